From an optimization exercise on the open Yosys and OpenROAD flow, aimed at a short achievable clock period and few clock cycles; shortcuts taken in it are not production practice.
Only simulation tests tie the RTL to the original design; equivalence was not proved.
Runs are listed by start time; runs that overlapped did not see each other's results, and the first one shown may already differ from the original design.
The series may have gaps, and a smaller design here may also do less where the tests do not look.

`flow/run.sh`:
```
#!/bin/bash
# synth_recipe.tcl (not shown) runs the flow's synth.tcl, then flattens the netlist and writes it again
# the make line also repeats each setting of config.mk as NAME=value (left out here)
make -C /OpenROAD-flow-scripts/flow DESIGN_CONFIG=/design/flow/config.mk WORK_HOME=/design/flow/orfs CLKGATE_MAP_FILE= SYNTH_SCRIPT=/design/flow/synth_recipe.tcl finish
```
`flow/config.mk`:
```
export PLATFORM = sky130hd
export DESIGN_NAME = alu_cmd_responder
export DESIGN_NICKNAME = alu_cmd_responder
export VERILOG_FILES = /design/flow/design.v
export SDC_FILE = /design/flow/constraint.sdc
export NUM_CORES = 4
export LEC_CHECK = 0
export ABC_CLOCK_PERIOD_IN_PS = 4500
export CAP_MARGIN = 20
export CORE_MARGIN = 2
export CORE_UTILIZATION = 40
export PLACE_DENSITY = 0.6
export SETUP_SLACK_MARGIN = 5
export SLEW_MARGIN = 20
```
`flow/constraint.sdc`:
```
create_clock -name core_clock -period 11.0 [get_ports {clk}]
set_input_delay 2.2000 -clock core_clock [delete_from_list [all_inputs] [get_ports {clk}]]
set_output_delay 2.2000 -clock core_clock [all_outputs]
set_load 0.01 [all_outputs]
```
`flow/design.v`:
```
module alu_cmd_responder #(
   parameter int WIDTH = 32
) (
   input  logic             clk,
   input  logic             rst,
   input  logic             cmd_valid,
   output logic             cmd_ready,
   input  logic [3:0]       cmd_op,
   input  logic [WIDTH-1:0] cmd_p,
   input  logic [WIDTH-1:0] cmd_q,
   output logic             rsp_valid,
   input  logic             rsp_ready,
   output logic [WIDTH-1:0] rsp_result,
   output logic [1:0]       rsp_error,
   output logic             busy
);
   localparam logic [3:0] OP_NOP = 4'b0000;
   localparam logic [3:0] OP_ADD = 4'b0001;
   localparam logic [3:0] OP_MUL = 4'b0010;
   localparam logic [3:0] OP_DIV = 4'b0011;
   localparam logic [3:0] OP_SUB = 4'b0100;
   localparam logic [3:0] OP_CLR = 4'b1100;
   localparam logic [3:0] OP_POW = 4'b1111;
   localparam logic [1:0] ERR_OK  = 2'b00;
   localparam logic [1:0] ERR_OVF = 2'b01;
   localparam logic [1:0] ERR_DIV = 2'b10;
   localparam logic [1:0] ERR_ILL = 2'b11;
   localparam logic [1:0] ES_KNOWN = 2'd0;
   localparam logic [1:0] ES_ADD   = 2'd1;
   localparam logic [1:0] ES_SUB   = 2'd2;
   localparam logic [1:0] ES_MUL   = 2'd3;
   localparam int FIFO_N = 6;
   logic adv;         
   logic creditOk;    
   logic xv, xLast;
   logic v0;
   assign adv       = creditOk && (!xv || xLast);
   assign cmd_ready = !v0 || adv;
   logic cmdHs, rspHs;
   assign cmdHs = cmd_valid && cmd_ready;
   logic [3:0]  op0;
   logic [31:0] p0, q0;
   always_ff @(posedge clk or posedge rst) begin
      if (rst)            v0 <= 1'b0;
      else if (cmd_ready) v0 <= cmd_valid;
   end
   always_ff @(posedge clk) begin
      if (cmd_ready) begin
         op0 <= cmd_op;
         p0  <= cmd_p;
         q0  <= cmd_q;
      end
   end
   typedef enum logic [2:0] {K_KEEP, K_SET, K_ADD, K_MUL, K_DIV} kindT;
   logic        v1;
   kindT        kind1;
   logic [1:0]  err1, es1;
   logic        isClr1;
   logic [31:0] p1;
   logic [4:0]  qb1;
   logic [31:0] sq1, r1;
   logic [3:0]  divC1;    
   logic [31:0] powTh;
   always_comb begin
      case (q0[4:0])
         5'd2:  powTh = 32'd65536;
         5'd3:  powTh = 32'd1626;
         5'd4:  powTh = 32'd256;
         5'd5:  powTh = 32'd85;
         5'd6:  powTh = 32'd41;
         5'd7:  powTh = 32'd24;
         5'd8:  powTh = 32'd16;
         5'd9:  powTh = 32'd12;
         5'd10: powTh = 32'd10;
         5'd11: powTh = 32'd8;
         5'd12: powTh = 32'd7;
         5'd13: powTh = 32'd6;
         5'd14: powTh = 32'd5;
         5'd15: powTh = 32'd5;
         5'd16, 5'd17, 5'd18, 5'd19, 5'd20: powTh = 32'd4;
         5'd0, 5'd1: powTh = 32'hFFFF_FFFF;    
         default: powTh = 32'd3;
      endcase
   end
   logic [5:0] blP0;
   always_comb begin
      blP0 = 6'd0;
      for (int i = 0; i < 32; i++) if (p0[i]) blP0 = 6'(i + 1);
   end
   kindT       kindD;
   logic [1:0] errD, esD;
   always_comb begin
      kindD = K_KEEP;
      errD  = ERR_OK;
      esD   = ES_KNOWN;
      case (op0)
         OP_NOP: ;
         OP_ADD: begin kindD = K_ADD; esD = ES_ADD; end
         OP_SUB: begin kindD = K_ADD; esD = ES_SUB; end
         OP_MUL: begin kindD = K_MUL; esD = ES_MUL; end
         OP_DIV: begin
            if (p0 == '0) errD = ERR_DIV;
            else kindD = K_DIV;
         end
         OP_CLR: kindD = K_SET;
         OP_POW: begin
            if (|q0[31:5]) errD = ERR_ILL;
            else begin
               kindD = K_SET;
               if (q0[4:1] != 4'd0 && p0 >= powTh) errD = ERR_OVF;
            end
         end
         default: errD = ERR_ILL;
      endcase
   end
   always_ff @(posedge clk or posedge rst) begin
      if (rst) begin
         v1 <= 1'b0; kind1 <= K_KEEP; err1 <= '0; es1 <= '0; divC1 <= '0;
      end else if (adv) begin
         v1     <= v0;
         kind1  <= kindD;
         err1   <= errD;
         es1    <= esD;
         divC1  <= (blP0 >= 6'd29) ? 4'd1 :
                   (blP0 >= 6'd25) ? 4'd2 :
                   (blP0 >= 6'd21) ? 4'd3 :
                   (blP0 >= 6'd17) ? 4'd4 :
                   (blP0 >= 6'd13) ? 4'd5 :
                   (blP0 >= 6'd9)  ? 4'd6 :
                   (blP0 >= 6'd5)  ? 4'd7 : 4'd8;
      end
   end
   always_ff @(posedge clk) begin
      if (adv) begin
         isClr1 <= (op0 == OP_CLR);
         p1     <= p0;
         qb1    <= q0[4:0];
         sq1    <= sq1D;
         r1     <= q0[0] ? p0 : 32'd1;
      end
   end
   logic        v2, v3, v4, v5;
   kindT        kind2, kind3, kind4, kind5;
   logic [1:0]  err2, err3, err4, err5, es2, es3, es4, es5;
   logic        isClr2, isClr3, isClr4, isClr5;
   logic [31:0] p2, p3, p4, p5;
   logic [4:0]  qb2, qb3, qb4;
   logic [31:0] sq2, sq3, sq4;
   logic [31:0] r2, r3, r4, r5;
   logic [3:0]  divC2, divC3, divC4, divC5;
   logic [15*36-1:0] km5;     
   logic [31:0] sq1D, sq2D, sq3D, sq4D, r2D, r3D, r4D, r5D;
   mul32x32_lo uSq1 (.a(p0),  .b(p0),  .y(sq1D));
   mul32x32_lo uSq2 (.a(sq1), .b(sq1), .y(sq2D));
   mul32x32_lo uSq3 (.a(sq2), .b(sq2), .y(sq3D));
   mul32x32_lo uSq4 (.a(sq3), .b(sq3), .y(sq4D));
   mul32x32_lo uR2  (.a(r1),  .b(qb1[1] ? sq1 : 32'd1), .y(r2D));
   mul32x32_lo uR3  (.a(r2),  .b(qb2[2] ? sq2 : 32'd1), .y(r3D));
   mul32x32_lo uR4  (.a(r3),  .b(qb3[3] ? sq3 : 32'd1), .y(r4D));
   mul32x32_lo uR5  (.a(r4),  .b(qb4[4] ? sq4 : 32'd1), .y(r5D));
   always_ff @(posedge clk or posedge rst) begin
      if (rst) begin
         v2 <= 1'b0; v3 <= 1'b0; v4 <= 1'b0; v5 <= 1'b0;
         kind2 <= K_KEEP; kind3 <= K_KEEP; kind4 <= K_KEEP; kind5 <= K_KEEP;
         err2 <= '0; err3 <= '0; err4 <= '0; err5 <= '0;
         es2 <= '0; es3 <= '0; es4 <= '0; es5 <= '0;
         divC2 <= '0; divC3 <= '0; divC4 <= '0; divC5 <= '0;
      end else if (adv) begin
         v2 <= v1; v3 <= v2; v4 <= v3; v5 <= v4;
         kind2 <= kind1; kind3 <= kind2; kind4 <= kind3; kind5 <= kind4;
         err2 <= err1; err3 <= err2; err4 <= err3; err5 <= err4;
         es2 <= es1; es3 <= es2; es4 <= es3; es5 <= es4;
         divC2 <= divC1; divC3 <= divC2; divC4 <= divC3; divC5 <= divC4;
      end
   end
   always_ff @(posedge clk) begin
      if (adv) begin
         isClr2 <= isClr1; isClr3 <= isClr2; isClr4 <= isClr3; isClr5 <= isClr4;
         p2 <= p1; p3 <= p2; p4 <= p3; p5 <= p4;
         qb2 <= qb1; qb3 <= qb2; qb4 <= qb3;
         sq2 <= sq2D;
         r2  <= r2D;
         sq3 <= sq3D;
         r3  <= r3D;
         sq4 <= sq4D;
         r4  <= r4D;
         r5  <= r5D;
         for (int k = 1; k < 16; k++) km5[(k-1)*36 +: 36] <= 36'(p4) * 36'(k);
      end
   end
   logic [31:0] acc;
   logic        xFirst;
   logic        xSelAdd, xSelMul, xSelDiv, xSelSet;
   logic [31:0] xAddB;
   logic        xCin;
   logic [31:0] xP;
   logic [31:0] xSet;
   logic [1:0]  xErr, xEs;
   logic        xWide;         
   logic [3:0]  xDivLeft;
   logic [15*44-1:0] xM;
   logic [31:0] xQ;
   logic [31:0] aBefore;
   logic step;
   assign step = xv && creditOk;
   logic [31:0] addRes;
   assign addRes = acc + xAddB + {31'd0, xCin};
   logic [31:0] mulRes;
   logic [15:0] mulHiRes;
   mul32x16_lo uMul   (.a(acc), .b(xP[15:0]), .y(mulRes));
   mul16x16_lo uMulHi (.a(acc[15:0]), .b(xP[31:16]), .y(mulHiRes));
   function automatic logic [35:0] divDigit(input logic [31:0] r, input logic [15*44-1:0] m);
      logic [15:0] ge;
      logic [32:0] dif [0:15];
      logic [31:0] rn;
      logic [3:0]  d;
      ge[0]  = 1'b1;
      dif[0] = {1'b0, r};
      for (int k = 1; k < 16; k++) begin
         dif[k] = {1'b0, r} - {1'b0, m[(k-1)*44 +: 32]};
         ge[k]  = (m[(k-1)*44+32 +: 12] == 12'd0) && !dif[k][32];
      end
      rn = '0;
      d  = '0;
      for (int k = 0; k < 16; k++) begin
         if (ge[k] && (k == 15 || !ge[(k + 1) % 16])) begin
            rn = rn | dif[k][31:0];
            d  = d | 4'(k);
         end
      end
      divDigit = {d, rn};
   endfunction
   logic [35:0] dg1;
   assign dg1 = divDigit(acc, xM);
   logic [31:0] qIn, qNext;
   assign qIn   = xFirst ? 32'd0 : xQ;
   assign qNext = {qIn[27:0], dg1[35:32]};
   logic [31:0] accNext;
   always_comb begin
      accNext = acc;
      if (xSelAdd) accNext = addRes;
      if (xSelMul) accNext = mulRes;
      if (xSelDiv) accNext = xLast ? qNext : dg1[31:0];
      if (xSelSet) accNext = xSet;
   end
   always_ff @(posedge clk or posedge rst) begin
      if (rst) begin
         xv <= 1'b0; xLast <= 1'b0; xFirst <= 1'b0;
         xSelAdd <= 1'b0; xSelMul <= 1'b0; xSelDiv <= 1'b0; xSelSet <= 1'b0;
         xErr <= '0; xEs <= '0; xWide <= 1'b0; xDivLeft <= '0; acc <= '0;
      end else begin
         if (step) acc <= accNext;
         if (adv) begin
            xv      <= v5;
            xFirst  <= 1'b1;
            xSelAdd <= (kind5 == K_ADD);
            xSelMul <= (kind5 == K_MUL);
            xSelDiv <= (kind5 == K_DIV);
            xSelSet <= (kind5 == K_SET);
            xErr    <= err5;
            xEs     <= es5;
            xWide   <= (kind5 == K_MUL) && (p5[31:16] != 16'd0);
            xLast   <= (kind5 == K_DIV) ? (divC5 == 4'd1) :
                       (kind5 == K_MUL) ? (p5[31:16] == 16'd0) : 1'b1;
            xDivLeft <= divC5;
         end else if (step) begin
            xFirst <= 1'b0;
            if (xSelDiv) begin
               xDivLeft <= xDivLeft - 4'd1;
               xLast    <= (xDivLeft == 4'd2);
            end
            if (xSelMul) begin
               xSelMul <= 1'b0;
               xSelAdd <= 1'b1;
               xLast   <= 1'b1;
            end
         end
      end
   end
   always_ff @(posedge clk) begin
      if (adv) begin
         xAddB <= (es5 == ES_SUB) ? ~p5 : p5;
         xCin  <= (es5 == ES_SUB);
         xP    <= p5;
         xSet  <= isClr5 ? 32'd0 : r5;
         for (int k = 1; k < 16; k++) begin
            case (divC5)
               4'd1:    xM[(k-1)*44 +: 44] <= 44'(km5[(k-1)*36 +: 36]);
               4'd2:    xM[(k-1)*44 +: 44] <= 44'(km5[(k-1)*36 +: 36]) << 4;
               4'd3:    xM[(k-1)*44 +: 44] <= 44'(km5[(k-1)*36 +: 36]) << 8;
               4'd4:    xM[(k-1)*44 +: 44] <= 44'(km5[(k-1)*36 +: 36]) << 12;
               4'd5:    xM[(k-1)*44 +: 44] <= 44'(km5[(k-1)*36 +: 36]) << 16;
               4'd6:    xM[(k-1)*44 +: 44] <= 44'(km5[(k-1)*36 +: 36]) << 20;
               4'd7:    xM[(k-1)*44 +: 44] <= 44'(km5[(k-1)*36 +: 36]) << 24;
               default: xM[(k-1)*44 +: 44] <= 44'(km5[(k-1)*36 +: 36]) << 28;
            endcase
         end
      end else if (step) begin
         if (xFirst) aBefore <= acc;
         if (xSelDiv) begin
            for (int k = 1; k < 16; k++) xM[(k-1)*44 +: 44] <= xM[(k-1)*44 +: 44] >> 4;
            xQ <= qNext;
         end
         if (xSelMul) begin
            xAddB <= {mulHiRes, 16'd0};
            xCin  <= 1'b0;
         end
      end
   end
   logic        done;
   assign done = step && xLast;
   logic        pv1, pv2;
   logic [31:0] pRes1, pRes2;
   logic [31:0] pA1, pP1;
   logic [1:0]  pErr1, pEs1;
   logic [1:0]  pErr2;
   logic        addC, subB, hhNz;
   logic [31:0] ll, lh, hl;
   logic        pAddC, pSubB, pHhNz;
   logic [31:0] pLl, pLh, pHl;
   logic [1:0]  pEs2, pErrK2;
   always_ff @(posedge clk or posedge rst) begin
      if (rst) pv1 <= 1'b0;
      else     pv1 <= done;
   end
   always_ff @(posedge clk) begin
      begin
         if (done) begin
            pRes1 <= accNext;
            pA1   <= xFirst ? acc : aBefore;
            pP1   <= xP;
            pErr1 <= xErr;
            pEs1  <= xEs;
         end
      end
   end
   always_comb begin
      logic [32:0] s;
      s    = {1'b0, pA1} + {1'b0, pP1};
      addC = s[32];
      subB = pP1 > pA1;
      hhNz = (pA1[31:16] != 16'd0) && (pP1[31:16] != 16'd0);
   end
   mul16x16 uLl (.a(pA1[15:0]),  .b(pP1[15:0]),  .y(ll));
   mul16x16 uLh (.a(pA1[15:0]),  .b(pP1[31:16]), .y(lh));
   mul16x16 uHl (.a(pA1[31:16]), .b(pP1[15:0]),  .y(hl));
   always_ff @(posedge clk or posedge rst) begin
      if (rst) pv2 <= 1'b0;
      else     pv2 <= pv1;
   end
   always_ff @(posedge clk) begin
      begin
         if (pv1) begin
            pRes2  <= pRes1;
            pAddC  <= addC;
            pSubB  <= subB;
            pHhNz  <= hhNz;
            pLl    <= ll;
            pLh    <= lh;
            pHl    <= hl;
            pEs2   <= pEs1;
            pErrK2 <= pErr1;
         end
      end
   end
   logic [33:0] midSum;
   logic        mulOvf;
   always_comb begin
      midSum = {2'b0, pLh} + {2'b0, pHl} + {18'd0, pLl[31:16]};
      mulOvf = pHhNz || (midSum[33:16] != 18'd0);
      case (pEs2)
         ES_ADD:  pErr2 = pAddC ? ERR_OVF : ERR_OK;
         ES_SUB:  pErr2 = pSubB ? ERR_OVF : ERR_OK;
         ES_MUL:  pErr2 = mulOvf ? ERR_OVF : ERR_OK;
         default: pErr2 = pErrK2;
      endcase
   end
   logic [33:0] fifo [0:FIFO_N-1];
   logic [2:0]  fRd, fWr;
   logic [2:0]  fCnt;
   logic        ov;
   logic [33:0] od;
   logic [3:0]  postCnt;      
   logic [4:0]  outst;        
   assign rspHs      = ov && rsp_ready;
   assign rsp_valid  = ov;
   assign rsp_result = od[31:0];
   assign rsp_error  = od[33:32];
   logic        outFree, fromFifo, bypass, toFifo;
   assign outFree  = !ov || rsp_ready;
   assign fromFifo = outFree && (fCnt != 3'd0);
   assign bypass   = outFree && (fCnt == 3'd0) && pv2;
   assign toFifo   = pv2 && !bypass;
   logic [3:0] postCntNext;
   assign postCntNext = postCnt + {3'd0, done} - {3'd0, rspHs};
   always_ff @(posedge clk or posedge rst) begin
      if (rst) begin
         fRd <= '0; fWr <= '0; fCnt <= '0; ov <= 1'b0; od <= '0;
         postCnt <= '0; creditOk <= 1'b1; outst <= '0; busy <= 1'b0;
         for (int i = 0; i < FIFO_N; i++) fifo[i] <= '0;
      end else begin
         if (toFifo) begin
            fifo[fWr] <= {pErr2, pRes2};
            fWr <= (fWr == 3'(FIFO_N - 1)) ? 3'd0 : fWr + 3'd1;
         end
         if (fromFifo) begin
            od  <= fifo[fRd];
            fRd <= (fRd == 3'(FIFO_N - 1)) ? 3'd0 : fRd + 3'd1;
            ov  <= 1'b1;
         end else if (bypass) begin
            od <= {pErr2, pRes2};
            ov <= 1'b1;
         end else if (outFree) begin
            ov <= 1'b0;
         end
         fCnt     <= fCnt + {2'd0, toFifo} - {2'd0, fromFifo};
         postCnt  <= postCntNext;
         creditOk <= (postCntNext <= 4'(FIFO_N));
         outst    <= outst + {4'd0, cmdHs} - {4'd0, rspHs};
         busy     <= (outst + {4'd0, cmdHs} - {4'd0, rspHs}) != 5'd0;
      end
   end
endmodule
module mul32x32_lo (
   input  logic [31:0] a,
   input  logic [31:0] b,
   output logic [31:0] y
);
   wire t1 = (a[0] & b[0]);
   wire t2 = (a[1] & b[0]);
   wire t3 = (a[0] & b[1]);
   wire t4 = (a[2] & b[0]);
   wire t5 = (a[1] & b[1]);
   wire t6 = (a[0] & b[2]);
   wire t7 = (a[3] & b[0]);
   wire t8 = (a[2] & b[1]);
   wire t9 = (a[1] & b[2]);
   wire t10 = (a[0] & b[3]);
   wire t11 = (a[4] & b[0]);
   wire t12 = (a[3] & b[1]);
   wire t13 = (a[2] & b[2]);
   wire t14 = (a[1] & b[3]);
   wire t15 = (a[0] & b[4]);
   wire t16 = (a[5] & b[0]);
   wire t17 = (a[4] & b[1]);
   wire t18 = (a[3] & b[2]);
   wire t19 = (a[2] & b[3]);
   wire t20 = (a[1] & b[4]);
   wire t21 = (a[0] & b[5]);
   wire t22 = (a[6] & b[0]);
   wire t23 = (a[5] & b[1]);
   wire t24 = (a[4] & b[2]);
   wire t25 = (a[3] & b[3]);
   wire t26 = (a[2] & b[4]);
   wire t27 = (a[1] & b[5]);
   wire t28 = (a[0] & b[6]);
   wire t29 = (a[7] & b[0]);
   wire t30 = (a[6] & b[1]);
   wire t31 = (a[5] & b[2]);
   wire t32 = (a[4] & b[3]);
   wire t33 = (a[3] & b[4]);
   wire t34 = (a[2] & b[5]);
   wire t35 = (a[1] & b[6]);
   wire t36 = (a[0] & b[7]);
   wire t37 = (a[8] & b[0]);
   wire t38 = (a[7] & b[1]);
   wire t39 = (a[6] & b[2]);
   wire t40 = (a[5] & b[3]);
   wire t41 = (a[4] & b[4]);
   wire t42 = (a[3] & b[5]);
   wire t43 = (a[2] & b[6]);
   wire t44 = (a[1] & b[7]);
   wire t45 = (a[0] & b[8]);
   wire t46 = (a[9] & b[0]);
   wire t47 = (a[8] & b[1]);
   wire t48 = (a[7] & b[2]);
   wire t49 = (a[6] & b[3]);
   wire t50 = (a[5] & b[4]);
   wire t51 = (a[4] & b[5]);
   wire t52 = (a[3] & b[6]);
   wire t53 = (a[2] & b[7]);
   wire t54 = (a[1] & b[8]);
   wire t55 = (a[0] & b[9]);
   wire t56 = (a[10] & b[0]);
   wire t57 = (a[9] & b[1]);
   wire t58 = (a[8] & b[2]);
   wire t59 = (a[7] & b[3]);
   wire t60 = (a[6] & b[4]);
   wire t61 = (a[5] & b[5]);
   wire t62 = (a[4] & b[6]);
   wire t63 = (a[3] & b[7]);
   wire t64 = (a[2] & b[8]);
   wire t65 = (a[1] & b[9]);
   wire t66 = (a[0] & b[10]);
   wire t67 = (a[11] & b[0]);
   wire t68 = (a[10] & b[1]);
   wire t69 = (a[9] & b[2]);
   wire t70 = (a[8] & b[3]);
   wire t71 = (a[7] & b[4]);
   wire t72 = (a[6] & b[5]);
   wire t73 = (a[5] & b[6]);
   wire t74 = (a[4] & b[7]);
   wire t75 = (a[3] & b[8]);
   wire t76 = (a[2] & b[9]);
   wire t77 = (a[1] & b[10]);
   wire t78 = (a[0] & b[11]);
   wire t79 = (a[12] & b[0]);
   wire t80 = (a[11] & b[1]);
   wire t81 = (a[10] & b[2]);
   wire t82 = (a[9] & b[3]);
   wire t83 = (a[8] & b[4]);
   wire t84 = (a[7] & b[5]);
   wire t85 = (a[6] & b[6]);
   wire t86 = (a[5] & b[7]);
   wire t87 = (a[4] & b[8]);
   wire t88 = (a[3] & b[9]);
   wire t89 = (a[2] & b[10]);
   wire t90 = (a[1] & b[11]);
   wire t91 = (a[0] & b[12]);
   wire t92 = (a[13] & b[0]);
   wire t93 = (a[12] & b[1]);
   wire t94 = (a[11] & b[2]);
   wire t95 = (a[10] & b[3]);
   wire t96 = (a[9] & b[4]);
   wire t97 = (a[8] & b[5]);
   wire t98 = (a[7] & b[6]);
   wire t99 = (a[6] & b[7]);
   wire t100 = (a[5] & b[8]);
   wire t101 = (a[4] & b[9]);
   wire t102 = (a[3] & b[10]);
   wire t103 = (a[2] & b[11]);
   wire t104 = (a[1] & b[12]);
   wire t105 = (a[0] & b[13]);
   wire t106 = (a[14] & b[0]);
   wire t107 = (a[13] & b[1]);
   wire t108 = (a[12] & b[2]);
   wire t109 = (a[11] & b[3]);
   wire t110 = (a[10] & b[4]);
   wire t111 = (a[9] & b[5]);
   wire t112 = (a[8] & b[6]);
   wire t113 = (a[7] & b[7]);
   wire t114 = (a[6] & b[8]);
   wire t115 = (a[5] & b[9]);
   wire t116 = (a[4] & b[10]);
   wire t117 = (a[3] & b[11]);
   wire t118 = (a[2] & b[12]);
   wire t119 = (a[1] & b[13]);
   wire t120 = (a[0] & b[14]);
   wire t121 = (a[15] & b[0]);
   wire t122 = (a[14] & b[1]);
   wire t123 = (a[13] & b[2]);
   wire t124 = (a[12] & b[3]);
   wire t125 = (a[11] & b[4]);
   wire t126 = (a[10] & b[5]);
   wire t127 = (a[9] & b[6]);
   wire t128 = (a[8] & b[7]);
   wire t129 = (a[7] & b[8]);
   wire t130 = (a[6] & b[9]);
   wire t131 = (a[5] & b[10]);
   wire t132 = (a[4] & b[11]);
   wire t133 = (a[3] & b[12]);
   wire t134 = (a[2] & b[13]);
   wire t135 = (a[1] & b[14]);
   wire t136 = (a[0] & b[15]);
   wire t137 = (a[16] & b[0]);
   wire t138 = (a[15] & b[1]);
   wire t139 = (a[14] & b[2]);
   wire t140 = (a[13] & b[3]);
   wire t141 = (a[12] & b[4]);
   wire t142 = (a[11] & b[5]);
   wire t143 = (a[10] & b[6]);
   wire t144 = (a[9] & b[7]);
   wire t145 = (a[8] & b[8]);
   wire t146 = (a[7] & b[9]);
   wire t147 = (a[6] & b[10]);
   wire t148 = (a[5] & b[11]);
   wire t149 = (a[4] & b[12]);
   wire t150 = (a[3] & b[13]);
   wire t151 = (a[2] & b[14]);
   wire t152 = (a[1] & b[15]);
   wire t153 = (a[0] & b[16]);
   wire t154 = (a[17] & b[0]);
   wire t155 = (a[16] & b[1]);
   wire t156 = (a[15] & b[2]);
   wire t157 = (a[14] & b[3]);
   wire t158 = (a[13] & b[4]);
   wire t159 = (a[12] & b[5]);
   wire t160 = (a[11] & b[6]);
   wire t161 = (a[10] & b[7]);
   wire t162 = (a[9] & b[8]);
   wire t163 = (a[8] & b[9]);
   wire t164 = (a[7] & b[10]);
   wire t165 = (a[6] & b[11]);
   wire t166 = (a[5] & b[12]);
   wire t167 = (a[4] & b[13]);
   wire t168 = (a[3] & b[14]);
   wire t169 = (a[2] & b[15]);
   wire t170 = (a[1] & b[16]);
   wire t171 = (a[0] & b[17]);
   wire t172 = (a[18] & b[0]);
   wire t173 = (a[17] & b[1]);
   wire t174 = (a[16] & b[2]);
   wire t175 = (a[15] & b[3]);
   wire t176 = (a[14] & b[4]);
   wire t177 = (a[13] & b[5]);
   wire t178 = (a[12] & b[6]);
   wire t179 = (a[11] & b[7]);
   wire t180 = (a[10] & b[8]);
   wire t181 = (a[9] & b[9]);
   wire t182 = (a[8] & b[10]);
   wire t183 = (a[7] & b[11]);
   wire t184 = (a[6] & b[12]);
   wire t185 = (a[5] & b[13]);
   wire t186 = (a[4] & b[14]);
   wire t187 = (a[3] & b[15]);
   wire t188 = (a[2] & b[16]);
   wire t189 = (a[1] & b[17]);
   wire t190 = (a[0] & b[18]);
   wire t191 = (a[19] & b[0]);
   wire t192 = (a[18] & b[1]);
   wire t193 = (a[17] & b[2]);
   wire t194 = (a[16] & b[3]);
   wire t195 = (a[15] & b[4]);
   wire t196 = (a[14] & b[5]);
   wire t197 = (a[13] & b[6]);
   wire t198 = (a[12] & b[7]);
   wire t199 = (a[11] & b[8]);
   wire t200 = (a[10] & b[9]);
   wire t201 = (a[9] & b[10]);
   wire t202 = (a[8] & b[11]);
   wire t203 = (a[7] & b[12]);
   wire t204 = (a[6] & b[13]);
   wire t205 = (a[5] & b[14]);
   wire t206 = (a[4] & b[15]);
   wire t207 = (a[3] & b[16]);
   wire t208 = (a[2] & b[17]);
   wire t209 = (a[1] & b[18]);
   wire t210 = (a[0] & b[19]);
   wire t211 = (a[20] & b[0]);
   wire t212 = (a[19] & b[1]);
   wire t213 = (a[18] & b[2]);
   wire t214 = (a[17] & b[3]);
   wire t215 = (a[16] & b[4]);
   wire t216 = (a[15] & b[5]);
   wire t217 = (a[14] & b[6]);
   wire t218 = (a[13] & b[7]);
   wire t219 = (a[12] & b[8]);
   wire t220 = (a[11] & b[9]);
   wire t221 = (a[10] & b[10]);
   wire t222 = (a[9] & b[11]);
   wire t223 = (a[8] & b[12]);
   wire t224 = (a[7] & b[13]);
   wire t225 = (a[6] & b[14]);
   wire t226 = (a[5] & b[15]);
   wire t227 = (a[4] & b[16]);
   wire t228 = (a[3] & b[17]);
   wire t229 = (a[2] & b[18]);
   wire t230 = (a[1] & b[19]);
   wire t231 = (a[0] & b[20]);
   wire t232 = (a[21] & b[0]);
   wire t233 = (a[20] & b[1]);
   wire t234 = (a[19] & b[2]);
   wire t235 = (a[18] & b[3]);
   wire t236 = (a[17] & b[4]);
   wire t237 = (a[16] & b[5]);
   wire t238 = (a[15] & b[6]);
   wire t239 = (a[14] & b[7]);
   wire t240 = (a[13] & b[8]);
   wire t241 = (a[12] & b[9]);
   wire t242 = (a[11] & b[10]);
   wire t243 = (a[10] & b[11]);
   wire t244 = (a[9] & b[12]);
   wire t245 = (a[8] & b[13]);
   wire t246 = (a[7] & b[14]);
   wire t247 = (a[6] & b[15]);
   wire t248 = (a[5] & b[16]);
   wire t249 = (a[4] & b[17]);
   wire t250 = (a[3] & b[18]);
   wire t251 = (a[2] & b[19]);
   wire t252 = (a[1] & b[20]);
   wire t253 = (a[0] & b[21]);
   wire t254 = (a[22] & b[0]);
   wire t255 = (a[21] & b[1]);
   wire t256 = (a[20] & b[2]);
   wire t257 = (a[19] & b[3]);
   wire t258 = (a[18] & b[4]);
   wire t259 = (a[17] & b[5]);
   wire t260 = (a[16] & b[6]);
   wire t261 = (a[15] & b[7]);
   wire t262 = (a[14] & b[8]);
   wire t263 = (a[13] & b[9]);
   wire t264 = (a[12] & b[10]);
   wire t265 = (a[11] & b[11]);
   wire t266 = (a[10] & b[12]);
   wire t267 = (a[9] & b[13]);
   wire t268 = (a[8] & b[14]);
   wire t269 = (a[7] & b[15]);
   wire t270 = (a[6] & b[16]);
   wire t271 = (a[5] & b[17]);
   wire t272 = (a[4] & b[18]);
   wire t273 = (a[3] & b[19]);
   wire t274 = (a[2] & b[20]);
   wire t275 = (a[1] & b[21]);
   wire t276 = (a[0] & b[22]);
   wire t277 = (a[23] & b[0]);
   wire t278 = (a[22] & b[1]);
   wire t279 = (a[21] & b[2]);
   wire t280 = (a[20] & b[3]);
   wire t281 = (a[19] & b[4]);
   wire t282 = (a[18] & b[5]);
   wire t283 = (a[17] & b[6]);
   wire t284 = (a[16] & b[7]);
   wire t285 = (a[15] & b[8]);
   wire t286 = (a[14] & b[9]);
   wire t287 = (a[13] & b[10]);
   wire t288 = (a[12] & b[11]);
   wire t289 = (a[11] & b[12]);
   wire t290 = (a[10] & b[13]);
   wire t291 = (a[9] & b[14]);
   wire t292 = (a[8] & b[15]);
   wire t293 = (a[7] & b[16]);
   wire t294 = (a[6] & b[17]);
   wire t295 = (a[5] & b[18]);
   wire t296 = (a[4] & b[19]);
   wire t297 = (a[3] & b[20]);
   wire t298 = (a[2] & b[21]);
   wire t299 = (a[1] & b[22]);
   wire t300 = (a[0] & b[23]);
   wire t301 = (a[24] & b[0]);
   wire t302 = (a[23] & b[1]);
   wire t303 = (a[22] & b[2]);
   wire t304 = (a[21] & b[3]);
   wire t305 = (a[20] & b[4]);
   wire t306 = (a[19] & b[5]);
   wire t307 = (a[18] & b[6]);
   wire t308 = (a[17] & b[7]);
   wire t309 = (a[16] & b[8]);
   wire t310 = (a[15] & b[9]);
   wire t311 = (a[14] & b[10]);
   wire t312 = (a[13] & b[11]);
   wire t313 = (a[12] & b[12]);
   wire t314 = (a[11] & b[13]);
   wire t315 = (a[10] & b[14]);
   wire t316 = (a[9] & b[15]);
   wire t317 = (a[8] & b[16]);
   wire t318 = (a[7] & b[17]);
   wire t319 = (a[6] & b[18]);
   wire t320 = (a[5] & b[19]);
   wire t321 = (a[4] & b[20]);
   wire t322 = (a[3] & b[21]);
   wire t323 = (a[2] & b[22]);
   wire t324 = (a[1] & b[23]);
   wire t325 = (a[0] & b[24]);
   wire t326 = (a[25] & b[0]);
   wire t327 = (a[24] & b[1]);
   wire t328 = (a[23] & b[2]);
   wire t329 = (a[22] & b[3]);
   wire t330 = (a[21] & b[4]);
   wire t331 = (a[20] & b[5]);
   wire t332 = (a[19] & b[6]);
   wire t333 = (a[18] & b[7]);
   wire t334 = (a[17] & b[8]);
   wire t335 = (a[16] & b[9]);
   wire t336 = (a[15] & b[10]);
   wire t337 = (a[14] & b[11]);
   wire t338 = (a[13] & b[12]);
   wire t339 = (a[12] & b[13]);
   wire t340 = (a[11] & b[14]);
   wire t341 = (a[10] & b[15]);
   wire t342 = (a[9] & b[16]);
   wire t343 = (a[8] & b[17]);
   wire t344 = (a[7] & b[18]);
   wire t345 = (a[6] & b[19]);
   wire t346 = (a[5] & b[20]);
   wire t347 = (a[4] & b[21]);
   wire t348 = (a[3] & b[22]);
   wire t349 = (a[2] & b[23]);
   wire t350 = (a[1] & b[24]);
   wire t351 = (a[0] & b[25]);
   wire t352 = (a[26] & b[0]);
   wire t353 = (a[25] & b[1]);
   wire t354 = (a[24] & b[2]);
   wire t355 = (a[23] & b[3]);
   wire t356 = (a[22] & b[4]);
   wire t357 = (a[21] & b[5]);
   wire t358 = (a[20] & b[6]);
   wire t359 = (a[19] & b[7]);
   wire t360 = (a[18] & b[8]);
   wire t361 = (a[17] & b[9]);
   wire t362 = (a[16] & b[10]);
   wire t363 = (a[15] & b[11]);
   wire t364 = (a[14] & b[12]);
   wire t365 = (a[13] & b[13]);
   wire t366 = (a[12] & b[14]);
   wire t367 = (a[11] & b[15]);
   wire t368 = (a[10] & b[16]);
   wire t369 = (a[9] & b[17]);
   wire t370 = (a[8] & b[18]);
   wire t371 = (a[7] & b[19]);
   wire t372 = (a[6] & b[20]);
   wire t373 = (a[5] & b[21]);
   wire t374 = (a[4] & b[22]);
   wire t375 = (a[3] & b[23]);
   wire t376 = (a[2] & b[24]);
   wire t377 = (a[1] & b[25]);
   wire t378 = (a[0] & b[26]);
   wire t379 = (a[27] & b[0]);
   wire t380 = (a[26] & b[1]);
   wire t381 = (a[25] & b[2]);
   wire t382 = (a[24] & b[3]);
   wire t383 = (a[23] & b[4]);
   wire t384 = (a[22] & b[5]);
   wire t385 = (a[21] & b[6]);
   wire t386 = (a[20] & b[7]);
   wire t387 = (a[19] & b[8]);
   wire t388 = (a[18] & b[9]);
   wire t389 = (a[17] & b[10]);
   wire t390 = (a[16] & b[11]);
   wire t391 = (a[15] & b[12]);
   wire t392 = (a[14] & b[13]);
   wire t393 = (a[13] & b[14]);
   wire t394 = (a[12] & b[15]);
   wire t395 = (a[11] & b[16]);
   wire t396 = (a[10] & b[17]);
   wire t397 = (a[9] & b[18]);
   wire t398 = (a[8] & b[19]);
   wire t399 = (a[7] & b[20]);
   wire t400 = (a[6] & b[21]);
   wire t401 = (a[5] & b[22]);
   wire t402 = (a[4] & b[23]);
   wire t403 = (a[3] & b[24]);
   wire t404 = (a[2] & b[25]);
   wire t405 = (a[1] & b[26]);
   wire t406 = (a[0] & b[27]);
   wire t407 = (a[28] & b[0]);
   wire t408 = (a[27] & b[1]);
   wire t409 = (a[26] & b[2]);
   wire t410 = (a[25] & b[3]);
   wire t411 = (a[24] & b[4]);
   wire t412 = (a[23] & b[5]);
   wire t413 = (a[22] & b[6]);
   wire t414 = (a[21] & b[7]);
   wire t415 = (a[20] & b[8]);
   wire t416 = (a[19] & b[9]);
   wire t417 = (a[18] & b[10]);
   wire t418 = (a[17] & b[11]);
   wire t419 = (a[16] & b[12]);
   wire t420 = (a[15] & b[13]);
   wire t421 = (a[14] & b[14]);
   wire t422 = (a[13] & b[15]);
   wire t423 = (a[12] & b[16]);
   wire t424 = (a[11] & b[17]);
   wire t425 = (a[10] & b[18]);
   wire t426 = (a[9] & b[19]);
   wire t427 = (a[8] & b[20]);
   wire t428 = (a[7] & b[21]);
   wire t429 = (a[6] & b[22]);
   wire t430 = (a[5] & b[23]);
   wire t431 = (a[4] & b[24]);
   wire t432 = (a[3] & b[25]);
   wire t433 = (a[2] & b[26]);
   wire t434 = (a[1] & b[27]);
   wire t435 = (a[0] & b[28]);
   wire t436 = (a[29] & b[0]);
   wire t437 = (a[28] & b[1]);
   wire t438 = (a[27] & b[2]);
   wire t439 = (a[26] & b[3]);
   wire t440 = (a[25] & b[4]);
   wire t441 = (a[24] & b[5]);
   wire t442 = (a[23] & b[6]);
   wire t443 = (a[22] & b[7]);
   wire t444 = (a[21] & b[8]);
   wire t445 = (a[20] & b[9]);
   wire t446 = (a[19] & b[10]);
   wire t447 = (a[18] & b[11]);
   wire t448 = (a[17] & b[12]);
   wire t449 = (a[16] & b[13]);
   wire t450 = (a[15] & b[14]);
   wire t451 = (a[14] & b[15]);
   wire t452 = (a[13] & b[16]);
   wire t453 = (a[12] & b[17]);
   wire t454 = (a[11] & b[18]);
   wire t455 = (a[10] & b[19]);
   wire t456 = (a[9] & b[20]);
   wire t457 = (a[8] & b[21]);
   wire t458 = (a[7] & b[22]);
   wire t459 = (a[6] & b[23]);
   wire t460 = (a[5] & b[24]);
   wire t461 = (a[4] & b[25]);
   wire t462 = (a[3] & b[26]);
   wire t463 = (a[2] & b[27]);
   wire t464 = (a[1] & b[28]);
   wire t465 = (a[0] & b[29]);
   wire t466 = (a[30] & b[0]);
   wire t467 = (a[29] & b[1]);
   wire t468 = (a[28] & b[2]);
   wire t469 = (a[27] & b[3]);
   wire t470 = (a[26] & b[4]);
   wire t471 = (a[25] & b[5]);
   wire t472 = (a[24] & b[6]);
   wire t473 = (a[23] & b[7]);
   wire t474 = (a[22] & b[8]);
   wire t475 = (a[21] & b[9]);
   wire t476 = (a[20] & b[10]);
   wire t477 = (a[19] & b[11]);
   wire t478 = (a[18] & b[12]);
   wire t479 = (a[17] & b[13]);
   wire t480 = (a[16] & b[14]);
   wire t481 = (a[15] & b[15]);
   wire t482 = (a[14] & b[16]);
   wire t483 = (a[13] & b[17]);
   wire t484 = (a[12] & b[18]);
   wire t485 = (a[11] & b[19]);
   wire t486 = (a[10] & b[20]);
   wire t487 = (a[9] & b[21]);
   wire t488 = (a[8] & b[22]);
   wire t489 = (a[7] & b[23]);
   wire t490 = (a[6] & b[24]);
   wire t491 = (a[5] & b[25]);
   wire t492 = (a[4] & b[26]);
   wire t493 = (a[3] & b[27]);
   wire t494 = (a[2] & b[28]);
   wire t495 = (a[1] & b[29]);
   wire t496 = (a[0] & b[30]);
   wire t497 = (a[31] & b[0]);
   wire t498 = (a[30] & b[1]);
   wire t499 = (a[29] & b[2]);
   wire t500 = (a[28] & b[3]);
   wire t501 = (a[27] & b[4]);
   wire t502 = (a[26] & b[5]);
   wire t503 = (a[25] & b[6]);
   wire t504 = (a[24] & b[7]);
   wire t505 = (a[23] & b[8]);
   wire t506 = (a[22] & b[9]);
   wire t507 = (a[21] & b[10]);
   wire t508 = (a[20] & b[11]);
   wire t509 = (a[19] & b[12]);
   wire t510 = (a[18] & b[13]);
   wire t511 = (a[17] & b[14]);
   wire t512 = (a[16] & b[15]);
   wire t513 = (a[15] & b[16]);
   wire t514 = (a[14] & b[17]);
   wire t515 = (a[13] & b[18]);
   wire t516 = (a[12] & b[19]);
   wire t517 = (a[11] & b[20]);
   wire t518 = (a[10] & b[21]);
   wire t519 = (a[9] & b[22]);
   wire t520 = (a[8] & b[23]);
   wire t521 = (a[7] & b[24]);
   wire t522 = (a[6] & b[25]);
   wire t523 = (a[5] & b[26]);
   wire t524 = (a[4] & b[27]);
   wire t525 = (a[3] & b[28]);
   wire t526 = (a[2] & b[29]);
   wire t527 = (a[1] & b[30]);
   wire t528 = (a[0] & b[31]);
   wire t529 = t407 ^ t408;
   wire t530 = t407 & t408;
   wire t531 = t436 ^ t437 ^ t438;
   wire t532 = (t436 & t437) | (t436 & t438) | (t437 & t438);
   wire t533 = t439 ^ t440;
   wire t534 = t439 & t440;
   wire t535 = t466 ^ t467 ^ t468;
   wire t536 = (t466 & t467) | (t466 & t468) | (t467 & t468);
   wire t537 = t469 ^ t470 ^ t471;
   wire t538 = (t469 & t470) | (t469 & t471) | (t470 & t471);
   wire t539 = t472 ^ t473;
   wire t540 = t472 & t473;
   wire t541 = t497 ^ t498 ^ t499;
   wire t542 = (t497 & t498) | (t497 & t499) | (t498 & t499);
   wire t543 = t500 ^ t501 ^ t502;
   wire t544 = (t500 & t501) | (t500 & t502) | (t501 & t502);
   wire t545 = t503 ^ t504 ^ t505;
   wire t546 = (t503 & t504) | (t503 & t505) | (t504 & t505);
   wire t547 = t506 ^ t507;
   wire t548 = t506 & t507;
   wire t549 = t191 ^ t192;
   wire t550 = t191 & t192;
   wire t551 = t211 ^ t212 ^ t213;
   wire t552 = (t211 & t212) | (t211 & t213) | (t212 & t213);
   wire t553 = t214 ^ t215;
   wire t554 = t214 & t215;
   wire t555 = t232 ^ t233 ^ t234;
   wire t556 = (t232 & t233) | (t232 & t234) | (t233 & t234);
   wire t557 = t235 ^ t236 ^ t237;
   wire t558 = (t235 & t236) | (t235 & t237) | (t236 & t237);
   wire t559 = t238 ^ t239;
   wire t560 = t238 & t239;
   wire t561 = t254 ^ t255 ^ t256;
   wire t562 = (t254 & t255) | (t254 & t256) | (t255 & t256);
   wire t563 = t257 ^ t258 ^ t259;
   wire t564 = (t257 & t258) | (t257 & t259) | (t258 & t259);
   wire t565 = t260 ^ t261 ^ t262;
   wire t566 = (t260 & t261) | (t260 & t262) | (t261 & t262);
   wire t567 = t263 ^ t264;
   wire t568 = t263 & t264;
   wire t569 = t277 ^ t278 ^ t279;
   wire t570 = (t277 & t278) | (t277 & t279) | (t278 & t279);
   wire t571 = t280 ^ t281 ^ t282;
   wire t572 = (t280 & t281) | (t280 & t282) | (t281 & t282);
   wire t573 = t283 ^ t284 ^ t285;
   wire t574 = (t283 & t284) | (t283 & t285) | (t284 & t285);
   wire t575 = t286 ^ t287 ^ t288;
   wire t576 = (t286 & t287) | (t286 & t288) | (t287 & t288);
   wire t577 = t289 ^ t290;
   wire t578 = t289 & t290;
   wire t579 = t301 ^ t302 ^ t303;
   wire t580 = (t301 & t302) | (t301 & t303) | (t302 & t303);
   wire t581 = t304 ^ t305 ^ t306;
   wire t582 = (t304 & t305) | (t304 & t306) | (t305 & t306);
   wire t583 = t307 ^ t308 ^ t309;
   wire t584 = (t307 & t308) | (t307 & t309) | (t308 & t309);
   wire t585 = t310 ^ t311 ^ t312;
   wire t586 = (t310 & t311) | (t310 & t312) | (t311 & t312);
   wire t587 = t313 ^ t314 ^ t315;
   wire t588 = (t313 & t314) | (t313 & t315) | (t314 & t315);
   wire t589 = t316 ^ t317;
   wire t590 = t316 & t317;
   wire t591 = t326 ^ t327 ^ t328;
   wire t592 = (t326 & t327) | (t326 & t328) | (t327 & t328);
   wire t593 = t329 ^ t330 ^ t331;
   wire t594 = (t329 & t330) | (t329 & t331) | (t330 & t331);
   wire t595 = t332 ^ t333 ^ t334;
   wire t596 = (t332 & t333) | (t332 & t334) | (t333 & t334);
   wire t597 = t335 ^ t336 ^ t337;
   wire t598 = (t335 & t336) | (t335 & t337) | (t336 & t337);
   wire t599 = t338 ^ t339 ^ t340;
   wire t600 = (t338 & t339) | (t338 & t340) | (t339 & t340);
   wire t601 = t341 ^ t342 ^ t343;
   wire t602 = (t341 & t342) | (t341 & t343) | (t342 & t343);
   wire t603 = t344 ^ t345;
   wire t604 = t344 & t345;
   wire t605 = t352 ^ t353 ^ t354;
   wire t606 = (t352 & t353) | (t352 & t354) | (t353 & t354);
   wire t607 = t355 ^ t356 ^ t357;
   wire t608 = (t355 & t356) | (t355 & t357) | (t356 & t357);
   wire t609 = t358 ^ t359 ^ t360;
   wire t610 = (t358 & t359) | (t358 & t360) | (t359 & t360);
   wire t611 = t361 ^ t362 ^ t363;
   wire t612 = (t361 & t362) | (t361 & t363) | (t362 & t363);
   wire t613 = t364 ^ t365 ^ t366;
   wire t614 = (t364 & t365) | (t364 & t366) | (t365 & t366);
   wire t615 = t367 ^ t368 ^ t369;
   wire t616 = (t367 & t368) | (t367 & t369) | (t368 & t369);
   wire t617 = t370 ^ t371 ^ t372;
   wire t618 = (t370 & t371) | (t370 & t372) | (t371 & t372);
   wire t619 = t373 ^ t374;
   wire t620 = t373 & t374;
   wire t621 = t379 ^ t380 ^ t381;
   wire t622 = (t379 & t380) | (t379 & t381) | (t380 & t381);
   wire t623 = t382 ^ t383 ^ t384;
   wire t624 = (t382 & t383) | (t382 & t384) | (t383 & t384);
   wire t625 = t385 ^ t386 ^ t387;
   wire t626 = (t385 & t386) | (t385 & t387) | (t386 & t387);
   wire t627 = t388 ^ t389 ^ t390;
   wire t628 = (t388 & t389) | (t388 & t390) | (t389 & t390);
   wire t629 = t391 ^ t392 ^ t393;
   wire t630 = (t391 & t392) | (t391 & t393) | (t392 & t393);
   wire t631 = t394 ^ t395 ^ t396;
   wire t632 = (t394 & t395) | (t394 & t396) | (t395 & t396);
   wire t633 = t397 ^ t398 ^ t399;
   wire t634 = (t397 & t398) | (t397 & t399) | (t398 & t399);
   wire t635 = t400 ^ t401 ^ t402;
   wire t636 = (t400 & t401) | (t400 & t402) | (t401 & t402);
   wire t637 = t403 ^ t404;
   wire t638 = t403 & t404;
   wire t639 = t529 ^ t409 ^ t410;
   wire t640 = (t529 & t409) | (t529 & t410) | (t409 & t410);
   wire t641 = t411 ^ t412 ^ t413;
   wire t642 = (t411 & t412) | (t411 & t413) | (t412 & t413);
   wire t643 = t414 ^ t415 ^ t416;
   wire t644 = (t414 & t415) | (t414 & t416) | (t415 & t416);
   wire t645 = t417 ^ t418 ^ t419;
   wire t646 = (t417 & t418) | (t417 & t419) | (t418 & t419);
   wire t647 = t420 ^ t421 ^ t422;
   wire t648 = (t420 & t421) | (t420 & t422) | (t421 & t422);
   wire t649 = t423 ^ t424 ^ t425;
   wire t650 = (t423 & t424) | (t423 & t425) | (t424 & t425);
   wire t651 = t426 ^ t427 ^ t428;
   wire t652 = (t426 & t427) | (t426 & t428) | (t427 & t428);
   wire t653 = t429 ^ t430 ^ t431;
   wire t654 = (t429 & t430) | (t429 & t431) | (t430 & t431);
   wire t655 = t432 ^ t433 ^ t434;
   wire t656 = (t432 & t433) | (t432 & t434) | (t433 & t434);
   wire t657 = t530 ^ t531 ^ t533;
   wire t658 = (t530 & t531) | (t530 & t533) | (t531 & t533);
   wire t659 = t441 ^ t442 ^ t443;
   wire t660 = (t441 & t442) | (t441 & t443) | (t442 & t443);
   wire t661 = t444 ^ t445 ^ t446;
   wire t662 = (t444 & t445) | (t444 & t446) | (t445 & t446);
   wire t663 = t447 ^ t448 ^ t449;
   wire t664 = (t447 & t448) | (t447 & t449) | (t448 & t449);
   wire t665 = t450 ^ t451 ^ t452;
   wire t666 = (t450 & t451) | (t450 & t452) | (t451 & t452);
   wire t667 = t453 ^ t454 ^ t455;
   wire t668 = (t453 & t454) | (t453 & t455) | (t454 & t455);
   wire t669 = t456 ^ t457 ^ t458;
   wire t670 = (t456 & t457) | (t456 & t458) | (t457 & t458);
   wire t671 = t459 ^ t460 ^ t461;
   wire t672 = (t459 & t460) | (t459 & t461) | (t460 & t461);
   wire t673 = t462 ^ t463 ^ t464;
   wire t674 = (t462 & t463) | (t462 & t464) | (t463 & t464);
   wire t675 = t532 ^ t534 ^ t535;
   wire t676 = (t532 & t534) | (t532 & t535) | (t534 & t535);
   wire t677 = t537 ^ t539 ^ t474;
   wire t678 = (t537 & t539) | (t537 & t474) | (t539 & t474);
   wire t679 = t475 ^ t476 ^ t477;
   wire t680 = (t475 & t476) | (t475 & t477) | (t476 & t477);
   wire t681 = t478 ^ t479 ^ t480;
   wire t682 = (t478 & t479) | (t478 & t480) | (t479 & t480);
   wire t683 = t481 ^ t482 ^ t483;
   wire t684 = (t481 & t482) | (t481 & t483) | (t482 & t483);
   wire t685 = t484 ^ t485 ^ t486;
   wire t686 = (t484 & t485) | (t484 & t486) | (t485 & t486);
   wire t687 = t487 ^ t488 ^ t489;
   wire t688 = (t487 & t488) | (t487 & t489) | (t488 & t489);
   wire t689 = t490 ^ t491 ^ t492;
   wire t690 = (t490 & t491) | (t490 & t492) | (t491 & t492);
   wire t691 = t493 ^ t494 ^ t495;
   wire t692 = (t493 & t494) | (t493 & t495) | (t494 & t495);
   wire t693 = t536 ^ t538 ^ t540;
   wire t694 = (t536 & t538) | (t536 & t540) | (t538 & t540);
   wire t695 = t541 ^ t543 ^ t545;
   wire t696 = (t541 & t543) | (t541 & t545) | (t543 & t545);
   wire t697 = t547 ^ t508 ^ t509;
   wire t698 = (t547 & t508) | (t547 & t509) | (t508 & t509);
   wire t699 = t510 ^ t511 ^ t512;
   wire t700 = (t510 & t511) | (t510 & t512) | (t511 & t512);
   wire t701 = t513 ^ t514 ^ t515;
   wire t702 = (t513 & t514) | (t513 & t515) | (t514 & t515);
   wire t703 = t516 ^ t517 ^ t518;
   wire t704 = (t516 & t517) | (t516 & t518) | (t517 & t518);
   wire t705 = t519 ^ t520 ^ t521;
   wire t706 = (t519 & t520) | (t519 & t521) | (t520 & t521);
   wire t707 = t522 ^ t523 ^ t524;
   wire t708 = (t522 & t523) | (t522 & t524) | (t523 & t524);
   wire t709 = t525 ^ t526 ^ t527;
   wire t710 = (t525 & t526) | (t525 & t527) | (t526 & t527);
   wire t711 = t92 ^ t93;
   wire t712 = t92 & t93;
   wire t713 = t106 ^ t107 ^ t108;
   wire t714 = (t106 & t107) | (t106 & t108) | (t107 & t108);
   wire t715 = t109 ^ t110;
   wire t716 = t109 & t110;
   wire t717 = t121 ^ t122 ^ t123;
   wire t718 = (t121 & t122) | (t121 & t123) | (t122 & t123);
   wire t719 = t124 ^ t125 ^ t126;
   wire t720 = (t124 & t125) | (t124 & t126) | (t125 & t126);
   wire t721 = t127 ^ t128;
   wire t722 = t127 & t128;
   wire t723 = t137 ^ t138 ^ t139;
   wire t724 = (t137 & t138) | (t137 & t139) | (t138 & t139);
   wire t725 = t140 ^ t141 ^ t142;
   wire t726 = (t140 & t141) | (t140 & t142) | (t141 & t142);
   wire t727 = t143 ^ t144 ^ t145;
   wire t728 = (t143 & t144) | (t143 & t145) | (t144 & t145);
   wire t729 = t146 ^ t147;
   wire t730 = t146 & t147;
   wire t731 = t154 ^ t155 ^ t156;
   wire t732 = (t154 & t155) | (t154 & t156) | (t155 & t156);
   wire t733 = t157 ^ t158 ^ t159;
   wire t734 = (t157 & t158) | (t157 & t159) | (t158 & t159);
   wire t735 = t160 ^ t161 ^ t162;
   wire t736 = (t160 & t161) | (t160 & t162) | (t161 & t162);
   wire t737 = t163 ^ t164 ^ t165;
   wire t738 = (t163 & t164) | (t163 & t165) | (t164 & t165);
   wire t739 = t166 ^ t167;
   wire t740 = t166 & t167;
   wire t741 = t172 ^ t173 ^ t174;
   wire t742 = (t172 & t173) | (t172 & t174) | (t173 & t174);
   wire t743 = t175 ^ t176 ^ t177;
   wire t744 = (t175 & t176) | (t175 & t177) | (t176 & t177);
   wire t745 = t178 ^ t179 ^ t180;
   wire t746 = (t178 & t179) | (t178 & t180) | (t179 & t180);
   wire t747 = t181 ^ t182 ^ t183;
   wire t748 = (t181 & t182) | (t181 & t183) | (t182 & t183);
   wire t749 = t184 ^ t185 ^ t186;
   wire t750 = (t184 & t185) | (t184 & t186) | (t185 & t186);
   wire t751 = t187 ^ t188;
   wire t752 = t187 & t188;
   wire t753 = t549 ^ t193 ^ t194;
   wire t754 = (t549 & t193) | (t549 & t194) | (t193 & t194);
   wire t755 = t195 ^ t196 ^ t197;
   wire t756 = (t195 & t196) | (t195 & t197) | (t196 & t197);
   wire t757 = t198 ^ t199 ^ t200;
   wire t758 = (t198 & t199) | (t198 & t200) | (t199 & t200);
   wire t759 = t201 ^ t202 ^ t203;
   wire t760 = (t201 & t202) | (t201 & t203) | (t202 & t203);
   wire t761 = t204 ^ t205 ^ t206;
   wire t762 = (t204 & t205) | (t204 & t206) | (t205 & t206);
   wire t763 = t207 ^ t208 ^ t209;
   wire t764 = (t207 & t208) | (t207 & t209) | (t208 & t209);
   wire t765 = t550 ^ t551 ^ t553;
   wire t766 = (t550 & t551) | (t550 & t553) | (t551 & t553);
   wire t767 = t216 ^ t217 ^ t218;
   wire t768 = (t216 & t217) | (t216 & t218) | (t217 & t218);
   wire t769 = t219 ^ t220 ^ t221;
   wire t770 = (t219 & t220) | (t219 & t221) | (t220 & t221);
   wire t771 = t222 ^ t223 ^ t224;
   wire t772 = (t222 & t223) | (t222 & t224) | (t223 & t224);
   wire t773 = t225 ^ t226 ^ t227;
   wire t774 = (t225 & t226) | (t225 & t227) | (t226 & t227);
   wire t775 = t228 ^ t229 ^ t230;
   wire t776 = (t228 & t229) | (t228 & t230) | (t229 & t230);
   wire t777 = t552 ^ t554 ^ t555;
   wire t778 = (t552 & t554) | (t552 & t555) | (t554 & t555);
   wire t779 = t557 ^ t559 ^ t240;
   wire t780 = (t557 & t559) | (t557 & t240) | (t559 & t240);
   wire t781 = t241 ^ t242 ^ t243;
   wire t782 = (t241 & t242) | (t241 & t243) | (t242 & t243);
   wire t783 = t244 ^ t245 ^ t246;
   wire t784 = (t244 & t245) | (t244 & t246) | (t245 & t246);
   wire t785 = t247 ^ t248 ^ t249;
   wire t786 = (t247 & t248) | (t247 & t249) | (t248 & t249);
   wire t787 = t250 ^ t251 ^ t252;
   wire t788 = (t250 & t251) | (t250 & t252) | (t251 & t252);
   wire t789 = t556 ^ t558 ^ t560;
   wire t790 = (t556 & t558) | (t556 & t560) | (t558 & t560);
   wire t791 = t561 ^ t563 ^ t565;
   wire t792 = (t561 & t563) | (t561 & t565) | (t563 & t565);
   wire t793 = t567 ^ t265 ^ t266;
   wire t794 = (t567 & t265) | (t567 & t266) | (t265 & t266);
   wire t795 = t267 ^ t268 ^ t269;
   wire t796 = (t267 & t268) | (t267 & t269) | (t268 & t269);
   wire t797 = t270 ^ t271 ^ t272;
   wire t798 = (t270 & t271) | (t270 & t272) | (t271 & t272);
   wire t799 = t273 ^ t274 ^ t275;
   wire t800 = (t273 & t274) | (t273 & t275) | (t274 & t275);
   wire t801 = t562 ^ t564 ^ t566;
   wire t802 = (t562 & t564) | (t562 & t566) | (t564 & t566);
   wire t803 = t568 ^ t569 ^ t571;
   wire t804 = (t568 & t569) | (t568 & t571) | (t569 & t571);
   wire t805 = t573 ^ t575 ^ t577;
   wire t806 = (t573 & t575) | (t573 & t577) | (t575 & t577);
   wire t807 = t291 ^ t292 ^ t293;
   wire t808 = (t291 & t292) | (t291 & t293) | (t292 & t293);
   wire t809 = t294 ^ t295 ^ t296;
   wire t810 = (t294 & t295) | (t294 & t296) | (t295 & t296);
   wire t811 = t297 ^ t298 ^ t299;
   wire t812 = (t297 & t298) | (t297 & t299) | (t298 & t299);
   wire t813 = t570 ^ t572 ^ t574;
   wire t814 = (t570 & t572) | (t570 & t574) | (t572 & t574);
   wire t815 = t576 ^ t578 ^ t579;
   wire t816 = (t576 & t578) | (t576 & t579) | (t578 & t579);
   wire t817 = t581 ^ t583 ^ t585;
   wire t818 = (t581 & t583) | (t581 & t585) | (t583 & t585);
   wire t819 = t587 ^ t589 ^ t318;
   wire t820 = (t587 & t589) | (t587 & t318) | (t589 & t318);
   wire t821 = t319 ^ t320 ^ t321;
   wire t822 = (t319 & t320) | (t319 & t321) | (t320 & t321);
   wire t823 = t322 ^ t323 ^ t324;
   wire t824 = (t322 & t323) | (t322 & t324) | (t323 & t324);
   wire t825 = t580 ^ t582 ^ t584;
   wire t826 = (t580 & t582) | (t580 & t584) | (t582 & t584);
   wire t827 = t586 ^ t588 ^ t590;
   wire t828 = (t586 & t588) | (t586 & t590) | (t588 & t590);
   wire t829 = t591 ^ t593 ^ t595;
   wire t830 = (t591 & t593) | (t591 & t595) | (t593 & t595);
   wire t831 = t597 ^ t599 ^ t601;
   wire t832 = (t597 & t599) | (t597 & t601) | (t599 & t601);
   wire t833 = t603 ^ t346 ^ t347;
   wire t834 = (t603 & t346) | (t603 & t347) | (t346 & t347);
   wire t835 = t348 ^ t349 ^ t350;
   wire t836 = (t348 & t349) | (t348 & t350) | (t349 & t350);
   wire t837 = t592 ^ t594 ^ t596;
   wire t838 = (t592 & t594) | (t592 & t596) | (t594 & t596);
   wire t839 = t598 ^ t600 ^ t602;
   wire t840 = (t598 & t600) | (t598 & t602) | (t600 & t602);
   wire t841 = t604 ^ t605 ^ t607;
   wire t842 = (t604 & t605) | (t604 & t607) | (t605 & t607);
   wire t843 = t609 ^ t611 ^ t613;
   wire t844 = (t609 & t611) | (t609 & t613) | (t611 & t613);
   wire t845 = t615 ^ t617 ^ t619;
   wire t846 = (t615 & t617) | (t615 & t619) | (t617 & t619);
   wire t847 = t375 ^ t376 ^ t377;
   wire t848 = (t375 & t376) | (t375 & t377) | (t376 & t377);
   wire t849 = t606 ^ t608 ^ t610;
   wire t850 = (t606 & t608) | (t606 & t610) | (t608 & t610);
   wire t851 = t612 ^ t614 ^ t616;
   wire t852 = (t612 & t614) | (t612 & t616) | (t614 & t616);
   wire t853 = t618 ^ t620 ^ t621;
   wire t854 = (t618 & t620) | (t618 & t621) | (t620 & t621);
   wire t855 = t623 ^ t625 ^ t627;
   wire t856 = (t623 & t625) | (t623 & t627) | (t625 & t627);
   wire t857 = t629 ^ t631 ^ t633;
   wire t858 = (t629 & t631) | (t629 & t633) | (t631 & t633);
   wire t859 = t635 ^ t637 ^ t405;
   wire t860 = (t635 & t637) | (t635 & t405) | (t637 & t405);
   wire t861 = t622 ^ t624 ^ t626;
   wire t862 = (t622 & t624) | (t622 & t626) | (t624 & t626);
   wire t863 = t628 ^ t630 ^ t632;
   wire t864 = (t628 & t630) | (t628 & t632) | (t630 & t632);
   wire t865 = t634 ^ t636 ^ t638;
   wire t866 = (t634 & t636) | (t634 & t638) | (t636 & t638);
   wire t867 = t639 ^ t641 ^ t643;
   wire t868 = (t639 & t641) | (t639 & t643) | (t641 & t643);
   wire t869 = t645 ^ t647 ^ t649;
   wire t870 = (t645 & t647) | (t645 & t649) | (t647 & t649);
   wire t871 = t651 ^ t653 ^ t655;
   wire t872 = (t651 & t653) | (t651 & t655) | (t653 & t655);
   wire t873 = t640 ^ t642 ^ t644;
   wire t874 = (t640 & t642) | (t640 & t644) | (t642 & t644);
   wire t875 = t646 ^ t648 ^ t650;
   wire t876 = (t646 & t648) | (t646 & t650) | (t648 & t650);
   wire t877 = t652 ^ t654 ^ t656;
   wire t878 = (t652 & t654) | (t652 & t656) | (t654 & t656);
   wire t879 = t657 ^ t659 ^ t661;
   wire t880 = (t657 & t659) | (t657 & t661) | (t659 & t661);
   wire t881 = t663 ^ t665 ^ t667;
   wire t882 = (t663 & t665) | (t663 & t667) | (t665 & t667);
   wire t883 = t669 ^ t671 ^ t673;
   wire t884 = (t669 & t671) | (t669 & t673) | (t671 & t673);
   wire t885 = t658 ^ t660 ^ t662;
   wire t886 = (t658 & t660) | (t658 & t662) | (t660 & t662);
   wire t887 = t664 ^ t666 ^ t668;
   wire t888 = (t664 & t666) | (t664 & t668) | (t666 & t668);
   wire t889 = t670 ^ t672 ^ t674;
   wire t890 = (t670 & t672) | (t670 & t674) | (t672 & t674);
   wire t891 = t675 ^ t677 ^ t679;
   wire t892 = (t675 & t677) | (t675 & t679) | (t677 & t679);
   wire t893 = t681 ^ t683 ^ t685;
   wire t894 = (t681 & t683) | (t681 & t685) | (t683 & t685);
   wire t895 = t687 ^ t689 ^ t691;
   wire t896 = (t687 & t689) | (t687 & t691) | (t689 & t691);
   wire t897 = t676 ^ t678 ^ t680;
   wire t898 = (t676 & t678) | (t676 & t680) | (t678 & t680);
   wire t899 = t682 ^ t684 ^ t686;
   wire t900 = (t682 & t684) | (t682 & t686) | (t684 & t686);
   wire t901 = t688 ^ t690 ^ t692;
   wire t902 = (t688 & t690) | (t688 & t692) | (t690 & t692);
   wire t903 = t693 ^ t695 ^ t697;
   wire t904 = (t693 & t695) | (t693 & t697) | (t695 & t697);
   wire t905 = t699 ^ t701 ^ t703;
   wire t906 = (t699 & t701) | (t699 & t703) | (t701 & t703);
   wire t907 = t705 ^ t707 ^ t709;
   wire t908 = (t705 & t707) | (t705 & t709) | (t707 & t709);
   wire t909 = t46 ^ t47;
   wire t910 = t46 & t47;
   wire t911 = t56 ^ t57 ^ t58;
   wire t912 = (t56 & t57) | (t56 & t58) | (t57 & t58);
   wire t913 = t59 ^ t60;
   wire t914 = t59 & t60;
   wire t915 = t67 ^ t68 ^ t69;
   wire t916 = (t67 & t68) | (t67 & t69) | (t68 & t69);
   wire t917 = t70 ^ t71 ^ t72;
   wire t918 = (t70 & t71) | (t70 & t72) | (t71 & t72);
   wire t919 = t73 ^ t74;
   wire t920 = t73 & t74;
   wire t921 = t79 ^ t80 ^ t81;
   wire t922 = (t79 & t80) | (t79 & t81) | (t80 & t81);
   wire t923 = t82 ^ t83 ^ t84;
   wire t924 = (t82 & t83) | (t82 & t84) | (t83 & t84);
   wire t925 = t85 ^ t86 ^ t87;
   wire t926 = (t85 & t86) | (t85 & t87) | (t86 & t87);
   wire t927 = t88 ^ t89;
   wire t928 = t88 & t89;
   wire t929 = t711 ^ t94 ^ t95;
   wire t930 = (t711 & t94) | (t711 & t95) | (t94 & t95);
   wire t931 = t96 ^ t97 ^ t98;
   wire t932 = (t96 & t97) | (t96 & t98) | (t97 & t98);
   wire t933 = t99 ^ t100 ^ t101;
   wire t934 = (t99 & t100) | (t99 & t101) | (t100 & t101);
   wire t935 = t102 ^ t103 ^ t104;
   wire t936 = (t102 & t103) | (t102 & t104) | (t103 & t104);
   wire t937 = t712 ^ t713 ^ t715;
   wire t938 = (t712 & t713) | (t712 & t715) | (t713 & t715);
   wire t939 = t111 ^ t112 ^ t113;
   wire t940 = (t111 & t112) | (t111 & t113) | (t112 & t113);
   wire t941 = t114 ^ t115 ^ t116;
   wire t942 = (t114 & t115) | (t114 & t116) | (t115 & t116);
   wire t943 = t117 ^ t118 ^ t119;
   wire t944 = (t117 & t118) | (t117 & t119) | (t118 & t119);
   wire t945 = t714 ^ t716 ^ t717;
   wire t946 = (t714 & t716) | (t714 & t717) | (t716 & t717);
   wire t947 = t719 ^ t721 ^ t129;
   wire t948 = (t719 & t721) | (t719 & t129) | (t721 & t129);
   wire t949 = t130 ^ t131 ^ t132;
   wire t950 = (t130 & t131) | (t130 & t132) | (t131 & t132);
   wire t951 = t133 ^ t134 ^ t135;
   wire t952 = (t133 & t134) | (t133 & t135) | (t134 & t135);
   wire t953 = t718 ^ t720 ^ t722;
   wire t954 = (t718 & t720) | (t718 & t722) | (t720 & t722);
   wire t955 = t723 ^ t725 ^ t727;
   wire t956 = (t723 & t725) | (t723 & t727) | (t725 & t727);
   wire t957 = t729 ^ t148 ^ t149;
   wire t958 = (t729 & t148) | (t729 & t149) | (t148 & t149);
   wire t959 = t150 ^ t151 ^ t152;
   wire t960 = (t150 & t151) | (t150 & t152) | (t151 & t152);
   wire t961 = t724 ^ t726 ^ t728;
   wire t962 = (t724 & t726) | (t724 & t728) | (t726 & t728);
   wire t963 = t730 ^ t731 ^ t733;
   wire t964 = (t730 & t731) | (t730 & t733) | (t731 & t733);
   wire t965 = t735 ^ t737 ^ t739;
   wire t966 = (t735 & t737) | (t735 & t739) | (t737 & t739);
   wire t967 = t168 ^ t169 ^ t170;
   wire t968 = (t168 & t169) | (t168 & t170) | (t169 & t170);
   wire t969 = t732 ^ t734 ^ t736;
   wire t970 = (t732 & t734) | (t732 & t736) | (t734 & t736);
   wire t971 = t738 ^ t740 ^ t741;
   wire t972 = (t738 & t740) | (t738 & t741) | (t740 & t741);
   wire t973 = t743 ^ t745 ^ t747;
   wire t974 = (t743 & t745) | (t743 & t747) | (t745 & t747);
   wire t975 = t749 ^ t751 ^ t189;
   wire t976 = (t749 & t751) | (t749 & t189) | (t751 & t189);
   wire t977 = t742 ^ t744 ^ t746;
   wire t978 = (t742 & t744) | (t742 & t746) | (t744 & t746);
   wire t979 = t748 ^ t750 ^ t752;
   wire t980 = (t748 & t750) | (t748 & t752) | (t750 & t752);
   wire t981 = t753 ^ t755 ^ t757;
   wire t982 = (t753 & t755) | (t753 & t757) | (t755 & t757);
   wire t983 = t759 ^ t761 ^ t763;
   wire t984 = (t759 & t761) | (t759 & t763) | (t761 & t763);
   wire t985 = t754 ^ t756 ^ t758;
   wire t986 = (t754 & t756) | (t754 & t758) | (t756 & t758);
   wire t987 = t760 ^ t762 ^ t764;
   wire t988 = (t760 & t762) | (t760 & t764) | (t762 & t764);
   wire t989 = t765 ^ t767 ^ t769;
   wire t990 = (t765 & t767) | (t765 & t769) | (t767 & t769);
   wire t991 = t771 ^ t773 ^ t775;
   wire t992 = (t771 & t773) | (t771 & t775) | (t773 & t775);
   wire t993 = t766 ^ t768 ^ t770;
   wire t994 = (t766 & t768) | (t766 & t770) | (t768 & t770);
   wire t995 = t772 ^ t774 ^ t776;
   wire t996 = (t772 & t774) | (t772 & t776) | (t774 & t776);
   wire t997 = t777 ^ t779 ^ t781;
   wire t998 = (t777 & t779) | (t777 & t781) | (t779 & t781);
   wire t999 = t783 ^ t785 ^ t787;
   wire t1000 = (t783 & t785) | (t783 & t787) | (t785 & t787);
   wire t1001 = t778 ^ t780 ^ t782;
   wire t1002 = (t778 & t780) | (t778 & t782) | (t780 & t782);
   wire t1003 = t784 ^ t786 ^ t788;
   wire t1004 = (t784 & t786) | (t784 & t788) | (t786 & t788);
   wire t1005 = t789 ^ t791 ^ t793;
   wire t1006 = (t789 & t791) | (t789 & t793) | (t791 & t793);
   wire t1007 = t795 ^ t797 ^ t799;
   wire t1008 = (t795 & t797) | (t795 & t799) | (t797 & t799);
   wire t1009 = t790 ^ t792 ^ t794;
   wire t1010 = (t790 & t792) | (t790 & t794) | (t792 & t794);
   wire t1011 = t796 ^ t798 ^ t800;
   wire t1012 = (t796 & t798) | (t796 & t800) | (t798 & t800);
   wire t1013 = t801 ^ t803 ^ t805;
   wire t1014 = (t801 & t803) | (t801 & t805) | (t803 & t805);
   wire t1015 = t807 ^ t809 ^ t811;
   wire t1016 = (t807 & t809) | (t807 & t811) | (t809 & t811);
   wire t1017 = t802 ^ t804 ^ t806;
   wire t1018 = (t802 & t804) | (t802 & t806) | (t804 & t806);
   wire t1019 = t808 ^ t810 ^ t812;
   wire t1020 = (t808 & t810) | (t808 & t812) | (t810 & t812);
   wire t1021 = t813 ^ t815 ^ t817;
   wire t1022 = (t813 & t815) | (t813 & t817) | (t815 & t817);
   wire t1023 = t819 ^ t821 ^ t823;
   wire t1024 = (t819 & t821) | (t819 & t823) | (t821 & t823);
   wire t1025 = t814 ^ t816 ^ t818;
   wire t1026 = (t814 & t816) | (t814 & t818) | (t816 & t818);
   wire t1027 = t820 ^ t822 ^ t824;
   wire t1028 = (t820 & t822) | (t820 & t824) | (t822 & t824);
   wire t1029 = t825 ^ t827 ^ t829;
   wire t1030 = (t825 & t827) | (t825 & t829) | (t827 & t829);
   wire t1031 = t831 ^ t833 ^ t835;
   wire t1032 = (t831 & t833) | (t831 & t835) | (t833 & t835);
   wire t1033 = t826 ^ t828 ^ t830;
   wire t1034 = (t826 & t828) | (t826 & t830) | (t828 & t830);
   wire t1035 = t832 ^ t834 ^ t836;
   wire t1036 = (t832 & t834) | (t832 & t836) | (t834 & t836);
   wire t1037 = t837 ^ t839 ^ t841;
   wire t1038 = (t837 & t839) | (t837 & t841) | (t839 & t841);
   wire t1039 = t843 ^ t845 ^ t847;
   wire t1040 = (t843 & t845) | (t843 & t847) | (t845 & t847);
   wire t1041 = t838 ^ t840 ^ t842;
   wire t1042 = (t838 & t840) | (t838 & t842) | (t840 & t842);
   wire t1043 = t844 ^ t846 ^ t848;
   wire t1044 = (t844 & t846) | (t844 & t848) | (t846 & t848);
   wire t1045 = t849 ^ t851 ^ t853;
   wire t1046 = (t849 & t851) | (t849 & t853) | (t851 & t853);
   wire t1047 = t855 ^ t857 ^ t859;
   wire t1048 = (t855 & t857) | (t855 & t859) | (t857 & t859);
   wire t1049 = t850 ^ t852 ^ t854;
   wire t1050 = (t850 & t852) | (t850 & t854) | (t852 & t854);
   wire t1051 = t856 ^ t858 ^ t860;
   wire t1052 = (t856 & t858) | (t856 & t860) | (t858 & t860);
   wire t1053 = t861 ^ t863 ^ t865;
   wire t1054 = (t861 & t863) | (t861 & t865) | (t863 & t865);
   wire t1055 = t867 ^ t869 ^ t871;
   wire t1056 = (t867 & t869) | (t867 & t871) | (t869 & t871);
   wire t1057 = t862 ^ t864 ^ t866;
   wire t1058 = (t862 & t864) | (t862 & t866) | (t864 & t866);
   wire t1059 = t868 ^ t870 ^ t872;
   wire t1060 = (t868 & t870) | (t868 & t872) | (t870 & t872);
   wire t1061 = t873 ^ t875 ^ t877;
   wire t1062 = (t873 & t875) | (t873 & t877) | (t875 & t877);
   wire t1063 = t879 ^ t881 ^ t883;
   wire t1064 = (t879 & t881) | (t879 & t883) | (t881 & t883);
   wire t1065 = t874 ^ t876 ^ t878;
   wire t1066 = (t874 & t876) | (t874 & t878) | (t876 & t878);
   wire t1067 = t880 ^ t882 ^ t884;
   wire t1068 = (t880 & t882) | (t880 & t884) | (t882 & t884);
   wire t1069 = t885 ^ t887 ^ t889;
   wire t1070 = (t885 & t887) | (t885 & t889) | (t887 & t889);
   wire t1071 = t891 ^ t893 ^ t895;
   wire t1072 = (t891 & t893) | (t891 & t895) | (t893 & t895);
   wire t1073 = t886 ^ t888 ^ t890;
   wire t1074 = (t886 & t888) | (t886 & t890) | (t888 & t890);
   wire t1075 = t892 ^ t894 ^ t896;
   wire t1076 = (t892 & t894) | (t892 & t896) | (t894 & t896);
   wire t1077 = t897 ^ t899 ^ t901;
   wire t1078 = (t897 & t899) | (t897 & t901) | (t899 & t901);
   wire t1079 = t903 ^ t905 ^ t907;
   wire t1080 = (t903 & t905) | (t903 & t907) | (t905 & t907);
   wire t1081 = t22 ^ t23;
   wire t1082 = t22 & t23;
   wire t1083 = t29 ^ t30 ^ t31;
   wire t1084 = (t29 & t30) | (t29 & t31) | (t30 & t31);
   wire t1085 = t32 ^ t33;
   wire t1086 = t32 & t33;
   wire t1087 = t37 ^ t38 ^ t39;
   wire t1088 = (t37 & t38) | (t37 & t39) | (t38 & t39);
   wire t1089 = t40 ^ t41 ^ t42;
   wire t1090 = (t40 & t41) | (t40 & t42) | (t41 & t42);
   wire t1091 = t43 ^ t44;
   wire t1092 = t43 & t44;
   wire t1093 = t909 ^ t48 ^ t49;
   wire t1094 = (t909 & t48) | (t909 & t49) | (t48 & t49);
   wire t1095 = t50 ^ t51 ^ t52;
   wire t1096 = (t50 & t51) | (t50 & t52) | (t51 & t52);
   wire t1097 = t53 ^ t54 ^ t55;
   wire t1098 = (t53 & t54) | (t53 & t55) | (t54 & t55);
   wire t1099 = t910 ^ t911 ^ t913;
   wire t1100 = (t910 & t911) | (t910 & t913) | (t911 & t913);
   wire t1101 = t61 ^ t62 ^ t63;
   wire t1102 = (t61 & t62) | (t61 & t63) | (t62 & t63);
   wire t1103 = t64 ^ t65 ^ t66;
   wire t1104 = (t64 & t65) | (t64 & t66) | (t65 & t66);
   wire t1105 = t912 ^ t914 ^ t915;
   wire t1106 = (t912 & t914) | (t912 & t915) | (t914 & t915);
   wire t1107 = t917 ^ t919 ^ t75;
   wire t1108 = (t917 & t919) | (t917 & t75) | (t919 & t75);
   wire t1109 = t76 ^ t77 ^ t78;
   wire t1110 = (t76 & t77) | (t76 & t78) | (t77 & t78);
   wire t1111 = t916 ^ t918 ^ t920;
   wire t1112 = (t916 & t918) | (t916 & t920) | (t918 & t920);
   wire t1113 = t921 ^ t923 ^ t925;
   wire t1114 = (t921 & t923) | (t921 & t925) | (t923 & t925);
   wire t1115 = t927 ^ t90 ^ t91;
   wire t1116 = (t927 & t90) | (t927 & t91) | (t90 & t91);
   wire t1117 = t922 ^ t924 ^ t926;
   wire t1118 = (t922 & t924) | (t922 & t926) | (t924 & t926);
   wire t1119 = t928 ^ t929 ^ t931;
   wire t1120 = (t928 & t929) | (t928 & t931) | (t929 & t931);
   wire t1121 = t933 ^ t935 ^ t105;
   wire t1122 = (t933 & t935) | (t933 & t105) | (t935 & t105);
   wire t1123 = t930 ^ t932 ^ t934;
   wire t1124 = (t930 & t932) | (t930 & t934) | (t932 & t934);
   wire t1125 = t936 ^ t937 ^ t939;
   wire t1126 = (t936 & t937) | (t936 & t939) | (t937 & t939);
   wire t1127 = t941 ^ t943 ^ t120;
   wire t1128 = (t941 & t943) | (t941 & t120) | (t943 & t120);
   wire t1129 = t938 ^ t940 ^ t942;
   wire t1130 = (t938 & t940) | (t938 & t942) | (t940 & t942);
   wire t1131 = t944 ^ t945 ^ t947;
   wire t1132 = (t944 & t945) | (t944 & t947) | (t945 & t947);
   wire t1133 = t949 ^ t951 ^ t136;
   wire t1134 = (t949 & t951) | (t949 & t136) | (t951 & t136);
   wire t1135 = t946 ^ t948 ^ t950;
   wire t1136 = (t946 & t948) | (t946 & t950) | (t948 & t950);
   wire t1137 = t952 ^ t953 ^ t955;
   wire t1138 = (t952 & t953) | (t952 & t955) | (t953 & t955);
   wire t1139 = t957 ^ t959 ^ t153;
   wire t1140 = (t957 & t959) | (t957 & t153) | (t959 & t153);
   wire t1141 = t954 ^ t956 ^ t958;
   wire t1142 = (t954 & t956) | (t954 & t958) | (t956 & t958);
   wire t1143 = t960 ^ t961 ^ t963;
   wire t1144 = (t960 & t961) | (t960 & t963) | (t961 & t963);
   wire t1145 = t965 ^ t967 ^ t171;
   wire t1146 = (t965 & t967) | (t965 & t171) | (t967 & t171);
   wire t1147 = t962 ^ t964 ^ t966;
   wire t1148 = (t962 & t964) | (t962 & t966) | (t964 & t966);
   wire t1149 = t968 ^ t969 ^ t971;
   wire t1150 = (t968 & t969) | (t968 & t971) | (t969 & t971);
   wire t1151 = t973 ^ t975 ^ t190;
   wire t1152 = (t973 & t975) | (t973 & t190) | (t975 & t190);
   wire t1153 = t970 ^ t972 ^ t974;
   wire t1154 = (t970 & t972) | (t970 & t974) | (t972 & t974);
   wire t1155 = t976 ^ t977 ^ t979;
   wire t1156 = (t976 & t977) | (t976 & t979) | (t977 & t979);
   wire t1157 = t981 ^ t983 ^ t210;
   wire t1158 = (t981 & t983) | (t981 & t210) | (t983 & t210);
   wire t1159 = t978 ^ t980 ^ t982;
   wire t1160 = (t978 & t980) | (t978 & t982) | (t980 & t982);
   wire t1161 = t984 ^ t985 ^ t987;
   wire t1162 = (t984 & t985) | (t984 & t987) | (t985 & t987);
   wire t1163 = t989 ^ t991 ^ t231;
   wire t1164 = (t989 & t991) | (t989 & t231) | (t991 & t231);
   wire t1165 = t986 ^ t988 ^ t990;
   wire t1166 = (t986 & t988) | (t986 & t990) | (t988 & t990);
   wire t1167 = t992 ^ t993 ^ t995;
   wire t1168 = (t992 & t993) | (t992 & t995) | (t993 & t995);
   wire t1169 = t997 ^ t999 ^ t253;
   wire t1170 = (t997 & t999) | (t997 & t253) | (t999 & t253);
   wire t1171 = t994 ^ t996 ^ t998;
   wire t1172 = (t994 & t996) | (t994 & t998) | (t996 & t998);
   wire t1173 = t1000 ^ t1001 ^ t1003;
   wire t1174 = (t1000 & t1001) | (t1000 & t1003) | (t1001 & t1003);
   wire t1175 = t1005 ^ t1007 ^ t276;
   wire t1176 = (t1005 & t1007) | (t1005 & t276) | (t1007 & t276);
   wire t1177 = t1002 ^ t1004 ^ t1006;
   wire t1178 = (t1002 & t1004) | (t1002 & t1006) | (t1004 & t1006);
   wire t1179 = t1008 ^ t1009 ^ t1011;
   wire t1180 = (t1008 & t1009) | (t1008 & t1011) | (t1009 & t1011);
   wire t1181 = t1013 ^ t1015 ^ t300;
   wire t1182 = (t1013 & t1015) | (t1013 & t300) | (t1015 & t300);
   wire t1183 = t1010 ^ t1012 ^ t1014;
   wire t1184 = (t1010 & t1012) | (t1010 & t1014) | (t1012 & t1014);
   wire t1185 = t1016 ^ t1017 ^ t1019;
   wire t1186 = (t1016 & t1017) | (t1016 & t1019) | (t1017 & t1019);
   wire t1187 = t1021 ^ t1023 ^ t325;
   wire t1188 = (t1021 & t1023) | (t1021 & t325) | (t1023 & t325);
   wire t1189 = t1018 ^ t1020 ^ t1022;
   wire t1190 = (t1018 & t1020) | (t1018 & t1022) | (t1020 & t1022);
   wire t1191 = t1024 ^ t1025 ^ t1027;
   wire t1192 = (t1024 & t1025) | (t1024 & t1027) | (t1025 & t1027);
   wire t1193 = t1029 ^ t1031 ^ t351;
   wire t1194 = (t1029 & t1031) | (t1029 & t351) | (t1031 & t351);
   wire t1195 = t1026 ^ t1028 ^ t1030;
   wire t1196 = (t1026 & t1028) | (t1026 & t1030) | (t1028 & t1030);
   wire t1197 = t1032 ^ t1033 ^ t1035;
   wire t1198 = (t1032 & t1033) | (t1032 & t1035) | (t1033 & t1035);
   wire t1199 = t1037 ^ t1039 ^ t378;
   wire t1200 = (t1037 & t1039) | (t1037 & t378) | (t1039 & t378);
   wire t1201 = t1034 ^ t1036 ^ t1038;
   wire t1202 = (t1034 & t1036) | (t1034 & t1038) | (t1036 & t1038);
   wire t1203 = t1040 ^ t1041 ^ t1043;
   wire t1204 = (t1040 & t1041) | (t1040 & t1043) | (t1041 & t1043);
   wire t1205 = t1045 ^ t1047 ^ t406;
   wire t1206 = (t1045 & t1047) | (t1045 & t406) | (t1047 & t406);
   wire t1207 = t1042 ^ t1044 ^ t1046;
   wire t1208 = (t1042 & t1044) | (t1042 & t1046) | (t1044 & t1046);
   wire t1209 = t1048 ^ t1049 ^ t1051;
   wire t1210 = (t1048 & t1049) | (t1048 & t1051) | (t1049 & t1051);
   wire t1211 = t1053 ^ t1055 ^ t435;
   wire t1212 = (t1053 & t1055) | (t1053 & t435) | (t1055 & t435);
   wire t1213 = t1050 ^ t1052 ^ t1054;
   wire t1214 = (t1050 & t1052) | (t1050 & t1054) | (t1052 & t1054);
   wire t1215 = t1056 ^ t1057 ^ t1059;
   wire t1216 = (t1056 & t1057) | (t1056 & t1059) | (t1057 & t1059);
   wire t1217 = t1061 ^ t1063 ^ t465;
   wire t1218 = (t1061 & t1063) | (t1061 & t465) | (t1063 & t465);
   wire t1219 = t1058 ^ t1060 ^ t1062;
   wire t1220 = (t1058 & t1060) | (t1058 & t1062) | (t1060 & t1062);
   wire t1221 = t1064 ^ t1065 ^ t1067;
   wire t1222 = (t1064 & t1065) | (t1064 & t1067) | (t1065 & t1067);
   wire t1223 = t1069 ^ t1071 ^ t496;
   wire t1224 = (t1069 & t1071) | (t1069 & t496) | (t1071 & t496);
   wire t1225 = t1066 ^ t1068 ^ t1070;
   wire t1226 = (t1066 & t1068) | (t1066 & t1070) | (t1068 & t1070);
   wire t1227 = t1072 ^ t1073 ^ t1075;
   wire t1228 = (t1072 & t1073) | (t1072 & t1075) | (t1073 & t1075);
   wire t1229 = t1077 ^ t1079 ^ t528;
   wire t1230 = (t1077 & t1079) | (t1077 & t528) | (t1079 & t528);
   wire t1231 = t11 ^ t12;
   wire t1232 = t11 & t12;
   wire t1233 = t16 ^ t17 ^ t18;
   wire t1234 = (t16 & t17) | (t16 & t18) | (t17 & t18);
   wire t1235 = t19 ^ t20;
   wire t1236 = t19 & t20;
   wire t1237 = t1081 ^ t24 ^ t25;
   wire t1238 = (t1081 & t24) | (t1081 & t25) | (t24 & t25);
   wire t1239 = t26 ^ t27 ^ t28;
   wire t1240 = (t26 & t27) | (t26 & t28) | (t27 & t28);
   wire t1241 = t1082 ^ t1083 ^ t1085;
   wire t1242 = (t1082 & t1083) | (t1082 & t1085) | (t1083 & t1085);
   wire t1243 = t34 ^ t35 ^ t36;
   wire t1244 = (t34 & t35) | (t34 & t36) | (t35 & t36);
   wire t1245 = t1084 ^ t1086 ^ t1087;
   wire t1246 = (t1084 & t1086) | (t1084 & t1087) | (t1086 & t1087);
   wire t1247 = t1089 ^ t1091 ^ t45;
   wire t1248 = (t1089 & t1091) | (t1089 & t45) | (t1091 & t45);
   wire t1249 = t1088 ^ t1090 ^ t1092;
   wire t1250 = (t1088 & t1090) | (t1088 & t1092) | (t1090 & t1092);
   wire t1251 = t1093 ^ t1095 ^ t1097;
   wire t1252 = (t1093 & t1095) | (t1093 & t1097) | (t1095 & t1097);
   wire t1253 = t1094 ^ t1096 ^ t1098;
   wire t1254 = (t1094 & t1096) | (t1094 & t1098) | (t1096 & t1098);
   wire t1255 = t1099 ^ t1101 ^ t1103;
   wire t1256 = (t1099 & t1101) | (t1099 & t1103) | (t1101 & t1103);
   wire t1257 = t1100 ^ t1102 ^ t1104;
   wire t1258 = (t1100 & t1102) | (t1100 & t1104) | (t1102 & t1104);
   wire t1259 = t1105 ^ t1107 ^ t1109;
   wire t1260 = (t1105 & t1107) | (t1105 & t1109) | (t1107 & t1109);
   wire t1261 = t1106 ^ t1108 ^ t1110;
   wire t1262 = (t1106 & t1108) | (t1106 & t1110) | (t1108 & t1110);
   wire t1263 = t1111 ^ t1113 ^ t1115;
   wire t1264 = (t1111 & t1113) | (t1111 & t1115) | (t1113 & t1115);
   wire t1265 = t1112 ^ t1114 ^ t1116;
   wire t1266 = (t1112 & t1114) | (t1112 & t1116) | (t1114 & t1116);
   wire t1267 = t1117 ^ t1119 ^ t1121;
   wire t1268 = (t1117 & t1119) | (t1117 & t1121) | (t1119 & t1121);
   wire t1269 = t1118 ^ t1120 ^ t1122;
   wire t1270 = (t1118 & t1120) | (t1118 & t1122) | (t1120 & t1122);
   wire t1271 = t1123 ^ t1125 ^ t1127;
   wire t1272 = (t1123 & t1125) | (t1123 & t1127) | (t1125 & t1127);
   wire t1273 = t1124 ^ t1126 ^ t1128;
   wire t1274 = (t1124 & t1126) | (t1124 & t1128) | (t1126 & t1128);
   wire t1275 = t1129 ^ t1131 ^ t1133;
   wire t1276 = (t1129 & t1131) | (t1129 & t1133) | (t1131 & t1133);
   wire t1277 = t1130 ^ t1132 ^ t1134;
   wire t1278 = (t1130 & t1132) | (t1130 & t1134) | (t1132 & t1134);
   wire t1279 = t1135 ^ t1137 ^ t1139;
   wire t1280 = (t1135 & t1137) | (t1135 & t1139) | (t1137 & t1139);
   wire t1281 = t1136 ^ t1138 ^ t1140;
   wire t1282 = (t1136 & t1138) | (t1136 & t1140) | (t1138 & t1140);
   wire t1283 = t1141 ^ t1143 ^ t1145;
   wire t1284 = (t1141 & t1143) | (t1141 & t1145) | (t1143 & t1145);
   wire t1285 = t1142 ^ t1144 ^ t1146;
   wire t1286 = (t1142 & t1144) | (t1142 & t1146) | (t1144 & t1146);
   wire t1287 = t1147 ^ t1149 ^ t1151;
   wire t1288 = (t1147 & t1149) | (t1147 & t1151) | (t1149 & t1151);
   wire t1289 = t1148 ^ t1150 ^ t1152;
   wire t1290 = (t1148 & t1150) | (t1148 & t1152) | (t1150 & t1152);
   wire t1291 = t1153 ^ t1155 ^ t1157;
   wire t1292 = (t1153 & t1155) | (t1153 & t1157) | (t1155 & t1157);
   wire t1293 = t1154 ^ t1156 ^ t1158;
   wire t1294 = (t1154 & t1156) | (t1154 & t1158) | (t1156 & t1158);
   wire t1295 = t1159 ^ t1161 ^ t1163;
   wire t1296 = (t1159 & t1161) | (t1159 & t1163) | (t1161 & t1163);
   wire t1297 = t1160 ^ t1162 ^ t1164;
   wire t1298 = (t1160 & t1162) | (t1160 & t1164) | (t1162 & t1164);
   wire t1299 = t1165 ^ t1167 ^ t1169;
   wire t1300 = (t1165 & t1167) | (t1165 & t1169) | (t1167 & t1169);
   wire t1301 = t1166 ^ t1168 ^ t1170;
   wire t1302 = (t1166 & t1168) | (t1166 & t1170) | (t1168 & t1170);
   wire t1303 = t1171 ^ t1173 ^ t1175;
   wire t1304 = (t1171 & t1173) | (t1171 & t1175) | (t1173 & t1175);
   wire t1305 = t1172 ^ t1174 ^ t1176;
   wire t1306 = (t1172 & t1174) | (t1172 & t1176) | (t1174 & t1176);
   wire t1307 = t1177 ^ t1179 ^ t1181;
   wire t1308 = (t1177 & t1179) | (t1177 & t1181) | (t1179 & t1181);
   wire t1309 = t1178 ^ t1180 ^ t1182;
   wire t1310 = (t1178 & t1180) | (t1178 & t1182) | (t1180 & t1182);
   wire t1311 = t1183 ^ t1185 ^ t1187;
   wire t1312 = (t1183 & t1185) | (t1183 & t1187) | (t1185 & t1187);
   wire t1313 = t1184 ^ t1186 ^ t1188;
   wire t1314 = (t1184 & t1186) | (t1184 & t1188) | (t1186 & t1188);
   wire t1315 = t1189 ^ t1191 ^ t1193;
   wire t1316 = (t1189 & t1191) | (t1189 & t1193) | (t1191 & t1193);
   wire t1317 = t1190 ^ t1192 ^ t1194;
   wire t1318 = (t1190 & t1192) | (t1190 & t1194) | (t1192 & t1194);
   wire t1319 = t1195 ^ t1197 ^ t1199;
   wire t1320 = (t1195 & t1197) | (t1195 & t1199) | (t1197 & t1199);
   wire t1321 = t1196 ^ t1198 ^ t1200;
   wire t1322 = (t1196 & t1198) | (t1196 & t1200) | (t1198 & t1200);
   wire t1323 = t1201 ^ t1203 ^ t1205;
   wire t1324 = (t1201 & t1203) | (t1201 & t1205) | (t1203 & t1205);
   wire t1325 = t1202 ^ t1204 ^ t1206;
   wire t1326 = (t1202 & t1204) | (t1202 & t1206) | (t1204 & t1206);
   wire t1327 = t1207 ^ t1209 ^ t1211;
   wire t1328 = (t1207 & t1209) | (t1207 & t1211) | (t1209 & t1211);
   wire t1329 = t1208 ^ t1210 ^ t1212;
   wire t1330 = (t1208 & t1210) | (t1208 & t1212) | (t1210 & t1212);
   wire t1331 = t1213 ^ t1215 ^ t1217;
   wire t1332 = (t1213 & t1215) | (t1213 & t1217) | (t1215 & t1217);
   wire t1333 = t1214 ^ t1216 ^ t1218;
   wire t1334 = (t1214 & t1216) | (t1214 & t1218) | (t1216 & t1218);
   wire t1335 = t1219 ^ t1221 ^ t1223;
   wire t1336 = (t1219 & t1221) | (t1219 & t1223) | (t1221 & t1223);
   wire t1337 = t1220 ^ t1222 ^ t1224;
   wire t1338 = (t1220 & t1222) | (t1220 & t1224) | (t1222 & t1224);
   wire t1339 = t1225 ^ t1227 ^ t1229;
   wire t1340 = (t1225 & t1227) | (t1225 & t1229) | (t1227 & t1229);
   wire t1341 = t7 ^ t8;
   wire t1342 = t7 & t8;
   wire t1343 = t1231 ^ t13 ^ t14;
   wire t1344 = (t1231 & t13) | (t1231 & t14) | (t13 & t14);
   wire t1345 = t1232 ^ t1233 ^ t1235;
   wire t1346 = (t1232 & t1233) | (t1232 & t1235) | (t1233 & t1235);
   wire t1347 = t1234 ^ t1236 ^ t1237;
   wire t1348 = (t1234 & t1236) | (t1234 & t1237) | (t1236 & t1237);
   wire t1349 = t1238 ^ t1240 ^ t1241;
   wire t1350 = (t1238 & t1240) | (t1238 & t1241) | (t1240 & t1241);
   wire t1351 = t1242 ^ t1244 ^ t1245;
   wire t1352 = (t1242 & t1244) | (t1242 & t1245) | (t1244 & t1245);
   wire t1353 = t1246 ^ t1248 ^ t1249;
   wire t1354 = (t1246 & t1248) | (t1246 & t1249) | (t1248 & t1249);
   wire t1355 = t1250 ^ t1252 ^ t1253;
   wire t1356 = (t1250 & t1252) | (t1250 & t1253) | (t1252 & t1253);
   wire t1357 = t1254 ^ t1256 ^ t1257;
   wire t1358 = (t1254 & t1256) | (t1254 & t1257) | (t1256 & t1257);
   wire t1359 = t1258 ^ t1260 ^ t1261;
   wire t1360 = (t1258 & t1260) | (t1258 & t1261) | (t1260 & t1261);
   wire t1361 = t1262 ^ t1264 ^ t1265;
   wire t1362 = (t1262 & t1264) | (t1262 & t1265) | (t1264 & t1265);
   wire t1363 = t1266 ^ t1268 ^ t1269;
   wire t1364 = (t1266 & t1268) | (t1266 & t1269) | (t1268 & t1269);
   wire t1365 = t1270 ^ t1272 ^ t1273;
   wire t1366 = (t1270 & t1272) | (t1270 & t1273) | (t1272 & t1273);
   wire t1367 = t1274 ^ t1276 ^ t1277;
   wire t1368 = (t1274 & t1276) | (t1274 & t1277) | (t1276 & t1277);
   wire t1369 = t1278 ^ t1280 ^ t1281;
   wire t1370 = (t1278 & t1280) | (t1278 & t1281) | (t1280 & t1281);
   wire t1371 = t1282 ^ t1284 ^ t1285;
   wire t1372 = (t1282 & t1284) | (t1282 & t1285) | (t1284 & t1285);
   wire t1373 = t1286 ^ t1288 ^ t1289;
   wire t1374 = (t1286 & t1288) | (t1286 & t1289) | (t1288 & t1289);
   wire t1375 = t1290 ^ t1292 ^ t1293;
   wire t1376 = (t1290 & t1292) | (t1290 & t1293) | (t1292 & t1293);
   wire t1377 = t1294 ^ t1296 ^ t1297;
   wire t1378 = (t1294 & t1296) | (t1294 & t1297) | (t1296 & t1297);
   wire t1379 = t1298 ^ t1300 ^ t1301;
   wire t1380 = (t1298 & t1300) | (t1298 & t1301) | (t1300 & t1301);
   wire t1381 = t1302 ^ t1304 ^ t1305;
   wire t1382 = (t1302 & t1304) | (t1302 & t1305) | (t1304 & t1305);
   wire t1383 = t1306 ^ t1308 ^ t1309;
   wire t1384 = (t1306 & t1308) | (t1306 & t1309) | (t1308 & t1309);
   wire t1385 = t1310 ^ t1312 ^ t1313;
   wire t1386 = (t1310 & t1312) | (t1310 & t1313) | (t1312 & t1313);
   wire t1387 = t1314 ^ t1316 ^ t1317;
   wire t1388 = (t1314 & t1316) | (t1314 & t1317) | (t1316 & t1317);
   wire t1389 = t1318 ^ t1320 ^ t1321;
   wire t1390 = (t1318 & t1320) | (t1318 & t1321) | (t1320 & t1321);
   wire t1391 = t1322 ^ t1324 ^ t1325;
   wire t1392 = (t1322 & t1324) | (t1322 & t1325) | (t1324 & t1325);
   wire t1393 = t1326 ^ t1328 ^ t1329;
   wire t1394 = (t1326 & t1328) | (t1326 & t1329) | (t1328 & t1329);
   wire t1395 = t1330 ^ t1332 ^ t1333;
   wire t1396 = (t1330 & t1332) | (t1330 & t1333) | (t1332 & t1333);
   wire t1397 = t1334 ^ t1336 ^ t1337;
   wire t1398 = (t1334 & t1336) | (t1334 & t1337) | (t1336 & t1337);
   wire t1399 = t4 ^ t5;
   wire t1400 = t4 & t5;
   wire t1401 = t1341 ^ t9 ^ t10;
   wire t1402 = (t1341 & t9) | (t1341 & t10) | (t9 & t10);
   wire t1403 = t1342 ^ t1343 ^ t15;
   wire t1404 = (t1342 & t1343) | (t1342 & t15) | (t1343 & t15);
   wire t1405 = t1344 ^ t1345 ^ t21;
   wire t1406 = (t1344 & t1345) | (t1344 & t21) | (t1345 & t21);
   wire t1407 = t1346 ^ t1347 ^ t1239;
   wire t1408 = (t1346 & t1347) | (t1346 & t1239) | (t1347 & t1239);
   wire t1409 = t1348 ^ t1349 ^ t1243;
   wire t1410 = (t1348 & t1349) | (t1348 & t1243) | (t1349 & t1243);
   wire t1411 = t1350 ^ t1351 ^ t1247;
   wire t1412 = (t1350 & t1351) | (t1350 & t1247) | (t1351 & t1247);
   wire t1413 = t1352 ^ t1353 ^ t1251;
   wire t1414 = (t1352 & t1353) | (t1352 & t1251) | (t1353 & t1251);
   wire t1415 = t1354 ^ t1355 ^ t1255;
   wire t1416 = (t1354 & t1355) | (t1354 & t1255) | (t1355 & t1255);
   wire t1417 = t1356 ^ t1357 ^ t1259;
   wire t1418 = (t1356 & t1357) | (t1356 & t1259) | (t1357 & t1259);
   wire t1419 = t1358 ^ t1359 ^ t1263;
   wire t1420 = (t1358 & t1359) | (t1358 & t1263) | (t1359 & t1263);
   wire t1421 = t1360 ^ t1361 ^ t1267;
   wire t1422 = (t1360 & t1361) | (t1360 & t1267) | (t1361 & t1267);
   wire t1423 = t1362 ^ t1363 ^ t1271;
   wire t1424 = (t1362 & t1363) | (t1362 & t1271) | (t1363 & t1271);
   wire t1425 = t1364 ^ t1365 ^ t1275;
   wire t1426 = (t1364 & t1365) | (t1364 & t1275) | (t1365 & t1275);
   wire t1427 = t1366 ^ t1367 ^ t1279;
   wire t1428 = (t1366 & t1367) | (t1366 & t1279) | (t1367 & t1279);
   wire t1429 = t1368 ^ t1369 ^ t1283;
   wire t1430 = (t1368 & t1369) | (t1368 & t1283) | (t1369 & t1283);
   wire t1431 = t1370 ^ t1371 ^ t1287;
   wire t1432 = (t1370 & t1371) | (t1370 & t1287) | (t1371 & t1287);
   wire t1433 = t1372 ^ t1373 ^ t1291;
   wire t1434 = (t1372 & t1373) | (t1372 & t1291) | (t1373 & t1291);
   wire t1435 = t1374 ^ t1375 ^ t1295;
   wire t1436 = (t1374 & t1375) | (t1374 & t1295) | (t1375 & t1295);
   wire t1437 = t1376 ^ t1377 ^ t1299;
   wire t1438 = (t1376 & t1377) | (t1376 & t1299) | (t1377 & t1299);
   wire t1439 = t1378 ^ t1379 ^ t1303;
   wire t1440 = (t1378 & t1379) | (t1378 & t1303) | (t1379 & t1303);
   wire t1441 = t1380 ^ t1381 ^ t1307;
   wire t1442 = (t1380 & t1381) | (t1380 & t1307) | (t1381 & t1307);
   wire t1443 = t1382 ^ t1383 ^ t1311;
   wire t1444 = (t1382 & t1383) | (t1382 & t1311) | (t1383 & t1311);
   wire t1445 = t1384 ^ t1385 ^ t1315;
   wire t1446 = (t1384 & t1385) | (t1384 & t1315) | (t1385 & t1315);
   wire t1447 = t1386 ^ t1387 ^ t1319;
   wire t1448 = (t1386 & t1387) | (t1386 & t1319) | (t1387 & t1319);
   wire t1449 = t1388 ^ t1389 ^ t1323;
   wire t1450 = (t1388 & t1389) | (t1388 & t1323) | (t1389 & t1323);
   wire t1451 = t1390 ^ t1391 ^ t1327;
   wire t1452 = (t1390 & t1391) | (t1390 & t1327) | (t1391 & t1327);
   wire t1453 = t1392 ^ t1393 ^ t1331;
   wire t1454 = (t1392 & t1393) | (t1392 & t1331) | (t1393 & t1331);
   wire t1455 = t1394 ^ t1395 ^ t1335;
   wire t1456 = (t1394 & t1395) | (t1394 & t1335) | (t1395 & t1335);
   wire t1457 = t1396 ^ t1397 ^ t1339;
   wire t1458 = (t1396 & t1397) | (t1396 & t1339) | (t1397 & t1339);
   wire [31:0] r0 = {t1456, t1454, t1452, t1450, t1448, t1446, t1444, t1442, t1440, t1438, t1436, t1434, t1432, t1430, t1428, t1426, t1424, t1422, t1420, t1418, t1416, t1414, t1412, t1410, t1408, t1406, t1404, t1402, t1400, t1399, t2, t1};
   wire [31:0] r1 = {t1457, t1455, t1453, t1451, t1449, t1447, t1445, t1443, t1441, t1439, t1437, t1435, t1433, t1431, t1429, t1427, t1425, t1423, t1421, t1419, t1417, t1415, t1413, t1411, t1409, t1407, t1405, t1403, t1401, t6, t3, 1'b0};
   assign y = r0 + r1;
endmodule
module mul32x16_lo (
   input  logic [31:0] a,
   input  logic [15:0] b,
   output logic [31:0] y
);
   wire t1 = (a[0] & b[0]);
   wire t2 = (a[1] & b[0]);
   wire t3 = (a[0] & b[1]);
   wire t4 = (a[2] & b[0]);
   wire t5 = (a[1] & b[1]);
   wire t6 = (a[0] & b[2]);
   wire t7 = (a[3] & b[0]);
   wire t8 = (a[2] & b[1]);
   wire t9 = (a[1] & b[2]);
   wire t10 = (a[0] & b[3]);
   wire t11 = (a[4] & b[0]);
   wire t12 = (a[3] & b[1]);
   wire t13 = (a[2] & b[2]);
   wire t14 = (a[1] & b[3]);
   wire t15 = (a[0] & b[4]);
   wire t16 = (a[5] & b[0]);
   wire t17 = (a[4] & b[1]);
   wire t18 = (a[3] & b[2]);
   wire t19 = (a[2] & b[3]);
   wire t20 = (a[1] & b[4]);
   wire t21 = (a[0] & b[5]);
   wire t22 = (a[6] & b[0]);
   wire t23 = (a[5] & b[1]);
   wire t24 = (a[4] & b[2]);
   wire t25 = (a[3] & b[3]);
   wire t26 = (a[2] & b[4]);
   wire t27 = (a[1] & b[5]);
   wire t28 = (a[0] & b[6]);
   wire t29 = (a[7] & b[0]);
   wire t30 = (a[6] & b[1]);
   wire t31 = (a[5] & b[2]);
   wire t32 = (a[4] & b[3]);
   wire t33 = (a[3] & b[4]);
   wire t34 = (a[2] & b[5]);
   wire t35 = (a[1] & b[6]);
   wire t36 = (a[0] & b[7]);
   wire t37 = (a[8] & b[0]);
   wire t38 = (a[7] & b[1]);
   wire t39 = (a[6] & b[2]);
   wire t40 = (a[5] & b[3]);
   wire t41 = (a[4] & b[4]);
   wire t42 = (a[3] & b[5]);
   wire t43 = (a[2] & b[6]);
   wire t44 = (a[1] & b[7]);
   wire t45 = (a[0] & b[8]);
   wire t46 = (a[9] & b[0]);
   wire t47 = (a[8] & b[1]);
   wire t48 = (a[7] & b[2]);
   wire t49 = (a[6] & b[3]);
   wire t50 = (a[5] & b[4]);
   wire t51 = (a[4] & b[5]);
   wire t52 = (a[3] & b[6]);
   wire t53 = (a[2] & b[7]);
   wire t54 = (a[1] & b[8]);
   wire t55 = (a[0] & b[9]);
   wire t56 = (a[10] & b[0]);
   wire t57 = (a[9] & b[1]);
   wire t58 = (a[8] & b[2]);
   wire t59 = (a[7] & b[3]);
   wire t60 = (a[6] & b[4]);
   wire t61 = (a[5] & b[5]);
   wire t62 = (a[4] & b[6]);
   wire t63 = (a[3] & b[7]);
   wire t64 = (a[2] & b[8]);
   wire t65 = (a[1] & b[9]);
   wire t66 = (a[0] & b[10]);
   wire t67 = (a[11] & b[0]);
   wire t68 = (a[10] & b[1]);
   wire t69 = (a[9] & b[2]);
   wire t70 = (a[8] & b[3]);
   wire t71 = (a[7] & b[4]);
   wire t72 = (a[6] & b[5]);
   wire t73 = (a[5] & b[6]);
   wire t74 = (a[4] & b[7]);
   wire t75 = (a[3] & b[8]);
   wire t76 = (a[2] & b[9]);
   wire t77 = (a[1] & b[10]);
   wire t78 = (a[0] & b[11]);
   wire t79 = (a[12] & b[0]);
   wire t80 = (a[11] & b[1]);
   wire t81 = (a[10] & b[2]);
   wire t82 = (a[9] & b[3]);
   wire t83 = (a[8] & b[4]);
   wire t84 = (a[7] & b[5]);
   wire t85 = (a[6] & b[6]);
   wire t86 = (a[5] & b[7]);
   wire t87 = (a[4] & b[8]);
   wire t88 = (a[3] & b[9]);
   wire t89 = (a[2] & b[10]);
   wire t90 = (a[1] & b[11]);
   wire t91 = (a[0] & b[12]);
   wire t92 = (a[13] & b[0]);
   wire t93 = (a[12] & b[1]);
   wire t94 = (a[11] & b[2]);
   wire t95 = (a[10] & b[3]);
   wire t96 = (a[9] & b[4]);
   wire t97 = (a[8] & b[5]);
   wire t98 = (a[7] & b[6]);
   wire t99 = (a[6] & b[7]);
   wire t100 = (a[5] & b[8]);
   wire t101 = (a[4] & b[9]);
   wire t102 = (a[3] & b[10]);
   wire t103 = (a[2] & b[11]);
   wire t104 = (a[1] & b[12]);
   wire t105 = (a[0] & b[13]);
   wire t106 = (a[14] & b[0]);
   wire t107 = (a[13] & b[1]);
   wire t108 = (a[12] & b[2]);
   wire t109 = (a[11] & b[3]);
   wire t110 = (a[10] & b[4]);
   wire t111 = (a[9] & b[5]);
   wire t112 = (a[8] & b[6]);
   wire t113 = (a[7] & b[7]);
   wire t114 = (a[6] & b[8]);
   wire t115 = (a[5] & b[9]);
   wire t116 = (a[4] & b[10]);
   wire t117 = (a[3] & b[11]);
   wire t118 = (a[2] & b[12]);
   wire t119 = (a[1] & b[13]);
   wire t120 = (a[0] & b[14]);
   wire t121 = (a[15] & b[0]);
   wire t122 = (a[14] & b[1]);
   wire t123 = (a[13] & b[2]);
   wire t124 = (a[12] & b[3]);
   wire t125 = (a[11] & b[4]);
   wire t126 = (a[10] & b[5]);
   wire t127 = (a[9] & b[6]);
   wire t128 = (a[8] & b[7]);
   wire t129 = (a[7] & b[8]);
   wire t130 = (a[6] & b[9]);
   wire t131 = (a[5] & b[10]);
   wire t132 = (a[4] & b[11]);
   wire t133 = (a[3] & b[12]);
   wire t134 = (a[2] & b[13]);
   wire t135 = (a[1] & b[14]);
   wire t136 = (a[0] & b[15]);
   wire t137 = (a[16] & b[0]);
   wire t138 = (a[15] & b[1]);
   wire t139 = (a[14] & b[2]);
   wire t140 = (a[13] & b[3]);
   wire t141 = (a[12] & b[4]);
   wire t142 = (a[11] & b[5]);
   wire t143 = (a[10] & b[6]);
   wire t144 = (a[9] & b[7]);
   wire t145 = (a[8] & b[8]);
   wire t146 = (a[7] & b[9]);
   wire t147 = (a[6] & b[10]);
   wire t148 = (a[5] & b[11]);
   wire t149 = (a[4] & b[12]);
   wire t150 = (a[3] & b[13]);
   wire t151 = (a[2] & b[14]);
   wire t152 = (a[1] & b[15]);
   wire t153 = (a[17] & b[0]);
   wire t154 = (a[16] & b[1]);
   wire t155 = (a[15] & b[2]);
   wire t156 = (a[14] & b[3]);
   wire t157 = (a[13] & b[4]);
   wire t158 = (a[12] & b[5]);
   wire t159 = (a[11] & b[6]);
   wire t160 = (a[10] & b[7]);
   wire t161 = (a[9] & b[8]);
   wire t162 = (a[8] & b[9]);
   wire t163 = (a[7] & b[10]);
   wire t164 = (a[6] & b[11]);
   wire t165 = (a[5] & b[12]);
   wire t166 = (a[4] & b[13]);
   wire t167 = (a[3] & b[14]);
   wire t168 = (a[2] & b[15]);
   wire t169 = (a[18] & b[0]);
   wire t170 = (a[17] & b[1]);
   wire t171 = (a[16] & b[2]);
   wire t172 = (a[15] & b[3]);
   wire t173 = (a[14] & b[4]);
   wire t174 = (a[13] & b[5]);
   wire t175 = (a[12] & b[6]);
   wire t176 = (a[11] & b[7]);
   wire t177 = (a[10] & b[8]);
   wire t178 = (a[9] & b[9]);
   wire t179 = (a[8] & b[10]);
   wire t180 = (a[7] & b[11]);
   wire t181 = (a[6] & b[12]);
   wire t182 = (a[5] & b[13]);
   wire t183 = (a[4] & b[14]);
   wire t184 = (a[3] & b[15]);
   wire t185 = (a[19] & b[0]);
   wire t186 = (a[18] & b[1]);
   wire t187 = (a[17] & b[2]);
   wire t188 = (a[16] & b[3]);
   wire t189 = (a[15] & b[4]);
   wire t190 = (a[14] & b[5]);
   wire t191 = (a[13] & b[6]);
   wire t192 = (a[12] & b[7]);
   wire t193 = (a[11] & b[8]);
   wire t194 = (a[10] & b[9]);
   wire t195 = (a[9] & b[10]);
   wire t196 = (a[8] & b[11]);
   wire t197 = (a[7] & b[12]);
   wire t198 = (a[6] & b[13]);
   wire t199 = (a[5] & b[14]);
   wire t200 = (a[4] & b[15]);
   wire t201 = (a[20] & b[0]);
   wire t202 = (a[19] & b[1]);
   wire t203 = (a[18] & b[2]);
   wire t204 = (a[17] & b[3]);
   wire t205 = (a[16] & b[4]);
   wire t206 = (a[15] & b[5]);
   wire t207 = (a[14] & b[6]);
   wire t208 = (a[13] & b[7]);
   wire t209 = (a[12] & b[8]);
   wire t210 = (a[11] & b[9]);
   wire t211 = (a[10] & b[10]);
   wire t212 = (a[9] & b[11]);
   wire t213 = (a[8] & b[12]);
   wire t214 = (a[7] & b[13]);
   wire t215 = (a[6] & b[14]);
   wire t216 = (a[5] & b[15]);
   wire t217 = (a[21] & b[0]);
   wire t218 = (a[20] & b[1]);
   wire t219 = (a[19] & b[2]);
   wire t220 = (a[18] & b[3]);
   wire t221 = (a[17] & b[4]);
   wire t222 = (a[16] & b[5]);
   wire t223 = (a[15] & b[6]);
   wire t224 = (a[14] & b[7]);
   wire t225 = (a[13] & b[8]);
   wire t226 = (a[12] & b[9]);
   wire t227 = (a[11] & b[10]);
   wire t228 = (a[10] & b[11]);
   wire t229 = (a[9] & b[12]);
   wire t230 = (a[8] & b[13]);
   wire t231 = (a[7] & b[14]);
   wire t232 = (a[6] & b[15]);
   wire t233 = (a[22] & b[0]);
   wire t234 = (a[21] & b[1]);
   wire t235 = (a[20] & b[2]);
   wire t236 = (a[19] & b[3]);
   wire t237 = (a[18] & b[4]);
   wire t238 = (a[17] & b[5]);
   wire t239 = (a[16] & b[6]);
   wire t240 = (a[15] & b[7]);
   wire t241 = (a[14] & b[8]);
   wire t242 = (a[13] & b[9]);
   wire t243 = (a[12] & b[10]);
   wire t244 = (a[11] & b[11]);
   wire t245 = (a[10] & b[12]);
   wire t246 = (a[9] & b[13]);
   wire t247 = (a[8] & b[14]);
   wire t248 = (a[7] & b[15]);
   wire t249 = (a[23] & b[0]);
   wire t250 = (a[22] & b[1]);
   wire t251 = (a[21] & b[2]);
   wire t252 = (a[20] & b[3]);
   wire t253 = (a[19] & b[4]);
   wire t254 = (a[18] & b[5]);
   wire t255 = (a[17] & b[6]);
   wire t256 = (a[16] & b[7]);
   wire t257 = (a[15] & b[8]);
   wire t258 = (a[14] & b[9]);
   wire t259 = (a[13] & b[10]);
   wire t260 = (a[12] & b[11]);
   wire t261 = (a[11] & b[12]);
   wire t262 = (a[10] & b[13]);
   wire t263 = (a[9] & b[14]);
   wire t264 = (a[8] & b[15]);
   wire t265 = (a[24] & b[0]);
   wire t266 = (a[23] & b[1]);
   wire t267 = (a[22] & b[2]);
   wire t268 = (a[21] & b[3]);
   wire t269 = (a[20] & b[4]);
   wire t270 = (a[19] & b[5]);
   wire t271 = (a[18] & b[6]);
   wire t272 = (a[17] & b[7]);
   wire t273 = (a[16] & b[8]);
   wire t274 = (a[15] & b[9]);
   wire t275 = (a[14] & b[10]);
   wire t276 = (a[13] & b[11]);
   wire t277 = (a[12] & b[12]);
   wire t278 = (a[11] & b[13]);
   wire t279 = (a[10] & b[14]);
   wire t280 = (a[9] & b[15]);
   wire t281 = (a[25] & b[0]);
   wire t282 = (a[24] & b[1]);
   wire t283 = (a[23] & b[2]);
   wire t284 = (a[22] & b[3]);
   wire t285 = (a[21] & b[4]);
   wire t286 = (a[20] & b[5]);
   wire t287 = (a[19] & b[6]);
   wire t288 = (a[18] & b[7]);
   wire t289 = (a[17] & b[8]);
   wire t290 = (a[16] & b[9]);
   wire t291 = (a[15] & b[10]);
   wire t292 = (a[14] & b[11]);
   wire t293 = (a[13] & b[12]);
   wire t294 = (a[12] & b[13]);
   wire t295 = (a[11] & b[14]);
   wire t296 = (a[10] & b[15]);
   wire t297 = (a[26] & b[0]);
   wire t298 = (a[25] & b[1]);
   wire t299 = (a[24] & b[2]);
   wire t300 = (a[23] & b[3]);
   wire t301 = (a[22] & b[4]);
   wire t302 = (a[21] & b[5]);
   wire t303 = (a[20] & b[6]);
   wire t304 = (a[19] & b[7]);
   wire t305 = (a[18] & b[8]);
   wire t306 = (a[17] & b[9]);
   wire t307 = (a[16] & b[10]);
   wire t308 = (a[15] & b[11]);
   wire t309 = (a[14] & b[12]);
   wire t310 = (a[13] & b[13]);
   wire t311 = (a[12] & b[14]);
   wire t312 = (a[11] & b[15]);
   wire t313 = (a[27] & b[0]);
   wire t314 = (a[26] & b[1]);
   wire t315 = (a[25] & b[2]);
   wire t316 = (a[24] & b[3]);
   wire t317 = (a[23] & b[4]);
   wire t318 = (a[22] & b[5]);
   wire t319 = (a[21] & b[6]);
   wire t320 = (a[20] & b[7]);
   wire t321 = (a[19] & b[8]);
   wire t322 = (a[18] & b[9]);
   wire t323 = (a[17] & b[10]);
   wire t324 = (a[16] & b[11]);
   wire t325 = (a[15] & b[12]);
   wire t326 = (a[14] & b[13]);
   wire t327 = (a[13] & b[14]);
   wire t328 = (a[12] & b[15]);
   wire t329 = (a[28] & b[0]);
   wire t330 = (a[27] & b[1]);
   wire t331 = (a[26] & b[2]);
   wire t332 = (a[25] & b[3]);
   wire t333 = (a[24] & b[4]);
   wire t334 = (a[23] & b[5]);
   wire t335 = (a[22] & b[6]);
   wire t336 = (a[21] & b[7]);
   wire t337 = (a[20] & b[8]);
   wire t338 = (a[19] & b[9]);
   wire t339 = (a[18] & b[10]);
   wire t340 = (a[17] & b[11]);
   wire t341 = (a[16] & b[12]);
   wire t342 = (a[15] & b[13]);
   wire t343 = (a[14] & b[14]);
   wire t344 = (a[13] & b[15]);
   wire t345 = (a[29] & b[0]);
   wire t346 = (a[28] & b[1]);
   wire t347 = (a[27] & b[2]);
   wire t348 = (a[26] & b[3]);
   wire t349 = (a[25] & b[4]);
   wire t350 = (a[24] & b[5]);
   wire t351 = (a[23] & b[6]);
   wire t352 = (a[22] & b[7]);
   wire t353 = (a[21] & b[8]);
   wire t354 = (a[20] & b[9]);
   wire t355 = (a[19] & b[10]);
   wire t356 = (a[18] & b[11]);
   wire t357 = (a[17] & b[12]);
   wire t358 = (a[16] & b[13]);
   wire t359 = (a[15] & b[14]);
   wire t360 = (a[14] & b[15]);
   wire t361 = (a[30] & b[0]);
   wire t362 = (a[29] & b[1]);
   wire t363 = (a[28] & b[2]);
   wire t364 = (a[27] & b[3]);
   wire t365 = (a[26] & b[4]);
   wire t366 = (a[25] & b[5]);
   wire t367 = (a[24] & b[6]);
   wire t368 = (a[23] & b[7]);
   wire t369 = (a[22] & b[8]);
   wire t370 = (a[21] & b[9]);
   wire t371 = (a[20] & b[10]);
   wire t372 = (a[19] & b[11]);
   wire t373 = (a[18] & b[12]);
   wire t374 = (a[17] & b[13]);
   wire t375 = (a[16] & b[14]);
   wire t376 = (a[15] & b[15]);
   wire t377 = (a[31] & b[0]);
   wire t378 = (a[30] & b[1]);
   wire t379 = (a[29] & b[2]);
   wire t380 = (a[28] & b[3]);
   wire t381 = (a[27] & b[4]);
   wire t382 = (a[26] & b[5]);
   wire t383 = (a[25] & b[6]);
   wire t384 = (a[24] & b[7]);
   wire t385 = (a[23] & b[8]);
   wire t386 = (a[22] & b[9]);
   wire t387 = (a[21] & b[10]);
   wire t388 = (a[20] & b[11]);
   wire t389 = (a[19] & b[12]);
   wire t390 = (a[18] & b[13]);
   wire t391 = (a[17] & b[14]);
   wire t392 = (a[16] & b[15]);
   wire t393 = t92 ^ t93;
   wire t394 = t92 & t93;
   wire t395 = t106 ^ t107 ^ t108;
   wire t396 = (t106 & t107) | (t106 & t108) | (t107 & t108);
   wire t397 = t109 ^ t110;
   wire t398 = t109 & t110;
   wire t399 = t121 ^ t122 ^ t123;
   wire t400 = (t121 & t122) | (t121 & t123) | (t122 & t123);
   wire t401 = t124 ^ t125 ^ t126;
   wire t402 = (t124 & t125) | (t124 & t126) | (t125 & t126);
   wire t403 = t127 ^ t128;
   wire t404 = t127 & t128;
   wire t405 = t137 ^ t138 ^ t139;
   wire t406 = (t137 & t138) | (t137 & t139) | (t138 & t139);
   wire t407 = t140 ^ t141 ^ t142;
   wire t408 = (t140 & t141) | (t140 & t142) | (t141 & t142);
   wire t409 = t143 ^ t144 ^ t145;
   wire t410 = (t143 & t144) | (t143 & t145) | (t144 & t145);
   wire t411 = t153 ^ t154 ^ t155;
   wire t412 = (t153 & t154) | (t153 & t155) | (t154 & t155);
   wire t413 = t156 ^ t157 ^ t158;
   wire t414 = (t156 & t157) | (t156 & t158) | (t157 & t158);
   wire t415 = t159 ^ t160 ^ t161;
   wire t416 = (t159 & t160) | (t159 & t161) | (t160 & t161);
   wire t417 = t169 ^ t170 ^ t171;
   wire t418 = (t169 & t170) | (t169 & t171) | (t170 & t171);
   wire t419 = t172 ^ t173 ^ t174;
   wire t420 = (t172 & t173) | (t172 & t174) | (t173 & t174);
   wire t421 = t175 ^ t176 ^ t177;
   wire t422 = (t175 & t176) | (t175 & t177) | (t176 & t177);
   wire t423 = t185 ^ t186 ^ t187;
   wire t424 = (t185 & t186) | (t185 & t187) | (t186 & t187);
   wire t425 = t188 ^ t189 ^ t190;
   wire t426 = (t188 & t189) | (t188 & t190) | (t189 & t190);
   wire t427 = t191 ^ t192 ^ t193;
   wire t428 = (t191 & t192) | (t191 & t193) | (t192 & t193);
   wire t429 = t201 ^ t202 ^ t203;
   wire t430 = (t201 & t202) | (t201 & t203) | (t202 & t203);
   wire t431 = t204 ^ t205 ^ t206;
   wire t432 = (t204 & t205) | (t204 & t206) | (t205 & t206);
   wire t433 = t207 ^ t208 ^ t209;
   wire t434 = (t207 & t208) | (t207 & t209) | (t208 & t209);
   wire t435 = t217 ^ t218 ^ t219;
   wire t436 = (t217 & t218) | (t217 & t219) | (t218 & t219);
   wire t437 = t220 ^ t221 ^ t222;
   wire t438 = (t220 & t221) | (t220 & t222) | (t221 & t222);
   wire t439 = t223 ^ t224 ^ t225;
   wire t440 = (t223 & t224) | (t223 & t225) | (t224 & t225);
   wire t441 = t233 ^ t234 ^ t235;
   wire t442 = (t233 & t234) | (t233 & t235) | (t234 & t235);
   wire t443 = t236 ^ t237 ^ t238;
   wire t444 = (t236 & t237) | (t236 & t238) | (t237 & t238);
   wire t445 = t239 ^ t240 ^ t241;
   wire t446 = (t239 & t240) | (t239 & t241) | (t240 & t241);
   wire t447 = t249 ^ t250 ^ t251;
   wire t448 = (t249 & t250) | (t249 & t251) | (t250 & t251);
   wire t449 = t252 ^ t253 ^ t254;
   wire t450 = (t252 & t253) | (t252 & t254) | (t253 & t254);
   wire t451 = t255 ^ t256 ^ t257;
   wire t452 = (t255 & t256) | (t255 & t257) | (t256 & t257);
   wire t453 = t265 ^ t266 ^ t267;
   wire t454 = (t265 & t266) | (t265 & t267) | (t266 & t267);
   wire t455 = t268 ^ t269 ^ t270;
   wire t456 = (t268 & t269) | (t268 & t270) | (t269 & t270);
   wire t457 = t271 ^ t272 ^ t273;
   wire t458 = (t271 & t272) | (t271 & t273) | (t272 & t273);
   wire t459 = t281 ^ t282 ^ t283;
   wire t460 = (t281 & t282) | (t281 & t283) | (t282 & t283);
   wire t461 = t284 ^ t285 ^ t286;
   wire t462 = (t284 & t285) | (t284 & t286) | (t285 & t286);
   wire t463 = t287 ^ t288 ^ t289;
   wire t464 = (t287 & t288) | (t287 & t289) | (t288 & t289);
   wire t465 = t297 ^ t298 ^ t299;
   wire t466 = (t297 & t298) | (t297 & t299) | (t298 & t299);
   wire t467 = t300 ^ t301 ^ t302;
   wire t468 = (t300 & t301) | (t300 & t302) | (t301 & t302);
   wire t469 = t303 ^ t304 ^ t305;
   wire t470 = (t303 & t304) | (t303 & t305) | (t304 & t305);
   wire t471 = t313 ^ t314 ^ t315;
   wire t472 = (t313 & t314) | (t313 & t315) | (t314 & t315);
   wire t473 = t316 ^ t317 ^ t318;
   wire t474 = (t316 & t317) | (t316 & t318) | (t317 & t318);
   wire t475 = t319 ^ t320 ^ t321;
   wire t476 = (t319 & t320) | (t319 & t321) | (t320 & t321);
   wire t477 = t329 ^ t330 ^ t331;
   wire t478 = (t329 & t330) | (t329 & t331) | (t330 & t331);
   wire t479 = t332 ^ t333 ^ t334;
   wire t480 = (t332 & t333) | (t332 & t334) | (t333 & t334);
   wire t481 = t335 ^ t336 ^ t337;
   wire t482 = (t335 & t336) | (t335 & t337) | (t336 & t337);
   wire t483 = t345 ^ t346 ^ t347;
   wire t484 = (t345 & t346) | (t345 & t347) | (t346 & t347);
   wire t485 = t348 ^ t349 ^ t350;
   wire t486 = (t348 & t349) | (t348 & t350) | (t349 & t350);
   wire t487 = t351 ^ t352 ^ t353;
   wire t488 = (t351 & t352) | (t351 & t353) | (t352 & t353);
   wire t489 = t361 ^ t362 ^ t363;
   wire t490 = (t361 & t362) | (t361 & t363) | (t362 & t363);
   wire t491 = t364 ^ t365 ^ t366;
   wire t492 = (t364 & t365) | (t364 & t366) | (t365 & t366);
   wire t493 = t367 ^ t368 ^ t369;
   wire t494 = (t367 & t368) | (t367 & t369) | (t368 & t369);
   wire t495 = t377 ^ t378 ^ t379;
   wire t496 = (t377 & t378) | (t377 & t379) | (t378 & t379);
   wire t497 = t380 ^ t381 ^ t382;
   wire t498 = (t380 & t381) | (t380 & t382) | (t381 & t382);
   wire t499 = t383 ^ t384 ^ t385;
   wire t500 = (t383 & t384) | (t383 & t385) | (t384 & t385);
   wire t501 = t46 ^ t47;
   wire t502 = t46 & t47;
   wire t503 = t56 ^ t57 ^ t58;
   wire t504 = (t56 & t57) | (t56 & t58) | (t57 & t58);
   wire t505 = t59 ^ t60;
   wire t506 = t59 & t60;
   wire t507 = t67 ^ t68 ^ t69;
   wire t508 = (t67 & t68) | (t67 & t69) | (t68 & t69);
   wire t509 = t70 ^ t71 ^ t72;
   wire t510 = (t70 & t71) | (t70 & t72) | (t71 & t72);
   wire t511 = t73 ^ t74;
   wire t512 = t73 & t74;
   wire t513 = t79 ^ t80 ^ t81;
   wire t514 = (t79 & t80) | (t79 & t81) | (t80 & t81);
   wire t515 = t82 ^ t83 ^ t84;
   wire t516 = (t82 & t83) | (t82 & t84) | (t83 & t84);
   wire t517 = t85 ^ t86 ^ t87;
   wire t518 = (t85 & t86) | (t85 & t87) | (t86 & t87);
   wire t519 = t88 ^ t89;
   wire t520 = t88 & t89;
   wire t521 = t393 ^ t94 ^ t95;
   wire t522 = (t393 & t94) | (t393 & t95) | (t94 & t95);
   wire t523 = t96 ^ t97 ^ t98;
   wire t524 = (t96 & t97) | (t96 & t98) | (t97 & t98);
   wire t525 = t99 ^ t100 ^ t101;
   wire t526 = (t99 & t100) | (t99 & t101) | (t100 & t101);
   wire t527 = t102 ^ t103 ^ t104;
   wire t528 = (t102 & t103) | (t102 & t104) | (t103 & t104);
   wire t529 = t394 ^ t395 ^ t397;
   wire t530 = (t394 & t395) | (t394 & t397) | (t395 & t397);
   wire t531 = t111 ^ t112 ^ t113;
   wire t532 = (t111 & t112) | (t111 & t113) | (t112 & t113);
   wire t533 = t114 ^ t115 ^ t116;
   wire t534 = (t114 & t115) | (t114 & t116) | (t115 & t116);
   wire t535 = t117 ^ t118 ^ t119;
   wire t536 = (t117 & t118) | (t117 & t119) | (t118 & t119);
   wire t537 = t396 ^ t398 ^ t399;
   wire t538 = (t396 & t398) | (t396 & t399) | (t398 & t399);
   wire t539 = t401 ^ t403 ^ t129;
   wire t540 = (t401 & t403) | (t401 & t129) | (t403 & t129);
   wire t541 = t130 ^ t131 ^ t132;
   wire t542 = (t130 & t131) | (t130 & t132) | (t131 & t132);
   wire t543 = t133 ^ t134 ^ t135;
   wire t544 = (t133 & t134) | (t133 & t135) | (t134 & t135);
   wire t545 = t400 ^ t402 ^ t404;
   wire t546 = (t400 & t402) | (t400 & t404) | (t402 & t404);
   wire t547 = t405 ^ t407 ^ t409;
   wire t548 = (t405 & t407) | (t405 & t409) | (t407 & t409);
   wire t549 = t146 ^ t147 ^ t148;
   wire t550 = (t146 & t147) | (t146 & t148) | (t147 & t148);
   wire t551 = t149 ^ t150 ^ t151;
   wire t552 = (t149 & t150) | (t149 & t151) | (t150 & t151);
   wire t553 = t406 ^ t408 ^ t410;
   wire t554 = (t406 & t408) | (t406 & t410) | (t408 & t410);
   wire t555 = t411 ^ t413 ^ t415;
   wire t556 = (t411 & t413) | (t411 & t415) | (t413 & t415);
   wire t557 = t162 ^ t163 ^ t164;
   wire t558 = (t162 & t163) | (t162 & t164) | (t163 & t164);
   wire t559 = t165 ^ t166 ^ t167;
   wire t560 = (t165 & t166) | (t165 & t167) | (t166 & t167);
   wire t561 = t412 ^ t414 ^ t416;
   wire t562 = (t412 & t414) | (t412 & t416) | (t414 & t416);
   wire t563 = t417 ^ t419 ^ t421;
   wire t564 = (t417 & t419) | (t417 & t421) | (t419 & t421);
   wire t565 = t178 ^ t179 ^ t180;
   wire t566 = (t178 & t179) | (t178 & t180) | (t179 & t180);
   wire t567 = t181 ^ t182 ^ t183;
   wire t568 = (t181 & t182) | (t181 & t183) | (t182 & t183);
   wire t569 = t418 ^ t420 ^ t422;
   wire t570 = (t418 & t420) | (t418 & t422) | (t420 & t422);
   wire t571 = t423 ^ t425 ^ t427;
   wire t572 = (t423 & t425) | (t423 & t427) | (t425 & t427);
   wire t573 = t194 ^ t195 ^ t196;
   wire t574 = (t194 & t195) | (t194 & t196) | (t195 & t196);
   wire t575 = t197 ^ t198 ^ t199;
   wire t576 = (t197 & t198) | (t197 & t199) | (t198 & t199);
   wire t577 = t424 ^ t426 ^ t428;
   wire t578 = (t424 & t426) | (t424 & t428) | (t426 & t428);
   wire t579 = t429 ^ t431 ^ t433;
   wire t580 = (t429 & t431) | (t429 & t433) | (t431 & t433);
   wire t581 = t210 ^ t211 ^ t212;
   wire t582 = (t210 & t211) | (t210 & t212) | (t211 & t212);
   wire t583 = t213 ^ t214 ^ t215;
   wire t584 = (t213 & t214) | (t213 & t215) | (t214 & t215);
   wire t585 = t430 ^ t432 ^ t434;
   wire t586 = (t430 & t432) | (t430 & t434) | (t432 & t434);
   wire t587 = t435 ^ t437 ^ t439;
   wire t588 = (t435 & t437) | (t435 & t439) | (t437 & t439);
   wire t589 = t226 ^ t227 ^ t228;
   wire t590 = (t226 & t227) | (t226 & t228) | (t227 & t228);
   wire t591 = t229 ^ t230 ^ t231;
   wire t592 = (t229 & t230) | (t229 & t231) | (t230 & t231);
   wire t593 = t436 ^ t438 ^ t440;
   wire t594 = (t436 & t438) | (t436 & t440) | (t438 & t440);
   wire t595 = t441 ^ t443 ^ t445;
   wire t596 = (t441 & t443) | (t441 & t445) | (t443 & t445);
   wire t597 = t242 ^ t243 ^ t244;
   wire t598 = (t242 & t243) | (t242 & t244) | (t243 & t244);
   wire t599 = t245 ^ t246 ^ t247;
   wire t600 = (t245 & t246) | (t245 & t247) | (t246 & t247);
   wire t601 = t442 ^ t444 ^ t446;
   wire t602 = (t442 & t444) | (t442 & t446) | (t444 & t446);
   wire t603 = t447 ^ t449 ^ t451;
   wire t604 = (t447 & t449) | (t447 & t451) | (t449 & t451);
   wire t605 = t258 ^ t259 ^ t260;
   wire t606 = (t258 & t259) | (t258 & t260) | (t259 & t260);
   wire t607 = t261 ^ t262 ^ t263;
   wire t608 = (t261 & t262) | (t261 & t263) | (t262 & t263);
   wire t609 = t448 ^ t450 ^ t452;
   wire t610 = (t448 & t450) | (t448 & t452) | (t450 & t452);
   wire t611 = t453 ^ t455 ^ t457;
   wire t612 = (t453 & t455) | (t453 & t457) | (t455 & t457);
   wire t613 = t274 ^ t275 ^ t276;
   wire t614 = (t274 & t275) | (t274 & t276) | (t275 & t276);
   wire t615 = t277 ^ t278 ^ t279;
   wire t616 = (t277 & t278) | (t277 & t279) | (t278 & t279);
   wire t617 = t454 ^ t456 ^ t458;
   wire t618 = (t454 & t456) | (t454 & t458) | (t456 & t458);
   wire t619 = t459 ^ t461 ^ t463;
   wire t620 = (t459 & t461) | (t459 & t463) | (t461 & t463);
   wire t621 = t290 ^ t291 ^ t292;
   wire t622 = (t290 & t291) | (t290 & t292) | (t291 & t292);
   wire t623 = t293 ^ t294 ^ t295;
   wire t624 = (t293 & t294) | (t293 & t295) | (t294 & t295);
   wire t625 = t460 ^ t462 ^ t464;
   wire t626 = (t460 & t462) | (t460 & t464) | (t462 & t464);
   wire t627 = t465 ^ t467 ^ t469;
   wire t628 = (t465 & t467) | (t465 & t469) | (t467 & t469);
   wire t629 = t306 ^ t307 ^ t308;
   wire t630 = (t306 & t307) | (t306 & t308) | (t307 & t308);
   wire t631 = t309 ^ t310 ^ t311;
   wire t632 = (t309 & t310) | (t309 & t311) | (t310 & t311);
   wire t633 = t466 ^ t468 ^ t470;
   wire t634 = (t466 & t468) | (t466 & t470) | (t468 & t470);
   wire t635 = t471 ^ t473 ^ t475;
   wire t636 = (t471 & t473) | (t471 & t475) | (t473 & t475);
   wire t637 = t322 ^ t323 ^ t324;
   wire t638 = (t322 & t323) | (t322 & t324) | (t323 & t324);
   wire t639 = t325 ^ t326 ^ t327;
   wire t640 = (t325 & t326) | (t325 & t327) | (t326 & t327);
   wire t641 = t472 ^ t474 ^ t476;
   wire t642 = (t472 & t474) | (t472 & t476) | (t474 & t476);
   wire t643 = t477 ^ t479 ^ t481;
   wire t644 = (t477 & t479) | (t477 & t481) | (t479 & t481);
   wire t645 = t338 ^ t339 ^ t340;
   wire t646 = (t338 & t339) | (t338 & t340) | (t339 & t340);
   wire t647 = t341 ^ t342 ^ t343;
   wire t648 = (t341 & t342) | (t341 & t343) | (t342 & t343);
   wire t649 = t478 ^ t480 ^ t482;
   wire t650 = (t478 & t480) | (t478 & t482) | (t480 & t482);
   wire t651 = t483 ^ t485 ^ t487;
   wire t652 = (t483 & t485) | (t483 & t487) | (t485 & t487);
   wire t653 = t354 ^ t355 ^ t356;
   wire t654 = (t354 & t355) | (t354 & t356) | (t355 & t356);
   wire t655 = t357 ^ t358 ^ t359;
   wire t656 = (t357 & t358) | (t357 & t359) | (t358 & t359);
   wire t657 = t484 ^ t486 ^ t488;
   wire t658 = (t484 & t486) | (t484 & t488) | (t486 & t488);
   wire t659 = t489 ^ t491 ^ t493;
   wire t660 = (t489 & t491) | (t489 & t493) | (t491 & t493);
   wire t661 = t370 ^ t371 ^ t372;
   wire t662 = (t370 & t371) | (t370 & t372) | (t371 & t372);
   wire t663 = t373 ^ t374 ^ t375;
   wire t664 = (t373 & t374) | (t373 & t375) | (t374 & t375);
   wire t665 = t490 ^ t492 ^ t494;
   wire t666 = (t490 & t492) | (t490 & t494) | (t492 & t494);
   wire t667 = t495 ^ t497 ^ t499;
   wire t668 = (t495 & t497) | (t495 & t499) | (t497 & t499);
   wire t669 = t386 ^ t387 ^ t388;
   wire t670 = (t386 & t387) | (t386 & t388) | (t387 & t388);
   wire t671 = t389 ^ t390 ^ t391;
   wire t672 = (t389 & t390) | (t389 & t391) | (t390 & t391);
   wire t673 = t22 ^ t23;
   wire t674 = t22 & t23;
   wire t675 = t29 ^ t30 ^ t31;
   wire t676 = (t29 & t30) | (t29 & t31) | (t30 & t31);
   wire t677 = t32 ^ t33;
   wire t678 = t32 & t33;
   wire t679 = t37 ^ t38 ^ t39;
   wire t680 = (t37 & t38) | (t37 & t39) | (t38 & t39);
   wire t681 = t40 ^ t41 ^ t42;
   wire t682 = (t40 & t41) | (t40 & t42) | (t41 & t42);
   wire t683 = t43 ^ t44;
   wire t684 = t43 & t44;
   wire t685 = t501 ^ t48 ^ t49;
   wire t686 = (t501 & t48) | (t501 & t49) | (t48 & t49);
   wire t687 = t50 ^ t51 ^ t52;
   wire t688 = (t50 & t51) | (t50 & t52) | (t51 & t52);
   wire t689 = t53 ^ t54 ^ t55;
   wire t690 = (t53 & t54) | (t53 & t55) | (t54 & t55);
   wire t691 = t502 ^ t503 ^ t505;
   wire t692 = (t502 & t503) | (t502 & t505) | (t503 & t505);
   wire t693 = t61 ^ t62 ^ t63;
   wire t694 = (t61 & t62) | (t61 & t63) | (t62 & t63);
   wire t695 = t64 ^ t65 ^ t66;
   wire t696 = (t64 & t65) | (t64 & t66) | (t65 & t66);
   wire t697 = t504 ^ t506 ^ t507;
   wire t698 = (t504 & t506) | (t504 & t507) | (t506 & t507);
   wire t699 = t509 ^ t511 ^ t75;
   wire t700 = (t509 & t511) | (t509 & t75) | (t511 & t75);
   wire t701 = t76 ^ t77 ^ t78;
   wire t702 = (t76 & t77) | (t76 & t78) | (t77 & t78);
   wire t703 = t508 ^ t510 ^ t512;
   wire t704 = (t508 & t510) | (t508 & t512) | (t510 & t512);
   wire t705 = t513 ^ t515 ^ t517;
   wire t706 = (t513 & t515) | (t513 & t517) | (t515 & t517);
   wire t707 = t519 ^ t90 ^ t91;
   wire t708 = (t519 & t90) | (t519 & t91) | (t90 & t91);
   wire t709 = t514 ^ t516 ^ t518;
   wire t710 = (t514 & t516) | (t514 & t518) | (t516 & t518);
   wire t711 = t520 ^ t521 ^ t523;
   wire t712 = (t520 & t521) | (t520 & t523) | (t521 & t523);
   wire t713 = t525 ^ t527 ^ t105;
   wire t714 = (t525 & t527) | (t525 & t105) | (t527 & t105);
   wire t715 = t522 ^ t524 ^ t526;
   wire t716 = (t522 & t524) | (t522 & t526) | (t524 & t526);
   wire t717 = t528 ^ t529 ^ t531;
   wire t718 = (t528 & t529) | (t528 & t531) | (t529 & t531);
   wire t719 = t533 ^ t535 ^ t120;
   wire t720 = (t533 & t535) | (t533 & t120) | (t535 & t120);
   wire t721 = t530 ^ t532 ^ t534;
   wire t722 = (t530 & t532) | (t530 & t534) | (t532 & t534);
   wire t723 = t536 ^ t537 ^ t539;
   wire t724 = (t536 & t537) | (t536 & t539) | (t537 & t539);
   wire t725 = t541 ^ t543 ^ t136;
   wire t726 = (t541 & t543) | (t541 & t136) | (t543 & t136);
   wire t727 = t538 ^ t540 ^ t542;
   wire t728 = (t538 & t540) | (t538 & t542) | (t540 & t542);
   wire t729 = t544 ^ t545 ^ t547;
   wire t730 = (t544 & t545) | (t544 & t547) | (t545 & t547);
   wire t731 = t549 ^ t551 ^ t152;
   wire t732 = (t549 & t551) | (t549 & t152) | (t551 & t152);
   wire t733 = t546 ^ t548 ^ t550;
   wire t734 = (t546 & t548) | (t546 & t550) | (t548 & t550);
   wire t735 = t552 ^ t553 ^ t555;
   wire t736 = (t552 & t553) | (t552 & t555) | (t553 & t555);
   wire t737 = t557 ^ t559 ^ t168;
   wire t738 = (t557 & t559) | (t557 & t168) | (t559 & t168);
   wire t739 = t554 ^ t556 ^ t558;
   wire t740 = (t554 & t556) | (t554 & t558) | (t556 & t558);
   wire t741 = t560 ^ t561 ^ t563;
   wire t742 = (t560 & t561) | (t560 & t563) | (t561 & t563);
   wire t743 = t565 ^ t567 ^ t184;
   wire t744 = (t565 & t567) | (t565 & t184) | (t567 & t184);
   wire t745 = t562 ^ t564 ^ t566;
   wire t746 = (t562 & t564) | (t562 & t566) | (t564 & t566);
   wire t747 = t568 ^ t569 ^ t571;
   wire t748 = (t568 & t569) | (t568 & t571) | (t569 & t571);
   wire t749 = t573 ^ t575 ^ t200;
   wire t750 = (t573 & t575) | (t573 & t200) | (t575 & t200);
   wire t751 = t570 ^ t572 ^ t574;
   wire t752 = (t570 & t572) | (t570 & t574) | (t572 & t574);
   wire t753 = t576 ^ t577 ^ t579;
   wire t754 = (t576 & t577) | (t576 & t579) | (t577 & t579);
   wire t755 = t581 ^ t583 ^ t216;
   wire t756 = (t581 & t583) | (t581 & t216) | (t583 & t216);
   wire t757 = t578 ^ t580 ^ t582;
   wire t758 = (t578 & t580) | (t578 & t582) | (t580 & t582);
   wire t759 = t584 ^ t585 ^ t587;
   wire t760 = (t584 & t585) | (t584 & t587) | (t585 & t587);
   wire t761 = t589 ^ t591 ^ t232;
   wire t762 = (t589 & t591) | (t589 & t232) | (t591 & t232);
   wire t763 = t586 ^ t588 ^ t590;
   wire t764 = (t586 & t588) | (t586 & t590) | (t588 & t590);
   wire t765 = t592 ^ t593 ^ t595;
   wire t766 = (t592 & t593) | (t592 & t595) | (t593 & t595);
   wire t767 = t597 ^ t599 ^ t248;
   wire t768 = (t597 & t599) | (t597 & t248) | (t599 & t248);
   wire t769 = t594 ^ t596 ^ t598;
   wire t770 = (t594 & t596) | (t594 & t598) | (t596 & t598);
   wire t771 = t600 ^ t601 ^ t603;
   wire t772 = (t600 & t601) | (t600 & t603) | (t601 & t603);
   wire t773 = t605 ^ t607 ^ t264;
   wire t774 = (t605 & t607) | (t605 & t264) | (t607 & t264);
   wire t775 = t602 ^ t604 ^ t606;
   wire t776 = (t602 & t604) | (t602 & t606) | (t604 & t606);
   wire t777 = t608 ^ t609 ^ t611;
   wire t778 = (t608 & t609) | (t608 & t611) | (t609 & t611);
   wire t779 = t613 ^ t615 ^ t280;
   wire t780 = (t613 & t615) | (t613 & t280) | (t615 & t280);
   wire t781 = t610 ^ t612 ^ t614;
   wire t782 = (t610 & t612) | (t610 & t614) | (t612 & t614);
   wire t783 = t616 ^ t617 ^ t619;
   wire t784 = (t616 & t617) | (t616 & t619) | (t617 & t619);
   wire t785 = t621 ^ t623 ^ t296;
   wire t786 = (t621 & t623) | (t621 & t296) | (t623 & t296);
   wire t787 = t618 ^ t620 ^ t622;
   wire t788 = (t618 & t620) | (t618 & t622) | (t620 & t622);
   wire t789 = t624 ^ t625 ^ t627;
   wire t790 = (t624 & t625) | (t624 & t627) | (t625 & t627);
   wire t791 = t629 ^ t631 ^ t312;
   wire t792 = (t629 & t631) | (t629 & t312) | (t631 & t312);
   wire t793 = t626 ^ t628 ^ t630;
   wire t794 = (t626 & t628) | (t626 & t630) | (t628 & t630);
   wire t795 = t632 ^ t633 ^ t635;
   wire t796 = (t632 & t633) | (t632 & t635) | (t633 & t635);
   wire t797 = t637 ^ t639 ^ t328;
   wire t798 = (t637 & t639) | (t637 & t328) | (t639 & t328);
   wire t799 = t634 ^ t636 ^ t638;
   wire t800 = (t634 & t636) | (t634 & t638) | (t636 & t638);
   wire t801 = t640 ^ t641 ^ t643;
   wire t802 = (t640 & t641) | (t640 & t643) | (t641 & t643);
   wire t803 = t645 ^ t647 ^ t344;
   wire t804 = (t645 & t647) | (t645 & t344) | (t647 & t344);
   wire t805 = t642 ^ t644 ^ t646;
   wire t806 = (t642 & t644) | (t642 & t646) | (t644 & t646);
   wire t807 = t648 ^ t649 ^ t651;
   wire t808 = (t648 & t649) | (t648 & t651) | (t649 & t651);
   wire t809 = t653 ^ t655 ^ t360;
   wire t810 = (t653 & t655) | (t653 & t360) | (t655 & t360);
   wire t811 = t650 ^ t652 ^ t654;
   wire t812 = (t650 & t652) | (t650 & t654) | (t652 & t654);
   wire t813 = t656 ^ t657 ^ t659;
   wire t814 = (t656 & t657) | (t656 & t659) | (t657 & t659);
   wire t815 = t661 ^ t663 ^ t376;
   wire t816 = (t661 & t663) | (t661 & t376) | (t663 & t376);
   wire t817 = t658 ^ t660 ^ t662;
   wire t818 = (t658 & t660) | (t658 & t662) | (t660 & t662);
   wire t819 = t664 ^ t665 ^ t667;
   wire t820 = (t664 & t665) | (t664 & t667) | (t665 & t667);
   wire t821 = t669 ^ t671 ^ t392;
   wire t822 = (t669 & t671) | (t669 & t392) | (t671 & t392);
   wire t823 = t11 ^ t12;
   wire t824 = t11 & t12;
   wire t825 = t16 ^ t17 ^ t18;
   wire t826 = (t16 & t17) | (t16 & t18) | (t17 & t18);
   wire t827 = t19 ^ t20;
   wire t828 = t19 & t20;
   wire t829 = t673 ^ t24 ^ t25;
   wire t830 = (t673 & t24) | (t673 & t25) | (t24 & t25);
   wire t831 = t26 ^ t27 ^ t28;
   wire t832 = (t26 & t27) | (t26 & t28) | (t27 & t28);
   wire t833 = t674 ^ t675 ^ t677;
   wire t834 = (t674 & t675) | (t674 & t677) | (t675 & t677);
   wire t835 = t34 ^ t35 ^ t36;
   wire t836 = (t34 & t35) | (t34 & t36) | (t35 & t36);
   wire t837 = t676 ^ t678 ^ t679;
   wire t838 = (t676 & t678) | (t676 & t679) | (t678 & t679);
   wire t839 = t681 ^ t683 ^ t45;
   wire t840 = (t681 & t683) | (t681 & t45) | (t683 & t45);
   wire t841 = t680 ^ t682 ^ t684;
   wire t842 = (t680 & t682) | (t680 & t684) | (t682 & t684);
   wire t843 = t685 ^ t687 ^ t689;
   wire t844 = (t685 & t687) | (t685 & t689) | (t687 & t689);
   wire t845 = t686 ^ t688 ^ t690;
   wire t846 = (t686 & t688) | (t686 & t690) | (t688 & t690);
   wire t847 = t691 ^ t693 ^ t695;
   wire t848 = (t691 & t693) | (t691 & t695) | (t693 & t695);
   wire t849 = t692 ^ t694 ^ t696;
   wire t850 = (t692 & t694) | (t692 & t696) | (t694 & t696);
   wire t851 = t697 ^ t699 ^ t701;
   wire t852 = (t697 & t699) | (t697 & t701) | (t699 & t701);
   wire t853 = t698 ^ t700 ^ t702;
   wire t854 = (t698 & t700) | (t698 & t702) | (t700 & t702);
   wire t855 = t703 ^ t705 ^ t707;
   wire t856 = (t703 & t705) | (t703 & t707) | (t705 & t707);
   wire t857 = t704 ^ t706 ^ t708;
   wire t858 = (t704 & t706) | (t704 & t708) | (t706 & t708);
   wire t859 = t709 ^ t711 ^ t713;
   wire t860 = (t709 & t711) | (t709 & t713) | (t711 & t713);
   wire t861 = t710 ^ t712 ^ t714;
   wire t862 = (t710 & t712) | (t710 & t714) | (t712 & t714);
   wire t863 = t715 ^ t717 ^ t719;
   wire t864 = (t715 & t717) | (t715 & t719) | (t717 & t719);
   wire t865 = t716 ^ t718 ^ t720;
   wire t866 = (t716 & t718) | (t716 & t720) | (t718 & t720);
   wire t867 = t721 ^ t723 ^ t725;
   wire t868 = (t721 & t723) | (t721 & t725) | (t723 & t725);
   wire t869 = t722 ^ t724 ^ t726;
   wire t870 = (t722 & t724) | (t722 & t726) | (t724 & t726);
   wire t871 = t727 ^ t729 ^ t731;
   wire t872 = (t727 & t729) | (t727 & t731) | (t729 & t731);
   wire t873 = t728 ^ t730 ^ t732;
   wire t874 = (t728 & t730) | (t728 & t732) | (t730 & t732);
   wire t875 = t733 ^ t735 ^ t737;
   wire t876 = (t733 & t735) | (t733 & t737) | (t735 & t737);
   wire t877 = t734 ^ t736 ^ t738;
   wire t878 = (t734 & t736) | (t734 & t738) | (t736 & t738);
   wire t879 = t739 ^ t741 ^ t743;
   wire t880 = (t739 & t741) | (t739 & t743) | (t741 & t743);
   wire t881 = t740 ^ t742 ^ t744;
   wire t882 = (t740 & t742) | (t740 & t744) | (t742 & t744);
   wire t883 = t745 ^ t747 ^ t749;
   wire t884 = (t745 & t747) | (t745 & t749) | (t747 & t749);
   wire t885 = t746 ^ t748 ^ t750;
   wire t886 = (t746 & t748) | (t746 & t750) | (t748 & t750);
   wire t887 = t751 ^ t753 ^ t755;
   wire t888 = (t751 & t753) | (t751 & t755) | (t753 & t755);
   wire t889 = t752 ^ t754 ^ t756;
   wire t890 = (t752 & t754) | (t752 & t756) | (t754 & t756);
   wire t891 = t757 ^ t759 ^ t761;
   wire t892 = (t757 & t759) | (t757 & t761) | (t759 & t761);
   wire t893 = t758 ^ t760 ^ t762;
   wire t894 = (t758 & t760) | (t758 & t762) | (t760 & t762);
   wire t895 = t763 ^ t765 ^ t767;
   wire t896 = (t763 & t765) | (t763 & t767) | (t765 & t767);
   wire t897 = t764 ^ t766 ^ t768;
   wire t898 = (t764 & t766) | (t764 & t768) | (t766 & t768);
   wire t899 = t769 ^ t771 ^ t773;
   wire t900 = (t769 & t771) | (t769 & t773) | (t771 & t773);
   wire t901 = t770 ^ t772 ^ t774;
   wire t902 = (t770 & t772) | (t770 & t774) | (t772 & t774);
   wire t903 = t775 ^ t777 ^ t779;
   wire t904 = (t775 & t777) | (t775 & t779) | (t777 & t779);
   wire t905 = t776 ^ t778 ^ t780;
   wire t906 = (t776 & t778) | (t776 & t780) | (t778 & t780);
   wire t907 = t781 ^ t783 ^ t785;
   wire t908 = (t781 & t783) | (t781 & t785) | (t783 & t785);
   wire t909 = t782 ^ t784 ^ t786;
   wire t910 = (t782 & t784) | (t782 & t786) | (t784 & t786);
   wire t911 = t787 ^ t789 ^ t791;
   wire t912 = (t787 & t789) | (t787 & t791) | (t789 & t791);
   wire t913 = t788 ^ t790 ^ t792;
   wire t914 = (t788 & t790) | (t788 & t792) | (t790 & t792);
   wire t915 = t793 ^ t795 ^ t797;
   wire t916 = (t793 & t795) | (t793 & t797) | (t795 & t797);
   wire t917 = t794 ^ t796 ^ t798;
   wire t918 = (t794 & t796) | (t794 & t798) | (t796 & t798);
   wire t919 = t799 ^ t801 ^ t803;
   wire t920 = (t799 & t801) | (t799 & t803) | (t801 & t803);
   wire t921 = t800 ^ t802 ^ t804;
   wire t922 = (t800 & t802) | (t800 & t804) | (t802 & t804);
   wire t923 = t805 ^ t807 ^ t809;
   wire t924 = (t805 & t807) | (t805 & t809) | (t807 & t809);
   wire t925 = t806 ^ t808 ^ t810;
   wire t926 = (t806 & t808) | (t806 & t810) | (t808 & t810);
   wire t927 = t811 ^ t813 ^ t815;
   wire t928 = (t811 & t813) | (t811 & t815) | (t813 & t815);
   wire t929 = t812 ^ t814 ^ t816;
   wire t930 = (t812 & t814) | (t812 & t816) | (t814 & t816);
   wire t931 = t817 ^ t819 ^ t821;
   wire t932 = (t817 & t819) | (t817 & t821) | (t819 & t821);
   wire t933 = t7 ^ t8;
   wire t934 = t7 & t8;
   wire t935 = t823 ^ t13 ^ t14;
   wire t936 = (t823 & t13) | (t823 & t14) | (t13 & t14);
   wire t937 = t824 ^ t825 ^ t827;
   wire t938 = (t824 & t825) | (t824 & t827) | (t825 & t827);
   wire t939 = t826 ^ t828 ^ t829;
   wire t940 = (t826 & t828) | (t826 & t829) | (t828 & t829);
   wire t941 = t830 ^ t832 ^ t833;
   wire t942 = (t830 & t832) | (t830 & t833) | (t832 & t833);
   wire t943 = t834 ^ t836 ^ t837;
   wire t944 = (t834 & t836) | (t834 & t837) | (t836 & t837);
   wire t945 = t838 ^ t840 ^ t841;
   wire t946 = (t838 & t840) | (t838 & t841) | (t840 & t841);
   wire t947 = t842 ^ t844 ^ t845;
   wire t948 = (t842 & t844) | (t842 & t845) | (t844 & t845);
   wire t949 = t846 ^ t848 ^ t849;
   wire t950 = (t846 & t848) | (t846 & t849) | (t848 & t849);
   wire t951 = t850 ^ t852 ^ t853;
   wire t952 = (t850 & t852) | (t850 & t853) | (t852 & t853);
   wire t953 = t854 ^ t856 ^ t857;
   wire t954 = (t854 & t856) | (t854 & t857) | (t856 & t857);
   wire t955 = t858 ^ t860 ^ t861;
   wire t956 = (t858 & t860) | (t858 & t861) | (t860 & t861);
   wire t957 = t862 ^ t864 ^ t865;
   wire t958 = (t862 & t864) | (t862 & t865) | (t864 & t865);
   wire t959 = t866 ^ t868 ^ t869;
   wire t960 = (t866 & t868) | (t866 & t869) | (t868 & t869);
   wire t961 = t870 ^ t872 ^ t873;
   wire t962 = (t870 & t872) | (t870 & t873) | (t872 & t873);
   wire t963 = t874 ^ t876 ^ t877;
   wire t964 = (t874 & t876) | (t874 & t877) | (t876 & t877);
   wire t965 = t878 ^ t880 ^ t881;
   wire t966 = (t878 & t880) | (t878 & t881) | (t880 & t881);
   wire t967 = t882 ^ t884 ^ t885;
   wire t968 = (t882 & t884) | (t882 & t885) | (t884 & t885);
   wire t969 = t886 ^ t888 ^ t889;
   wire t970 = (t886 & t888) | (t886 & t889) | (t888 & t889);
   wire t971 = t890 ^ t892 ^ t893;
   wire t972 = (t890 & t892) | (t890 & t893) | (t892 & t893);
   wire t973 = t894 ^ t896 ^ t897;
   wire t974 = (t894 & t896) | (t894 & t897) | (t896 & t897);
   wire t975 = t898 ^ t900 ^ t901;
   wire t976 = (t898 & t900) | (t898 & t901) | (t900 & t901);
   wire t977 = t902 ^ t904 ^ t905;
   wire t978 = (t902 & t904) | (t902 & t905) | (t904 & t905);
   wire t979 = t906 ^ t908 ^ t909;
   wire t980 = (t906 & t908) | (t906 & t909) | (t908 & t909);
   wire t981 = t910 ^ t912 ^ t913;
   wire t982 = (t910 & t912) | (t910 & t913) | (t912 & t913);
   wire t983 = t914 ^ t916 ^ t917;
   wire t984 = (t914 & t916) | (t914 & t917) | (t916 & t917);
   wire t985 = t918 ^ t920 ^ t921;
   wire t986 = (t918 & t920) | (t918 & t921) | (t920 & t921);
   wire t987 = t922 ^ t924 ^ t925;
   wire t988 = (t922 & t924) | (t922 & t925) | (t924 & t925);
   wire t989 = t926 ^ t928 ^ t929;
   wire t990 = (t926 & t928) | (t926 & t929) | (t928 & t929);
   wire t991 = t4 ^ t5;
   wire t992 = t4 & t5;
   wire t993 = t933 ^ t9 ^ t10;
   wire t994 = (t933 & t9) | (t933 & t10) | (t9 & t10);
   wire t995 = t934 ^ t935 ^ t15;
   wire t996 = (t934 & t935) | (t934 & t15) | (t935 & t15);
   wire t997 = t936 ^ t937 ^ t21;
   wire t998 = (t936 & t937) | (t936 & t21) | (t937 & t21);
   wire t999 = t938 ^ t939 ^ t831;
   wire t1000 = (t938 & t939) | (t938 & t831) | (t939 & t831);
   wire t1001 = t940 ^ t941 ^ t835;
   wire t1002 = (t940 & t941) | (t940 & t835) | (t941 & t835);
   wire t1003 = t942 ^ t943 ^ t839;
   wire t1004 = (t942 & t943) | (t942 & t839) | (t943 & t839);
   wire t1005 = t944 ^ t945 ^ t843;
   wire t1006 = (t944 & t945) | (t944 & t843) | (t945 & t843);
   wire t1007 = t946 ^ t947 ^ t847;
   wire t1008 = (t946 & t947) | (t946 & t847) | (t947 & t847);
   wire t1009 = t948 ^ t949 ^ t851;
   wire t1010 = (t948 & t949) | (t948 & t851) | (t949 & t851);
   wire t1011 = t950 ^ t951 ^ t855;
   wire t1012 = (t950 & t951) | (t950 & t855) | (t951 & t855);
   wire t1013 = t952 ^ t953 ^ t859;
   wire t1014 = (t952 & t953) | (t952 & t859) | (t953 & t859);
   wire t1015 = t954 ^ t955 ^ t863;
   wire t1016 = (t954 & t955) | (t954 & t863) | (t955 & t863);
   wire t1017 = t956 ^ t957 ^ t867;
   wire t1018 = (t956 & t957) | (t956 & t867) | (t957 & t867);
   wire t1019 = t958 ^ t959 ^ t871;
   wire t1020 = (t958 & t959) | (t958 & t871) | (t959 & t871);
   wire t1021 = t960 ^ t961 ^ t875;
   wire t1022 = (t960 & t961) | (t960 & t875) | (t961 & t875);
   wire t1023 = t962 ^ t963 ^ t879;
   wire t1024 = (t962 & t963) | (t962 & t879) | (t963 & t879);
   wire t1025 = t964 ^ t965 ^ t883;
   wire t1026 = (t964 & t965) | (t964 & t883) | (t965 & t883);
   wire t1027 = t966 ^ t967 ^ t887;
   wire t1028 = (t966 & t967) | (t966 & t887) | (t967 & t887);
   wire t1029 = t968 ^ t969 ^ t891;
   wire t1030 = (t968 & t969) | (t968 & t891) | (t969 & t891);
   wire t1031 = t970 ^ t971 ^ t895;
   wire t1032 = (t970 & t971) | (t970 & t895) | (t971 & t895);
   wire t1033 = t972 ^ t973 ^ t899;
   wire t1034 = (t972 & t973) | (t972 & t899) | (t973 & t899);
   wire t1035 = t974 ^ t975 ^ t903;
   wire t1036 = (t974 & t975) | (t974 & t903) | (t975 & t903);
   wire t1037 = t976 ^ t977 ^ t907;
   wire t1038 = (t976 & t977) | (t976 & t907) | (t977 & t907);
   wire t1039 = t978 ^ t979 ^ t911;
   wire t1040 = (t978 & t979) | (t978 & t911) | (t979 & t911);
   wire t1041 = t980 ^ t981 ^ t915;
   wire t1042 = (t980 & t981) | (t980 & t915) | (t981 & t915);
   wire t1043 = t982 ^ t983 ^ t919;
   wire t1044 = (t982 & t983) | (t982 & t919) | (t983 & t919);
   wire t1045 = t984 ^ t985 ^ t923;
   wire t1046 = (t984 & t985) | (t984 & t923) | (t985 & t923);
   wire t1047 = t986 ^ t987 ^ t927;
   wire t1048 = (t986 & t987) | (t986 & t927) | (t987 & t927);
   wire t1049 = t988 ^ t989 ^ t931;
   wire t1050 = (t988 & t989) | (t988 & t931) | (t989 & t931);
   wire [31:0] r0 = {t1048, t1046, t1044, t1042, t1040, t1038, t1036, t1034, t1032, t1030, t1028, t1026, t1024, t1022, t1020, t1018, t1016, t1014, t1012, t1010, t1008, t1006, t1004, t1002, t1000, t998, t996, t994, t992, t991, t2, t1};
   wire [31:0] r1 = {t1049, t1047, t1045, t1043, t1041, t1039, t1037, t1035, t1033, t1031, t1029, t1027, t1025, t1023, t1021, t1019, t1017, t1015, t1013, t1011, t1009, t1007, t1005, t1003, t1001, t999, t997, t995, t993, t6, t3, 1'b0};
   assign y = r0 + r1;
endmodule
module mul16x16_lo (
   input  logic [15:0] a,
   input  logic [15:0] b,
   output logic [15:0] y
);
   wire t1 = (a[0] & b[0]);
   wire t2 = (a[1] & b[0]);
   wire t3 = (a[0] & b[1]);
   wire t4 = (a[2] & b[0]);
   wire t5 = (a[1] & b[1]);
   wire t6 = (a[0] & b[2]);
   wire t7 = (a[3] & b[0]);
   wire t8 = (a[2] & b[1]);
   wire t9 = (a[1] & b[2]);
   wire t10 = (a[0] & b[3]);
   wire t11 = (a[4] & b[0]);
   wire t12 = (a[3] & b[1]);
   wire t13 = (a[2] & b[2]);
   wire t14 = (a[1] & b[3]);
   wire t15 = (a[0] & b[4]);
   wire t16 = (a[5] & b[0]);
   wire t17 = (a[4] & b[1]);
   wire t18 = (a[3] & b[2]);
   wire t19 = (a[2] & b[3]);
   wire t20 = (a[1] & b[4]);
   wire t21 = (a[0] & b[5]);
   wire t22 = (a[6] & b[0]);
   wire t23 = (a[5] & b[1]);
   wire t24 = (a[4] & b[2]);
   wire t25 = (a[3] & b[3]);
   wire t26 = (a[2] & b[4]);
   wire t27 = (a[1] & b[5]);
   wire t28 = (a[0] & b[6]);
   wire t29 = (a[7] & b[0]);
   wire t30 = (a[6] & b[1]);
   wire t31 = (a[5] & b[2]);
   wire t32 = (a[4] & b[3]);
   wire t33 = (a[3] & b[4]);
   wire t34 = (a[2] & b[5]);
   wire t35 = (a[1] & b[6]);
   wire t36 = (a[0] & b[7]);
   wire t37 = (a[8] & b[0]);
   wire t38 = (a[7] & b[1]);
   wire t39 = (a[6] & b[2]);
   wire t40 = (a[5] & b[3]);
   wire t41 = (a[4] & b[4]);
   wire t42 = (a[3] & b[5]);
   wire t43 = (a[2] & b[6]);
   wire t44 = (a[1] & b[7]);
   wire t45 = (a[0] & b[8]);
   wire t46 = (a[9] & b[0]);
   wire t47 = (a[8] & b[1]);
   wire t48 = (a[7] & b[2]);
   wire t49 = (a[6] & b[3]);
   wire t50 = (a[5] & b[4]);
   wire t51 = (a[4] & b[5]);
   wire t52 = (a[3] & b[6]);
   wire t53 = (a[2] & b[7]);
   wire t54 = (a[1] & b[8]);
   wire t55 = (a[0] & b[9]);
   wire t56 = (a[10] & b[0]);
   wire t57 = (a[9] & b[1]);
   wire t58 = (a[8] & b[2]);
   wire t59 = (a[7] & b[3]);
   wire t60 = (a[6] & b[4]);
   wire t61 = (a[5] & b[5]);
   wire t62 = (a[4] & b[6]);
   wire t63 = (a[3] & b[7]);
   wire t64 = (a[2] & b[8]);
   wire t65 = (a[1] & b[9]);
   wire t66 = (a[0] & b[10]);
   wire t67 = (a[11] & b[0]);
   wire t68 = (a[10] & b[1]);
   wire t69 = (a[9] & b[2]);
   wire t70 = (a[8] & b[3]);
   wire t71 = (a[7] & b[4]);
   wire t72 = (a[6] & b[5]);
   wire t73 = (a[5] & b[6]);
   wire t74 = (a[4] & b[7]);
   wire t75 = (a[3] & b[8]);
   wire t76 = (a[2] & b[9]);
   wire t77 = (a[1] & b[10]);
   wire t78 = (a[0] & b[11]);
   wire t79 = (a[12] & b[0]);
   wire t80 = (a[11] & b[1]);
   wire t81 = (a[10] & b[2]);
   wire t82 = (a[9] & b[3]);
   wire t83 = (a[8] & b[4]);
   wire t84 = (a[7] & b[5]);
   wire t85 = (a[6] & b[6]);
   wire t86 = (a[5] & b[7]);
   wire t87 = (a[4] & b[8]);
   wire t88 = (a[3] & b[9]);
   wire t89 = (a[2] & b[10]);
   wire t90 = (a[1] & b[11]);
   wire t91 = (a[0] & b[12]);
   wire t92 = (a[13] & b[0]);
   wire t93 = (a[12] & b[1]);
   wire t94 = (a[11] & b[2]);
   wire t95 = (a[10] & b[3]);
   wire t96 = (a[9] & b[4]);
   wire t97 = (a[8] & b[5]);
   wire t98 = (a[7] & b[6]);
   wire t99 = (a[6] & b[7]);
   wire t100 = (a[5] & b[8]);
   wire t101 = (a[4] & b[9]);
   wire t102 = (a[3] & b[10]);
   wire t103 = (a[2] & b[11]);
   wire t104 = (a[1] & b[12]);
   wire t105 = (a[0] & b[13]);
   wire t106 = (a[14] & b[0]);
   wire t107 = (a[13] & b[1]);
   wire t108 = (a[12] & b[2]);
   wire t109 = (a[11] & b[3]);
   wire t110 = (a[10] & b[4]);
   wire t111 = (a[9] & b[5]);
   wire t112 = (a[8] & b[6]);
   wire t113 = (a[7] & b[7]);
   wire t114 = (a[6] & b[8]);
   wire t115 = (a[5] & b[9]);
   wire t116 = (a[4] & b[10]);
   wire t117 = (a[3] & b[11]);
   wire t118 = (a[2] & b[12]);
   wire t119 = (a[1] & b[13]);
   wire t120 = (a[0] & b[14]);
   wire t121 = (a[15] & b[0]);
   wire t122 = (a[14] & b[1]);
   wire t123 = (a[13] & b[2]);
   wire t124 = (a[12] & b[3]);
   wire t125 = (a[11] & b[4]);
   wire t126 = (a[10] & b[5]);
   wire t127 = (a[9] & b[6]);
   wire t128 = (a[8] & b[7]);
   wire t129 = (a[7] & b[8]);
   wire t130 = (a[6] & b[9]);
   wire t131 = (a[5] & b[10]);
   wire t132 = (a[4] & b[11]);
   wire t133 = (a[3] & b[12]);
   wire t134 = (a[2] & b[13]);
   wire t135 = (a[1] & b[14]);
   wire t136 = (a[0] & b[15]);
   wire t137 = t92 ^ t93;
   wire t138 = t92 & t93;
   wire t139 = t106 ^ t107 ^ t108;
   wire t140 = (t106 & t107) | (t106 & t108) | (t107 & t108);
   wire t141 = t109 ^ t110;
   wire t142 = t109 & t110;
   wire t143 = t121 ^ t122 ^ t123;
   wire t144 = (t121 & t122) | (t121 & t123) | (t122 & t123);
   wire t145 = t124 ^ t125 ^ t126;
   wire t146 = (t124 & t125) | (t124 & t126) | (t125 & t126);
   wire t147 = t127 ^ t128;
   wire t148 = t127 & t128;
   wire t149 = t46 ^ t47;
   wire t150 = t46 & t47;
   wire t151 = t56 ^ t57 ^ t58;
   wire t152 = (t56 & t57) | (t56 & t58) | (t57 & t58);
   wire t153 = t59 ^ t60;
   wire t154 = t59 & t60;
   wire t155 = t67 ^ t68 ^ t69;
   wire t156 = (t67 & t68) | (t67 & t69) | (t68 & t69);
   wire t157 = t70 ^ t71 ^ t72;
   wire t158 = (t70 & t71) | (t70 & t72) | (t71 & t72);
   wire t159 = t73 ^ t74;
   wire t160 = t73 & t74;
   wire t161 = t79 ^ t80 ^ t81;
   wire t162 = (t79 & t80) | (t79 & t81) | (t80 & t81);
   wire t163 = t82 ^ t83 ^ t84;
   wire t164 = (t82 & t83) | (t82 & t84) | (t83 & t84);
   wire t165 = t85 ^ t86 ^ t87;
   wire t166 = (t85 & t86) | (t85 & t87) | (t86 & t87);
   wire t167 = t88 ^ t89;
   wire t168 = t88 & t89;
   wire t169 = t137 ^ t94 ^ t95;
   wire t170 = (t137 & t94) | (t137 & t95) | (t94 & t95);
   wire t171 = t96 ^ t97 ^ t98;
   wire t172 = (t96 & t97) | (t96 & t98) | (t97 & t98);
   wire t173 = t99 ^ t100 ^ t101;
   wire t174 = (t99 & t100) | (t99 & t101) | (t100 & t101);
   wire t175 = t102 ^ t103 ^ t104;
   wire t176 = (t102 & t103) | (t102 & t104) | (t103 & t104);
   wire t177 = t138 ^ t139 ^ t141;
   wire t178 = (t138 & t139) | (t138 & t141) | (t139 & t141);
   wire t179 = t111 ^ t112 ^ t113;
   wire t180 = (t111 & t112) | (t111 & t113) | (t112 & t113);
   wire t181 = t114 ^ t115 ^ t116;
   wire t182 = (t114 & t115) | (t114 & t116) | (t115 & t116);
   wire t183 = t117 ^ t118 ^ t119;
   wire t184 = (t117 & t118) | (t117 & t119) | (t118 & t119);
   wire t185 = t140 ^ t142 ^ t143;
   wire t186 = (t140 & t142) | (t140 & t143) | (t142 & t143);
   wire t187 = t145 ^ t147 ^ t129;
   wire t188 = (t145 & t147) | (t145 & t129) | (t147 & t129);
   wire t189 = t130 ^ t131 ^ t132;
   wire t190 = (t130 & t131) | (t130 & t132) | (t131 & t132);
   wire t191 = t133 ^ t134 ^ t135;
   wire t192 = (t133 & t134) | (t133 & t135) | (t134 & t135);
   wire t193 = t22 ^ t23;
   wire t194 = t22 & t23;
   wire t195 = t29 ^ t30 ^ t31;
   wire t196 = (t29 & t30) | (t29 & t31) | (t30 & t31);
   wire t197 = t32 ^ t33;
   wire t198 = t32 & t33;
   wire t199 = t37 ^ t38 ^ t39;
   wire t200 = (t37 & t38) | (t37 & t39) | (t38 & t39);
   wire t201 = t40 ^ t41 ^ t42;
   wire t202 = (t40 & t41) | (t40 & t42) | (t41 & t42);
   wire t203 = t43 ^ t44;
   wire t204 = t43 & t44;
   wire t205 = t149 ^ t48 ^ t49;
   wire t206 = (t149 & t48) | (t149 & t49) | (t48 & t49);
   wire t207 = t50 ^ t51 ^ t52;
   wire t208 = (t50 & t51) | (t50 & t52) | (t51 & t52);
   wire t209 = t53 ^ t54 ^ t55;
   wire t210 = (t53 & t54) | (t53 & t55) | (t54 & t55);
   wire t211 = t150 ^ t151 ^ t153;
   wire t212 = (t150 & t151) | (t150 & t153) | (t151 & t153);
   wire t213 = t61 ^ t62 ^ t63;
   wire t214 = (t61 & t62) | (t61 & t63) | (t62 & t63);
   wire t215 = t64 ^ t65 ^ t66;
   wire t216 = (t64 & t65) | (t64 & t66) | (t65 & t66);
   wire t217 = t152 ^ t154 ^ t155;
   wire t218 = (t152 & t154) | (t152 & t155) | (t154 & t155);
   wire t219 = t157 ^ t159 ^ t75;
   wire t220 = (t157 & t159) | (t157 & t75) | (t159 & t75);
   wire t221 = t76 ^ t77 ^ t78;
   wire t222 = (t76 & t77) | (t76 & t78) | (t77 & t78);
   wire t223 = t156 ^ t158 ^ t160;
   wire t224 = (t156 & t158) | (t156 & t160) | (t158 & t160);
   wire t225 = t161 ^ t163 ^ t165;
   wire t226 = (t161 & t163) | (t161 & t165) | (t163 & t165);
   wire t227 = t167 ^ t90 ^ t91;
   wire t228 = (t167 & t90) | (t167 & t91) | (t90 & t91);
   wire t229 = t162 ^ t164 ^ t166;
   wire t230 = (t162 & t164) | (t162 & t166) | (t164 & t166);
   wire t231 = t168 ^ t169 ^ t171;
   wire t232 = (t168 & t169) | (t168 & t171) | (t169 & t171);
   wire t233 = t173 ^ t175 ^ t105;
   wire t234 = (t173 & t175) | (t173 & t105) | (t175 & t105);
   wire t235 = t170 ^ t172 ^ t174;
   wire t236 = (t170 & t172) | (t170 & t174) | (t172 & t174);
   wire t237 = t176 ^ t177 ^ t179;
   wire t238 = (t176 & t177) | (t176 & t179) | (t177 & t179);
   wire t239 = t181 ^ t183 ^ t120;
   wire t240 = (t181 & t183) | (t181 & t120) | (t183 & t120);
   wire t241 = t178 ^ t180 ^ t182;
   wire t242 = (t178 & t180) | (t178 & t182) | (t180 & t182);
   wire t243 = t184 ^ t185 ^ t187;
   wire t244 = (t184 & t185) | (t184 & t187) | (t185 & t187);
   wire t245 = t189 ^ t191 ^ t136;
   wire t246 = (t189 & t191) | (t189 & t136) | (t191 & t136);
   wire t247 = t11 ^ t12;
   wire t248 = t11 & t12;
   wire t249 = t16 ^ t17 ^ t18;
   wire t250 = (t16 & t17) | (t16 & t18) | (t17 & t18);
   wire t251 = t19 ^ t20;
   wire t252 = t19 & t20;
   wire t253 = t193 ^ t24 ^ t25;
   wire t254 = (t193 & t24) | (t193 & t25) | (t24 & t25);
   wire t255 = t26 ^ t27 ^ t28;
   wire t256 = (t26 & t27) | (t26 & t28) | (t27 & t28);
   wire t257 = t194 ^ t195 ^ t197;
   wire t258 = (t194 & t195) | (t194 & t197) | (t195 & t197);
   wire t259 = t34 ^ t35 ^ t36;
   wire t260 = (t34 & t35) | (t34 & t36) | (t35 & t36);
   wire t261 = t196 ^ t198 ^ t199;
   wire t262 = (t196 & t198) | (t196 & t199) | (t198 & t199);
   wire t263 = t201 ^ t203 ^ t45;
   wire t264 = (t201 & t203) | (t201 & t45) | (t203 & t45);
   wire t265 = t200 ^ t202 ^ t204;
   wire t266 = (t200 & t202) | (t200 & t204) | (t202 & t204);
   wire t267 = t205 ^ t207 ^ t209;
   wire t268 = (t205 & t207) | (t205 & t209) | (t207 & t209);
   wire t269 = t206 ^ t208 ^ t210;
   wire t270 = (t206 & t208) | (t206 & t210) | (t208 & t210);
   wire t271 = t211 ^ t213 ^ t215;
   wire t272 = (t211 & t213) | (t211 & t215) | (t213 & t215);
   wire t273 = t212 ^ t214 ^ t216;
   wire t274 = (t212 & t214) | (t212 & t216) | (t214 & t216);
   wire t275 = t217 ^ t219 ^ t221;
   wire t276 = (t217 & t219) | (t217 & t221) | (t219 & t221);
   wire t277 = t218 ^ t220 ^ t222;
   wire t278 = (t218 & t220) | (t218 & t222) | (t220 & t222);
   wire t279 = t223 ^ t225 ^ t227;
   wire t280 = (t223 & t225) | (t223 & t227) | (t225 & t227);
   wire t281 = t224 ^ t226 ^ t228;
   wire t282 = (t224 & t226) | (t224 & t228) | (t226 & t228);
   wire t283 = t229 ^ t231 ^ t233;
   wire t284 = (t229 & t231) | (t229 & t233) | (t231 & t233);
   wire t285 = t230 ^ t232 ^ t234;
   wire t286 = (t230 & t232) | (t230 & t234) | (t232 & t234);
   wire t287 = t235 ^ t237 ^ t239;
   wire t288 = (t235 & t237) | (t235 & t239) | (t237 & t239);
   wire t289 = t236 ^ t238 ^ t240;
   wire t290 = (t236 & t238) | (t236 & t240) | (t238 & t240);
   wire t291 = t241 ^ t243 ^ t245;
   wire t292 = (t241 & t243) | (t241 & t245) | (t243 & t245);
   wire t293 = t7 ^ t8;
   wire t294 = t7 & t8;
   wire t295 = t247 ^ t13 ^ t14;
   wire t296 = (t247 & t13) | (t247 & t14) | (t13 & t14);
   wire t297 = t248 ^ t249 ^ t251;
   wire t298 = (t248 & t249) | (t248 & t251) | (t249 & t251);
   wire t299 = t250 ^ t252 ^ t253;
   wire t300 = (t250 & t252) | (t250 & t253) | (t252 & t253);
   wire t301 = t254 ^ t256 ^ t257;
   wire t302 = (t254 & t256) | (t254 & t257) | (t256 & t257);
   wire t303 = t258 ^ t260 ^ t261;
   wire t304 = (t258 & t260) | (t258 & t261) | (t260 & t261);
   wire t305 = t262 ^ t264 ^ t265;
   wire t306 = (t262 & t264) | (t262 & t265) | (t264 & t265);
   wire t307 = t266 ^ t268 ^ t269;
   wire t308 = (t266 & t268) | (t266 & t269) | (t268 & t269);
   wire t309 = t270 ^ t272 ^ t273;
   wire t310 = (t270 & t272) | (t270 & t273) | (t272 & t273);
   wire t311 = t274 ^ t276 ^ t277;
   wire t312 = (t274 & t276) | (t274 & t277) | (t276 & t277);
   wire t313 = t278 ^ t280 ^ t281;
   wire t314 = (t278 & t280) | (t278 & t281) | (t280 & t281);
   wire t315 = t282 ^ t284 ^ t285;
   wire t316 = (t282 & t284) | (t282 & t285) | (t284 & t285);
   wire t317 = t286 ^ t288 ^ t289;
   wire t318 = (t286 & t288) | (t286 & t289) | (t288 & t289);
   wire t319 = t4 ^ t5;
   wire t320 = t4 & t5;
   wire t321 = t293 ^ t9 ^ t10;
   wire t322 = (t293 & t9) | (t293 & t10) | (t9 & t10);
   wire t323 = t294 ^ t295 ^ t15;
   wire t324 = (t294 & t295) | (t294 & t15) | (t295 & t15);
   wire t325 = t296 ^ t297 ^ t21;
   wire t326 = (t296 & t297) | (t296 & t21) | (t297 & t21);
   wire t327 = t298 ^ t299 ^ t255;
   wire t328 = (t298 & t299) | (t298 & t255) | (t299 & t255);
   wire t329 = t300 ^ t301 ^ t259;
   wire t330 = (t300 & t301) | (t300 & t259) | (t301 & t259);
   wire t331 = t302 ^ t303 ^ t263;
   wire t332 = (t302 & t303) | (t302 & t263) | (t303 & t263);
   wire t333 = t304 ^ t305 ^ t267;
   wire t334 = (t304 & t305) | (t304 & t267) | (t305 & t267);
   wire t335 = t306 ^ t307 ^ t271;
   wire t336 = (t306 & t307) | (t306 & t271) | (t307 & t271);
   wire t337 = t308 ^ t309 ^ t275;
   wire t338 = (t308 & t309) | (t308 & t275) | (t309 & t275);
   wire t339 = t310 ^ t311 ^ t279;
   wire t340 = (t310 & t311) | (t310 & t279) | (t311 & t279);
   wire t341 = t312 ^ t313 ^ t283;
   wire t342 = (t312 & t313) | (t312 & t283) | (t313 & t283);
   wire t343 = t314 ^ t315 ^ t287;
   wire t344 = (t314 & t315) | (t314 & t287) | (t315 & t287);
   wire t345 = t316 ^ t317 ^ t291;
   wire t346 = (t316 & t317) | (t316 & t291) | (t317 & t291);
   wire [15:0] r0 = {t344, t342, t340, t338, t336, t334, t332, t330, t328, t326, t324, t322, t320, t319, t2, t1};
   wire [15:0] r1 = {t345, t343, t341, t339, t337, t335, t333, t331, t329, t327, t325, t323, t321, t6, t3, 1'b0};
   assign y = r0 + r1;
endmodule
module mul16x16 (
   input  logic [15:0] a,
   input  logic [15:0] b,
   output logic [31:0] y
);
   wire t1 = (a[0] & b[0]);
   wire t2 = (a[1] & b[0]);
   wire t3 = (a[0] & b[1]);
   wire t4 = (a[2] & b[0]);
   wire t5 = (a[1] & b[1]);
   wire t6 = (a[0] & b[2]);
   wire t7 = (a[3] & b[0]);
   wire t8 = (a[2] & b[1]);
   wire t9 = (a[1] & b[2]);
   wire t10 = (a[0] & b[3]);
   wire t11 = (a[4] & b[0]);
   wire t12 = (a[3] & b[1]);
   wire t13 = (a[2] & b[2]);
   wire t14 = (a[1] & b[3]);
   wire t15 = (a[0] & b[4]);
   wire t16 = (a[5] & b[0]);
   wire t17 = (a[4] & b[1]);
   wire t18 = (a[3] & b[2]);
   wire t19 = (a[2] & b[3]);
   wire t20 = (a[1] & b[4]);
   wire t21 = (a[0] & b[5]);
   wire t22 = (a[6] & b[0]);
   wire t23 = (a[5] & b[1]);
   wire t24 = (a[4] & b[2]);
   wire t25 = (a[3] & b[3]);
   wire t26 = (a[2] & b[4]);
   wire t27 = (a[1] & b[5]);
   wire t28 = (a[0] & b[6]);
   wire t29 = (a[7] & b[0]);
   wire t30 = (a[6] & b[1]);
   wire t31 = (a[5] & b[2]);
   wire t32 = (a[4] & b[3]);
   wire t33 = (a[3] & b[4]);
   wire t34 = (a[2] & b[5]);
   wire t35 = (a[1] & b[6]);
   wire t36 = (a[0] & b[7]);
   wire t37 = (a[8] & b[0]);
   wire t38 = (a[7] & b[1]);
   wire t39 = (a[6] & b[2]);
   wire t40 = (a[5] & b[3]);
   wire t41 = (a[4] & b[4]);
   wire t42 = (a[3] & b[5]);
   wire t43 = (a[2] & b[6]);
   wire t44 = (a[1] & b[7]);
   wire t45 = (a[0] & b[8]);
   wire t46 = (a[9] & b[0]);
   wire t47 = (a[8] & b[1]);
   wire t48 = (a[7] & b[2]);
   wire t49 = (a[6] & b[3]);
   wire t50 = (a[5] & b[4]);
   wire t51 = (a[4] & b[5]);
   wire t52 = (a[3] & b[6]);
   wire t53 = (a[2] & b[7]);
   wire t54 = (a[1] & b[8]);
   wire t55 = (a[0] & b[9]);
   wire t56 = (a[10] & b[0]);
   wire t57 = (a[9] & b[1]);
   wire t58 = (a[8] & b[2]);
   wire t59 = (a[7] & b[3]);
   wire t60 = (a[6] & b[4]);
   wire t61 = (a[5] & b[5]);
   wire t62 = (a[4] & b[6]);
   wire t63 = (a[3] & b[7]);
   wire t64 = (a[2] & b[8]);
   wire t65 = (a[1] & b[9]);
   wire t66 = (a[0] & b[10]);
   wire t67 = (a[11] & b[0]);
   wire t68 = (a[10] & b[1]);
   wire t69 = (a[9] & b[2]);
   wire t70 = (a[8] & b[3]);
   wire t71 = (a[7] & b[4]);
   wire t72 = (a[6] & b[5]);
   wire t73 = (a[5] & b[6]);
   wire t74 = (a[4] & b[7]);
   wire t75 = (a[3] & b[8]);
   wire t76 = (a[2] & b[9]);
   wire t77 = (a[1] & b[10]);
   wire t78 = (a[0] & b[11]);
   wire t79 = (a[12] & b[0]);
   wire t80 = (a[11] & b[1]);
   wire t81 = (a[10] & b[2]);
   wire t82 = (a[9] & b[3]);
   wire t83 = (a[8] & b[4]);
   wire t84 = (a[7] & b[5]);
   wire t85 = (a[6] & b[6]);
   wire t86 = (a[5] & b[7]);
   wire t87 = (a[4] & b[8]);
   wire t88 = (a[3] & b[9]);
   wire t89 = (a[2] & b[10]);
   wire t90 = (a[1] & b[11]);
   wire t91 = (a[0] & b[12]);
   wire t92 = (a[13] & b[0]);
   wire t93 = (a[12] & b[1]);
   wire t94 = (a[11] & b[2]);
   wire t95 = (a[10] & b[3]);
   wire t96 = (a[9] & b[4]);
   wire t97 = (a[8] & b[5]);
   wire t98 = (a[7] & b[6]);
   wire t99 = (a[6] & b[7]);
   wire t100 = (a[5] & b[8]);
   wire t101 = (a[4] & b[9]);
   wire t102 = (a[3] & b[10]);
   wire t103 = (a[2] & b[11]);
   wire t104 = (a[1] & b[12]);
   wire t105 = (a[0] & b[13]);
   wire t106 = (a[14] & b[0]);
   wire t107 = (a[13] & b[1]);
   wire t108 = (a[12] & b[2]);
   wire t109 = (a[11] & b[3]);
   wire t110 = (a[10] & b[4]);
   wire t111 = (a[9] & b[5]);
   wire t112 = (a[8] & b[6]);
   wire t113 = (a[7] & b[7]);
   wire t114 = (a[6] & b[8]);
   wire t115 = (a[5] & b[9]);
   wire t116 = (a[4] & b[10]);
   wire t117 = (a[3] & b[11]);
   wire t118 = (a[2] & b[12]);
   wire t119 = (a[1] & b[13]);
   wire t120 = (a[0] & b[14]);
   wire t121 = (a[15] & b[0]);
   wire t122 = (a[14] & b[1]);
   wire t123 = (a[13] & b[2]);
   wire t124 = (a[12] & b[3]);
   wire t125 = (a[11] & b[4]);
   wire t126 = (a[10] & b[5]);
   wire t127 = (a[9] & b[6]);
   wire t128 = (a[8] & b[7]);
   wire t129 = (a[7] & b[8]);
   wire t130 = (a[6] & b[9]);
   wire t131 = (a[5] & b[10]);
   wire t132 = (a[4] & b[11]);
   wire t133 = (a[3] & b[12]);
   wire t134 = (a[2] & b[13]);
   wire t135 = (a[1] & b[14]);
   wire t136 = (a[0] & b[15]);
   wire t137 = (a[15] & b[1]);
   wire t138 = (a[14] & b[2]);
   wire t139 = (a[13] & b[3]);
   wire t140 = (a[12] & b[4]);
   wire t141 = (a[11] & b[5]);
   wire t142 = (a[10] & b[6]);
   wire t143 = (a[9] & b[7]);
   wire t144 = (a[8] & b[8]);
   wire t145 = (a[7] & b[9]);
   wire t146 = (a[6] & b[10]);
   wire t147 = (a[5] & b[11]);
   wire t148 = (a[4] & b[12]);
   wire t149 = (a[3] & b[13]);
   wire t150 = (a[2] & b[14]);
   wire t151 = (a[1] & b[15]);
   wire t152 = (a[15] & b[2]);
   wire t153 = (a[14] & b[3]);
   wire t154 = (a[13] & b[4]);
   wire t155 = (a[12] & b[5]);
   wire t156 = (a[11] & b[6]);
   wire t157 = (a[10] & b[7]);
   wire t158 = (a[9] & b[8]);
   wire t159 = (a[8] & b[9]);
   wire t160 = (a[7] & b[10]);
   wire t161 = (a[6] & b[11]);
   wire t162 = (a[5] & b[12]);
   wire t163 = (a[4] & b[13]);
   wire t164 = (a[3] & b[14]);
   wire t165 = (a[2] & b[15]);
   wire t166 = (a[15] & b[3]);
   wire t167 = (a[14] & b[4]);
   wire t168 = (a[13] & b[5]);
   wire t169 = (a[12] & b[6]);
   wire t170 = (a[11] & b[7]);
   wire t171 = (a[10] & b[8]);
   wire t172 = (a[9] & b[9]);
   wire t173 = (a[8] & b[10]);
   wire t174 = (a[7] & b[11]);
   wire t175 = (a[6] & b[12]);
   wire t176 = (a[5] & b[13]);
   wire t177 = (a[4] & b[14]);
   wire t178 = (a[3] & b[15]);
   wire t179 = (a[15] & b[4]);
   wire t180 = (a[14] & b[5]);
   wire t181 = (a[13] & b[6]);
   wire t182 = (a[12] & b[7]);
   wire t183 = (a[11] & b[8]);
   wire t184 = (a[10] & b[9]);
   wire t185 = (a[9] & b[10]);
   wire t186 = (a[8] & b[11]);
   wire t187 = (a[7] & b[12]);
   wire t188 = (a[6] & b[13]);
   wire t189 = (a[5] & b[14]);
   wire t190 = (a[4] & b[15]);
   wire t191 = (a[15] & b[5]);
   wire t192 = (a[14] & b[6]);
   wire t193 = (a[13] & b[7]);
   wire t194 = (a[12] & b[8]);
   wire t195 = (a[11] & b[9]);
   wire t196 = (a[10] & b[10]);
   wire t197 = (a[9] & b[11]);
   wire t198 = (a[8] & b[12]);
   wire t199 = (a[7] & b[13]);
   wire t200 = (a[6] & b[14]);
   wire t201 = (a[5] & b[15]);
   wire t202 = (a[15] & b[6]);
   wire t203 = (a[14] & b[7]);
   wire t204 = (a[13] & b[8]);
   wire t205 = (a[12] & b[9]);
   wire t206 = (a[11] & b[10]);
   wire t207 = (a[10] & b[11]);
   wire t208 = (a[9] & b[12]);
   wire t209 = (a[8] & b[13]);
   wire t210 = (a[7] & b[14]);
   wire t211 = (a[6] & b[15]);
   wire t212 = (a[15] & b[7]);
   wire t213 = (a[14] & b[8]);
   wire t214 = (a[13] & b[9]);
   wire t215 = (a[12] & b[10]);
   wire t216 = (a[11] & b[11]);
   wire t217 = (a[10] & b[12]);
   wire t218 = (a[9] & b[13]);
   wire t219 = (a[8] & b[14]);
   wire t220 = (a[7] & b[15]);
   wire t221 = (a[15] & b[8]);
   wire t222 = (a[14] & b[9]);
   wire t223 = (a[13] & b[10]);
   wire t224 = (a[12] & b[11]);
   wire t225 = (a[11] & b[12]);
   wire t226 = (a[10] & b[13]);
   wire t227 = (a[9] & b[14]);
   wire t228 = (a[8] & b[15]);
   wire t229 = (a[15] & b[9]);
   wire t230 = (a[14] & b[10]);
   wire t231 = (a[13] & b[11]);
   wire t232 = (a[12] & b[12]);
   wire t233 = (a[11] & b[13]);
   wire t234 = (a[10] & b[14]);
   wire t235 = (a[9] & b[15]);
   wire t236 = (a[15] & b[10]);
   wire t237 = (a[14] & b[11]);
   wire t238 = (a[13] & b[12]);
   wire t239 = (a[12] & b[13]);
   wire t240 = (a[11] & b[14]);
   wire t241 = (a[10] & b[15]);
   wire t242 = (a[15] & b[11]);
   wire t243 = (a[14] & b[12]);
   wire t244 = (a[13] & b[13]);
   wire t245 = (a[12] & b[14]);
   wire t246 = (a[11] & b[15]);
   wire t247 = (a[15] & b[12]);
   wire t248 = (a[14] & b[13]);
   wire t249 = (a[13] & b[14]);
   wire t250 = (a[12] & b[15]);
   wire t251 = (a[15] & b[13]);
   wire t252 = (a[14] & b[14]);
   wire t253 = (a[13] & b[15]);
   wire t254 = (a[15] & b[14]);
   wire t255 = (a[14] & b[15]);
   wire t256 = (a[15] & b[15]);
   wire t257 = t92 ^ t93;
   wire t258 = t92 & t93;
   wire t259 = t106 ^ t107 ^ t108;
   wire t260 = (t106 & t107) | (t106 & t108) | (t107 & t108);
   wire t261 = t109 ^ t110;
   wire t262 = t109 & t110;
   wire t263 = t121 ^ t122 ^ t123;
   wire t264 = (t121 & t122) | (t121 & t123) | (t122 & t123);
   wire t265 = t124 ^ t125 ^ t126;
   wire t266 = (t124 & t125) | (t124 & t126) | (t125 & t126);
   wire t267 = t127 ^ t128;
   wire t268 = t127 & t128;
   wire t269 = t137 ^ t138 ^ t139;
   wire t270 = (t137 & t138) | (t137 & t139) | (t138 & t139);
   wire t271 = t140 ^ t141 ^ t142;
   wire t272 = (t140 & t141) | (t140 & t142) | (t141 & t142);
   wire t273 = t143 ^ t144;
   wire t274 = t143 & t144;
   wire t275 = t152 ^ t153 ^ t154;
   wire t276 = (t152 & t153) | (t152 & t154) | (t153 & t154);
   wire t277 = t155 ^ t156 ^ t157;
   wire t278 = (t155 & t156) | (t155 & t157) | (t156 & t157);
   wire t279 = t166 ^ t167 ^ t168;
   wire t280 = (t166 & t167) | (t166 & t168) | (t167 & t168);
   wire t281 = t46 ^ t47;
   wire t282 = t46 & t47;
   wire t283 = t56 ^ t57 ^ t58;
   wire t284 = (t56 & t57) | (t56 & t58) | (t57 & t58);
   wire t285 = t59 ^ t60;
   wire t286 = t59 & t60;
   wire t287 = t67 ^ t68 ^ t69;
   wire t288 = (t67 & t68) | (t67 & t69) | (t68 & t69);
   wire t289 = t70 ^ t71 ^ t72;
   wire t290 = (t70 & t71) | (t70 & t72) | (t71 & t72);
   wire t291 = t73 ^ t74;
   wire t292 = t73 & t74;
   wire t293 = t79 ^ t80 ^ t81;
   wire t294 = (t79 & t80) | (t79 & t81) | (t80 & t81);
   wire t295 = t82 ^ t83 ^ t84;
   wire t296 = (t82 & t83) | (t82 & t84) | (t83 & t84);
   wire t297 = t85 ^ t86 ^ t87;
   wire t298 = (t85 & t86) | (t85 & t87) | (t86 & t87);
   wire t299 = t88 ^ t89;
   wire t300 = t88 & t89;
   wire t301 = t257 ^ t94 ^ t95;
   wire t302 = (t257 & t94) | (t257 & t95) | (t94 & t95);
   wire t303 = t96 ^ t97 ^ t98;
   wire t304 = (t96 & t97) | (t96 & t98) | (t97 & t98);
   wire t305 = t99 ^ t100 ^ t101;
   wire t306 = (t99 & t100) | (t99 & t101) | (t100 & t101);
   wire t307 = t102 ^ t103 ^ t104;
   wire t308 = (t102 & t103) | (t102 & t104) | (t103 & t104);
   wire t309 = t258 ^ t259 ^ t261;
   wire t310 = (t258 & t259) | (t258 & t261) | (t259 & t261);
   wire t311 = t111 ^ t112 ^ t113;
   wire t312 = (t111 & t112) | (t111 & t113) | (t112 & t113);
   wire t313 = t114 ^ t115 ^ t116;
   wire t314 = (t114 & t115) | (t114 & t116) | (t115 & t116);
   wire t315 = t117 ^ t118 ^ t119;
   wire t316 = (t117 & t118) | (t117 & t119) | (t118 & t119);
   wire t317 = t260 ^ t262 ^ t263;
   wire t318 = (t260 & t262) | (t260 & t263) | (t262 & t263);
   wire t319 = t265 ^ t267 ^ t129;
   wire t320 = (t265 & t267) | (t265 & t129) | (t267 & t129);
   wire t321 = t130 ^ t131 ^ t132;
   wire t322 = (t130 & t131) | (t130 & t132) | (t131 & t132);
   wire t323 = t133 ^ t134 ^ t135;
   wire t324 = (t133 & t134) | (t133 & t135) | (t134 & t135);
   wire t325 = t264 ^ t266 ^ t268;
   wire t326 = (t264 & t266) | (t264 & t268) | (t266 & t268);
   wire t327 = t269 ^ t271 ^ t273;
   wire t328 = (t269 & t271) | (t269 & t273) | (t271 & t273);
   wire t329 = t145 ^ t146 ^ t147;
   wire t330 = (t145 & t146) | (t145 & t147) | (t146 & t147);
   wire t331 = t148 ^ t149 ^ t150;
   wire t332 = (t148 & t149) | (t148 & t150) | (t149 & t150);
   wire t333 = t270 ^ t272 ^ t274;
   wire t334 = (t270 & t272) | (t270 & t274) | (t272 & t274);
   wire t335 = t275 ^ t277 ^ t158;
   wire t336 = (t275 & t277) | (t275 & t158) | (t277 & t158);
   wire t337 = t159 ^ t160 ^ t161;
   wire t338 = (t159 & t160) | (t159 & t161) | (t160 & t161);
   wire t339 = t162 ^ t163 ^ t164;
   wire t340 = (t162 & t163) | (t162 & t164) | (t163 & t164);
   wire t341 = t276 ^ t278 ^ t279;
   wire t342 = (t276 & t278) | (t276 & t279) | (t278 & t279);
   wire t343 = t169 ^ t170 ^ t171;
   wire t344 = (t169 & t170) | (t169 & t171) | (t170 & t171);
   wire t345 = t172 ^ t173 ^ t174;
   wire t346 = (t172 & t173) | (t172 & t174) | (t173 & t174);
   wire t347 = t175 ^ t176 ^ t177;
   wire t348 = (t175 & t176) | (t175 & t177) | (t176 & t177);
   wire t349 = t280 ^ t179 ^ t180;
   wire t350 = (t280 & t179) | (t280 & t180) | (t179 & t180);
   wire t351 = t181 ^ t182 ^ t183;
   wire t352 = (t181 & t182) | (t181 & t183) | (t182 & t183);
   wire t353 = t184 ^ t185 ^ t186;
   wire t354 = (t184 & t185) | (t184 & t186) | (t185 & t186);
   wire t355 = t187 ^ t188 ^ t189;
   wire t356 = (t187 & t188) | (t187 & t189) | (t188 & t189);
   wire t357 = t191 ^ t192 ^ t193;
   wire t358 = (t191 & t192) | (t191 & t193) | (t192 & t193);
   wire t359 = t194 ^ t195 ^ t196;
   wire t360 = (t194 & t195) | (t194 & t196) | (t195 & t196);
   wire t361 = t197 ^ t198 ^ t199;
   wire t362 = (t197 & t198) | (t197 & t199) | (t198 & t199);
   wire t363 = t202 ^ t203 ^ t204;
   wire t364 = (t202 & t203) | (t202 & t204) | (t203 & t204);
   wire t365 = t205 ^ t206 ^ t207;
   wire t366 = (t205 & t206) | (t205 & t207) | (t206 & t207);
   wire t367 = t212 ^ t213 ^ t214;
   wire t368 = (t212 & t213) | (t212 & t214) | (t213 & t214);
   wire t369 = t22 ^ t23;
   wire t370 = t22 & t23;
   wire t371 = t29 ^ t30 ^ t31;
   wire t372 = (t29 & t30) | (t29 & t31) | (t30 & t31);
   wire t373 = t32 ^ t33;
   wire t374 = t32 & t33;
   wire t375 = t37 ^ t38 ^ t39;
   wire t376 = (t37 & t38) | (t37 & t39) | (t38 & t39);
   wire t377 = t40 ^ t41 ^ t42;
   wire t378 = (t40 & t41) | (t40 & t42) | (t41 & t42);
   wire t379 = t43 ^ t44;
   wire t380 = t43 & t44;
   wire t381 = t281 ^ t48 ^ t49;
   wire t382 = (t281 & t48) | (t281 & t49) | (t48 & t49);
   wire t383 = t50 ^ t51 ^ t52;
   wire t384 = (t50 & t51) | (t50 & t52) | (t51 & t52);
   wire t385 = t53 ^ t54 ^ t55;
   wire t386 = (t53 & t54) | (t53 & t55) | (t54 & t55);
   wire t387 = t282 ^ t283 ^ t285;
   wire t388 = (t282 & t283) | (t282 & t285) | (t283 & t285);
   wire t389 = t61 ^ t62 ^ t63;
   wire t390 = (t61 & t62) | (t61 & t63) | (t62 & t63);
   wire t391 = t64 ^ t65 ^ t66;
   wire t392 = (t64 & t65) | (t64 & t66) | (t65 & t66);
   wire t393 = t284 ^ t286 ^ t287;
   wire t394 = (t284 & t286) | (t284 & t287) | (t286 & t287);
   wire t395 = t289 ^ t291 ^ t75;
   wire t396 = (t289 & t291) | (t289 & t75) | (t291 & t75);
   wire t397 = t76 ^ t77 ^ t78;
   wire t398 = (t76 & t77) | (t76 & t78) | (t77 & t78);
   wire t399 = t288 ^ t290 ^ t292;
   wire t400 = (t288 & t290) | (t288 & t292) | (t290 & t292);
   wire t401 = t293 ^ t295 ^ t297;
   wire t402 = (t293 & t295) | (t293 & t297) | (t295 & t297);
   wire t403 = t299 ^ t90 ^ t91;
   wire t404 = (t299 & t90) | (t299 & t91) | (t90 & t91);
   wire t405 = t294 ^ t296 ^ t298;
   wire t406 = (t294 & t296) | (t294 & t298) | (t296 & t298);
   wire t407 = t300 ^ t301 ^ t303;
   wire t408 = (t300 & t301) | (t300 & t303) | (t301 & t303);
   wire t409 = t305 ^ t307 ^ t105;
   wire t410 = (t305 & t307) | (t305 & t105) | (t307 & t105);
   wire t411 = t302 ^ t304 ^ t306;
   wire t412 = (t302 & t304) | (t302 & t306) | (t304 & t306);
   wire t413 = t308 ^ t309 ^ t311;
   wire t414 = (t308 & t309) | (t308 & t311) | (t309 & t311);
   wire t415 = t313 ^ t315 ^ t120;
   wire t416 = (t313 & t315) | (t313 & t120) | (t315 & t120);
   wire t417 = t310 ^ t312 ^ t314;
   wire t418 = (t310 & t312) | (t310 & t314) | (t312 & t314);
   wire t419 = t316 ^ t317 ^ t319;
   wire t420 = (t316 & t317) | (t316 & t319) | (t317 & t319);
   wire t421 = t321 ^ t323 ^ t136;
   wire t422 = (t321 & t323) | (t321 & t136) | (t323 & t136);
   wire t423 = t318 ^ t320 ^ t322;
   wire t424 = (t318 & t320) | (t318 & t322) | (t320 & t322);
   wire t425 = t324 ^ t325 ^ t327;
   wire t426 = (t324 & t325) | (t324 & t327) | (t325 & t327);
   wire t427 = t329 ^ t331 ^ t151;
   wire t428 = (t329 & t331) | (t329 & t151) | (t331 & t151);
   wire t429 = t326 ^ t328 ^ t330;
   wire t430 = (t326 & t328) | (t326 & t330) | (t328 & t330);
   wire t431 = t332 ^ t333 ^ t335;
   wire t432 = (t332 & t333) | (t332 & t335) | (t333 & t335);
   wire t433 = t337 ^ t339 ^ t165;
   wire t434 = (t337 & t339) | (t337 & t165) | (t339 & t165);
   wire t435 = t334 ^ t336 ^ t338;
   wire t436 = (t334 & t336) | (t334 & t338) | (t336 & t338);
   wire t437 = t340 ^ t341 ^ t343;
   wire t438 = (t340 & t341) | (t340 & t343) | (t341 & t343);
   wire t439 = t345 ^ t347 ^ t178;
   wire t440 = (t345 & t347) | (t345 & t178) | (t347 & t178);
   wire t441 = t342 ^ t344 ^ t346;
   wire t442 = (t342 & t344) | (t342 & t346) | (t344 & t346);
   wire t443 = t348 ^ t349 ^ t351;
   wire t444 = (t348 & t349) | (t348 & t351) | (t349 & t351);
   wire t445 = t353 ^ t355 ^ t190;
   wire t446 = (t353 & t355) | (t353 & t190) | (t355 & t190);
   wire t447 = t350 ^ t352 ^ t354;
   wire t448 = (t350 & t352) | (t350 & t354) | (t352 & t354);
   wire t449 = t356 ^ t357 ^ t359;
   wire t450 = (t356 & t357) | (t356 & t359) | (t357 & t359);
   wire t451 = t361 ^ t200 ^ t201;
   wire t452 = (t361 & t200) | (t361 & t201) | (t200 & t201);
   wire t453 = t358 ^ t360 ^ t362;
   wire t454 = (t358 & t360) | (t358 & t362) | (t360 & t362);
   wire t455 = t363 ^ t365 ^ t208;
   wire t456 = (t363 & t365) | (t363 & t208) | (t365 & t208);
   wire t457 = t209 ^ t210 ^ t211;
   wire t458 = (t209 & t210) | (t209 & t211) | (t210 & t211);
   wire t459 = t364 ^ t366 ^ t367;
   wire t460 = (t364 & t366) | (t364 & t367) | (t366 & t367);
   wire t461 = t215 ^ t216 ^ t217;
   wire t462 = (t215 & t216) | (t215 & t217) | (t216 & t217);
   wire t463 = t218 ^ t219 ^ t220;
   wire t464 = (t218 & t219) | (t218 & t220) | (t219 & t220);
   wire t465 = t368 ^ t221 ^ t222;
   wire t466 = (t368 & t221) | (t368 & t222) | (t221 & t222);
   wire t467 = t223 ^ t224 ^ t225;
   wire t468 = (t223 & t224) | (t223 & t225) | (t224 & t225);
   wire t469 = t226 ^ t227 ^ t228;
   wire t470 = (t226 & t227) | (t226 & t228) | (t227 & t228);
   wire t471 = t229 ^ t230 ^ t231;
   wire t472 = (t229 & t230) | (t229 & t231) | (t230 & t231);
   wire t473 = t232 ^ t233 ^ t234;
   wire t474 = (t232 & t233) | (t232 & t234) | (t233 & t234);
   wire t475 = t236 ^ t237 ^ t238;
   wire t476 = (t236 & t237) | (t236 & t238) | (t237 & t238);
   wire t477 = t11 ^ t12;
   wire t478 = t11 & t12;
   wire t479 = t16 ^ t17 ^ t18;
   wire t480 = (t16 & t17) | (t16 & t18) | (t17 & t18);
   wire t481 = t19 ^ t20;
   wire t482 = t19 & t20;
   wire t483 = t369 ^ t24 ^ t25;
   wire t484 = (t369 & t24) | (t369 & t25) | (t24 & t25);
   wire t485 = t26 ^ t27 ^ t28;
   wire t486 = (t26 & t27) | (t26 & t28) | (t27 & t28);
   wire t487 = t370 ^ t371 ^ t373;
   wire t488 = (t370 & t371) | (t370 & t373) | (t371 & t373);
   wire t489 = t34 ^ t35 ^ t36;
   wire t490 = (t34 & t35) | (t34 & t36) | (t35 & t36);
   wire t491 = t372 ^ t374 ^ t375;
   wire t492 = (t372 & t374) | (t372 & t375) | (t374 & t375);
   wire t493 = t377 ^ t379 ^ t45;
   wire t494 = (t377 & t379) | (t377 & t45) | (t379 & t45);
   wire t495 = t376 ^ t378 ^ t380;
   wire t496 = (t376 & t378) | (t376 & t380) | (t378 & t380);
   wire t497 = t381 ^ t383 ^ t385;
   wire t498 = (t381 & t383) | (t381 & t385) | (t383 & t385);
   wire t499 = t382 ^ t384 ^ t386;
   wire t500 = (t382 & t384) | (t382 & t386) | (t384 & t386);
   wire t501 = t387 ^ t389 ^ t391;
   wire t502 = (t387 & t389) | (t387 & t391) | (t389 & t391);
   wire t503 = t388 ^ t390 ^ t392;
   wire t504 = (t388 & t390) | (t388 & t392) | (t390 & t392);
   wire t505 = t393 ^ t395 ^ t397;
   wire t506 = (t393 & t395) | (t393 & t397) | (t395 & t397);
   wire t507 = t394 ^ t396 ^ t398;
   wire t508 = (t394 & t396) | (t394 & t398) | (t396 & t398);
   wire t509 = t399 ^ t401 ^ t403;
   wire t510 = (t399 & t401) | (t399 & t403) | (t401 & t403);
   wire t511 = t400 ^ t402 ^ t404;
   wire t512 = (t400 & t402) | (t400 & t404) | (t402 & t404);
   wire t513 = t405 ^ t407 ^ t409;
   wire t514 = (t405 & t407) | (t405 & t409) | (t407 & t409);
   wire t515 = t406 ^ t408 ^ t410;
   wire t516 = (t406 & t408) | (t406 & t410) | (t408 & t410);
   wire t517 = t411 ^ t413 ^ t415;
   wire t518 = (t411 & t413) | (t411 & t415) | (t413 & t415);
   wire t519 = t412 ^ t414 ^ t416;
   wire t520 = (t412 & t414) | (t412 & t416) | (t414 & t416);
   wire t521 = t417 ^ t419 ^ t421;
   wire t522 = (t417 & t419) | (t417 & t421) | (t419 & t421);
   wire t523 = t418 ^ t420 ^ t422;
   wire t524 = (t418 & t420) | (t418 & t422) | (t420 & t422);
   wire t525 = t423 ^ t425 ^ t427;
   wire t526 = (t423 & t425) | (t423 & t427) | (t425 & t427);
   wire t527 = t424 ^ t426 ^ t428;
   wire t528 = (t424 & t426) | (t424 & t428) | (t426 & t428);
   wire t529 = t429 ^ t431 ^ t433;
   wire t530 = (t429 & t431) | (t429 & t433) | (t431 & t433);
   wire t531 = t430 ^ t432 ^ t434;
   wire t532 = (t430 & t432) | (t430 & t434) | (t432 & t434);
   wire t533 = t435 ^ t437 ^ t439;
   wire t534 = (t435 & t437) | (t435 & t439) | (t437 & t439);
   wire t535 = t436 ^ t438 ^ t440;
   wire t536 = (t436 & t438) | (t436 & t440) | (t438 & t440);
   wire t537 = t441 ^ t443 ^ t445;
   wire t538 = (t441 & t443) | (t441 & t445) | (t443 & t445);
   wire t539 = t442 ^ t444 ^ t446;
   wire t540 = (t442 & t444) | (t442 & t446) | (t444 & t446);
   wire t541 = t447 ^ t449 ^ t451;
   wire t542 = (t447 & t449) | (t447 & t451) | (t449 & t451);
   wire t543 = t448 ^ t450 ^ t452;
   wire t544 = (t448 & t450) | (t448 & t452) | (t450 & t452);
   wire t545 = t453 ^ t455 ^ t457;
   wire t546 = (t453 & t455) | (t453 & t457) | (t455 & t457);
   wire t547 = t454 ^ t456 ^ t458;
   wire t548 = (t454 & t456) | (t454 & t458) | (t456 & t458);
   wire t549 = t459 ^ t461 ^ t463;
   wire t550 = (t459 & t461) | (t459 & t463) | (t461 & t463);
   wire t551 = t460 ^ t462 ^ t464;
   wire t552 = (t460 & t462) | (t460 & t464) | (t462 & t464);
   wire t553 = t465 ^ t467 ^ t469;
   wire t554 = (t465 & t467) | (t465 & t469) | (t467 & t469);
   wire t555 = t466 ^ t468 ^ t470;
   wire t556 = (t466 & t468) | (t466 & t470) | (t468 & t470);
   wire t557 = t471 ^ t473 ^ t235;
   wire t558 = (t471 & t473) | (t471 & t235) | (t473 & t235);
   wire t559 = t472 ^ t474 ^ t475;
   wire t560 = (t472 & t474) | (t472 & t475) | (t474 & t475);
   wire t561 = t239 ^ t240 ^ t241;
   wire t562 = (t239 & t240) | (t239 & t241) | (t240 & t241);
   wire t563 = t476 ^ t242 ^ t243;
   wire t564 = (t476 & t242) | (t476 & t243) | (t242 & t243);
   wire t565 = t244 ^ t245 ^ t246;
   wire t566 = (t244 & t245) | (t244 & t246) | (t245 & t246);
   wire t567 = t247 ^ t248 ^ t249;
   wire t568 = (t247 & t248) | (t247 & t249) | (t248 & t249);
   wire t569 = t7 ^ t8;
   wire t570 = t7 & t8;
   wire t571 = t477 ^ t13 ^ t14;
   wire t572 = (t477 & t13) | (t477 & t14) | (t13 & t14);
   wire t573 = t478 ^ t479 ^ t481;
   wire t574 = (t478 & t479) | (t478 & t481) | (t479 & t481);
   wire t575 = t480 ^ t482 ^ t483;
   wire t576 = (t480 & t482) | (t480 & t483) | (t482 & t483);
   wire t577 = t484 ^ t486 ^ t487;
   wire t578 = (t484 & t486) | (t484 & t487) | (t486 & t487);
   wire t579 = t488 ^ t490 ^ t491;
   wire t580 = (t488 & t490) | (t488 & t491) | (t490 & t491);
   wire t581 = t492 ^ t494 ^ t495;
   wire t582 = (t492 & t494) | (t492 & t495) | (t494 & t495);
   wire t583 = t496 ^ t498 ^ t499;
   wire t584 = (t496 & t498) | (t496 & t499) | (t498 & t499);
   wire t585 = t500 ^ t502 ^ t503;
   wire t586 = (t500 & t502) | (t500 & t503) | (t502 & t503);
   wire t587 = t504 ^ t506 ^ t507;
   wire t588 = (t504 & t506) | (t504 & t507) | (t506 & t507);
   wire t589 = t508 ^ t510 ^ t511;
   wire t590 = (t508 & t510) | (t508 & t511) | (t510 & t511);
   wire t591 = t512 ^ t514 ^ t515;
   wire t592 = (t512 & t514) | (t512 & t515) | (t514 & t515);
   wire t593 = t516 ^ t518 ^ t519;
   wire t594 = (t516 & t518) | (t516 & t519) | (t518 & t519);
   wire t595 = t520 ^ t522 ^ t523;
   wire t596 = (t520 & t522) | (t520 & t523) | (t522 & t523);
   wire t597 = t524 ^ t526 ^ t527;
   wire t598 = (t524 & t526) | (t524 & t527) | (t526 & t527);
   wire t599 = t528 ^ t530 ^ t531;
   wire t600 = (t528 & t530) | (t528 & t531) | (t530 & t531);
   wire t601 = t532 ^ t534 ^ t535;
   wire t602 = (t532 & t534) | (t532 & t535) | (t534 & t535);
   wire t603 = t536 ^ t538 ^ t539;
   wire t604 = (t536 & t538) | (t536 & t539) | (t538 & t539);
   wire t605 = t540 ^ t542 ^ t543;
   wire t606 = (t540 & t542) | (t540 & t543) | (t542 & t543);
   wire t607 = t544 ^ t546 ^ t547;
   wire t608 = (t544 & t546) | (t544 & t547) | (t546 & t547);
   wire t609 = t548 ^ t550 ^ t551;
   wire t610 = (t548 & t550) | (t548 & t551) | (t550 & t551);
   wire t611 = t552 ^ t554 ^ t555;
   wire t612 = (t552 & t554) | (t552 & t555) | (t554 & t555);
   wire t613 = t556 ^ t558 ^ t559;
   wire t614 = (t556 & t558) | (t556 & t559) | (t558 & t559);
   wire t615 = t560 ^ t562 ^ t563;
   wire t616 = (t560 & t562) | (t560 & t563) | (t562 & t563);
   wire t617 = t564 ^ t566 ^ t567;
   wire t618 = (t564 & t566) | (t564 & t567) | (t566 & t567);
   wire t619 = t568 ^ t251 ^ t252;
   wire t620 = (t568 & t251) | (t568 & t252) | (t251 & t252);
   wire t621 = t4 ^ t5;
   wire t622 = t4 & t5;
   wire t623 = t569 ^ t9 ^ t10;
   wire t624 = (t569 & t9) | (t569 & t10) | (t9 & t10);
   wire t625 = t570 ^ t571 ^ t15;
   wire t626 = (t570 & t571) | (t570 & t15) | (t571 & t15);
   wire t627 = t572 ^ t573 ^ t21;
   wire t628 = (t572 & t573) | (t572 & t21) | (t573 & t21);
   wire t629 = t574 ^ t575 ^ t485;
   wire t630 = (t574 & t575) | (t574 & t485) | (t575 & t485);
   wire t631 = t576 ^ t577 ^ t489;
   wire t632 = (t576 & t577) | (t576 & t489) | (t577 & t489);
   wire t633 = t578 ^ t579 ^ t493;
   wire t634 = (t578 & t579) | (t578 & t493) | (t579 & t493);
   wire t635 = t580 ^ t581 ^ t497;
   wire t636 = (t580 & t581) | (t580 & t497) | (t581 & t497);
   wire t637 = t582 ^ t583 ^ t501;
   wire t638 = (t582 & t583) | (t582 & t501) | (t583 & t501);
   wire t639 = t584 ^ t585 ^ t505;
   wire t640 = (t584 & t585) | (t584 & t505) | (t585 & t505);
   wire t641 = t586 ^ t587 ^ t509;
   wire t642 = (t586 & t587) | (t586 & t509) | (t587 & t509);
   wire t643 = t588 ^ t589 ^ t513;
   wire t644 = (t588 & t589) | (t588 & t513) | (t589 & t513);
   wire t645 = t590 ^ t591 ^ t517;
   wire t646 = (t590 & t591) | (t590 & t517) | (t591 & t517);
   wire t647 = t592 ^ t593 ^ t521;
   wire t648 = (t592 & t593) | (t592 & t521) | (t593 & t521);
   wire t649 = t594 ^ t595 ^ t525;
   wire t650 = (t594 & t595) | (t594 & t525) | (t595 & t525);
   wire t651 = t596 ^ t597 ^ t529;
   wire t652 = (t596 & t597) | (t596 & t529) | (t597 & t529);
   wire t653 = t598 ^ t599 ^ t533;
   wire t654 = (t598 & t599) | (t598 & t533) | (t599 & t533);
   wire t655 = t600 ^ t601 ^ t537;
   wire t656 = (t600 & t601) | (t600 & t537) | (t601 & t537);
   wire t657 = t602 ^ t603 ^ t541;
   wire t658 = (t602 & t603) | (t602 & t541) | (t603 & t541);
   wire t659 = t604 ^ t605 ^ t545;
   wire t660 = (t604 & t605) | (t604 & t545) | (t605 & t545);
   wire t661 = t606 ^ t607 ^ t549;
   wire t662 = (t606 & t607) | (t606 & t549) | (t607 & t549);
   wire t663 = t608 ^ t609 ^ t553;
   wire t664 = (t608 & t609) | (t608 & t553) | (t609 & t553);
   wire t665 = t610 ^ t611 ^ t557;
   wire t666 = (t610 & t611) | (t610 & t557) | (t611 & t557);
   wire t667 = t612 ^ t613 ^ t561;
   wire t668 = (t612 & t613) | (t612 & t561) | (t613 & t561);
   wire t669 = t614 ^ t615 ^ t565;
   wire t670 = (t614 & t615) | (t614 & t565) | (t615 & t565);
   wire t671 = t616 ^ t617 ^ t250;
   wire t672 = (t616 & t617) | (t616 & t250) | (t617 & t250);
   wire t673 = t618 ^ t619 ^ t253;
   wire t674 = (t618 & t619) | (t618 & t253) | (t619 & t253);
   wire t675 = t620 ^ t254 ^ t255;
   wire t676 = (t620 & t254) | (t620 & t255) | (t254 & t255);
   wire [31:0] r0 = {1'b0, t676, t674, t672, t670, t668, t666, t664, t662, t660, t658, t656, t654, t652, t650, t648, t646, t644, t642, t640, t638, t636, t634, t632, t630, t628, t626, t624, t622, t621, t2, t1};
   wire [31:0] r1 = {1'b0, t256, t675, t673, t671, t669, t667, t665, t663, t661, t659, t657, t655, t653, t651, t649, t647, t645, t643, t641, t639, t637, t635, t633, t631, t629, t627, t625, t623, t6, t3, 1'b0};
   assign y = r0 + r1;
endmodule
```
==> summary.log, run 1 <==
INFO  run_status     outcome=no timing/DRC/antenna violations
INFO  layout         drive_above_1_share=0.1233
INFO  yosys          synth_largest_area_cell=fa_1
INFO  global_routing grt_pass1_wl=1441mm
INFO  floorplanning  initial_core_util=0.4020
INFO  timing         finalSetupTns=0ps
INFO  placed_design  detailedPlacementHpwl=684.3mm
INFO  hold_path      holdCritStartpoint=p3[8]
INFO  clock_tree     htreeDepth=4
INFO  global_routing track_usage=0.2934
INFO  layout         fillers=60990
INFO  setup_path     timing.critical_path.to_type=flip-flop
INFO  yosys          netlist_top_cells_area=fa_1 28%, edfxtp_1 18%, ha_1 9.0%
INFO  setup_path     worstPathMaxFanout=4
INFO  yosys          mappedNetlistArea=261500µm²
INFO  timing         rsz_0062_raised_after_global_routing=yes
INFO  routing        drt_pre_antenna_iters=13
INFO  clock_tree     ctsRootBufferMaster=clkbuf_16
INFO  layout         mostFrequentLayoutCell=inv_1
INFO  yosys          yosysUniqueCellTypes=120
INFO  timing         timing.fmax=144.7MHz
INFO  layout         flow.area_growth_from_synthesis=14.16%
INFO  setup_path     critical_path_start_end_classification=reg -> reg
INFO  timing         endpoints_failing_setup=0
INFO  routing        wl_per_cell=27.00µm
INFO  routing        vias=211200
INFO  routing        first_iter_violations=24440
INFO  setup_path     r2r_setup_slack=4090ps
INFO  routing        ant_nets=0
INFO  global_routing grt_pass1_vias=214700
INFO  yosys          syn-instance-count=27420
INFO  timing         final.setup.worst_slack=4088ps
INFO  global_routing global_route.overflow_total=0
INFO  clock_tree     cts_inserted_buffers=228
INFO  clock_tree     tritoncts=built
INFO  timing         timing_hold_violations_final=0
INFO  floorplanning  num_rows=296
INFO  flow_run       cap_violations=0
INFO  clock_tree     clkSinkCount=1933
INFO  setup_path     arrival=7760ps
INFO  setup_path     regToRegEndpoint=acc[23]
INFO  setup_path     crit_start=acc[11]
INFO  hold_path      hold_class=reg -> reg
INFO  layout         layout.nets=33400
INFO  timing         final.min_clock_period=6912ps
INFO  placed_design  gpl.final_weighted_congestion=1.040
INFO  clock_tree     ctsHoldBuffers=0
INFO  yosys          synth-edff-count=1553
INFO  placed_design  placement.cell_area=272300µm²
INFO  timing         max_slew_margin=0.1248
INFO  routing        detail_route.wirelength=990.4mm
INFO  timing         tightestPinTransition=1313ps
INFO  routing        drc=0
INFO  setup_path     crit_end=acc[23]
INFO  layout         mostFrequentLayoutCells=5007 x inv_1, 3467 x fa_1, 1733 x nand2_1
INFO  routing        routed_via_density=5.758
INFO  layout         final_design_area_no_fill=298500µm²
INFO  setup_path     crit_required=11840ps
INFO  setup_path     critical_path.startpoint_type=flip-flop
INFO  global_routing grt_start_max_net_pins=174
INFO  floorplanning  die_area=660100µm²
INFO  floorplanning  floorplan.die.height=812.5µm
INFO  floorplanning  floorplan.core_area=650300µm²
INFO  yosys          most_used_dff_post_synth=edfxtp_1
INFO  global_routing grt_antenna_before_repair=100
INFO  timing         final-max-slew-violation-count=0
INFO  floorplanning  chipWidth=812.5µm
INFO  yosys          synth_sequential_area_ratio=0.2145
INFO  timing         post-route-period-util=0.6284
INFO  yosys          synth_seq_cells=1933
INFO  yosys          asyncSetResetFlopFracSynth=0.1909
INFO  clock_tree     max-clock-path-buffers=4
INFO  setup_path     r2r.worst_path.cells=27
INFO  placed_design  place_ws=2695ps
INFO  timing         skew=156.4ps
INFO  clock_tree     worstSkewPairLatency=1040ps
INFO  placed_design  numPortBuffers=108
INFO  setup_path     r2r_start=acc[11]
INFO  yosys          ys.warnings.count=3
INFO  yosys          synth_top_cell_area_share=0.2801
INFO  floorplanning  io-pin-count=109
INFO  clock_tree     clkTransAtPathRegs=70ps
INFO  yosys          synthesis.area_per_instance=9.534µm²
per-layer routing:
layer / share of wire / vias to the layer above / global-route usage
met5: 0.00039 / - / 0
met4: 0.068 / 52 / 0.1574
met3: 0.10 / 2716 / 0.06596
met2: 0.44 / 11200 / 0.4579
met1: 0.39 / 106500 / 0.3805
li1: - / 90720 / -
critical path: stages, from the launching register on:
cell	delay, ps
dfrtp_2	430
buf_12	150
and2_4	130
fa_1	490
fa_1	580
inv_2	50
fa_2	330
fa_1	500
inv_2	40
fa_1	490
inv_2	40
fa_1	490
inv_2	50
ha_4	240
a21o_1	150
a21o_1	150
a21o_1	180
a21o_1	190
a311o_1	310
a21o_1	160
xor2_1	140
nand2_1	120
o21ai_2	100
a22oi_2	340
nand2_2	100
a2111oi_4	310
a31oi_2	170
mux2_4	300
cell usage after synthesis (72+ instances only):
cell type and instances:
inv_1 5206, fa_1 3658, ha_1 1882, nand2_1 1799
and2_1 1715, edfxtp_1 1553, and3_1 1411, clkbuf_1 1278
a21oi_1 1034, xnor2_1 1030, nor2_1 999, o21ai_0 641
a21o_1 448, dfrtp_1 368, xor2_1 340, nand3_1 320
a22oi_1 283, mux2_2 258, a31oi_1 243, a222oi_1 230
nor2b_1 209, o21a_1 200, nor3_1 198, a221oi_1 191
nand2b_1 180, o21bai_1 154, a22o_1 107, a211oi_1 105
buf_1 105, o22ai_1 83, nand4_1 75, nor4_1 73
o211ai_1 72
layout make-up:
class,instances,area (µm²),area share
clock buffers,279,6060,0.02030
well taps,8642,10810,0.03623
diodes,58,145.1,0.0004863
repair buffers,1552,17300,0.05795
inverters,5211,19640,0.06579
multi-input cells,18860,186600,0.6251
flip-flops and latches,1933,56160,0.1881
clock inverters,145,1797,0.006020
metrics by stage:
step | std cells | utilization | hold slack (ps)
floorplan | 27420 | - | 400.3
global placement | 35260 | 0.4187 | 401.0
detailed placement | 35260 | 0.4187 | 404.5
CTS | 36430 | 0.4518 | 406.8
global route | 36640 | 0.4588 | 412.9
finish | 36680 | 0.4589 | 407.9
repair_timing:
| action | CTS | global route |
|---|---|---|
| setup endpoints to repair | 229 | 183 |
| setup buffers | 661 | 175 |
| pin swaps | 635 | 532 |
| resized for setup | 1417 | 670 |
| gates cloned | 81 | 16 |
cell families (layout without fill, tap and decap cells):
logic type / count (synthesis) / in the layout / share of synthesized area
compound gates: 4421 / 4422 / 0.1165
xor+xnor: 1370 / 1370 / 0.04589
fa+ha+maj: 5549 / 5549 / 0.3705
buf+inv: 6634 / 7187 / 0.09556
flops: 1933 / 1933 / 0.2145
mux: 315 / 315 / 0.01331
other cells: 2 / 62 / 0.00002872
simple gates: 7198 / 7198 / 0.1436
flip-flops by register name, summed over array words and instances (netlist names), 34 cells and up:
name	count
fifo	204
xM	429
od	34
km5	232
worst min path at each step:
stage                   to  slack (ps)  cells after the start
floorplan           isClr2         400                      0
global placement    p3[10]         400                      0
detailed placement   p2[9]         400                      0
global route        p2[24]         410                      0
CTS                  p4[8]         410                      0
finish               p4[8]         410                      0
Testbench counts, summed over its fixed seeds: cycles 4,842.
Power of run 1 is not shown: default switching activity piles up to over one toggle a cycle in this logic, so the estimate is an artifact.
==> run 2: too many edits to list; what changed since run 1 <==
flow/design.v: 3989 -> 4528 lines; modules unchanged: 0
  alu_cmd_responder: edited, 423 -> 780 lines, not shown
  mul32x32_cs: new, 1469 lines, not shown
  mul_booth_cs: new, 1237 lines, shown in part
  mul16x16_lo: edited, 355 -> 355 lines
  mul16x16_cs: new, 687 lines, not shown
  removed: mul32x32_lo, mul32x16_lo, mul16x16
==> module mul_booth_cs as of run 2, first 35 of 1237 lines <==
module mul_booth_cs (
   input  logic [31:0] s,
   input  logic [31:0] c,
   input  logic [8:0] one,
   input  logic [8:0] two,
   input  logic [8:0] neg,
   output logic [31:0] y0,
   output logic [31:0] y1
);
   wire t1 = (one[0] & s[0]) ^ neg[0];
   wire t2 = ((one[0] & s[1]) | (two[0] & s[0])) ^ neg[0];
   wire t3 = ((one[0] & s[2]) | (two[0] & s[1])) ^ neg[0];
   wire t4 = ((one[0] & s[3]) | (two[0] & s[2])) ^ neg[0];
   wire t5 = ((one[0] & s[4]) | (two[0] & s[3])) ^ neg[0];
   wire t6 = ((one[0] & s[5]) | (two[0] & s[4])) ^ neg[0];
   wire t7 = ((one[0] & s[6]) | (two[0] & s[5])) ^ neg[0];
   wire t8 = ((one[0] & s[7]) | (two[0] & s[6])) ^ neg[0];
   wire t9 = ((one[0] & s[8]) | (two[0] & s[7])) ^ neg[0];
   wire t10 = ((one[0] & s[9]) | (two[0] & s[8])) ^ neg[0];
   wire t11 = ((one[0] & s[10]) | (two[0] & s[9])) ^ neg[0];
   wire t12 = ((one[0] & s[11]) | (two[0] & s[10])) ^ neg[0];
   wire t13 = ((one[0] & s[12]) | (two[0] & s[11])) ^ neg[0];
   wire t14 = ((one[0] & s[13]) | (two[0] & s[12])) ^ neg[0];
   wire t15 = ((one[0] & s[14]) | (two[0] & s[13])) ^ neg[0];
   wire t16 = ((one[0] & s[15]) | (two[0] & s[14])) ^ neg[0];
   wire t17 = ((one[0] & s[16]) | (two[0] & s[15])) ^ neg[0];
   wire t18 = ((one[0] & s[17]) | (two[0] & s[16])) ^ neg[0];
   wire t19 = ((one[0] & s[18]) | (two[0] & s[17])) ^ neg[0];
   wire t20 = ((one[0] & s[19]) | (two[0] & s[18])) ^ neg[0];
   wire t21 = ((one[0] & s[20]) | (two[0] & s[19])) ^ neg[0];
   wire t22 = ((one[0] & s[21]) | (two[0] & s[20])) ^ neg[0];
   wire t23 = ((one[0] & s[22]) | (two[0] & s[21])) ^ neg[0];
   wire t24 = ((one[0] & s[23]) | (two[0] & s[22])) ^ neg[0];
   wire t25 = ((one[0] & s[24]) | (two[0] & s[23])) ^ neg[0];
   wire t26 = ((one[0] & s[25]) | (two[0] & s[24])) ^ neg[0];
==> module mul16x16_lo as of run 2 <==
module mul16x16_lo (
   input  logic [15:0] a,
   input  logic [15:0] b,
   output logic [15:0] y
);
   wire t1 = a[0] & b[0];
   wire t2 = a[1] & b[0];
   wire t3 = a[2] & b[0];
   wire t4 = a[3] & b[0];
   wire t5 = a[4] & b[0];
   wire t6 = a[5] & b[0];
   wire t7 = a[6] & b[0];
   wire t8 = a[7] & b[0];
   wire t9 = a[8] & b[0];
   wire t10 = a[9] & b[0];
   wire t11 = a[10] & b[0];
   wire t12 = a[11] & b[0];
   wire t13 = a[12] & b[0];
   wire t14 = a[13] & b[0];
   wire t15 = a[14] & b[0];
   wire t16 = a[15] & b[0];
   wire t17 = a[0] & b[1];
   wire t18 = a[1] & b[1];
   wire t19 = a[2] & b[1];
   wire t20 = a[3] & b[1];
   wire t21 = a[4] & b[1];
   wire t22 = a[5] & b[1];
   wire t23 = a[6] & b[1];
   wire t24 = a[7] & b[1];
   wire t25 = a[8] & b[1];
   wire t26 = a[9] & b[1];
   wire t27 = a[10] & b[1];
   wire t28 = a[11] & b[1];
   wire t29 = a[12] & b[1];
   wire t30 = a[13] & b[1];
   wire t31 = a[14] & b[1];
   wire t32 = a[0] & b[2];
   wire t33 = a[1] & b[2];
   wire t34 = a[2] & b[2];
   wire t35 = a[3] & b[2];
   wire t36 = a[4] & b[2];
   wire t37 = a[5] & b[2];
   wire t38 = a[6] & b[2];
   wire t39 = a[7] & b[2];
   wire t40 = a[8] & b[2];
   wire t41 = a[9] & b[2];
   wire t42 = a[10] & b[2];
   wire t43 = a[11] & b[2];
   wire t44 = a[12] & b[2];
   wire t45 = a[13] & b[2];
   wire t46 = a[0] & b[3];
   wire t47 = a[1] & b[3];
   wire t48 = a[2] & b[3];
   wire t49 = a[3] & b[3];
   wire t50 = a[4] & b[3];
   wire t51 = a[5] & b[3];
   wire t52 = a[6] & b[3];
   wire t53 = a[7] & b[3];
   wire t54 = a[8] & b[3];
   wire t55 = a[9] & b[3];
   wire t56 = a[10] & b[3];
   wire t57 = a[11] & b[3];
   wire t58 = a[12] & b[3];
   wire t59 = a[0] & b[4];
   wire t60 = a[1] & b[4];
   wire t61 = a[2] & b[4];
   wire t62 = a[3] & b[4];
   wire t63 = a[4] & b[4];
   wire t64 = a[5] & b[4];
   wire t65 = a[6] & b[4];
   wire t66 = a[7] & b[4];
   wire t67 = a[8] & b[4];
   wire t68 = a[9] & b[4];
   wire t69 = a[10] & b[4];
   wire t70 = a[11] & b[4];
   wire t71 = a[0] & b[5];
   wire t72 = a[1] & b[5];
   wire t73 = a[2] & b[5];
   wire t74 = a[3] & b[5];
   wire t75 = a[4] & b[5];
   wire t76 = a[5] & b[5];
   wire t77 = a[6] & b[5];
   wire t78 = a[7] & b[5];
   wire t79 = a[8] & b[5];
   wire t80 = a[9] & b[5];
   wire t81 = a[10] & b[5];
   wire t82 = a[0] & b[6];
   wire t83 = a[1] & b[6];
   wire t84 = a[2] & b[6];
   wire t85 = a[3] & b[6];
   wire t86 = a[4] & b[6];
   wire t87 = a[5] & b[6];
   wire t88 = a[6] & b[6];
   wire t89 = a[7] & b[6];
   wire t90 = a[8] & b[6];
   wire t91 = a[9] & b[6];
   wire t92 = a[0] & b[7];
   wire t93 = a[1] & b[7];
   wire t94 = a[2] & b[7];
   wire t95 = a[3] & b[7];
   wire t96 = a[4] & b[7];
   wire t97 = a[5] & b[7];
   wire t98 = a[6] & b[7];
   wire t99 = a[7] & b[7];
   wire t100 = a[8] & b[7];
   wire t101 = a[0] & b[8];
   wire t102 = a[1] & b[8];
   wire t103 = a[2] & b[8];
   wire t104 = a[3] & b[8];
   wire t105 = a[4] & b[8];
   wire t106 = a[5] & b[8];
   wire t107 = a[6] & b[8];
   wire t108 = a[7] & b[8];
   wire t109 = a[0] & b[9];
   wire t110 = a[1] & b[9];
   wire t111 = a[2] & b[9];
   wire t112 = a[3] & b[9];
   wire t113 = a[4] & b[9];
   wire t114 = a[5] & b[9];
   wire t115 = a[6] & b[9];
   wire t116 = a[0] & b[10];
   wire t117 = a[1] & b[10];
   wire t118 = a[2] & b[10];
   wire t119 = a[3] & b[10];
   wire t120 = a[4] & b[10];
   wire t121 = a[5] & b[10];
   wire t122 = a[0] & b[11];
   wire t123 = a[1] & b[11];
   wire t124 = a[2] & b[11];
   wire t125 = a[3] & b[11];
   wire t126 = a[4] & b[11];
   wire t127 = a[0] & b[12];
   wire t128 = a[1] & b[12];
   wire t129 = a[2] & b[12];
   wire t130 = a[3] & b[12];
   wire t131 = a[0] & b[13];
   wire t132 = a[1] & b[13];
   wire t133 = a[2] & b[13];
   wire t134 = a[0] & b[14];
   wire t135 = a[1] & b[14];
   wire t136 = a[0] & b[15];
   wire t137 = t14 ^ t29;
   wire t138 = t14 & t29;
   wire t139 = t15 ^ t30 ^ t44;
   wire t140 = (t15 & t30) | (t15 & t44) | (t30 & t44);
   wire t141 = t57 ^ t69;
   wire t142 = t57 & t69;
   wire t143 = t16 ^ t31 ^ t45;
   wire t144 = (t16 & t31) | (t16 & t45) | (t31 & t45);
   wire t145 = t58 ^ t70 ^ t81;
   wire t146 = (t58 & t70) | (t58 & t81) | (t70 & t81);
   wire t147 = t91 ^ t100;
   wire t148 = t91 & t100;
   wire t149 = t10 ^ t25;
   wire t150 = t10 & t25;
   wire t151 = t11 ^ t26 ^ t40;
   wire t152 = (t11 & t26) | (t11 & t40) | (t26 & t40);
   wire t153 = t53 ^ t65;
   wire t154 = t53 & t65;
   wire t155 = t12 ^ t27 ^ t41;
   wire t156 = (t12 & t27) | (t12 & t41) | (t27 & t41);
   wire t157 = t54 ^ t66 ^ t77;
   wire t158 = (t54 & t66) | (t54 & t77) | (t66 & t77);
   wire t159 = t87 ^ t96;
   wire t160 = t87 & t96;
   wire t161 = t13 ^ t28 ^ t42;
   wire t162 = (t13 & t28) | (t13 & t42) | (t28 & t42);
   wire t163 = t55 ^ t67 ^ t78;
   wire t164 = (t55 & t67) | (t55 & t78) | (t67 & t78);
   wire t165 = t88 ^ t97 ^ t105;
   wire t166 = (t88 & t97) | (t88 & t105) | (t97 & t105);
   wire t167 = t112 ^ t118;
   wire t168 = t112 & t118;
   wire t169 = t137 ^ t43 ^ t56;
   wire t170 = (t137 & t43) | (t137 & t56) | (t43 & t56);
   wire t171 = t68 ^ t79 ^ t89;
   wire t172 = (t68 & t79) | (t68 & t89) | (t79 & t89);
   wire t173 = t98 ^ t106 ^ t113;
   wire t174 = (t98 & t106) | (t98 & t113) | (t106 & t113);
   wire t175 = t119 ^ t124 ^ t128;
   wire t176 = (t119 & t124) | (t119 & t128) | (t124 & t128);
   wire t177 = t138 ^ t139 ^ t141;
   wire t178 = (t138 & t139) | (t138 & t141) | (t139 & t141);
   wire t179 = t80 ^ t90 ^ t99;
   wire t180 = (t80 & t90) | (t80 & t99) | (t90 & t99);
   wire t181 = t107 ^ t114 ^ t120;
   wire t182 = (t107 & t114) | (t107 & t120) | (t114 & t120);
   wire t183 = t125 ^ t129 ^ t132;
   wire t184 = (t125 & t129) | (t125 & t132) | (t129 & t132);
   wire t185 = t140 ^ t142 ^ t143;
   wire t186 = (t140 & t142) | (t140 & t143) | (t142 & t143);
   wire t187 = t145 ^ t147 ^ t108;
   wire t188 = (t145 & t147) | (t145 & t108) | (t147 & t108);
   wire t189 = t115 ^ t121 ^ t126;
   wire t190 = (t115 & t121) | (t115 & t126) | (t121 & t126);
   wire t191 = t130 ^ t133 ^ t135;
   wire t192 = (t130 & t133) | (t130 & t135) | (t133 & t135);
   wire t193 = t7 ^ t22;
   wire t194 = t7 & t22;
   wire t195 = t8 ^ t23 ^ t37;
   wire t196 = (t8 & t23) | (t8 & t37) | (t23 & t37);
   wire t197 = t50 ^ t62;
   wire t198 = t50 & t62;
   wire t199 = t9 ^ t24 ^ t38;
   wire t200 = (t9 & t24) | (t9 & t38) | (t24 & t38);
   wire t201 = t51 ^ t63 ^ t74;
   wire t202 = (t51 & t63) | (t51 & t74) | (t63 & t74);
   wire t203 = t84 ^ t93;
   wire t204 = t84 & t93;
   wire t205 = t149 ^ t39 ^ t52;
   wire t206 = (t149 & t39) | (t149 & t52) | (t39 & t52);
   wire t207 = t64 ^ t75 ^ t85;
   wire t208 = (t64 & t75) | (t64 & t85) | (t75 & t85);
   wire t209 = t94 ^ t102 ^ t109;
   wire t210 = (t94 & t102) | (t94 & t109) | (t102 & t109);
   wire t211 = t150 ^ t151 ^ t153;
   wire t212 = (t150 & t151) | (t150 & t153) | (t151 & t153);
   wire t213 = t76 ^ t86 ^ t95;
   wire t214 = (t76 & t86) | (t76 & t95) | (t86 & t95);
   wire t215 = t103 ^ t110 ^ t116;
   wire t216 = (t103 & t110) | (t103 & t116) | (t110 & t116);
   wire t217 = t152 ^ t154 ^ t155;
   wire t218 = (t152 & t154) | (t152 & t155) | (t154 & t155);
   wire t219 = t157 ^ t159 ^ t104;
   wire t220 = (t157 & t159) | (t157 & t104) | (t159 & t104);
   wire t221 = t111 ^ t117 ^ t122;
   wire t222 = (t111 & t117) | (t111 & t122) | (t117 & t122);
   wire t223 = t156 ^ t158 ^ t160;
   wire t224 = (t156 & t158) | (t156 & t160) | (t158 & t160);
   wire t225 = t161 ^ t163 ^ t165;
   wire t226 = (t161 & t163) | (t161 & t165) | (t163 & t165);
   wire t227 = t167 ^ t123 ^ t127;
   wire t228 = (t167 & t123) | (t167 & t127) | (t123 & t127);
   wire t229 = t162 ^ t164 ^ t166;
   wire t230 = (t162 & t164) | (t162 & t166) | (t164 & t166);
   wire t231 = t168 ^ t169 ^ t171;
   wire t232 = (t168 & t169) | (t168 & t171) | (t169 & t171);
   wire t233 = t173 ^ t175 ^ t131;
   wire t234 = (t173 & t175) | (t173 & t131) | (t175 & t131);
   wire t235 = t170 ^ t172 ^ t174;
   wire t236 = (t170 & t172) | (t170 & t174) | (t172 & t174);
   wire t237 = t176 ^ t177 ^ t179;
   wire t238 = (t176 & t177) | (t176 & t179) | (t177 & t179);
   wire t239 = t181 ^ t183 ^ t134;
   wire t240 = (t181 & t183) | (t181 & t134) | (t183 & t134);
   wire t241 = t178 ^ t180 ^ t182;
   wire t242 = (t178 & t180) | (t178 & t182) | (t180 & t182);
   wire t243 = t184 ^ t185 ^ t187;
   wire t244 = (t184 & t185) | (t184 & t187) | (t185 & t187);
   wire t245 = t189 ^ t191 ^ t136;
   wire t246 = (t189 & t191) | (t189 & t136) | (t191 & t136);
   wire t247 = t5 ^ t20;
   wire t248 = t5 & t20;
   wire t249 = t6 ^ t21 ^ t35;
   wire t250 = (t6 & t21) | (t6 & t35) | (t21 & t35);
   wire t251 = t48 ^ t60;
   wire t252 = t48 & t60;
   wire t253 = t193 ^ t36 ^ t49;
   wire t254 = (t193 & t36) | (t193 & t49) | (t36 & t49);
   wire t255 = t61 ^ t72 ^ t82;
   wire t256 = (t61 & t72) | (t61 & t82) | (t72 & t82);
   wire t257 = t194 ^ t195 ^ t197;
   wire t258 = (t194 & t195) | (t194 & t197) | (t195 & t197);
   wire t259 = t73 ^ t83 ^ t92;
   wire t260 = (t73 & t83) | (t73 & t92) | (t83 & t92);
   wire t261 = t196 ^ t198 ^ t199;
   wire t262 = (t196 & t198) | (t196 & t199) | (t198 & t199);
   wire t263 = t201 ^ t203 ^ t101;
   wire t264 = (t201 & t203) | (t201 & t101) | (t203 & t101);
   wire t265 = t200 ^ t202 ^ t204;
   wire t266 = (t200 & t202) | (t200 & t204) | (t202 & t204);
   wire t267 = t205 ^ t207 ^ t209;
   wire t268 = (t205 & t207) | (t205 & t209) | (t207 & t209);
   wire t269 = t206 ^ t208 ^ t210;
   wire t270 = (t206 & t208) | (t206 & t210) | (t208 & t210);
   wire t271 = t211 ^ t213 ^ t215;
   wire t272 = (t211 & t213) | (t211 & t215) | (t213 & t215);
   wire t273 = t212 ^ t214 ^ t216;
   wire t274 = (t212 & t214) | (t212 & t216) | (t214 & t216);
   wire t275 = t217 ^ t219 ^ t221;
   wire t276 = (t217 & t219) | (t217 & t221) | (t219 & t221);
   wire t277 = t218 ^ t220 ^ t222;
   wire t278 = (t218 & t220) | (t218 & t222) | (t220 & t222);
   wire t279 = t223 ^ t225 ^ t227;
   wire t280 = (t223 & t225) | (t223 & t227) | (t225 & t227);
   wire t281 = t224 ^ t226 ^ t228;
   wire t282 = (t224 & t226) | (t224 & t228) | (t226 & t228);
   wire t283 = t229 ^ t231 ^ t233;
   wire t284 = (t229 & t231) | (t229 & t233) | (t231 & t233);
   wire t285 = t230 ^ t232 ^ t234;
   wire t286 = (t230 & t232) | (t230 & t234) | (t232 & t234);
   wire t287 = t235 ^ t237 ^ t239;
   wire t288 = (t235 & t237) | (t235 & t239) | (t237 & t239);
   wire t289 = t236 ^ t238 ^ t240;
   wire t290 = (t236 & t238) | (t236 & t240) | (t238 & t240);
   wire t291 = t241 ^ t243 ^ t245;
   wire t292 = (t241 & t243) | (t241 & t245) | (t243 & t245);
   wire t293 = t4 ^ t19;
   wire t294 = t4 & t19;
   wire t295 = t247 ^ t34 ^ t47;
   wire t296 = (t247 & t34) | (t247 & t47) | (t34 & t47);
   wire t297 = t248 ^ t249 ^ t251;
   wire t298 = (t248 & t249) | (t248 & t251) | (t249 & t251);
   wire t299 = t250 ^ t252 ^ t253;
   wire t300 = (t250 & t252) | (t250 & t253) | (t252 & t253);
   wire t301 = t254 ^ t256 ^ t257;
   wire t302 = (t254 & t256) | (t254 & t257) | (t256 & t257);
   wire t303 = t258 ^ t260 ^ t261;
   wire t304 = (t258 & t260) | (t258 & t261) | (t260 & t261);
   wire t305 = t262 ^ t264 ^ t265;
   wire t306 = (t262 & t264) | (t262 & t265) | (t264 & t265);
   wire t307 = t266 ^ t268 ^ t269;
   wire t308 = (t266 & t268) | (t266 & t269) | (t268 & t269);
   wire t309 = t270 ^ t272 ^ t273;
   wire t310 = (t270 & t272) | (t270 & t273) | (t272 & t273);
   wire t311 = t274 ^ t276 ^ t277;
   wire t312 = (t274 & t276) | (t274 & t277) | (t276 & t277);
   wire t313 = t278 ^ t280 ^ t281;
   wire t314 = (t278 & t280) | (t278 & t281) | (t280 & t281);
   wire t315 = t282 ^ t284 ^ t285;
   wire t316 = (t282 & t284) | (t282 & t285) | (t284 & t285);
   wire t317 = t286 ^ t288 ^ t289;
   wire t318 = (t286 & t288) | (t286 & t289) | (t288 & t289);
   wire t319 = t3 ^ t18;
   wire t320 = t3 & t18;
   wire t321 = t293 ^ t33 ^ t46;
   wire t322 = (t293 & t33) | (t293 & t46) | (t33 & t46);
   wire t323 = t294 ^ t295 ^ t59;
   wire t324 = (t294 & t295) | (t294 & t59) | (t295 & t59);
   wire t325 = t296 ^ t297 ^ t71;
   wire t326 = (t296 & t297) | (t296 & t71) | (t297 & t71);
   wire t327 = t298 ^ t299 ^ t255;
   wire t328 = (t298 & t299) | (t298 & t255) | (t299 & t255);
   wire t329 = t300 ^ t301 ^ t259;
   wire t330 = (t300 & t301) | (t300 & t259) | (t301 & t259);
   wire t331 = t302 ^ t303 ^ t263;
   wire t332 = (t302 & t303) | (t302 & t263) | (t303 & t263);
   wire t333 = t304 ^ t305 ^ t267;
   wire t334 = (t304 & t305) | (t304 & t267) | (t305 & t267);
   wire t335 = t306 ^ t307 ^ t271;
   wire t336 = (t306 & t307) | (t306 & t271) | (t307 & t271);
   wire t337 = t308 ^ t309 ^ t275;
   wire t338 = (t308 & t309) | (t308 & t275) | (t309 & t275);
   wire t339 = t310 ^ t311 ^ t279;
   wire t340 = (t310 & t311) | (t310 & t279) | (t311 & t279);
   wire t341 = t312 ^ t313 ^ t283;
   wire t342 = (t312 & t313) | (t312 & t283) | (t313 & t283);
   wire t343 = t314 ^ t315 ^ t287;
   wire t344 = (t314 & t315) | (t314 & t287) | (t315 & t287);
   wire t345 = t316 ^ t317 ^ t291;
   wire t346 = (t316 & t317) | (t316 & t291) | (t317 & t291);
   wire [15:0] r0 = {t344, t342, t340, t338, t336, t334, t332, t330, t328, t326, t324, t322, t320, t319, t2, t1};
   wire [15:0] r1 = {t345, t343, t341, t339, t337, t335, t333, t331, t329, t327, t325, t323, t321, t32, t17, 1'b0};
   assign y = r0 + r1;
endmodule
--- a/flow/config.mk
+++ b/flow/config.mk
@@ -7,7 +7,9 @@
 export LEC_CHECK = 0
-export ABC_CLOCK_PERIOD_IN_PS = 4500
+export ABC_CLOCK_PERIOD_IN_PS = 2500
 export CAP_MARGIN = 20
+export CELL_PAD_IN_SITES_DETAIL_PLACEMENT = 1
+export CELL_PAD_IN_SITES_GLOBAL_PLACEMENT = 2
 export CORE_MARGIN = 2
-export CORE_UTILIZATION = 40
-export PLACE_DENSITY = 0.6
+export CORE_UTILIZATION = 30
+export PLACE_DENSITY = 0.5
 export SETUP_SLACK_MARGIN = 5
==> summary.log, run 2 <==
INFO  layout         regMostFlops=qMem
INFO  layout         largest_registers=qMem: 2310 flops, fifo: 1088 flops, powQ: 960 flops
INFO  timing         final-max-slew-violation-count=0
INFO  timing         skew=110.6ps
INFO  yosys          synth_seq_cells=8214
INFO  hold_path      hold_class=reg -> reg
INFO  clock_tree     clkSinkCount=8214
INFO  setup_path     critical_path_start_end_classification=reg -> reg
INFO  routing        first_iter_violations=44780
INFO  layout         layout.nets=65310
INFO  yosys          synth_largest_area_cell=edfxtp_1
INFO  global_routing grt_pass1_wl=3956mm
INFO  setup_path     arrival=7210ps
INFO  timing         endpoints_failing_setup=0
INFO  clock_tree     ctsRootBufferMaster=clkbuf_16
INFO  layout         fillers=216200
INFO  global_routing global_route.overflow_total=0
INFO  yosys          synth_sequential_area_ratio=0.3879
INFO  clock_tree     max-clock-path-buffers=6
INFO  global_routing grt_start_max_net_pins=250
INFO  routing        vias=476900
INFO  routing        wl_met1=1241mm
INFO  setup_path     regToRegEndpoint=divR[29]
INFO  routing        drc=0
INFO  yosys          post_synth_most_frequent_cells=9709 x nand2_1, 8459 x o21ai_0, 6088 x edfxtp_1
INFO  run_status     outcome=no timing/DRC/antenna violations
INFO  yosys          asyncSetResetFlopFracSynth=0.03190
INFO  yosys          most_used_dff_post_synth=edfxtp_1
INFO  flow_run       cap_violations=0
INFO  setup_path     worstPathMaxFanout=15
INFO  routing        dr.max_layer_used=met5
INFO  floorplanning  floorplan.core_area=1943000µm²
INFO  placed_design  placement.cell_area=614400µm²
INFO  setup_path     r2r.worst_path.cells=21
INFO  placed_design  numPortBuffers=108
INFO  layout         final_design_area_no_fill=659200µm²
INFO  yosys          syn-instance-count=61130
INFO  setup_path     r2r_setup_slack=4940ps
INFO  hold_path      worst_hold_path.endpoint=bP2[2]
INFO  clock_tree     worstSkewPairLatency=1520ps
INFO  yosys          synth-edff-count=6088
INFO  routing        drt_pre_antenna_iters=14
INFO  routing        ant_nets=0
INFO  floorplanning  io-pin-count=109
INFO  placed_design  detailedPlacementHpwl=1926mm
INFO  clock_tree     clkTransAtPathRegs=60ps
INFO  routing        wl_per_cell=32.71µm
INFO  yosys          synth_top_cell_area_share=0.3128
INFO  clock_tree     htreeDepth=7
INFO  placed_design  gpl.final_weighted_congestion=0.8976
INFO  yosys          ys.warnings.count=2
INFO  layout         mostFrequentLayoutCell=nand2_1
INFO  timing         tightestPinTransition=1431ps
INFO  layout         flow.area_growth_from_synthesis=12.79%
INFO  timing         max_slew_margin=0.04616
INFO  timing         post-route-period-util=0.5507
INFO  floorplanning  num_rows=512
INFO  yosys          synthesis.area_per_instance=9.560µm²
INFO  timing         final.min_clock_period=6058ps
INFO  yosys          synthMostInstantiatedCell=nand2_1
INFO  hold_path      hold-path-cell-count=0
INFO  hold_path      holdCritStartpoint=bP1[2]
INFO  floorplanning  floorplan.die.height=1.400mm
INFO  yosys          mappedNetlistArea=584400µm²
INFO  timing         finalSetupTns=0ps
INFO  clock_tree     tritoncts=built
INFO  clock_tree     cts_inserted_buffers=1137
INFO  setup_path     timing.critical_path.to_type=flip-flop
INFO  floorplanning  chipWidth=1.400mm
INFO  setup_path     critical_path.startpoint_type=flip-flop
INFO  setup_path     crit_required=12150ps
INFO  timing         rsz_0062_raised_after_global_routing=yes
INFO  floorplanning  initial_core_util=0.3008
INFO  global_routing grt_antenna_before_repair=261
INFO  routing        routed-wl-met3=147.2mm
INFO  floorplanning  die_area=1959000µm²
INFO  timing         timing.fmax=165.1MHz
INFO  layout         mostFrequentLayoutCells=9686 x nand2_1, 8374 x o21ai_0, 6088 x edfxtp_1
INFO  global_routing grt_pass1_vias=503000
INFO  timing         timing_hold_violations_final=0
INFO  layout         flip_flop_count_of_the_largest_register_after_layout=2310
INFO  yosys          yosysUniqueCellTypes=108
INFO  setup_path     r2r_start=xDivFirst
INFO  layout         drive_above_1_share=0.08358
INFO  routing        met2RoutedLength=1311mm
INFO  routing        detail_route.wirelength=2823mm
INFO  yosys          netlist_top_cells_area=edfxtp_1 31%, fa_1 13%, o21ai_0 7.2%
INFO  routing        routed_via_density=5.528
INFO  global_routing track_usage=0.2787
run 2: cell count changes after synthesis, moves of 478 or more:
cell,previous run,this run
dfxtp_1,11,1864
o21ai_0,641,8459
a22oi_1,283,3580
nor2_1,999,1477
mux2i_1,56,1262
nand2_1,1799,9709
clkbuf_1,1278,4705
edfxtp_1,1553,6088
run 2: per-stage QoR:
stage          hold slack [ps]  std cells  worst slack [ps]    util
5_1_grt                  269.0      86180              4725  0.3391
6_report                 255.9      86280              4942  0.3392
3_3_place_gp             310.0      83620              1932  0.3160
2_1_floorplan            309.6      61130              2541       -
3_5_place_dp             313.1      83640              2122  0.3162
4_1_cts                  284.6      85940              4975  0.3379
run 2: repair_timing:
item | CTS | global route
resized for setup | 436 | 226
hold buffers | 0 | 0
setup buffers | 190 | 61
endpoints found under the hold margin | 0 | 0
cloned | 63 | 18
pin swaps | 67 | 40
setup endpoints to repair | 6916 | 4032
run 2: worst max-delay path by stage:
stage          startpoint         to  slack [ps]  depth (start not counted)
3_5_place_dp      qCnt[2]  powQ[421]        2120                         23
3_3_place_gp      qCnt[2]  powQ[426]        1930                         23
6_report        xDivFirst   divR[29]        4940                         21
4_1_cts           qCnt[2]  powQ[536]        4980                         23
5_1_grt         xDivFirst   divR[29]        4730                         21
2_1_floorplan         cr2    xM[103]        2540                          6
run 2: kinds of logic after synthesis:
group,synth area share
XOR/XNOR,0.02906
flip-flops,0.3879
buffers and inverters,0.06798
AND/OR/NAND/NOR,0.1204
other,0.00001285
AO/OA/AOI/OAI,0.1767
multiplexers,0.03865
adder cells (fa/ha/maj),0.1794
run 2: layer usage:
| metal | global-route usage | vias to the layer above |
|---|---|---|
| li1 | - | 209100 |
| met1 | 0.3734 | 249500 |
| met2 | 0.4573 | 14370 |
| met3 | 0.03773 | 3932 |
| met4 | 0.1057 | 52 |
| met5 | 0 | - |
run 2: critical path: stages (launching register included):
cell,delay [ps]
dfrtp_4,410
buf_12,200
mux2i_4,310
buf_4,270
inv_1,70
buf_4,220
ha_1,300
nand2b_1,110
a21oi_1,110
or3_1,380
a211oi_4,390
a21o_1,280
a211oi_1,140
o31a_1,270
o21ai_0,240
nand2b_1,150
a31oi_2,330
o221ai_1,370
a2111oi_0,460
nand4_1,290
a21oi_1,230
o221ai_1,140
run 2: layout make-up:
cell class	count	area, µm²	area share
Multi-Input combinational cell	42380	321500	0.4877
Sequential cell	8214	227200	0.3447
Tap cell	25960	32480	0.04927
Clock buffer	1573	32120	0.04873
Inverter	5472	20580	0.03122
Timing Repair Buffer	1952	19970	0.03030
Clock inverter	474	4669	0.007084
Antenna cell	259	648.1	0.0009833
Testbench counts for the RTL of run 2, summed over its fixed seeds: cycles 3,637.
Power of run 2 is not shown: the default activity estimate is doubtful for this run.

==> port drivers added, routing unchanged <==
The flow's constraints put no driver on any port. The routed layouts listed below were extracted and timed again, unchanged, in two steps. Step 1 (the two cells are an assumption about what drives the block):
set clk [get_ports {clk}]
set_driving_cell -lib_cell sky130_fd_sc_hd__clkbuf_16 $clk
set_driving_cell -lib_cell sky130_fd_sc_hd__buf_2 [delete_from_list [all_inputs] $clk]
Step 2 moves the port delays by t, midway between the first and last clock arrival at a register: inputs arrive t later, outputs are due t later. That takes back most of the time a late clock gives input paths. Slacks: ideal ports / drivers / drivers and shift; pairs: ideal ports / drivers.
run | t, ns | slack for setup (ns) | worst setup path after step 2 | clock arrival spread, ns | pins driven straight from the clock port
run 1 | 1.108 | 4.088 / 4.088 / 4.088 | register to register | 0.159 / 0.159 | 1
run 2 | 1.658 | 4.942 / 4.942 / 4.217 | input to register | 0.128 / 0.127 | 1
After both steps setup and hold are still met in every run listed. For run 2, which loses most, drivers alone change the setup slack by 0.000 ns; drivers and shift together by -0.725 ns.
